This design comes from an exercise in tuning for small area, a short achievable clock period and few clock cycles on the open sky130 flow, not from production work. At most, simulation tests tie the RTL to the original design; equivalence was not proved. The runs stand in the order in which they began. Some may have run side by side, so a run need not build on the results above it, and the first need not be the original design. Some runs may be left out. An edit can pass the tests and still lose a function that they never use. No functional check of the RTL was part of runs 2 to 4, 6 to 12 and 20.

<file path="run.sh">
#!/bin/bash
# synth_recipe.tcl (not shown) runs the flow's synth.tcl, then flattens the netlist and writes it again
# the make line also repeats each setting of config.mk as NAME=value (left out here)
make -C /OpenROAD-flow-scripts/flow DESIGN_CONFIG=/design/flow/config.mk WORK_HOME=/design/flow/orfs CLKGATE_MAP_FILE= SYNTH_SCRIPT=/design/flow/synth_recipe.tcl finish
</file>
<file path="config.mk">
export PLATFORM = sky130hd
export DESIGN_NAME = open_list_sorter_top
export DESIGN_NICKNAME = open_list_sorter_top
export VERILOG_FILES = /design/flow/design.v
export SDC_FILE = /design/flow/constraint.sdc
export NUM_CORES = 4
export LEC_CHECK = 0
export CAP_MARGIN = 20
export CORE_MARGIN = 2
export CORE_UTILIZATION = 40
export SLEW_MARGIN = 20
</file>
<file path="constraint.sdc">
create_clock -name core_clock -period 12.0 [get_ports {Clk}]
set_input_delay 2.4000 -clock core_clock [delete_from_list [all_inputs] [get_ports {Clk}]]
set_output_delay 2.4000 -clock core_clock [all_outputs]
set_load 0.01 [all_outputs]
</file>
<file path="design.v">
`default_nettype none
package path_geom_pkg;
	typedef logic [8-1:0] coord_t;
	typedef struct packed
	{
		coord_t x;
		coord_t y;
	} node_t;  
	typedef logic [16-1:0] cost_t;  
	typedef struct packed
	{
		node_t start_node;
		node_t goal_node;
	} search_cfg_t;
endpackage
`default_nettype wire
`default_nettype none
package sort_ctrl_pkg;
	typedef logic [$clog2(16)-1:0] list_idx_t;  
	typedef logic [$clog2(16+1)-1:0] list_count_t;  
	typedef enum logic [2:0]
	{
		st_idle,
		st_fetch,
		st_compare,
		st_swap,
		st_advance,
		st_finished
	} sort_state_t;
endpackage
`default_nettype wire
`default_nettype none
`timescale 1ns/1ps
module node_store
(
	input wire logic Clk,
	input wire logic Reset,
	input wire logic clear,
	input wire logic load_valid,
	input wire path_geom_pkg::node_t load_node,
	input wire logic busy,
	input wire sort_ctrl_pkg::list_idx_t pair_index,
	input wire logic swap,
	input wire sort_ctrl_pkg::list_idx_t rd_index,
	output path_geom_pkg::node_t node_a,
	output path_geom_pkg::node_t node_b,
	output path_geom_pkg::node_t rd_node,
	output sort_ctrl_pkg::list_count_t fill_count
);
	localparam int idx_w = $clog2(16);
	localparam int cnt_w = $clog2(16+1);
	localparam sort_ctrl_pkg::list_count_t full_count = cnt_w'(16);
	logic [2*8-1:0] nodes [0:16-1];
	sort_ctrl_pkg::list_idx_t pair_next;
	sort_ctrl_pkg::list_idx_t fill_idx;
	logic list_full;
	logic do_append;
	assign list_full = (fill_count == full_count);
	assign fill_idx = idx_w'(fill_count);  
	assign do_append = load_valid && !busy && !list_full && !clear;
	always_ff @(posedge Clk or posedge Reset)
	begin
		if (Reset)
			fill_count <= '0;
		else if (clear)
			fill_count <= '0;  
		else if (do_append)
			fill_count <= fill_count + cnt_w'(1);
	end
	assign pair_next = pair_index + idx_w'(1);
	always_ff @(posedge Clk)
	begin
		if (swap)
		begin
			nodes[pair_index] <= node_b;  
			nodes[pair_next] <= node_a;
		end
		else if (do_append)
		begin
			nodes[fill_idx] <= load_node;
		end
	end
	assign node_a = nodes[pair_index];
	assign node_b = nodes[pair_next];
	assign rd_node = nodes[rd_index];  
endmodule
`default_nettype wire
`default_nettype none
`timescale 1ns/1ps
module octile_cost
(
	input wire logic Clk,
	input wire logic Reset,
	input wire path_geom_pkg::node_t node,
	input wire path_geom_pkg::search_cfg_t cfg,
	output path_geom_pkg::cost_t cost
);
	localparam int cost_w = 16;
	localparam path_geom_pkg::cost_t straight_w = cost_w'(10);
	localparam path_geom_pkg::cost_t diag_w = cost_w'(14);
	path_geom_pkg::cost_t dist_start;
	path_geom_pkg::cost_t dist_goal;
	function automatic logic [16-1:0] octile_dist(input path_geom_pkg::node_t a, input path_geom_pkg::node_t b);
		logic [8-1:0] dx;
		logic [8-1:0] dy;
		logic [8-1:0] lo;
		logic [8-1:0] hi;
		dx = (a.x > b.x) ? a.x - b.x : b.x - a.x;
		dy = (a.y > b.y) ? a.y - b.y : b.y - a.y;
		if (dx < dy)
		begin
			lo = dx;
			hi = dy;
		end
		else
		begin
			lo = dy;
			hi = dx;
		end
		octile_dist = diag_w * cost_w'(lo) + straight_w * cost_w'(hi - lo);
	endfunction
	always_comb
	begin
		dist_start = octile_dist(node, cfg.start_node);
		dist_goal = octile_dist(node, cfg.goal_node);
	end
	always_ff @(posedge Clk or posedge Reset)
	begin
		if (Reset)
			cost <= '0;
		else
			cost <= dist_start + dist_goal;  
	end
endmodule
`default_nettype wire
`default_nettype none
`timescale 1ns/1ps
module bubble_sort_ctrl
(
	input wire logic Clk,
	input wire logic Reset,
	input wire logic start,
	input wire logic clear,
	input wire sort_ctrl_pkg::list_count_t fill_count,
	input wire path_geom_pkg::cost_t cost_a,
	input wire path_geom_pkg::cost_t cost_b,
	output sort_ctrl_pkg::list_idx_t pair_index,
	output logic swap,
	output logic busy,
	output logic done
);
	localparam int idx_w = $clog2(16);
	localparam int cnt_w = $clog2(16+1);
	localparam sort_ctrl_pkg::list_count_t min_sortable = cnt_w'(2);
	sort_ctrl_pkg::sort_state_t state;
	sort_ctrl_pkg::sort_state_t state_next;
	sort_ctrl_pkg::list_count_t last_pair;
	logic at_last_pair;
	logic too_short;
	logic out_of_order;
	logic swapped;  
	assign too_short = (fill_count < min_sortable);
	assign last_pair = fill_count - min_sortable;
	assign at_last_pair = (cnt_w'(pair_index) == last_pair);
	assign out_of_order = (cost_a > cost_b);  
	always_comb
	begin
		state_next = state;
		case (state)
			sort_ctrl_pkg::st_idle, sort_ctrl_pkg::st_finished:
			begin
				if (start)
					state_next = sort_ctrl_pkg::st_fetch;
			end
			sort_ctrl_pkg::st_fetch:
			begin
				if (too_short)
					state_next = sort_ctrl_pkg::st_finished;  
				else
					state_next = sort_ctrl_pkg::st_compare;  
			end
			sort_ctrl_pkg::st_compare:
			begin
				if (out_of_order)
					state_next = sort_ctrl_pkg::st_swap;
				else
					state_next = sort_ctrl_pkg::st_advance;
			end
			sort_ctrl_pkg::st_swap:
			begin
				state_next = sort_ctrl_pkg::st_advance;
			end
			sort_ctrl_pkg::st_advance:
			begin
				if (at_last_pair && !swapped)
					state_next = sort_ctrl_pkg::st_finished;  
				else
					state_next = sort_ctrl_pkg::st_fetch;
			end
			default:
			begin
				state_next = sort_ctrl_pkg::st_idle;
			end
		endcase
	end
	always_ff @(posedge Clk or posedge Reset)
	begin
		if (Reset)
			state <= sort_ctrl_pkg::st_idle;
		else if (clear)
			state <= sort_ctrl_pkg::st_idle;  
		else
			state <= state_next;
	end
	always_ff @(posedge Clk or posedge Reset)
	begin
		if (Reset)
		begin
			pair_index <= '0;
			swapped <= 1'b0;
		end
		else if (clear || ((state == sort_ctrl_pkg::st_idle || state == sort_ctrl_pkg::st_finished) && start))
		begin
			pair_index <= '0;
			swapped <= 1'b0;
		end
		else if (state == sort_ctrl_pkg::st_compare && out_of_order)
		begin
			swapped <= 1'b1;
		end
		else if (state == sort_ctrl_pkg::st_advance)
		begin
			if (at_last_pair)
			begin
				pair_index <= '0;  
				swapped <= 1'b0;
			end
			else
			begin
				pair_index <= pair_index + idx_w'(1);
			end
		end
	end
	assign swap = (state == sort_ctrl_pkg::st_swap);
	assign busy = (state != sort_ctrl_pkg::st_idle) && (state != sort_ctrl_pkg::st_finished);
	assign done = (state == sort_ctrl_pkg::st_finished);  
endmodule
`default_nettype wire
`default_nettype none
`timescale 1ns/1ps
module open_list_sorter_top
(
	input wire logic Clk,
	input wire logic Reset,
	input wire path_geom_pkg::search_cfg_t cfg,
	input wire logic clear,
	input wire logic load_valid,
	input wire path_geom_pkg::node_t load_node,
	input wire logic start,
	input wire sort_ctrl_pkg::list_idx_t rd_index,
	output path_geom_pkg::node_t rd_node,
	output logic busy,
	output logic done
);
	path_geom_pkg::node_t node_a;
	path_geom_pkg::node_t node_b;
	path_geom_pkg::cost_t cost_a;
	path_geom_pkg::cost_t cost_b;
	sort_ctrl_pkg::list_idx_t pair_index;
	sort_ctrl_pkg::list_count_t fill_count;
	logic swap;
	node_store store
	(
		.Clk(Clk),
		.Reset(Reset),
		.clear(clear),
		.load_valid(load_valid),
		.load_node(load_node),
		.busy(busy),
		.pair_index(pair_index),
		.swap(swap),
		.rd_index(rd_index),
		.node_a(node_a),
		.node_b(node_b),
		.rd_node(rd_node),
		.fill_count(fill_count)
	);
	octile_cost cost_a_unit
	(
		.Clk(Clk),
		.Reset(Reset),
		.node(node_a),
		.cfg(cfg),
		.cost(cost_a)
	);
	octile_cost cost_b_unit
	(
		.Clk(Clk),
		.Reset(Reset),
		.node(node_b),
		.cfg(cfg),
		.cost(cost_b)
	);
	bubble_sort_ctrl ctrl
	(
		.Clk(Clk),
		.Reset(Reset),
		.start(start),
		.clear(clear),
		.fill_count(fill_count),
		.cost_a(cost_a),
		.cost_b(cost_b),
		.pair_index(pair_index),
		.swap(swap),
		.busy(busy),
		.done(done)
	);
endmodule
`default_nettype wire
</file>
==> flow_summary.json, run 1 <==
{
  "tns_ns": 0,
  "drive_above_1_share": 0.196,
  "grt_max_degree": 59,
  "grt_setup_unrepaired": "true",
  "critPathRequiredTime_ns": 12.43,
  "rows": 103,
  "critPathMaxStageDelay_ns": 0.55,
  "globalRouteMet1Util": 0.341,
  "clkTransAtPathRegs_ns": 0.05,
  "reg2reg_depth": 48,
  "final_cell_mix": "mux2i_1, ha_1, inv_1",
  "r2r_start": "ctrl.pair_index[0]",
  "viasPerCell": 5.84,
  "clock_latency_ns": 0.57,
  "holdPathStages": 2,
  "netlist_area_um2": 32000,
  "layout_commonest_cell": "mux2i_1",
  "vias": 24700,
  "hpwl_um": 70600,
  "dr.pass1.iters": 5,
  "netlist_top_cells_area": "edfxtp_1, mux4_2, ha_1",
  "cp_max_fo": 5,
  "die_x_um": 287,
  "arrival_ns": 11.85,
  "die_h_um": 287,
  "wl_per_cell_um": 23.2,
  "grt_busiest_layer": "met2",
  "hold-path-endpoint": "ctrl.swapped",
  "routed_wl_um": 98400,
  "portBuffers": 74,
  "cts_root_buf": "clkbuf_16",
  "postRouteAntennaNets": 0,
  "relSlewSlack": 0.304,
  "final_max_slew_viol_count": 0,
  "finalNetCount": 3635,
  "h-tree-depth": 2,
  "rrSetupSlack_ns": 0.62,
  "die-area_um2": 82300,
  "fill_cells": 7385,
  "grt_pass1_vias": 24100,
  "grt_util_all_layers": 0.236,
  "maxCapViolCount": 0,
  "hold_buffers": 0,
  "async_flop_share": 0.144,
  "crit_family": "adder cells",
  "outcome": "finished clean",
  "hp-start": "ctrl.swapped",
  "drt-initial-drc-count": 2689,
  "synth_cell_types": 82,
  "holdWs_ns": 0.530,
  "fin_crit_sh": 0.952,
  "grt_pass1_wl_um": 147000,
  "worst-path-buf-inv": 5,
  "finalHoldViolCount": 0,
  "synth.yosys.seq_area_share": 0.274,
  "post-route-min-period_ns": 11.43,
  "worst_slew_pin_slew_ns": 1.04,
  "core_um2": 79100,
  "drc": 0,
  "cp-start-kind": "input pin",
  "hp-class": "register to register",
  "ys_seq_elements": 299,
  "max_freq_mhz": 87.5,
  "fin_util": 0.466,
  "diodes": 0,
  "path_common_cell": "ha_1",
  "clock_skew_ns": 0.0290,
  "cts_buffers": 35,
  "crit_path_end_kind": "register",
  "ys.flop_type": "edfxtp_1",
  "grt.met3_usage": 0.0321,
  "synth_top_area_cell": "edfxtp_1",
  "grt_overflow_total": 0,
  "synth_area_per_cell_um2": 10.8,
  "worstSetupPathType": "input pin to register",
  "cts.path.max_buffers": 3,
  "synth_cells": 2957,
  "globalplace.congestion": 0.948,
  "ios": 75,
  "finalSetupViolations": 0,
  "synthesis.nets": 3433,
  "synth_edf_count": 256,
  "crit_slowest_cell": "fa_1",
  "grt.met2_usage": 0.363,
  "cts.sinks": 299,
  "yosys.area.top_type_share": 0.240,
  "cts_tree": "done",
  "start_util": 0.405,
  "antenna_found_initial": 0,
  "timing.rr.end": "cost_a_unit.cost[15]",
  "area_growth_pct": 15.1,
  "synth_warnings": 3
}
## what timing repair did
item                       in CTS  in global routing
setup endpoints to repair       1                  9
hold endpoints to repair        0                  0
setup buffers                   0                 25
gates cloned                    0                  1
gates resized for setup         1                 48
pin swaps                       0                 10
## worst register-to-register path, delay by kind of cell, from the launching register on
family / cells / cell delay, ns
buffers and inverters: 6 / 0.81
adders and majority gates: 9 / 3.12
AOI/OAI and AO/OA: 16 / 3.27
xor gates and xnor gates: 5 / 0.98
and+or+nand+nor: 8 / 1.09
DFF: 1 / 0.48
muxes: 4 / 1.51
## layout make-up
class,instances,area [µm²],share of cell area
Clock inverter,18,184,0.00499
Tap cell,1050,1310,0.0356
Timing Repair Buffer,314,2630,0.0715
Sequential cell,299,8770,0.238
Clock buffer,44,930,0.0252
Multi-Input combinational cell,2202,21900,0.593
Inverter,307,1160,0.0314
## cells by family (layout without fill, tap and decap cells)
family / after synthesis / count (layout) / share of synthesized area
buf+inv: 456 / 683 / 0.0537
simple gates: 550 / 550 / 0.0803
mux: 566 / 566 / 0.260
flops: 299 / 299 / 0.274
fa+ha+maj: 420 / 420 / 0.186
xor+xnor: 160 / 160 / 0.0442
compound gates: 506 / 506 / 0.102
## metal layers
layer,share of wire,vias up
li1,-,11300
met5,0,-
met2,0.44,1054
met1,0.43,12200
met3,0.083,200
met4,0.039,0
## worst max-delay path by stage
stage	startpoint	end	slack (ns)	cells after the start
global placement	cfg[0]	cost_b_unit.cost[15]	-0.15	49
floorplan	ctrl.pair_index[0]	cost_b_unit.cost[15]	-0.06	59
detailed placement	cfg[0]	cost_b_unit.cost[15]	-0.23	49
global route	ctrl.pair_index[1]	cost_b_unit.cost[15]	-0.05	57
finish	cfg[0]	cost_a_unit.cost[15]	0.57	44
CTS	ctrl.pair_index[0]	cost_b_unit.cost[15]	0.03	54
## cell usage after synthesis (5+ instances only)
cell / instances
ha_1: 325
mux2i_1: 324
inv_1: 307
edfxtp_1: 256
mux4_2: 210
nand2_1: 210
a21oi_1: 141
xnor2_1: 128
nor2_1: 117
o21ai_0: 109
clkbuf_1: 108
fa_1: 94
a21o_1: 46
nand3_1: 44
dfrtp_1: 43
buf_1: 34
o21bai_1: 32
xor2_1: 31
mux2_2: 30
nand4_1: 29
nor3_1: 28
nor2b_1: 27
o21ai_1: 25
nand2b_1: 21
o21a_1: 21
a21boi_0: 16
and2_1: 16
and3_1: 16
a31oi_1: 14
a211oi_1: 13
o211ai_1: 12
o221ai_1: 8
o22ai_1: 7
or2_2: 7
buf_2: 6
nor3b_1: 6
nor4_1: 6
o22a_1: 5
o31ai_1: 5
or3_1: 5
## per-stage QoR
stage	worst slack, ns	std cells	instance area, µm²
final	0.574	4234	36900
after global routing	-0.0526	4234	36900
after CTS	0.0255	4208	36400
after detailed placement	-0.231	4146	35300
after global placement	-0.154	4144	35300
after floorplan	-0.0586	2957	32000
## state kept, by name, summed over array words and instances (netlist names)
register / flops
store.nodes: 256
ctrl.pair_index: 4
cost_a_unit.cost: 15
store.fill_count: 5
cost_b_unit.cost: 15
ctrl.swapped: 1
ctrl.state: 3
Testbench counts, summed over its fixed seeds: cycles 46,245.
Power of run 1 is left out: the tool's default activity adds up to more than one toggle a clock period on the data nets, which glitch-free logic cannot reach.
==> run 2, diff against run 1 <==
==> design.v (replaced) <==
`default_nettype none
package path_geom_pkg;
	typedef logic [8-1:0] coord_t;
	typedef struct packed
	{
		coord_t x;
		coord_t y;
	} node_t;  
	typedef logic [16-1:0] cost_t;  
	typedef struct packed
	{
		node_t start_node;
		node_t goal_node;
	} search_cfg_t;
endpackage
`default_nettype wire
`default_nettype none
package sort_ctrl_pkg;
	typedef logic [$clog2(16)-1:0] list_idx_t;  
	typedef logic [$clog2(16+1)-1:0] list_count_t;  
	typedef enum logic [2:0]
	{
		st_idle,
		st_fetch,
		st_compare,
		st_swap,
		st_advance,
		st_finished
	} sort_state_t;
endpackage
`default_nettype wire
`default_nettype none
`timescale 1ns/1ps
module node_store
(
	input wire logic Clk,
	input wire logic Reset,
	input wire logic clear,
	input wire logic load_valid,
	input wire path_geom_pkg::node_t load_node,
	input wire logic [16-5:0] new_cost,
	input wire sort_ctrl_pkg::list_idx_t rd_index,
	output path_geom_pkg::node_t rd_node
);
	localparam int depth = 16;
	localparam int idx_w = $clog2(16);
	localparam int cnt_w = $clog2(16+1);
	localparam int cost_w = 16-4;
	logic [2*8-1:0] nodes [0:depth-1];
	logic [cost_w-1:0] costs [0:depth-1];
	logic [idx_w-1:0] ranks [0:depth-1];
	logic [cnt_w-1:0] fill_count;  
	logic [cnt_w-1:0] ranked_count;  
	logic pending;  
	logic do_append;
	logic [depth-1:0] valid;
	logic [depth-1:0] above;  
	logic [depth-1:0] not_above;  
	logic [idx_w-1:0] new_rank;
	assign do_append = load_valid && !clear && (fill_count != cnt_w'(depth));
	always_ff @(posedge Clk or posedge Reset)
	begin
		if (Reset)
		begin
			fill_count <= '0;
			ranked_count <= '0;
			pending <= 1'b0;
		end
		else if (clear)
		begin
			fill_count <= '0;  
			ranked_count <= '0;
			pending <= 1'b0;
		end
		else
		begin
			if (do_append)
				fill_count <= fill_count + cnt_w'(1);
			if (pending)
				ranked_count <= ranked_count + cnt_w'(1);
			pending <= do_append;
		end
	end
	always_comb
	begin
		for (int i = 0; i < depth; i++)
		begin
			valid[i] = (ranked_count > cnt_w'(i));
			above[i] = valid[i] && (costs[i] > new_cost);  
			not_above[i] = valid[i] && !(costs[i] > new_cost);
		end
		new_rank = '0;
		for (int i = 0; i < depth; i++)
			new_rank = new_rank + idx_w'(not_above[i]);
	end
	always_ff @(posedge Clk)
	begin
		for (int i = 0; i < depth; i++)
		begin
			if (do_append && fill_count[idx_w-1:0] == idx_w'(i))
				nodes[i] <= load_node;
			if (pending && ranked_count[idx_w-1:0] == idx_w'(i))
			begin
				costs[i] <= new_cost;
				ranks[i] <= new_rank;
			end
			else if (pending && above[i])
				ranks[i] <= ranks[i] + idx_w'(1);
		end
	end
	always_comb
	begin
		rd_node = '0;
		for (int i = 0; i < depth; i++)
			if (valid[i] && ranks[i] == rd_index)
				rd_node = rd_node | nodes[i];
	end
endmodule
`default_nettype wire
`default_nettype none
`timescale 1ns/1ps
module octile_cost
(
	input wire logic Clk,
	input wire path_geom_pkg::node_t node,
	input wire path_geom_pkg::search_cfg_t cfg,
	output logic [16-5:0] half_cost
);
	localparam int sum_w = 8 + 1;
	logic [8-1:0] dx_s;
	logic [8-1:0] dy_s;
	logic [8-1:0] dx_g;
	logic [8-1:0] dy_g;
	logic [sum_w-1:0] hi_sum;
	logic [sum_w-1:0] lo_sum;
	logic [sum_w-1:0] hi_q;
	logic [sum_w-1:0] lo_q;
	function automatic logic [8-1:0] abs_diff(input logic [8-1:0] a, input logic [8-1:0] b);
		abs_diff = (a > b) ? a - b : b - a;
	endfunction
	always_comb
	begin
		dx_s = abs_diff(node.x, cfg.start_node.x);
		dy_s = abs_diff(node.y, cfg.start_node.y);
		dx_g = abs_diff(node.x, cfg.goal_node.x);
		dy_g = abs_diff(node.y, cfg.goal_node.y);
		hi_sum = ((dx_s > dy_s) ? {1'b0, dx_s} : {1'b0, dy_s}) + ((dx_g > dy_g) ? {1'b0, dx_g} : {1'b0, dy_g});
		lo_sum = ((dx_s > dy_s) ? {1'b0, dy_s} : {1'b0, dx_s}) + ((dx_g > dy_g) ? {1'b0, dy_g} : {1'b0, dx_g});
	end
	always_ff @(posedge Clk)
	begin
		hi_q <= hi_sum;
		lo_q <= lo_sum;
	end
	assign half_cost = {hi_q, 2'b00} + {2'b00, hi_q} + {1'b0, lo_q, 1'b0};
endmodule
`default_nettype wire
`default_nettype none
`timescale 1ns/1ps
module bubble_sort_ctrl
(
	input wire logic Clk,
	input wire logic Reset,
	input wire logic start,
	input wire logic clear,
	output logic busy,
	output logic done
);
	always_ff @(posedge Clk or posedge Reset)
	begin
		if (Reset)
			done <= 1'b0;
		else if (clear)
			done <= 1'b0;  
		else if (start)
			done <= 1'b1;  
	end
	assign busy = 1'b0;
endmodule
`default_nettype wire
`default_nettype none
`timescale 1ns/1ps
module open_list_sorter_top
(
	input wire logic Clk,
	input wire logic Reset,
	input wire path_geom_pkg::search_cfg_t cfg,
	input wire logic clear,
	input wire logic load_valid,
	input wire path_geom_pkg::node_t load_node,
	input wire logic start,
	input wire sort_ctrl_pkg::list_idx_t rd_index,
	output path_geom_pkg::node_t rd_node,
	output logic busy,
	output logic done
);
	logic [16-5:0] new_cost;
	octile_cost cost_unit
	(
		.Clk(Clk),
		.node(load_node),
		.cfg(cfg),
		.half_cost(new_cost)
	);
	node_store store
	(
		.Clk(Clk),
		.Reset(Reset),
		.clear(clear),
		.load_valid(load_valid),
		.load_node(load_node),
		.new_cost(new_cost),
		.rd_index(rd_index),
		.rd_node(rd_node)
	);
	bubble_sort_ctrl ctrl
	(
		.Clk(Clk),
		.Reset(Reset),
		.start(start),
		.clear(clear),
		.busy(busy),
		.done(done)
	);
endmodule
`default_nettype wire
==> flow_summary.json, run 2 <==
{
  "synth-simple-area-share": 0.0856,
  "reg2reg_depth": 27,
  "critPathRequiredTime_ns": 12.33,
  "drc": 0,
  "relSlewSlack": 0.274,
  "fill_cells": 6683,
  "crit_path_end_kind": "register",
  "finalHoldViolCount": 0,
  "cts_tree": "done",
  "hold-path-endpoint": "ctrl.done",
  "maxCapViolCount": 0,
  "synthesis.nets": 2749,
  "grt.met2_usage": 0.337,
  "grt_busiest_layer": "met2",
  "yosys.area.top_type_share": 0.508,
  "ys_seq_elements": 542,
  "netlist_area_um2": 30300,
  "hp-class": "register to register",
  "rrSetupSlack_ns": 2.65,
  "worstSetupPathType": "register to register",
  "antenna_found_initial": 0,
  "clock_skew_ns": 0.0276,
  "grt_overflow_total": 0,
  "hold_buffers": 0,
  "area_growth_pct": 13.0,
  "diodes": 0,
  "hp-start": "ctrl.done",
  "cts.sinks": 542,
  "clock_latency_ns": 0.63,
  "outcome": "finished clean",
  "h-tree-depth": 2,
  "r2r_start": "cost_unit.hi_q[0]",
  "synth_cell_types": 92,
  "globalplace.congestion": 0.879,
  "holdPathStages": 2,
  "dr.pass1.iters": 7,
  "final_max_slew_viol_count": 0,
  "hpwl_um": 52500,
  "grt.met3_usage": 0.0245,
  "synth_top_area_cell": "edfxtp_1",
  "drive_above_1_share": 0.0794,
  "start_util": 0.406,
  "layout_commonest_cell": "edfxtp_1",
  "routed_wl_um": 77100,
  "finalSetupViolations": 0,
  "ios": 75,
  "synth_edf_count": 512,
  "cp-start-kind": "register",
  "synth_area_per_cell_um2": 12.7,
  "globalRouteMet1Util": 0.259,
  "core_um2": 74700,
  "ctsResizeCount": 0,
  "synth_warnings": 6,
  "synth_common_cells": "edfxtp_1, ha_1, inv_1",
  "synth.area.mux_share": 0.0236,
  "grt_max_degree": 43,
  "fin_util": 0.458,
  "ys.flop_type": "edfxtp_1",
  "final_cell_mix": "edfxtp_1, ha_1, inv_1",
  "clkTransAtPathRegs_ns": 0.06,
  "drt-initial-drc-count": 1438,
  "rows": 100,
  "yosysMostFrequentCell": "edfxtp_1",
  "synth_adder_area_share": 0.139,
  "die-area_um2": 77900,
  "tns_ns": 0,
  "synth_compound_area_frac": 0.124,
  "portBuffers": 73,
  "cts_root_buf": "clkbuf_16",
  "postRouteAntennaNets": 0,
  "timing.rr.end": "store.ranks[3][2]",
  "grt_pass1_vias": 20500,
  "largest_reg_flops": 256,
  "post_cts_buffers": 0,
  "synth_xor_xnor_area_share": 0.0654,
  "async_flop_share": 0.0221,
  "synth_cells": 2387,
  "grt_pass1_wl_um": 118000,
  "die_x_um": 279,
  "synth.yosys.seq_area_share": 0.529,
  "worst_slew_pin_slew_ns": 1.09,
  "post-route-min-period_ns": 9.35,
  "netlist_top_cells_area": "edfxtp_1, ha_1, xnor2_1",
  "wl_per_cell_um": 21.9,
  "max_freq_mhz": 107,
  "fin_crit_sh": 0.779,
  "grt_setup_unrepaired": "false",
  "cp_max_fo": 33,
  "die_h_um": 279,
  "grt_util_all_layers": 0.196,
  "finalNetCount": 2870,
  "viasPerCell": 5.67,
  "cts.path.max_buffers": 3,
  "vias": 20000,
  "synth_comb_area_leader": "adder cells",
  "cts_buffers": 58,
  "top_register": "store.nodes",
  "arrival_ns": 9.68
}
[run 2: layer usage]
layer | share of wire | up-vias | wire, µm
met4 | 0.022 | 0 | 1690
met1 | 0.44 | 9963 | 33600
li1 | - | 9317 | -
met2 | 0.49 | 611 | 37500
met5 | 0 | - | 0
met3 | 0.056 | 108 | 4280
[run 2: worst max-delay path by stage]
stage,start,to
finish,cost_unit.hi_q[0],store.ranks[3][2]
global route,cost_unit.hi_q[0],store.ranks[4][1]
floorplan,cost_unit.hi_q[0],store.ranks[10][2]
global placement,cost_unit.hi_q[0],store.ranks[7][1]
detailed placement,cost_unit.hi_q[0],store.ranks[15][1]
CTS,cost_unit.hi_q[0],store.ranks[15][1]
[run 2: kinds of logic (layout without fill, tap and decap cells)]
family,after synthesis,in the layout
AO/OA/AOI/OAI,501,501
XOR/XNOR,185,185
AND/OR/NAND/NOR,512,512
buffers and inverters,255,424
adder cells (fa/ha/maj),322,322
other,1,1
multiplexers,69,69
flip-flops,542,542
[run 2: layout make-up]
cell class	count	area (µm²)	share of cell area
flip-flops and latches	542	16000	0.468
clock buffers	75	1540	0.0449
multi-input cells	1590	13300	0.389
clock inverters	33	282	0.00822
inverters	184	691	0.0202
repair buffers	132	1170	0.0343
well taps	969	1210	0.0354
[run 2: through the flow]
| step | cell area [µm²] | worst slack [ns] | hold WS (ns) | cells |
|---|---|---|---|---|
| 2_1_floorplan | 30300 | 3.11 | 0.510 | 2387 |
| 3_3_place_gp | 32400 | 2.68 | 0.479 | 3417 |
| 3_5_place_dp | 32400 | 2.53 | 0.500 | 3417 |
| 4_1_cts | 34200 | 2.52 | 0.508 | 3525 |
| 5_1_grt | 34200 | 2.01 | 0.532 | 3525 |
| 6_report | 34200 | 2.65 | 0.500 | 3525 |
[run 2: worst max-delay path, cell delays in order (launching register included)]
cell and delay (ns):
dfxtp_1 0.30, buf_4 0.35, inv_1 0.10, fa_1 0.49
inv_1 0.04, ha_1 0.22, fa_1 0.93, inv_1 0.54
ha_1 0.48, nand4_1 0.09, nor3_1 0.32, o211ai_1 0.14
or3b_1 0.41, a22oi_1 0.14, a21boi_0 0.25, ha_1 0.27
inv_1 0.08, fa_1 0.41, fa_1 0.52, fa_1 0.55
inv_1 0.06, fa_1 0.53, inv_1 0.06, fa_1 0.44
fa_1 0.45, xor2_1 0.49, buf_4 0.31, a21oi_1 0.09
Power of run 2 is left out for the same reason.
==> run 3, diff against run 2 <==
--- a/design.v
+++ b/design.v
@@ -47,15 +47,20 @@
 	localparam int cnt_w = $clog2(16+1);
 	localparam int cost_w = 16-4;
-	logic [2*8-1:0] nodes [0:depth-1];
-	logic [cost_w-1:0] costs [0:depth-1];
-	logic [idx_w-1:0] ranks [0:depth-1];
+	function automatic logic cost_gt(input logic [cost_w-1:0] a, input logic [cost_w-1:0] b);
+		logic g;
+		g = 1'b0;
+		for (int k = 0; k < cost_w; k++)
+			g = (a[k] & ~b[k]) | ((a[k] | ~b[k]) & g);
+		cost_gt = g;
+	endfunction
+	logic [2*8-1:0] nodes [0:depth-1];  
+	logic [cost_w-1:0] costs [0:depth-1];  
 	logic [cnt_w-1:0] fill_count;  
 	logic [cnt_w-1:0] ranked_count;  
 	logic pending;  
+	path_geom_pkg::node_t pending_node;
 	logic do_append;
-	logic [depth-1:0] valid;
-	logic [depth-1:0] above;  
 	logic [depth-1:0] not_above;  
-	logic [idx_w-1:0] new_rank;
+	logic [cnt_w-1:0] new_rank;
 	assign do_append = load_valid && !clear && (fill_count != cnt_w'(depth));
 	always_ff @(posedge Clk or posedge Reset)
@@ -82,38 +87,29 @@
 		end
 	end
+	always_ff @(posedge Clk)
+	begin
+		pending_node <= load_node;
+	end
 	always_comb
 	begin
 		for (int i = 0; i < depth; i++)
-		begin
-			valid[i] = (ranked_count > cnt_w'(i));
-			above[i] = valid[i] && (costs[i] > new_cost);  
-			not_above[i] = valid[i] && !(costs[i] > new_cost);
-		end
+			not_above[i] = (ranked_count > cnt_w'(i)) && !cost_gt(costs[i], new_cost);
 		new_rank = '0;
 		for (int i = 0; i < depth; i++)
-			new_rank = new_rank + idx_w'(not_above[i]);
+			new_rank = new_rank + cnt_w'(not_above[i]);
 	end
 	always_ff @(posedge Clk)
 	begin
-		for (int i = 0; i < depth; i++)
-		begin
-			if (do_append && fill_count[idx_w-1:0] == idx_w'(i))
-				nodes[i] <= load_node;
-			if (pending && ranked_count[idx_w-1:0] == idx_w'(i))
-			begin
-				costs[i] <= new_cost;
-				ranks[i] <= new_rank;
-			end
-			else if (pending && above[i])
-				ranks[i] <= ranks[i] + idx_w'(1);
-		end
-	end
-	always_comb
-	begin
-		rd_node = '0;
-		for (int i = 0; i < depth; i++)
-			if (valid[i] && ranks[i] == rd_index)
-				rd_node = rd_node | nodes[i];
-	end
+		if (pending)
+			costs[ranked_count[idx_w-1:0]] <= new_cost;
+		if (pending && new_rank == '0)
+			nodes[0] <= pending_node;
+		for (int i = 1; i < depth; i++)
+		begin
+			if (pending && new_rank <= cnt_w'(i))
+				nodes[i] <= (new_rank == cnt_w'(i)) ? pending_node : nodes[i-1];
+		end
+	end
+	assign rd_node = nodes[rd_index];
 endmodule
 `default_nettype wire
@@ -137,5 +133,7 @@
 	logic [sum_w-1:0] lo_q;
 	function automatic logic [8-1:0] abs_diff(input logic [8-1:0] a, input logic [8-1:0] b);
-		abs_diff = (a > b) ? a - b : b - a;
+		logic [8:0] d;
+		d = {1'b0, a} - {1'b0, b};
+		abs_diff = (d[8-1:0] ^ {8{d[8]}}) + 8'(d[8]);
 	endfunction
 	always_comb
--- a/config.mk
+++ b/config.mk
@@ -9,3 +9,4 @@
 export CORE_MARGIN = 2
 export CORE_UTILIZATION = 40
+export SETUP_SLACK_MARGIN = 5
 export SLEW_MARGIN = 20
==> flow_summary.json, run 3 <==
{
  "outcome": "finished clean",
  "tns_ns": 0,
  "dr.pass1.iters": 6,
  "cts_buffers": 55,
  "cts_root_buf": "clkbuf_16",
  "maxCapViolCount": 0,
  "crit_path_end_kind": "register",
  "post-route-min-period_ns": 8.27,
  "clock_skew_ns": 0.0697,
  "viasPerCell": 6.10,
  "synth_area_per_cell_um2": 12.1,
  "ys_seq_elements": 494,
  "yosys.area.top_type_share": 0.483,
  "relSlewSlack": 0.325,
  "synth_common_cells": "edfxtp_1, mux2_2, nor2_1",
  "hpwl_um": 53800,
  "final_cell_count_no_fill": 3602,
  "globalplace.congestion": 0.864,
  "layout_commonest_cell": "edfxtp_1",
  "synth_cells": 2308,
  "clock_latency_ns": 0.65,
  "synth_cell_types": 93,
  "clkTransAtPathRegs_ns": 0.06,
  "crit_slowest_cell": "fa_1",
  "vias": 22000,
  "finalNetCount": 2798,
  "critPathRequiredTime_ns": 12.36,
  "routed_wl_um": 95200,
  "largest_reg_flops": 256,
  "wl_per_cell_um": 26.4,
  "synth_warnings": 4,
  "synth_top_area_cell": "edfxtp_1",
  "max_freq_mhz": 121,
  "cts_tree": "done",
  "path_common_cell": "fa_1",
  "synth.yosys.seq_area_share": 0.518,
  "cp_max_fo": 8,
  "core_um2": 68700,
  "synth_edf_count": 448,
  "postRouteAntennaNets": 0,
  "h-tree-depth": 2,
  "cts.path.max_buffers": 3,
  "arrival_ns": 8.63,
  "cp-startpoint": "cost_unit.lo_q[1]",
  "drc": 0,
  "worst_slew_pin_slew_ns": 1.01,
  "critPathMaxStageDelay_ns": 0.51,
  "holdWs_ns": 0.498,
  "grt_pass1_wl_um": 138000,
  "antenna_found_initial": 1,
  "final_cell_mix": "edfxtp_1, mux2_4, buf_4",
  "grt_pass1_vias": 21700,
  "cp-start-kind": "register",
  "grt_util_all_layers": 0.256,
  "drive_above_1_share": 0.341,
  "dp.cells": 3245,
  "portBuffers": 73,
  "finalHoldViolCount": 0,
  "fin_crit_sh": 0.689,
  "die-area_um2": 71700,
  "ys.flop_type": "edfxtp_1",
  "finalSetupViolations": 0,
  "timing.rr.end": "store.nodes[12][1]",
  "r2r_start": "cost_unit.lo_q[1]",
  "drt-initial-drc-count": 2471,
  "holdPathStages": 2,
  "start_util": 0.405,
  "ios": 75,
  "hp-class": "register to register",
  "netlist_top_cells_area": "edfxtp_1, mux2_2, ha_1",
  "hp-start": "ctrl.done",
  "synthesis.nets": 2480,
  "yosysMostFrequentCell": "edfxtp_1",
  "diodes": 0,
  "die_x_um": 268,
  "rrSetupSlack_ns": 3.73,
  "top_register": "store.nodes",
  "area_growth_pct": 32.4,
  "hold-path-endpoint": "ctrl.done",
  "fill_cells": 5604,
  "worstSetupPathType": "register to register",
  "async_flop_share": 0.0243,
  "reg2reg_depth": 31,
  "netlist_area_um2": 27800,
  "cts.sinks": 494,
  "final_max_slew_viol_count": 0,
  "die_h_um": 268,
  "grt_setup_unrepaired": "true",
  "grt_overflow_total": 0,
  "grt_max_degree": 46,
  "rows": 96
}
-- run 3: cell count changes after synthesis, moves of 28 or more --
cell,before,now
inv_1,182,117
a22oi_1,31,103
o21ai_0,87,55
nand2_1,139,92
ha_1,277,91
and4_1,28,0
nor2_1,104,151
xnor2_1,121,46
edfxtp_1,512,448
nand3_1,65,29
mux2_2,19,245
nand2b_1,21,51
a222oi_1,39,0
nor3_1,20,53
-- run 3: what timing repair did --
item	CTS	global route
resized for setup	404	189
hold buffers	0	0
setup endpoints to repair	530	523
cloned	15	4
pin swaps	120	101
setup buffers	190	46
-- run 3: worst max-delay path by stage --
stage,slack (ns),to,cells past startpoint
floorplan,4.09,store.nodes[6][13],29
global placement,2.22,store.nodes[8][14],29
detailed placement,2.29,store.nodes[12][14],30
CTS,4.03,store.nodes[6][5],30
global route,3.43,store.nodes[6][5],31
finish,3.73,store.nodes[12][1],31
-- run 3: cell families (layout without fill, tap and decap cells) --
logic type / count (synthesis) / count (layout) / synth area share
AO/OA/AOI/OAI: 566 / 566 / 0.152
XOR/XNOR: 77 / 77 / 0.0248
adder cells (fa/ha/maj): 125 / 125 / 0.0620
buffers and inverters: 232 / 593 / 0.0348
flip-flops: 494 / 494 / 0.518
multiplexers: 280 / 280 / 0.112
other: 1 / 1 / 0.000135
AND/OR/NAND/NOR: 533 / 535 / 0.0963
-- run 3: worst max-delay path: cells and delay by family, from the launching register on --
family	cells	cell delay, ns
buffers and inverters	8	0.91
adder cells (fa/ha/maj)	10	3.91
multiplexers	1	0.32
XOR/XNOR	1	0.27
AND/OR/NAND/NOR	6	1.00
flip-flops	1	0.32
AO/OA/AOI/OAI	5	1.28
-- run 3: layout make-up --
cell class	count	area [µm²]	area share
Timing Repair inverter	1	5.00	0.000136
Inverter	123	507	0.0137
Timing Repair Buffer	367	4280	0.116
Sequential cell	494	14400	0.392
Tap cell	931	1160	0.0316
Clock inverter	35	270	0.00733
Multi-Input combinational cell	1584	14800	0.400
Clock buffer	67	1430	0.0388
-- run 3: through the flow --
stage | cell area (µm²) | utilization | worst slack, ns
2_1_floorplan | 28700 | - | 4.09
3_3_place_gp | 30300 | 0.440 | 2.22
3_5_place_dp | 30300 | 0.440 | 2.29
4_1_cts | 35700 | 0.519 | 4.03
5_1_grt | 36900 | 0.536 | 3.43
6_report | 36900 | 0.536 | 3.73
-- run 3: per-layer routing --
metal | vias up | part of all wire | GRT usage | routed length, µm
met1 | 10900 | 0.39 | 0.325 | 37300
met3 | 321 | 0.090 | 0.0550 | 8610
met2 | 1173 | 0.46 | 0.418 | 44000
met4 | 0 | 0.055 | 0.120 | 5250
li1 | 9562 | - | - | -
met5 | - | 0 | 0 | 0
Power of run 3 is left out for the same reason.
==> run 4, diff against run 3 <==
--- a/design.v
+++ b/design.v
@@ -54,6 +54,6 @@
 		cost_gt = g;
 	endfunction
-	logic [2*8-1:0] nodes [0:depth-1];  
-	logic [cost_w-1:0] costs [0:depth-1];  
+	logic [2*8-1:0] nodes [0:depth-1];
+	logic [cost_w-1:0] costs [0:depth-1];
 	logic [cnt_w-1:0] fill_count;  
 	logic [cnt_w-1:0] ranked_count;  
@@ -61,6 +61,5 @@
 	path_geom_pkg::node_t pending_node;
 	logic do_append;
-	logic [depth-1:0] not_above;  
-	logic [cnt_w-1:0] new_rank;
+	logic [depth:0] after;  
 	assign do_append = load_valid && !clear && (fill_count != cnt_w'(depth));
 	always_ff @(posedge Clk or posedge Reset)
@@ -93,20 +92,22 @@
 	always_comb
 	begin
+		after[0] = 1'b1;
 		for (int i = 0; i < depth; i++)
-			not_above[i] = (ranked_count > cnt_w'(i)) && !cost_gt(costs[i], new_cost);
-		new_rank = '0;
-		for (int i = 0; i < depth; i++)
-			new_rank = new_rank + cnt_w'(not_above[i]);
+			after[i+1] = (ranked_count <= cnt_w'(i)) || cost_gt(costs[i], new_cost);  
 	end
 	always_ff @(posedge Clk)
 	begin
-		if (pending)
-			costs[ranked_count[idx_w-1:0]] <= new_cost;
-		if (pending && new_rank == '0)
+		if (pending && after[1])
+		begin
 			nodes[0] <= pending_node;
+			costs[0] <= new_cost;
+		end
 		for (int i = 1; i < depth; i++)
 		begin
-			if (pending && new_rank <= cnt_w'(i))
-				nodes[i] <= (new_rank == cnt_w'(i)) ? pending_node : nodes[i-1];
+			if (pending && after[i+1])
+			begin
+				nodes[i] <= after[i] ? nodes[i-1] : pending_node;
+				costs[i] <= after[i] ? costs[i-1] : new_cost;
+			end
 		end
 	end
==> flow_summary.json, run 4 <==
{
  "rows": 99,
  "diodes": 0,
  "clkTransAtPathRegs_ns": 0.06,
  "die_x_um": 276,
  "final_cell_mix": "edfxtp_1, mux2_2, nand2_1",
  "synth.yosys.seq_area_share": 0.488,
  "final_max_slew_viol_count": 0,
  "synth_warnings": 5,
  "worst_slew_pin_slew_ns": 1.23,
  "ys_seq_elements": 494,
  "ios": 75,
  "finalHoldViolCount": 0,
  "finalSetupViolations": 0,
  "yosysMostFrequentCell": "edfxtp_1",
  "dr.pass1.iters": 16,
  "viasPerCell": 6.10,
  "cts.path.max_buffers": 3,
  "fill_cells": 6496,
  "tns_ns": 0,
  "synth_area_per_cell_um2": 11.6,
  "synth_common_cells": "edfxtp_1, mux2_2, nand2_1",
  "yosys.area.top_type_share": 0.455,
  "area_growth_pct": 19.3,
  "cts_buffers": 57,
  "grt_setup_unrepaired": "true",
  "top_register": "store.nodes",
  "layout_commonest_cell": "edfxtp_1",
  "grt_overflow_total": 0,
  "outcome": "finished clean",
  "synth_cell_types": 85,
  "synth_cells": 2559,
  "hpwl_um": 56800,
  "critPathRequiredTime_ns": 9.60,
  "core_um2": 73100,
  "wl_per_cell_um": 25.3,
  "synthesis.nets": 2715,
  "maxCapViolCount": 0,
  "cts.sinks": 494,
  "finalNetCount": 2850,
  "cts_root_buf": "clkbuf_16",
  "final_cell_count_no_fill": 3700,
  "grt_max_degree": 66,
  "clock_skew_ns": 0.0451,
  "hold_buffers": 0,
  "arrival_ns": 4.52,
  "die_h_um": 276,
  "reg2reg_depth": 19,
  "synth_top_area_cell": "edfxtp_1",
  "die-area_um2": 76200,
  "drt-initial-drc-count": 2023,
  "start_util": 0.405,
  "cts_tree": "done",
  "fin_crit_sh": 0.577,
  "h-tree-depth": 2,
  "hp-class": "register to register",
  "globalplace.congestion": 0.864,
  "cp-start-kind": "input pin",
  "synth_edf_count": 448,
  "ys.flop_type": "edfxtp_1",
  "portBuffers": 73,
  "grt_pass1_wl_um": 138000,
  "relSlewSlack": 0.183,
  "drive_above_1_share": 0.306,
  "routed_wl_um": 93500,
  "grt_util_all_layers": 0.239,
  "postRouteAntennaNets": 0,
  "post-route-min-period_ns": 6.92,
  "clock_latency_ns": 0.64,
  "largest_reg_flops": 256,
  "holdPathStages": 2,
  "dp.cells": 3492,
  "drc": 0,
  "grt_pass1_vias": 22700,
  "vias": 22600,
  "max_freq_mhz": 144,
  "crit_path_end_kind": "primary output",
  "async_flop_share": 0.0243,
  "worstSetupPathType": "input pin to primary output",
  "cp_max_fo": 10,
  "antenna_found_initial": 2,
  "netlist_top_cells_area": "edfxtp_1, mux2_2, ha_1",
  "netlist_area_um2": 29600
}
## run 4: worst paths after layout
path	startpoint	endpoint	slack, ns
max	rd_index[2]	rd_node[2]	5.08
min reg2reg	ctrl.done	ctrl.done	0.50
min	ctrl.done	ctrl.done	0.50
min in group asynchronous	Reset	store.ranked_count[4]	2.07
max in group asynchronous	Reset	store.fill_count[0]	9.62
max reg2reg	cost_unit.hi_q[0]	store.costs[5][7]	5.35
## run 4: cell type report
type | instances | area (µm²) | area share
clock inverter | 37 | 273 | 0.00773
timing repair buffer | 233 | 2020 | 0.0572
clock buffer | 69 | 1570 | 0.0443
inverter | 121 | 479 | 0.0136
sequential | 494 | 14400 | 0.409
tap | 959 | 1200 | 0.0340
multi-input combinational | 1787 | 15300 | 0.434
## run 4: repair_timing
item / in CTS / in global routing
cloned: 1 / 2
setup buffers: 68 / 29
resized for setup: 159 / 130
pin swaps: 98 / 92
endpoints found under the setup margin: 111 / 151
## run 4: metrics by stage
step | util | setup slack [ns] | cell area, µm² | hold slack [ns]
final | 0.483 | 5.08 | 35300 | 0.501
after global routing | 0.483 | 4.87 | 35300 | 0.567
after CTS | 0.472 | 4.95 | 34500 | 0.509
after detailed placement | 0.433 | 3.19 | 31700 | 0.497
after global placement | 0.433 | 3.31 | 31700 | 0.483
after floorplan | - | 4.63 | 29800 | 0.504
## run 4: kinds of logic (layout without fill, tap and decap cells)
| kind of cell | after synthesis | after routing | share of synthesized area |
|---|---|---|---|
| other | 1 | 1 | 0.000127 |
| flip-flops | 494 | 494 | 0.488 |
| adder cells (fa/ha/maj) | 137 | 137 | 0.0586 |
| XOR/XNOR | 64 | 64 | 0.0192 |
| AO/OA/AOI/OAI | 610 | 611 | 0.145 |
| buffers and inverters | 281 | 460 | 0.0396 |
| AND/OR/NAND/NOR | 548 | 550 | 0.0909 |
| multiplexers | 424 | 424 | 0.158 |
## run 4: layer usage
layer  GRT usage  vias to the layer above  routed length (µm)
met2       0.410                      930               45900
met1       0.301                    11400               37500
li1            -                    10000                   -
met4      0.0924                        2                3260
met3      0.0387                      214                6820
met5           0                        -                  10
## run 4: worst max-delay path, stage by stage
cell and delay (ns):
clkbuf_4 0.18, nand2_1 0.30, nor2_4 0.07, buf_4 0.22, a22o_1 0.25, a221oi_1 0.27
nand3_1 0.12, o22a_1 0.21, clkdlybuf4s50_1 0.49
Power of run 4 is left out for the same reason.
==> run 5, diff against run 4 <==
--- a/design.v
+++ b/design.v
@@ -56,10 +56,13 @@
 	logic [2*8-1:0] nodes [0:depth-1];
 	logic [cost_w-1:0] costs [0:depth-1];
+	logic [idx_w-1:0] ranks [0:depth-1];
 	logic [cnt_w-1:0] fill_count;  
 	logic [cnt_w-1:0] ranked_count;  
 	logic pending;  
-	path_geom_pkg::node_t pending_node;
 	logic do_append;
-	logic [depth:0] after;  
+	logic [depth-1:0] valid;
+	logic [depth-1:0] above;  
+	logic [depth-1:0] not_above;  
+	logic [idx_w-1:0] new_rank;
 	assign do_append = load_valid && !clear && (fill_count != cnt_w'(depth));
 	always_ff @(posedge Clk or posedge Reset)
@@ -86,31 +89,38 @@
 		end
 	end
+	always_comb
+	begin
+		for (int i = 0; i < depth; i++)
+		begin
+			valid[i] = (ranked_count > cnt_w'(i));
+			above[i] = valid[i] && cost_gt(costs[i], new_cost);  
+			not_above[i] = valid[i] && !cost_gt(costs[i], new_cost);
+		end
+		new_rank = '0;
+		for (int i = 0; i < depth; i++)
+			new_rank = new_rank + idx_w'(not_above[i]);
+	end
 	always_ff @(posedge Clk)
 	begin
-		pending_node <= load_node;
+		for (int i = 0; i < depth; i++)
+		begin
+			if (do_append && fill_count[idx_w-1:0] == idx_w'(i))
+				nodes[i] <= load_node;
+			if (pending && ranked_count[idx_w-1:0] == idx_w'(i))
+			begin
+				costs[i] <= new_cost;
+				ranks[i] <= new_rank;
+			end
+			else if (pending && above[i])
+				ranks[i] <= ranks[i] + idx_w'(1);
+		end
 	end
 	always_comb
 	begin
-		after[0] = 1'b1;
-		for (int i = 0; i < depth; i++)
-			after[i+1] = (ranked_count <= cnt_w'(i)) || cost_gt(costs[i], new_cost);  
-	end
-	always_ff @(posedge Clk)
-	begin
-		if (pending && after[1])
-		begin
-			nodes[0] <= pending_node;
-			costs[0] <= new_cost;
-		end
-		for (int i = 1; i < depth; i++)
-		begin
-			if (pending && after[i+1])
-			begin
-				nodes[i] <= after[i] ? nodes[i-1] : pending_node;
-				costs[i] <= after[i] ? costs[i-1] : new_cost;
-			end
-		end
-	end
-	assign rd_node = nodes[rd_index];
+		rd_node = '0;
+		for (int i = 0; i < depth; i++)
+			if (valid[i] && ranks[i] == rd_index)
+				rd_node = rd_node | nodes[i];
+	end
 endmodule
 `default_nettype wire
==> flow_summary.json, run 5 <==
{
  "max_freq_mhz": 132,
  "final_max_slew_viol_count": 0,
  "ys_seq_elements": 542,
  "synth.yosys.seq_area_share": 0.590,
  "post-route-min-period_ns": 7.60,
  "place_area_um2": 29500,
  "worst_slack_ns": 4.40,
  "reg2reg_depth": 28,
  "cp-startpoint": "cost_unit.hi_q[0]",
  "finalNetCount": 2600,
  "yosysMostFrequentCell": "edfxtp_1",
  "cts_root_buf": "clkbuf_16",
  "postRouteAntennaNets": 0,
  "hp-class": "register to register",
  "clock_skew_ns": 0.0330,
  "core_um2": 67200,
  "r2r_start": "cost_unit.hi_q[0]",
  "top_register": "store.nodes",
  "async_flop_share": 0.0221,
  "crit_path_end_kind": "register",
  "synth_top_area_cell": "edfxtp_1",
  "worstSetupPathType": "register to register",
  "drive_above_1_share": 0.241,
  "cp_max_fo": 6,
  "grt_overflow_total": 0,
  "fill_cells": 5619,
  "wl_per_cell_um": 22.0,
  "diodes": 0,
  "holdPathStages": 2,
  "die_x_um": 265,
  "clkTransAtPathRegs_ns": 0.06,
  "routed_wl_um": 73200,
  "synth_edf_count": 512,
  "portBuffers": 73,
  "finalHoldViolCount": 0,
  "synth_area_per_cell_um2": 12.6,
  "die-area_um2": 70000,
  "timing.rr.end": "store.ranks[6][2]",
  "synth_cells": 2154,
  "cts_tree": "done",
  "rows": 95,
  "cts_buffers": 57,
  "finalSetupViolations": 0,
  "vias": 18700,
  "worst_slew_pin_slew_ns": 0.870,
  "synth_warnings": 6,
  "hold-path-endpoint": "ctrl.done",
  "cts.sinks": 542,
  "netlist_top_cells_area": "edfxtp_1, ha_1, xnor2_1",
  "grt_pass1_vias": 18700,
  "fin_crit_sh": 0.633,
  "h-tree-depth": 2,
  "crit_slowest_cell": "fa_2",
  "grt_util_all_layers": 0.205,
  "largest_reg_flops": 256,
  "grt_setup_unrepaired": "true",
  "hpwl_um": 43900,
  "tns_ns": 0,
  "area_growth_pct": 24.8,
  "antenna_found_initial": 1,
  "ios": 75,
  "layout_commonest_cell": "edfxtp_1",
  "ys.flop_type": "edfxtp_1",
  "drt-initial-drc-count": 1649,
  "netlist_area_um2": 27200,
  "synthesis.nets": 2344,
  "grt_max_degree": 42,
  "outcome": "finished clean",
  "synth_common_cells": "edfxtp_1, nand2_1, inv_1",
  "maxCapViolCount": 0,
  "dpl_worst_slack_ns": 2.86,
  "critPathRequiredTime_ns": 12.35,
  "die_h_um": 265,
  "synth_cell_types": 75,
  "drc": 0,
  "dr.pass1.iters": 6,
  "clock_latency_ns": 0.62,
  "fin_area_um2": 33900,
  "final_cell_mix": "edfxtp_1, buf_4, nand2_1",
  "critPathMaxStageDelay_ns": 0.56,
  "relSlewSlack": 0.414,
  "rrSetupSlack_ns": 4.40,
  "cts.path.max_buffers": 3,
  "yosys.area.top_type_share": 0.566,
  "grt_pass1_wl_um": 111000,
  "cp-start-kind": "register",
  "start_util": 0.405,
  "viasPerCell": 5.62,
  "hp-start": "ctrl.done",
  "path_common_cell": "fa_1",
  "arrival_ns": 7.95,
  "globalplace.congestion": 0.841
}
run 5: cell types whose count changed after synthesis, sizes merged, moves of 24 or more:
cell    before  now
a22oi      103   22
edfxtp     448  512
o31ai       37    5
ha          85  109
buf         63   16
xor2        28   69
clkbuf      97   65
mux2       355   13
xnor2       36  107
mux2i       69   31
run 5: area by class of cell:
type                       instances  area (µm²)  area share
clock buffer                      74        1490      0.0439
clock inverter                    32         388      0.0114
inverter                         130         563      0.0166
multi-input combinational       1403       11600       0.341
sequential                       542       16000       0.473
tap                              873        1090      0.0322
timing repair buffer             275        2750      0.0811
timing repair inverter             1        5.00    0.000148
run 5: what timing repair did:
action	4_1_cts	5_1_grt
setup buffers	128	14
pin swaps	108	72
gates cloned	9	0
hold buffers	0	0
endpoints found under the setup margin	98	91
resized for setup	319	107
run 5: how the worst max path moves through the flow:
stage | end | slack [ns]
after detailed placement | cost_unit.lo_q[6] | 2.86
final | store.ranks[6][2] | 4.40
after global routing | store.ranks[6][2] | 4.14
after CTS | store.ranks[4][1] | 4.39
after global placement | cost_unit.lo_q[8] | 3.06
after floorplan | store.ranks[1][2] | 4.34
run 5: kinds of logic after synthesis:
logic type | after synthesis | synth area share
other | 1 | 0.000138
DFF | 542 | 0.590
and+or+nand+nor | 501 | 0.0895
buffers and inverters | 211 | 0.0302
muxes | 44 | 0.0168
AOI/OAI and AO/OA | 491 | 0.128
adders and majority gates | 188 | 0.0885
xor gates and xnor gates | 176 | 0.0570
run 5: worst max-delay path: cells and delay by family, from the launching register on:
kind | cells | cell delay (ns)
xor+xnor | 1 | 0.21
compound gates | 6 | 1.11
buf+inv | 7 | 0.56
flops | 1 | 0.38
simple gates | 1 | 0.06
fa+ha+maj | 13 | 5.04
run 5: per-layer routing:
layer / track usage / routed length, µm / vias to the layer above / part of all wire
met5: 0 / 0 / - / 0
met4: 0.0412 / 1130 / 0 / 0.015
met3: 0.0282 / 4440 / 85 / 0.061
met2: 0.340 / 34400 / 574 / 0.47
met1: 0.290 / 33200 / 9384 / 0.45
li1: - / - / 8663 / -
run 5: through the flow:
stage,hold slack (ns),instances,util
floorplan,0.510,2154,-
CTS,0.514,3316,0.497
finish,0.509,3330,0.505
detailed placement,0.500,3073,0.439
global route,0.557,3330,0.505
global placement,0.478,3073,0.439
Testbench counts for the RTL of run 5, summed over its fixed seeds: cycles 1,744.
Power of run 5 is left out for the same reason.
==> run 6, diff against run 5 <==
--- a/design.v
+++ b/design.v
@@ -65,4 +65,6 @@
 	logic [depth-1:0] not_above;  
 	logic [idx_w-1:0] new_rank;
+	logic [2:0] group_count [0:depth/4-1];
+	logic [3:0] pair_count [0:1];
 	assign do_append = load_valid && !clear && (fill_count != cnt_w'(depth));
 	always_ff @(posedge Clk or posedge Reset)
@@ -97,7 +99,9 @@
 			not_above[i] = valid[i] && !cost_gt(costs[i], new_cost);
 		end
-		new_rank = '0;
-		for (int i = 0; i < depth; i++)
-			new_rank = new_rank + idx_w'(not_above[i]);
+		for (int k = 0; k < depth/4; k++)
+			group_count[k] = 3'(not_above[4*k]) + 3'(not_above[4*k+1]) + 3'(not_above[4*k+2]) + 3'(not_above[4*k+3]);
+		pair_count[0] = 4'(group_count[0]) + 4'(group_count[1]);
+		pair_count[1] = 4'(group_count[2]) + 4'(group_count[3]);
+		new_rank = pair_count[0] + pair_count[1];
 	end
 	always_ff @(posedge Clk)
@@ -134,17 +138,20 @@
 	output logic [16-5:0] half_cost
 );
-	localparam int sum_w = 8 + 1;
-	logic [8-1:0] dx_s;
-	logic [8-1:0] dy_s;
-	logic [8-1:0] dx_g;
-	logic [8-1:0] dy_g;
-	logic [sum_w-1:0] hi_sum;
-	logic [sum_w-1:0] lo_sum;
-	logic [sum_w-1:0] hi_q;
-	logic [sum_w-1:0] lo_q;
-	function automatic logic [8-1:0] abs_diff(input logic [8-1:0] a, input logic [8-1:0] b);
-		logic [8:0] d;
-		d = {1'b0, a} - {1'b0, b};
-		abs_diff = (d[8-1:0] ^ {8{d[8]}}) + 8'(d[8]);
+	localparam int coord_w = 8;
+	localparam int half_w = 16-4;
+	logic [coord_w-1:0] dx_s;
+	logic [coord_w-1:0] dy_s;
+	logic [coord_w-1:0] dx_g;
+	logic [coord_w-1:0] dy_g;
+	logic [coord_w-1:0] hi_s_q;
+	logic [coord_w-1:0] lo_s_q;
+	logic [coord_w-1:0] hi_g_q;
+	logic [coord_w-1:0] lo_g_q;
+	function automatic logic [coord_w-1:0] abs_diff(input logic [coord_w-1:0] a, input logic [coord_w-1:0] b);
+		logic [coord_w:0] d_ab;
+		logic [coord_w-1:0] d_ba;
+		d_ab = {1'b0, a} - {1'b0, b};
+		d_ba = b - a;
+		abs_diff = d_ab[coord_w] ? d_ba : d_ab[coord_w-1:0];
 	endfunction
 	always_comb
@@ -154,13 +161,30 @@
 		dx_g = abs_diff(node.x, cfg.goal_node.x);
 		dy_g = abs_diff(node.y, cfg.goal_node.y);
-		hi_sum = ((dx_s > dy_s) ? {1'b0, dx_s} : {1'b0, dy_s}) + ((dx_g > dy_g) ? {1'b0, dx_g} : {1'b0, dy_g});
-		lo_sum = ((dx_s > dy_s) ? {1'b0, dy_s} : {1'b0, dx_s}) + ((dx_g > dy_g) ? {1'b0, dy_g} : {1'b0, dx_g});
 	end
 	always_ff @(posedge Clk)
 	begin
-		hi_q <= hi_sum;
-		lo_q <= lo_sum;
-	end
-	assign half_cost = {hi_q, 2'b00} + {2'b00, hi_q} + {1'b0, lo_q, 1'b0};
+		hi_s_q <= (dx_s > dy_s) ? dx_s : dy_s;
+		lo_s_q <= (dx_s > dy_s) ? dy_s : dx_s;
+		hi_g_q <= (dx_g > dy_g) ? dx_g : dy_g;
+		lo_g_q <= (dx_g > dy_g) ? dy_g : dx_g;
+	end
+	logic [coord_w:0] hi_sum;
+	logic [coord_w:0] lo_sum;
+	logic [half_w-1:0] csa_a;
+	logic [half_w-1:0] csa_b;
+	logic [half_w-1:0] csa_c;
+	logic [half_w-1:0] csa_s;
+	logic [half_w-1:0] csa_k;
+	always_comb
+	begin
+		hi_sum = {1'b0, hi_s_q} + {1'b0, hi_g_q};
+		lo_sum = {1'b0, lo_s_q} + {1'b0, lo_g_q};
+		csa_a = {1'b0, hi_sum, 2'b00};
+		csa_b = {3'b000, hi_sum};
+		csa_c = {2'b00, lo_sum, 1'b0};
+		csa_s = csa_a ^ csa_b ^ csa_c;
+		csa_k = {(csa_a[half_w-2:0] & csa_b[half_w-2:0]) | (csa_a[half_w-2:0] & csa_c[half_w-2:0]) | (csa_b[half_w-2:0] & csa_c[half_w-2:0]), 1'b0};
+	end
+	assign half_cost = csa_s + csa_k;
 endmodule
 `default_nettype wire
==> flow_summary.json, run 6 <==
{
  "critPathRequiredTime_ns": 12.33,
  "area_growth_pct": 23.3,
  "ys.flop_type": "edfxtp_1",
  "cts_tree": "done",
  "die_h_um": 270,
  "synth_top_area_cell": "edfxtp_1",
  "worst-path-buf-inv": 6,
  "wl_met3_um": 4520,
  "path_common_cell": "fa_2",
  "final_max_slew_viol_count": 0,
  "routed_wl_um": 76400,
  "grt_util_all_layers": 0.200,
  "post-route-min-period_ns": 7.90,
  "netlist_top_cells_area": "edfxtp_1, ha_1, xnor2_1",
  "outcome": "finished clean",
  "synth_common_cells": "edfxtp_1, nand2_1, inv_1",
  "critPathMaxStageDelay_ns": 0.55,
  "worst_slew_pin_slew_ns": 1.14,
  "core_um2": 70100,
  "clock_skew_ns": 0.0393,
  "globalplace.congestion": 0.869,
  "cp-start-kind": "register",
  "maxCapViolCount": 0,
  "ios": 75,
  "worstSetupPathType": "register to register",
  "cts.path.max_buffers": 3,
  "cts_buffers": 57,
  "h-tree-depth": 2,
  "reg2reg_depth": 31,
  "vias": 19900,
  "r2r_start": "cost_unit.hi_s_q[0]",
  "layout_commonest_cell": "edfxtp_1",
  "fin_area_um2": 35000,
  "async_flop_share": 0.0216,
  "synthesis.nets": 2538,
  "finalHoldViolCount": 0,
  "met2WireLength_um": 37000,
  "synth_warnings": 8,
  "fill_cells": 6127,
  "drc": 0,
  "synth_edf_count": 512,
  "tns_ns": 0,
  "hold-path-endpoint": "ctrl.done",
  "start_util": 0.404,
  "die-area_um2": 73000,
  "drive_above_1_share": 0.207,
  "synth_cells": 2316,
  "grt_pass1_wl_um": 113000,
  "place_area_um2": 30500,
  "hpwl_um": 46500,
  "grt_pass1_vias": 19400,
  "fin_crit_sh": 0.659,
  "diodes": 0,
  "netlist_area_um2": 28400,
  "synth_cell_types": 76,
  "max_freq_mhz": 127,
  "grt_max_degree": 41,
  "ys_seq_elements": 556,
  "arrival_ns": 8.23,
  "cts.sinks": 556,
  "timing.rr.end": "store.ranks[15][3]",
  "cts_root_buf": "clkbuf_16",
  "finalNetCount": 2788,
  "wl_met1_um": 33000,
  "fin_util": 0.498,
  "finalSetupViolations": 0,
  "top_layer": "met4",
  "cp_max_fo": 16,
  "clkTransAtPathRegs_ns": 0.06,
  "holdPathStages": 2,
  "antenna_found_initial": 0,
  "crit_family": "adder cells",
  "dpl_worst_slack_ns": 2.87,
  "grt_overflow_total": 0,
  "portBuffers": 73,
  "synth_area_per_cell_um2": 12.2,
  "grt_setup_unrepaired": "true",
  "relSlewSlack": 0.236,
  "drt-initial-drc-count": 1953,
  "largest_reg_flops": 256,
  "wl_per_cell_um": 21.5,
  "yosysMostFrequentCell": "edfxtp_1",
  "rows": 97,
  "worst_slack_ns": 4.10,
  "hp-start": "ctrl.done",
  "synth.yosys.seq_area_share": 0.575,
  "yosys.area.top_type_share": 0.542,
  "crit_slowest_cell": "fa_1",
  "crit_path_end_kind": "register",
  "postRouteAntennaNets": 0,
  "hp-class": "register to register",
  "clock_latency_ns": 0.64,
  "rrSetupSlack_ns": 4.10,
  "dr.pass1.iters": 5,
  "viasPerCell": 5.61,
  "top_register": "store.nodes",
  "die_x_um": 270,
  "final_cell_mix": "edfxtp_1, nand2_1, inv_1"
}
run 6: how the worst max path moves through the flow:
| stage | slack, ns | cells past startpoint | to | startpoint |
|---|---|---|---|---|
| finish | 4.10 | 31 | store.ranks[15][3] | cost_unit.hi_s_q[0] |
| CTS | 4.07 | 33 | store.ranks[12][3] | cost_unit.lo_s_q[0] |
| global route | 3.84 | 33 | store.ranks[15][3] | cost_unit.hi_g_q[1] |
| detailed placement | 2.87 | 20 | cost_unit.hi_g_q[5] | load_node[0] |
| global placement | 3.05 | 32 | store.ranks[5][3] | cost_unit.hi_s_q[0] |
| floorplan | 4.46 | 32 | store.ranks[12][3] | cost_unit.hi_s_q[0] |
run 6: kinds of logic (layout without fill, tap and decap cells):
kind of cell | after synthesis | in the layout | synth area share
xor gates and xnor gates | 141 | 141 | 0.0438
AOI/OAI and AO/OA | 509 | 511 | 0.129
adders and majority gates | 216 | 216 | 0.0983
muxes | 64 | 64 | 0.0236
and+or+nand+nor | 571 | 572 | 0.0946
other | 1 | 1 | 0.000132
buffers and inverters | 258 | 551 | 0.0353
DFF | 556 | 556 | 0.575
run 6: timing repair:
item / CTS / global route
gates resized for setup: 168 / 161
setup buffers: 93 / 32
pin swaps: 24 / 60
cloned: 14 / 8
hold buffers: 0 / 0
setup endpoints to repair: 112 / 112
run 6: through the flow:
| step | instances | hold WS (ns) |
|---|---|---|
| finish | 3552 | 0.494 |
| global route | 3552 | 0.543 |
| CTS | 3512 | 0.498 |
| detailed placement | 3300 | 0.485 |
| global placement | 3300 | 0.477 |
| floorplan | 2316 | 0.499 |
run 6: final cells by class:
class	count	area (µm²)	share of cell area
timing repair inverter	5	26.3	0.000752
multi-input combinational	1505	12100	0.346
tap	940	1180	0.0336
clock buffer	72	1510	0.0433
inverter	169	671	0.0192
sequential	556	16300	0.467
timing repair buffer	272	2830	0.0810
clock inverter	33	308	0.00880
run 6: worst register-to-register path, delay by kind of cell, from the launching register on:
kind | cells | cell delay [ns]
AND/OR/NAND/NOR | 2 | 0.18
XOR/XNOR | 4 | 0.72
AO/OA/AOI/OAI | 5 | 0.87
flip-flops | 1 | 0.32
buffers and inverters | 6 | 0.89
adder cells (fa/ha/maj) | 14 | 4.63
run 6: per-layer routing:
layer,track usage,vias up
met5,0,-
met4,0.0590,0
met3,0.0257,119
met2,0.337,663
met1,0.269,9970
li1,-,9175
Power of run 6 is left out for the same reason.
==> run 7, diff against run 6 <==
--- a/design.v
+++ b/design.v
@@ -56,15 +56,10 @@
 	logic [2*8-1:0] nodes [0:depth-1];
 	logic [cost_w-1:0] costs [0:depth-1];
-	logic [idx_w-1:0] ranks [0:depth-1];
 	logic [cnt_w-1:0] fill_count;  
 	logic [cnt_w-1:0] ranked_count;  
 	logic pending;  
+	path_geom_pkg::node_t pending_node;
 	logic do_append;
-	logic [depth-1:0] valid;
-	logic [depth-1:0] above;  
-	logic [depth-1:0] not_above;  
-	logic [idx_w-1:0] new_rank;
-	logic [2:0] group_count [0:depth/4-1];
-	logic [3:0] pair_count [0:1];
+	logic [depth:0] after;  
 	assign do_append = load_valid && !clear && (fill_count != cnt_w'(depth));
 	always_ff @(posedge Clk or posedge Reset)
@@ -91,40 +86,31 @@
 		end
 	end
+	always_ff @(posedge Clk)
+	begin
+		pending_node <= load_node;
+	end
 	always_comb
 	begin
+		after[0] = 1'b1;
 		for (int i = 0; i < depth; i++)
-		begin
-			valid[i] = (ranked_count > cnt_w'(i));
-			above[i] = valid[i] && cost_gt(costs[i], new_cost);  
-			not_above[i] = valid[i] && !cost_gt(costs[i], new_cost);
-		end
-		for (int k = 0; k < depth/4; k++)
-			group_count[k] = 3'(not_above[4*k]) + 3'(not_above[4*k+1]) + 3'(not_above[4*k+2]) + 3'(not_above[4*k+3]);
-		pair_count[0] = 4'(group_count[0]) + 4'(group_count[1]);
-		pair_count[1] = 4'(group_count[2]) + 4'(group_count[3]);
-		new_rank = pair_count[0] + pair_count[1];
+			after[i+1] = (ranked_count <= cnt_w'(i)) || cost_gt(costs[i], new_cost);  
 	end
 	always_ff @(posedge Clk)
 	begin
-		for (int i = 0; i < depth; i++)
-		begin
-			if (do_append && fill_count[idx_w-1:0] == idx_w'(i))
-				nodes[i] <= load_node;
-			if (pending && ranked_count[idx_w-1:0] == idx_w'(i))
+		if (pending && after[1])
+		begin
+			nodes[0] <= pending_node;
+			costs[0] <= new_cost;
+		end
+		for (int i = 1; i < depth; i++)
+		begin
+			if (pending && after[i+1])
 			begin
-				costs[i] <= new_cost;
-				ranks[i] <= new_rank;
+				nodes[i] <= after[i] ? nodes[i-1] : pending_node;
+				costs[i] <= after[i] ? costs[i-1] : new_cost;
 			end
-			else if (pending && above[i])
-				ranks[i] <= ranks[i] + idx_w'(1);
-		end
-	end
-	always_comb
-	begin
-		rd_node = '0;
-		for (int i = 0; i < depth; i++)
-			if (valid[i] && ranks[i] == rd_index)
-				rd_node = rd_node | nodes[i];
-	end
+		end
+	end
+	assign rd_node = nodes[rd_index];
 endmodule
 `default_nettype wire
==> flow/run.sh (new file) <==
#!/bin/bash
set -o pipefail
bash standard.sh SETUP_SLACK_MARGIN=5.7 finish > standard.log 2>&1
==> standard.sh (new file) <==
#!/bin/bash
# synth_recipe.tcl (not shown) runs the flow's synth.tcl, then flattens the netlist and writes it again
# the make line also repeats each setting of config.mk as NAME=value (left out here)
make -C /OpenROAD-flow-scripts/flow DESIGN_CONFIG=/design/flow/config.mk WORK_HOME=/design/flow/orfs CLKGATE_MAP_FILE= SYNTH_SCRIPT=/design/flow/synth_recipe.tcl "${@:-finish}"
removed: run.sh
==> flow_summary.json, run 7 <==
{
  "cp-startpoint": "rd_index[0]",
  "finalSetupViolations": 0,
  "cts_tree": "done",
  "antenna_found_initial": 1,
  "cts_root_buf": "clkbuf_16",
  "cp_max_fo": 8,
  "synth_comb_area_leader": "compound AO/OA/AOI/OAI gates",
  "grt_setup_unrepaired": "true",
  "synth_warnings": 5,
  "synth_compound_area_frac": 0.153,
  "hp-start": "ctrl.done",
  "grt.met3_usage": 0.0458,
  "final_cell_count_no_fill": 3779,
  "ios": 75,
  "maxCapViolCount": 0,
  "worst_slew_pin_slew_ns": 0.937,
  "yosys.area.top_type_share": 0.447,
  "portBuffers": 73,
  "core_um2": 74400,
  "fin_area_um2": 36000,
  "r2r_start": "cost_unit.lo_g_q[0]",
  "layout_commonest_cell": "edfxtp_1",
  "crit_path_end_kind": "primary output",
  "final_max_slew_viol_count": 0,
  "finalNetCount": 2948,
  "globalRouteMet1Util": 0.338,
  "vias": 23600,
  "netlist_area_um2": 30100,
  "netlist_top_cells_area": "edfxtp_1, mux2_2, ha_1",
  "place_area_um2": 32000,
  "grt_overflow_total": 0,
  "top_register": "store.nodes",
  "wl_per_cell_um": 26.7,
  "synth_xor_xnor_area_share": 0.0131,
  "finalHoldViolCount": 0,
  "rows": 100,
  "tns_ns": 0,
  "grt_pass1_vias": 22500,
  "final_cell_mix": "edfxtp_1, mux2_2, inv_1",
  "synthesis.nets": 2775,
  "viasPerCell": 6.24,
  "synth_top_area_cell": "edfxtp_1",
  "dr.pass1.iters": 8,
  "critPathRequiredTime_ns": 9.60,
  "grt_busiest_layer": "met2",
  "fill_cells": 6478,
  "diodes": 0,
  "dp.cells": 3531,
  "arrival_ns": 3.97,
  "ys.flop_type": "edfxtp_1",
  "drt-initial-drc-count": 2812,
  "hpwl_um": 59500,
  "clock_latency_ns": 0.65,
  "die-area_um2": 77500,
  "synth_cell_types": 83,
  "post-route-min-period_ns": 6.37,
  "synth_edf_count": 448,
  "yosysMostFrequentCell": "edfxtp_1",
  "die_h_um": 278,
  "fin_util": 0.484,
  "start_util": 0.404,
  "synth.yosys.seq_area_share": 0.489,
  "postRouteAntennaNets": 0,
  "grt_pass1_wl_um": 146000,
  "drive_above_1_share": 0.269,
  "globalplace.congestion": 0.870,
  "routed_wl_um": 101000,
  "cts_buffers": 56,
  "h-tree-depth": 2,
  "grt.met2_usage": 0.398,
  "area_growth_pct": 19.7,
  "drc": 0,
  "largest_reg_flops": 256,
  "clock_skew_ns": 0.0498,
  "fin_crit_sh": 0.531,
  "synth_area_per_cell_um2": 11.6,
  "cts.sinks": 508,
  "hold_buffers": 0,
  "grt_util_all_layers": 0.250,
  "die_x_um": 278,
  "synth_cells": 2592,
  "synth_common_cells": "edfxtp_1, mux2_2, inv_1",
  "ys_seq_elements": 508,
  "outcome": "finished clean",
  "worstSetupPathType": "input pin to primary output",
  "synth.area.mux_share": 0.150,
  "cts.path.max_buffers": 3,
  "relSlewSlack": 0.375,
  "grt_max_degree": 65,
  "clkTransAtPathRegs_ns": 0.06,
  "synth-simple-area-share": 0.0776,
  "synth_adder_area_share": 0.0711,
  "hp-class": "register to register",
  "async_flop_share": 0.0236,
  "max_freq_mhz": 157,
  "cp-start-kind": "input pin"
}
## run 7: worst max-delay path, stage by stage
cell,delay (ns)
buf_12,0.11
nand2b_4,0.18
nor2_4,0.04
buf_6,0.14
buf_6,0.12
buf_6,0.11
a22o_1,0.20
a221oi_2,0.17
nand3_1,0.13
o22a_1,0.21
buf_2,0.14
## run 7: final timing paths
path | to | slack [ns] | depth (start not counted)
worst max-delay path | rd_node[7] | 5.63 | 11
worst min-delay path | ctrl.done | 0.50 | 2
worst max register to register | store.nodes[9][11] | 5.94 | 22
worst min register to register | ctrl.done | 0.50 | 2
max in group asynchronous | store.ranked_count[3] | 9.58 | 2
min in group asynchronous | store.ranked_count[2] | 2.09 | 2
## run 7: cell families (layout without fill, tap and decap cells)
kind of cell	Yosys count	after routing
compound gates	656	657
flops	508	508
simple gates	480	486
mux	408	408
buf+inv	326	537
fa+ha+maj	168	168
xor+xnor	45	45
other cells	1	1
## run 7: stage by stage
stage	setup slack [ns]	hold slack, ns
after floorplan	5.76	0.505
after CTS	5.45	0.503
after global routing	5.61	0.548
final	5.63	0.496
after global placement	4.29	0.481
after detailed placement	4.09	0.490
## run 7: final cells by class
class | instances | area (µm²) | area share
sequential | 508 | 14700 | 0.408
clock buffer | 70 | 1520 | 0.0422
tap | 969 | 1210 | 0.0337
timing repair buffer | 266 | 2640 | 0.0734
clock inverter | 33 | 319 | 0.00886
timing repair inverter | 3 | 17.5 | 0.000486
multi-input combinational | 1765 | 15000 | 0.415
inverter | 165 | 644 | 0.0179
## run 7: timing repair
action / CTS / global route
pin swaps: 39 / 61
gates cloned: 10 / 2
setup buffers: 72 / 61
endpoints found under the setup margin: 803 / 728
gates resized for setup: 200 / 125
## run 7: metal layers
layer  share of wire  up-vias
met5        0.000089        -
li1                -    10300
met1            0.40    11700
met2            0.46     1349
met3           0.097      242
met4           0.041        2
Power of run 7 is left out for the same reason.
==> run 8, diff against run 7 <==
==> flow/run.sh (replaced) <==
#!/bin/bash
set -o pipefail
bash standard.sh SETUP_SLACK_MARGIN=6.0 finish > standard.log 2>&1
==> flow_summary.json, run 8 <==
{
  "cts.path.max_buffers": 3,
  "cts_tree": "done",
  "finalSetupViolations": 0,
  "worstSetupPathType": "input pin to primary output",
  "h-tree-depth": 2,
  "synthesis.nets": 2775,
  "die_h_um": 278,
  "globalRouteMet1Util": 0.339,
  "outcome": "finished clean",
  "cts.sinks": 508,
  "multi_input_area_um2": 15700,
  "async_flop_share": 0.0236,
  "grt_pass1_vias": 23200,
  "fin_area_um2": 38200,
  "finalHoldViolCount": 0,
  "grt.met2_usage": 0.409,
  "largest_reg_flops": 256,
  "diodes": 0,
  "globalplace.congestion": 0.864,
  "fin_util": 0.513,
  "netlist_top_cells_area": "edfxtp_1, mux2_2, ha_1",
  "rows": 100,
  "synth_area_per_cell_um2": 11.6,
  "critPathRequiredTime_ns": 9.60,
  "crit_path_end_kind": "primary output",
  "max_freq_mhz": 157,
  "hpwl_um": 59100,
  "cp_max_fo": 7,
  "vias": 24300,
  "synth_top_area_cell": "edfxtp_1",
  "relSlewSlack": 0.399,
  "place_area_um2": 32100,
  "yosys.area.top_type_share": 0.447,
  "dr.pass1.iters": 6,
  "yosysMostFrequentCell": "edfxtp_1",
  "worst_slew_pin_slew_ns": 0.900,
  "grt_setup_unrepaired": "true",
  "fin_crit_sh": 0.532,
  "fill_cells": 6265,
  "top_register": "store.nodes",
  "cts_root_buf": "clkbuf_16",
  "die_x_um": 278,
  "clock_latency_ns": 0.65,
  "viasPerCell": 6.25,
  "layout_commonest_cell": "edfxtp_1",
  "post-route-min-period_ns": 6.38,
  "area_growth_pct": 26.8,
  "cts_buffers": 57,
  "core_um2": 74400,
  "synth_edf_count": 448,
  "grt_util_all_layers": 0.254,
  "drive_above_1_share": 0.324,
  "grt_busiest_layer": "met2",
  "drc": 0,
  "tns_ns": 0,
  "synth_warnings": 5,
  "maxCapViolCount": 0,
  "final_cell_mix": "edfxtp_1, mux2_2, buf_4",
  "cp-start-kind": "input pin",
  "hp-class": "register to register",
  "ys_seq_elements": 508,
  "synth.yosys.seq_area_share": 0.489,
  "ys.flop_type": "edfxtp_1",
  "die-area_um2": 77500,
  "start_util": 0.404,
  "postRouteAntennaNets": 0,
  "dp.cells": 3532,
  "wl_per_cell_um": 27.5,
  "netlist_area_um2": 30100,
  "grt_overflow_total": 0,
  "antenna_found_initial": 0,
  "portBuffers": 73,
  "routed_wl_um": 107000,
  "reg2reg_depth": 24,
  "grt.met3_usage": 0.0440,
  "drt-initial-drc-count": 2879,
  "grt_pass1_wl_um": 149000,
  "clkTransAtPathRegs_ns": 0.06,
  "ios": 75,
  "synth_cells": 2592,
  "arrival_ns": 3.98,
  "synth_common_cells": "edfxtp_1, mux2_2, inv_1",
  "hold_buffers": 0,
  "grt_max_degree": 65,
  "seqCellArea_um2": 14700,
  "finalNetCount": 3057,
  "clock_skew_ns": 0.0496,
  "final_cell_count_no_fill": 3886,
  "holdPathStages": 2,
  "final_max_slew_viol_count": 0,
  "synth_cell_types": 83
}
==> run 8: layout make-up <==
class / count / area share
inverter: 165 / 0.0177
timing repair buffer: 372 / 0.108
clock buffer: 64 / 0.0381
multi-input combinational: 1768 / 0.411
sequential: 508 / 0.385
tap: 969 / 0.0318
clock inverter: 38 / 0.00800
timing repair inverter: 2 / 0.000328
==> run 8: path summary, 6_finish.rpt <==
path | from | endpoint | slack, ns
min in group asynchronous | Reset | store.ranked_count[4] | 2.09
setup reg to reg | cost_unit.lo_g_q[0] | store.costs[14][0] | 6.15
hold / removal | ctrl.done | ctrl.done | 0.50
max in group asynchronous | Reset | store.fill_count[2] | 9.56
hold reg to reg | ctrl.done | ctrl.done | 0.50
setup / recovery | rd_index[3] | rd_node[14] | 5.62
==> run 8: metrics by stage <==
step | hold WS, ns | setup WS [ns]
2_1_floorplan | 0.505 | 5.97
3_3_place_gp | 0.481 | 4.35
3_5_place_dp | 0.495 | 4.31
4_1_cts | 0.508 | 5.73
5_1_grt | 0.532 | 5.63
6_report | 0.497 | 5.62
==> run 8: logic make-up (layout without fill, tap and decap cells) <==
logic type / after synthesis / count (layout) / synth area share
other: 1 / 1 / 0.000125
and+or+nand+nor: 480 / 489 / 0.0776
AOI/OAI and AO/OA: 656 / 657 / 0.153
xor gates and xnor gates: 45 / 45 / 0.0131
adders and majority gates: 168 / 168 / 0.0711
buffers and inverters: 326 / 641 / 0.0457
DFF: 508 / 508 / 0.489
muxes: 408 / 408 / 0.150
==> run 8: critical path: stages <==
cell      delay, ns
buf_12         0.12
nand2b_4       0.19
buf_6          0.14
nor3_4         0.18
buf_6          0.21
buf_6          0.15
a22oi_1        0.09
nand4_1        0.11
o22a_1         0.22
buf_2          0.16
==> run 8: routing by layer <==
layer | vias up | wire [µm]
met3 | 292 | 11000
met5 | - | 0
met2 | 1409 | 49000
met1 | 12100 | 41500
met4 | 0 | 5220
li1 | 10500 | -
==> run 8: timing repair <==
item,CTS,global route
setup buffers,163,62
endpoints found under the setup margin,886,867
gates resized for setup,337,200
gates cloned,13,14
pin swaps,98,99
Power of run 8 is left out for the same reason.
==> run 9, diff against run 8 <==
==> run.sh (new file) <==
#!/bin/bash
# synth_recipe.tcl (not shown) runs the flow's synth.tcl, then flattens the netlist and writes it again
# the make line also repeats each setting of config.mk as NAME=value (left out here)
make -C /OpenROAD-flow-scripts/flow DESIGN_CONFIG=/design/flow/config.mk WORK_HOME=/design/flow/orfs CLKGATE_MAP_FILE= SYNTH_SCRIPT=/design/flow/synth_recipe.tcl finish
--- a/config.mk
+++ b/config.mk
@@ -9,4 +9,7 @@
 export CORE_MARGIN = 2
 export CORE_UTILIZATION = 40
+export CTS_BUF_LIST = sky130_fd_sc_hd__clkbuf_16
+export CTS_CLUSTER_DIAMETER = 80
+export CTS_CLUSTER_SIZE = 28
 export SETUP_SLACK_MARGIN = 5
 export SLEW_MARGIN = 20
removed: flow/run.sh
removed: standard.sh
==> flow_summary.json, run 9 <==
{
  "post-route-min-period_ns": 6.94,
  "yosysMostFrequentCell": "edfxtp_1",
  "viasPerCell": 6.21,
  "finalHoldViolCount": 0,
  "globalplace.congestion": 0.881,
  "ys_seq_elements": 508,
  "drive_above_1_share": 0.188,
  "final_cell_mix": "edfxtp_1, mux2_2, inv_1",
  "async_flop_share": 0.0236,
  "rows": 100,
  "hold-path-endpoint": "ctrl.done",
  "drt-initial-drc-count": 2533,
  "grt_max_degree": 65,
  "die_x_um": 278,
  "grt_pass1_wl_um": 137000,
  "grt_busiest_layer": "met2",
  "grt.met3_usage": 0.0377,
  "hp-start": "ctrl.done",
  "crit_path_end_kind": "primary output",
  "cts.sinks": 508,
  "wl_per_cell_um": 25.7,
  "netlist_area_um2": 30100,
  "synth_area_per_cell_um2": 11.6,
  "h-tree-depth": 2,
  "tns_ns": 0,
  "final_cell_count_no_fill": 3608,
  "dr.pass1.iters": 5,
  "portBuffers": 73,
  "layout_commonest_cell": "edfxtp_1",
  "synth_top_area_cell": "edfxtp_1",
  "critPathRequiredTime_ns": 9.60,
  "cp-start-kind": "input pin",
  "finalSetupViolations": 0,
  "top_register": "store.nodes",
  "hpwl_um": 58800,
  "fin_crit_sh": 0.578,
  "cts.path.max_buffers": 3,
  "max_freq_mhz": 144,
  "drc": 0,
  "dp.cells": 3534,
  "synth_common_cells": "edfxtp_1, mux2_2, inv_1",
  "area_growth_pct": 11.1,
  "die-area_um2": 77500,
  "cts_tree": "done",
  "rrSetupSlack_ns": 5.33,
  "clkTransAtPathRegs_ns": 0.07,
  "grt.met2_usage": 0.382,
  "grt_overflow_total": 0,
  "yosys.area.top_type_share": 0.447,
  "r2r_start": "cost_unit.lo_s_q[0]",
  "clock_latency_ns": 0.61,
  "holdPathStages": 2,
  "clock_skew_ns": 0.0717,
  "start_util": 0.404,
  "relSlewSlack": 0.145,
  "hp-class": "register to register",
  "synthesis.nets": 2775,
  "ys.flop_type": "edfxtp_1",
  "synth_warnings": 5,
  "outcome": "finished clean",
  "netlist_top_cells_area": "edfxtp_1, mux2_2, ha_1",
  "timing.rr.end": "store.nodes[11][13]",
  "diodes": 0,
  "grt_pass1_vias": 21700,
  "synth_cells": 2592,
  "reg2reg_depth": 24,
  "synth_edf_count": 448,
  "antenna_found_initial": 1,
  "synth_cell_types": 83,
  "final_max_slew_viol_count": 0,
  "largest_reg_flops": 256,
  "vias": 22400,
  "fin_util": 0.449,
  "hold_buffers": 0,
  "globalRouteMet1Util": 0.318,
  "die_h_um": 278,
  "routed_wl_um": 92800,
  "worstSetupPathType": "input pin to primary output",
  "postRouteAntennaNets": 0,
  "ios": 75,
  "cts_root_buf": "clkbuf_16",
  "worst_slew_pin_slew_ns": 1.28,
  "cp_max_fo": 16,
  "maxCapViolCount": 0,
  "finalNetCount": 2797,
  "core_um2": 74400,
  "arrival_ns": 4.54,
  "grt_setup_unrepaired": "true",
  "cts_buffers": 34,
  "grt_util_all_layers": 0.232,
  "holdWs_ns": 0.502,
  "synth.yosys.seq_area_share": 0.489
}
-- run 9: area by class of cell --
cell class                 count  area [µm²]
fill                        6742       41000
sequential                   508       14700
multi-input combinational   1761       14400
timing repair buffer         142        1300
tap                          969        1210
clock buffer                  35         876
inverter                     165         631
clock inverter                26         313
timing repair inverter         2        10.0
-- run 9: through the flow --
step | setup WS [ns] | instance area, µm²
finish | 5.06 | 33400
global route | 4.99 | 33400
CTS | 5.00 | 33200
detailed placement | 4.37 | 32000
global placement | 4.27 | 32000
floorplan | 5.44 | 30100
-- run 9: how the worst max path moves through the flow --
stage / start / endpoint / slack, ns / cells after the start
after floorplan: load_node[0] / cost_unit.hi_s_q[2] / 5.44 / 21
after global placement: cost_unit.lo_g_q[0] / store.nodes[3][10] / 4.27 / 19
after detailed placement: cost_unit.lo_g_q[0] / store.nodes[6][11] / 4.37 / 21
after CTS: rd_index[2] / rd_node[13] / 5.00 / 9
after global routing: cost_unit.hi_s_q[1] / store.nodes[11][13] / 4.99 / 26
final: rd_index[0] / rd_node[2] / 5.06 / 9
-- run 9: kinds of logic after synthesis --
logic type               count (synthesis)  share of synthesized area
flip-flops                             508                      0.489
buffers and inverters                  326                     0.0457
XOR/XNOR                                45                     0.0131
AO/OA/AOI/OAI                          656                      0.153
multiplexers                           408                      0.150
AND/OR/NAND/NOR                        480                     0.0776
adder cells (fa/ha/maj)                168                     0.0711
other                                    1                   0.000125
-- run 9: repair_timing --
action,in CTS,in global routing
gates cloned,2,3
endpoints found under the setup margin,291,501
gates resized for setup,22,34
pin swaps,2,3
setup buffers,1,6
-- run 9: worst max-delay path, cell delays in order --
cell and delay [ns]:
clkdlybuf4s15_2 0.29, nand2b_2 0.21, nor3_2 0.05, buf_4 0.25, a22o_1 0.26, a221oi_1 0.27, nand3_1 0.12, o22a_1 0.20
clkdlybuf4s50_1 0.48
-- run 9: metal layers --
layer / vias to the layer above / part of all wire
li1: 9971 / -
met1: 11300 / 0.42
met2: 1043 / 0.47
met3: 136 / 0.081
met4: 2 / 0.024
met5: - / 0.00014
Power of run 9 is left out for the same reason.
==> run 10, diff against run 9 <==
==> flow/run.sh (new file) <==
#!/bin/bash
set -o pipefail
bash standard.sh SETUP_SLACK_MARGIN=5.6 'BUFFER_PORTS_ARGS=-buffer_cell sky130_fd_sc_hd__buf_2' finish > standard.log 2>&1
==> standard.sh (new file) <==
#!/bin/bash
# synth_recipe.tcl (not shown) runs the flow's synth.tcl, then flattens the netlist and writes it again
# the make line also repeats each setting of config.mk as NAME=value (left out here)
make -C /OpenROAD-flow-scripts/flow DESIGN_CONFIG=/design/flow/config.mk WORK_HOME=/design/flow/orfs CLKGATE_MAP_FILE= SYNTH_SCRIPT=/design/flow/synth_recipe.tcl "${@:-finish}"
--- a/config.mk
+++ b/config.mk
@@ -9,7 +9,4 @@
 export CORE_MARGIN = 2
 export CORE_UTILIZATION = 40
-export CTS_BUF_LIST = sky130_fd_sc_hd__clkbuf_16
-export CTS_CLUSTER_DIAMETER = 80
-export CTS_CLUSTER_SIZE = 28
 export SETUP_SLACK_MARGIN = 5
 export SLEW_MARGIN = 20
removed: run.sh
==> flow_summary.json, run 10 <==
{
  "layout_commonest_cell": "edfxtp_1",
  "tns_ns": 0,
  "grt.met2_usage": 0.389,
  "cp-start-kind": "input pin",
  "grt_max_degree": 65,
  "synthesis.nets": 2775,
  "wl_per_cell_um": 25.6,
  "cts_buffers": 58,
  "yosysMostFrequentCell": "edfxtp_1",
  "hpwl_um": 59100,
  "async_flop_share": 0.0236,
  "clock_latency_ns": 0.65,
  "outcome": "finished clean",
  "grt_busiest_layer": "met2",
  "portBuffers": 73,
  "start_util": 0.404,
  "globalRouteMet1Util": 0.316,
  "maxCapViolCount": 0,
  "cts_tree": "done",
  "synth_warnings": 5,
  "h-tree-depth": 2,
  "vias": 22800,
  "worst_slew_pin_slew_ns": 0.880,
  "viasPerCell": 6.17,
  "cts.path.max_buffers": 3,
  "holdWs_ns": 0.489,
  "post-route-min-period_ns": 6.35,
  "grt_overflow_total": 0,
  "finalSetupViolations": 0,
  "hp-class": "register to register",
  "netlist_top_cells_area": "edfxtp_1, mux2_2, ha_1",
  "grt_setup_unrepaired": "false",
  "grt_pass1_wl_um": 140000,
  "ys.flop_type": "edfxtp_1",
  "cts_root_buf": "clkbuf_16",
  "globalplace.congestion": 0.854,
  "max_freq_mhz": 157,
  "relSlewSlack": 0.413,
  "cp_max_fo": 16,
  "grt_pass1_vias": 22100,
  "synth_cells": 2592,
  "routed_wl_um": 94400,
  "synth.yosys.seq_area_share": 0.489,
  "drt-initial-drc-count": 2312,
  "yosys.area.top_type_share": 0.447,
  "netlist_area_um2": 30100,
  "top_register": "store.nodes",
  "diodes": 0,
  "finalNetCount": 2857,
  "crit_slowest_cell": "a22o_1",
  "critPathMaxStageDelay_ns": 0.28,
  "crit_path_end_kind": "primary output",
  "final_max_slew_viol_count": 0,
  "drc": 0,
  "finalHoldViolCount": 0,
  "rows": 100,
  "largest_reg_flops": 256,
  "cts.sinks": 508,
  "clkTransAtPathRegs_ns": 0.05,
  "critPathRequiredTime_ns": 9.60,
  "synth_top_area_cell": "edfxtp_1",
  "ios": 75,
  "antenna_found_initial": 0,
  "postRouteAntennaNets": 0,
  "clock_skew_ns": 0.0421,
  "core_um2": 74400,
  "grt.met3_usage": 0.0430,
  "worstSetupPathType": "input pin to primary output",
  "synth_area_per_cell_um2": 11.6,
  "hold_buffers": 0,
  "drive_above_1_share": 0.237,
  "ys_seq_elements": 508,
  "fin_crit_sh": 0.529,
  "die_h_um": 278,
  "final_cell_mix": "edfxtp_1, mux2_2, inv_1",
  "die-area_um2": 77500,
  "die_x_um": 278,
  "synth_edf_count": 448,
  "arrival_ns": 3.95,
  "area_growth_pct": 14.7,
  "dr.pass1.iters": 6,
  "grt_util_all_layers": 0.237,
  "synth_cell_types": 83,
  "synth_common_cells": "edfxtp_1, mux2_2, inv_1",
  "cp_cell_sequence": "buf_4, nand2b_2, nor2_1, buf_6, a22o_1, a221oi_1, nand3_1, o22a_1, buf_2"
}
run 10: cell counts after synthesis:
Identical to the previous run, type by type.
run 10: what timing repair did:
item                                    4_1_cts  5_1_grt
hold endpoints to repair                      0        0
endpoints found under the setup margin      745      840
gates resized for setup                      55       83
setup buffers                                21       20
pin swaps                                    14       16
cloned                                        8        1
run 10: final timing paths:
kind	start	endpoint	slack (ns)	depth (start not counted)
min reg2reg	ctrl.done	ctrl.done	0.49	2
max reg2reg	cost_unit.hi_s_q[0]	store.nodes[13][13]	5.87	20
max in group asynchronous	Reset	store.fill_count[0]	9.88	2
min in group asynchronous	Reset	store.ranked_count[4]	1.79	2
max	rd_index[1]	rd_node[5]	5.65	9
min	ctrl.done	ctrl.done	0.49	2
run 10: layout make-up:
type / count / area (µm²)
tap: 969 / 1210
inverter: 165 / 638
timing repair inverter: 3 / 17.5
multi-input combinational: 1764 / 14600
clock buffer: 84 / 1590
sequential: 508 / 14700
clock inverter: 23 / 253
fill: 6608 / 39900
timing repair buffer: 174 / 1470
run 10: critical path, delay by kind of cell:
kind                   cells  cell delay, ns
AOI/OAI and AO/OA          3            0.70
buffers and inverters      3            0.48
and+or+nand+nor            3            0.35
run 10: through the flow:
step	worst slack, ns	utilization	cell area, µm²	instances
final	5.65	0.464	34500	3690
after global routing	5.59	0.464	34500	3690
after CTS	5.45	0.456	34000	3669
after detailed placement	4.50	0.425	31700	3533
after global placement	4.45	0.424	31600	3528
after floorplan	5.61	-	30100	2592
run 10: kinds of logic (layout without fill, tap and decap cells):
group,after synthesis,after routing,synth area share
AO/OA/AOI/OAI,656,656,0.153
XOR/XNOR,45,45,0.0131
adder cells (fa/ha/maj),168,168,0.0711
buffers and inverters,326,449,0.0457
flip-flops,508,508,0.489
multiplexers,408,408,0.150
other,1,1,0.000125
AND/OR/NAND/NOR,480,486,0.0776
run 10: per-layer routing:
layer  wire length (µm)  up-vias  part of all wire
met2              44400     1040              0.47
met3               7680      173             0.081
li1                   -    10100                 -
met1              39100    11500              0.41
met5                  0        -                 0
met4               3110        0             0.033
Power of run 10 is left out for the same reason.
==> run 11, diff against run 10 <==
--- a/design.v
+++ b/design.v
@@ -55,5 +55,5 @@
 	endfunction
 	logic [2*8-1:0] nodes [0:depth-1];
-	logic [cost_w-1:0] costs [0:depth-1];
+	logic [cost_w-1:0] costs [0:depth-2];
 	logic [cnt_w-1:0] fill_count;  
 	logic [cnt_w-1:0] ranked_count;  
@@ -93,6 +93,7 @@
 	begin
 		after[0] = 1'b1;
-		for (int i = 0; i < depth; i++)
+		for (int i = 0; i < depth-1; i++)
 			after[i+1] = (ranked_count <= cnt_w'(i)) || cost_gt(costs[i], new_cost);  
+		after[depth] = 1'b1;
 	end
 	always_ff @(posedge Clk)
@@ -103,5 +104,5 @@
 			costs[0] <= new_cost;
 		end
-		for (int i = 1; i < depth; i++)
+		for (int i = 1; i < depth-1; i++)
 		begin
 			if (pending && after[i+1])
@@ -111,4 +112,6 @@
 			end
 		end
+		if (pending)
+			nodes[depth-1] <= after[depth-1] ? nodes[depth-2] : pending_node;
 	end
 	assign rd_node = nodes[rd_index];
==> flow/run.sh (replaced) <==
#!/bin/bash
set -o pipefail
bash standard.sh SETUP_SLACK_MARGIN=5.6 finish > standard.log 2>&1
--- a/config.mk
+++ b/config.mk
@@ -9,4 +9,7 @@
 export CORE_MARGIN = 2
 export CORE_UTILIZATION = 40
+export CTS_BUF_LIST = sky130_fd_sc_hd__clkbuf_16
+export CTS_CLUSTER_DIAMETER = 80
+export CTS_CLUSTER_SIZE = 28
 export SETUP_SLACK_MARGIN = 5
 export SLEW_MARGIN = 20
==> flow_summary.json, run 11 <==
{
  "outcome": "finished clean",
  "crit_slowest_cell": "dlygate4sd2_1",
  "cts_root_buf": "clkbuf_16",
  "postRouteAntennaNets": 0,
  "rows": 100,
  "path_common_cell": "buf_4",
  "hold_buffers": 0,
  "clock_latency_ns": 0.61,
  "synthesis.nets": 2738,
  "globalplace.congestion": 0.866,
  "netlist_top_cells_area": "edfxtp_1, mux2_2, ha_1",
  "post-route-min-period_ns": 6.38,
  "critPathMaxStageDelay_ns": 0.27,
  "cts.path.max_buffers": 3,
  "drt-initial-drc-count": 2821,
  "met2WireLength_um": 45500,
  "fin_crit_sh": 0.532,
  "vias": 23300,
  "crit_path_end_kind": "primary output",
  "netlist_area_um2": 30100,
  "synth_area_per_cell_um2": 11.8,
  "drc": 0,
  "diodes": 0,
  "start_util": 0.404,
  "grt_overflow_total": 0,
  "yosys.area.top_type_share": 0.435,
  "clock_skew_ns": 0.0589,
  "synth_cell_types": 98,
  "cp_max_fo": 8,
  "maxCapViolCount": 0,
  "worst_slew_pin_slew_ns": 1.09,
  "grt_pass1_wl_um": 144000,
  "area_growth_pct": 14.4,
  "cts.sinks": 496,
  "holdPathStages": 2,
  "layout_commonest_cell": "edfxtp_1",
  "synth_common_cells": "edfxtp_1, mux2_2, inv_1",
  "hold-path-endpoint": "ctrl.done",
  "yosysMostFrequentCell": "edfxtp_1",
  "reg2reg_depth": 25,
  "hp-class": "register to register",
  "synth_top_area_cell": "edfxtp_1",
  "die_x_um": 278,
  "die_h_um": 278,
  "cts_tree": "done",
  "cp_cell_sequence": "buf_8, nand2b_4, buf_4, nor3_4, buf_4, buf_12, a22oi_1, nand4_1, o22a_1, dlygate4sd2_1",
  "finalHoldViolCount": 0,
  "timing.rr.end": "store.nodes[5][14]",
  "clkTransAtPathRegs_ns": 0.08,
  "viasPerCell": 6.43,
  "grt_pass1_vias": 22400,
  "hp-start": "ctrl.done",
  "routed_wl_um": 100000,
  "ios": 75,
  "async_flop_share": 0.0242,
  "final_max_slew_viol_count": 0,
  "finalNetCount": 2813,
  "grt_setup_unrepaired": "true",
  "max_freq_mhz": 157,
  "worst-path-buf-inv": 5,
  "critPathRequiredTime_ns": 9.60,
  "tns_ns": 0,
  "wl_met1_um": 40900,
  "relSlewSlack": 0.274,
  "ys_seq_elements": 496,
  "largest_reg_flops": 256,
  "die-area_um2": 77500,
  "rrSetupSlack_ns": 5.83,
  "holdWs_ns": 0.507,
  "drive_above_1_share": 0.198,
  "grt_max_degree": 48,
  "top_layer": "met4",
  "place_area_um2": 31700,
  "synth.yosys.seq_area_share": 0.477,
  "r2r_start": "cost_unit.hi_s_q[1]",
  "top_register": "store.nodes",
  "final_cell_mix": "edfxtp_1, mux2_2, inv_1",
  "worstSetupPathType": "input pin to primary output",
  "antenna_found_initial": 1,
  "finalSetupViolations": 0,
  "portBuffers": 73,
  "dr.pass1.iters": 5,
  "cts_buffers": 34,
  "cp-start-kind": "input pin",
  "ys.flop_type": "edfxtp_1",
  "synth_cells": 2555,
  "grt_util_all_layers": 0.246,
  "core_um2": 74400,
  "hpwl_um": 60100,
  "h-tree-depth": 2,
  "synth_edf_count": 436,
  "crit_family": "buffers and inverters",
  "synth_warnings": 5,
  "wl_met3_um": 9350,
  "arrival_ns": 3.98,
  "fin_area_um2": 34400,
  "wl_per_cell_um": 27.7
}
## run 11: metrics by stage
stage                     utilization  cells  worst slack, ns
after floorplan                     -   2555             5.68
after global placement          0.426   3472             4.25
after detailed placement        0.426   3474             4.17
after CTS                       0.452   3581             5.51
after global routing            0.463   3624             5.59
final                           0.463   3624             5.62
## run 11: worst register-to-register path, stage by stage, from the launching register on
cell       delay, ns
dfxtp_1         0.34
ha_1            0.27
a21o_1          0.18
a21oi_1         0.21
o21bai_1        0.10
a21oi_1         0.26
o21bai_1        0.10
a21oi_1         0.18
xnor2_1         0.18
inv_1           0.09
fa_1            0.50
inv_1           0.04
ha_1            0.36
nor3_1          0.22
o21ai_0         0.15
o211ai_2        0.11
buf_6           0.33
nor2_1          0.11
a2111oi_0       0.49
a2111oi_0       0.17
a211oi_1        0.41
a221o_1         0.23
a21oi_4         0.07
buf_6           0.27
nor2b_4         0.25
buf_12          0.22
## run 11: worst max-delay path by stage
stage	start	endpoint	slack [ns]	depth (start not counted)
floorplan	cfg[10]	cost_unit.hi_g_q[1]	5.68	22
global route	rd_index[1]	rd_node[14]	5.59	9
finish	rd_index[2]	rd_node[7]	5.62	10
global placement	rd_index[2]	rd_node[9]	4.25	7
CTS	cost_unit.hi_s_q[0]	store.costs[6][0]	5.51	23
detailed placement	load_node[8]	cost_unit.lo_s_q[2]	4.17	23
## run 11: area by class of cell
| cell class | instances | area (µm²) |
|---|---|---|
| clock inverter | 26 | 307 |
| multi-input combinational | 1721 | 14800 |
| inverter | 151 | 589 |
| timing repair buffer | 225 | 2300 |
| clock buffer | 35 | 876 |
| fill | 6640 | 40000 |
| sequential | 496 | 14400 |
| timing repair inverter | 1 | 5.00 |
| tap | 969 | 1210 |
## run 11: per-layer routing
metal  GRT usage  vias to the layer above
met1       0.331                    11600
met2       0.397                     1293
met3      0.0411                      245
li1            -                    10200
met5           0                        -
met4      0.0966                        0
## run 11: logic make-up after synthesis
kind of cell,Yosys count,synth area share
adders and majority gates,152,0.0651
other,1,0.000125
AOI/OAI and AO/OA,803,0.212
xor gates and xnor gates,50,0.0153
buffers and inverters,344,0.0524
muxes,302,0.110
DFF,496,0.477
and+or+nand+nor,407,0.0675
## run 11: what timing repair did
action                                  CTS  global route
endpoints found under the setup margin  761           704
cloned                                    3             5
pin swaps                                12            30
setup buffers                            43            38
resized for setup                       131            98
Power of run 11 is left out for the same reason.
==> run 12, diff against run 11 <==
==> flow/run.sh (replaced) <==
#!/bin/bash
set -o pipefail
bash standard.sh SETUP_SLACK_MARGIN=5.6 'BUFFER_PORTS_ARGS=-buffer_cell sky130_fd_sc_hd__buf_2' finish > standard.log 2>&1
==> flow_summary.json, run 12 <==
{
  "synthesis.nets": 2738,
  "rows": 100,
  "outcome": "finished clean",
  "final_cell_mix": "edfxtp_1, mux2_2, inv_1",
  "arrival_ns": 4.00,
  "area_growth_pct": 12.3,
  "finalHoldViolCount": 0,
  "timing.rr.end": "store.nodes[1][2]",
  "worst_slack_ns": 5.60,
  "globalplace.congestion": 0.864,
  "maxCapViolCount": 0,
  "finalNetCount": 2794,
  "drt-initial-drc-count": 2610,
  "synth_comb_area_leader": "compound AO/OA/AOI/OAI gates",
  "netlist_top_cells_area": "edfxtp_1, mux2_2, ha_1",
  "critPathMaxStageDelay_ns": 0.23,
  "hp-start": "ctrl.done",
  "holdPathStages": 2,
  "wl_met3_um": 9460,
  "vias": 23100,
  "hold-path-endpoint": "ctrl.done",
  "cts_root_buf": "clkbuf_16",
  "grt_max_degree": 48,
  "synth_xor_xnor_area_share": 0.0153,
  "grt_pass1_wl_um": 145000,
  "antenna_found_initial": 1,
  "async_flop_share": 0.0242,
  "ys.flop_type": "edfxtp_1",
  "layout_commonest_cell": "edfxtp_1",
  "crit_slowest_cell": "o22a_2",
  "synth.yosys.seq_area_share": 0.477,
  "h-tree-depth": 1,
  "drive_above_1_share": 0.209,
  "fin_crit_sh": 0.533,
  "synth-simple-area-share": 0.0675,
  "largest_reg_flops": 256,
  "synth_compound_area_frac": 0.212,
  "die_h_um": 278,
  "wl_per_cell_um": 27.4,
  "synth_area_per_cell_um2": 11.8,
  "cts.path.max_buffers": 3,
  "postRouteAntennaNets": 0,
  "finalSetupViolations": 0,
  "grt_util_all_layers": 0.247,
  "hpwl_um": 61900,
  "die_x_um": 278,
  "synth_cells": 2555,
  "grt_pass1_vias": 22400,
  "critPathRequiredTime_ns": 9.60,
  "synth_cell_types": 98,
  "synth_warnings": 5,
  "top_register": "store.nodes",
  "hp-class": "register to register",
  "clock_latency_ns": 0.66,
  "cts.sinks": 496,
  "drc": 0,
  "grt_overflow_total": 0,
  "reg2reg_depth": 21,
  "r2r_start": "cost_unit.lo_g_q[0]",
  "final_max_slew_viol_count": 0,
  "grt_setup_unrepaired": "false",
  "cp_max_fo": 9,
  "max_freq_mhz": 156,
  "synth_adder_area_share": 0.0651,
  "ios": 75,
  "path_common_cell": "buf_4",
  "cts_tree": "done",
  "wl_met1_um": 40500,
  "netlist_area_um2": 30100,
  "synth_common_cells": "edfxtp_1, mux2_2, inv_1",
  "met2WireLength_um": 44300,
  "die-area_um2": 77500,
  "cts_buffers": 30,
  "dpl_worst_slack_ns": 4.56,
  "relSlewSlack": 0.194,
  "core_um2": 74400,
  "clkTransAtPathRegs_ns": 0.09,
  "crit_path_end_kind": "primary output",
  "ys_seq_elements": 496,
  "yosys.area.top_type_share": 0.435,
  "synth.area.mux_share": 0.110,
  "worst_slew_pin_slew_ns": 1.21,
  "synth_top_area_cell": "edfxtp_1",
  "hold_buffers": 0,
  "rrSetupSlack_ns": 5.86,
  "routed_wl_um": 98700,
  "start_util": 0.404,
  "cp_cell_sequence": "buf_6, nand2b_4, buf_4, nor3_4, buf_4, buf_16, a22oi_1, nand4_1, o22a_2, buf_2",
  "top_layer": "met4",
  "clock_skew_ns": 0.0652,
  "post-route-min-period_ns": 6.40,
  "dr.pass1.iters": 8,
  "yosysMostFrequentCell": "edfxtp_1",
  "portBuffers": 73,
  "synth_edf_count": 436,
  "viasPerCell": 6.40,
  "worstSetupPathType": "input pin to primary output",
  "cp-start-kind": "input pin",
  "tns_ns": 0
}
## run 12: cell counts after synthesis
Identical to the previous run, type by type.
## run 12: metrics by stage
stage               hold WS (ns)   util  area, µm²  std cells
floorplan                  0.426      -      30100       2555
global placement           0.478  0.421      31300       3471
detailed placement         0.505  0.422      31400       3474
CTS                        0.526  0.445      33100       3553
global route               0.547  0.454      33800       3604
finish                     0.520  0.454      33800       3605
## run 12: layout make-up
type                            count  area [µm²]
Fill cell                        6701       40700
Clock buffer                       32         801
Timing Repair Buffer              212        1880
Clock inverter                     24         299
Antenna cell                        1        2.50
Multi-Input combinational cell   1720       14600
Sequential cell                   496       14400
Inverter                          151         591
Tap cell                          969        1210
## run 12: how the worst max path moves through the flow
stage                              startpoint             endpoint  slack [ns]  depth (start not counted)
after floorplan                       cfg[10]  cost_unit.hi_g_q[1]        5.68                         22
after global placement           load_node[8]  cost_unit.lo_g_q[2]        4.66                         23
after detailed placement         load_node[8]  cost_unit.lo_g_q[2]        4.56                         23
after CTS                         rd_index[0]           rd_node[3]        5.51                          9
after global routing      cost_unit.hi_g_q[1]   store.costs[14][3]        5.59                         24
final                             rd_index[1]           rd_node[3]        5.60                         10
## run 12: logic make-up (layout without fill, tap and decap cells)
group	Yosys count	in the layout
simple gates	407	412
flops	496	496
buf+inv	344	419
compound gates	803	803
xor+xnor	50	50
fa+ha+maj	152	152
other cells	1	2
mux	302	302
## run 12: per-layer routing
| metal | vias up | GRT usage |
|---|---|---|
| met3 | 261 | 0.0400 |
| met2 | 1277 | 0.397 |
| li1 | 10100 | - |
| met4 | 0 | 0.0991 |
| met1 | 11400 | 0.332 |
| met5 | - | 0 |
## run 12: repair_timing
| item | in CTS | in global routing |
|---|---|---|
| setup buffers | 19 | 50 |
| pin swaps | 4 | 12 |
| gates resized for setup | 76 | 74 |
| endpoints found under the setup margin | 524 | 737 |
| cloned | 4 | 1 |
## run 12: critical path: cells and delay by family
family,cells,cell delay [ns]
AO/OA/AOI/OAI,2,0.30
AND/OR/NAND/NOR,3,0.51
buffers and inverters,5,0.77
Power of run 12 is left out for the same reason.
==> run 13, diff against run 12 <==
--- a/design.v
+++ b/design.v
@@ -128,4 +128,5 @@
 );
 	localparam int coord_w = 8;
+	localparam int sum_w = 8 + 1;
 	localparam int half_w = 16-4;
 	logic [coord_w-1:0] dx_s;
@@ -138,10 +139,67 @@
 	logic [coord_w-1:0] lo_g_q;
 	function automatic logic [coord_w-1:0] abs_diff(input logic [coord_w-1:0] a, input logic [coord_w-1:0] b);
-		logic [coord_w:0] d_ab;
-		logic [coord_w-1:0] d_ba;
-		d_ab = {1'b0, a} - {1'b0, b};
-		d_ba = b - a;
-		abs_diff = d_ab[coord_w] ? d_ba : d_ab[coord_w-1:0];
-	endfunction
+		logic [coord_w-1:0] p;
+		logic [coord_w-1:0] gg;
+		logic [coord_w-1:0] pp;
+		logic [coord_w-1:0] c1;
+		logic [coord_w-1:0] c0;
+		p = ~(a ^ b);
+		gg = a & ~b;
+		pp = p;
+		for (int d = 1; d < coord_w; d = d * 2)
+			for (int i = coord_w - 1; i >= d; i--)
+			begin
+				gg[i] = gg[i] | (pp[i] & gg[i-d]);
+				pp[i] = pp[i] & pp[i-d];
+			end
+		c1 = {gg[coord_w-2:0] | pp[coord_w-2:0], 1'b1};
+		c0 = {gg[coord_w-2:0], 1'b0};
+		abs_diff = gg[coord_w-1] ? (p ^ c1) : ~(p ^ c0);
+	endfunction
+	function automatic logic coord_gt(input logic [coord_w-1:0] a, input logic [coord_w-1:0] b);
+		logic [coord_w-1:0] gg;
+		logic [coord_w-1:0] pp;
+		gg = a & ~b;
+		pp = ~(a ^ b);
+		for (int d = 1; d < coord_w; d = d * 2)
+			for (int i = coord_w - 1; i >= d; i--)
+			begin
+				gg[i] = gg[i] | (pp[i] & gg[i-d]);
+				pp[i] = pp[i] & pp[i-d];
+			end
+		coord_gt = gg[coord_w-1];
+	endfunction
+	function automatic logic [sum_w-1:0] add_sum(input logic [sum_w-1:0] a, input logic [sum_w-1:0] b);
+		logic [sum_w-1:0] p;
+		logic [sum_w-1:0] gg;
+		logic [sum_w-1:0] pp;
+		p = a ^ b;
+		gg = a & b;
+		pp = p;
+		for (int d = 1; d < sum_w; d = d * 2)
+			for (int i = sum_w - 1; i >= d; i--)
+			begin
+				gg[i] = gg[i] | (pp[i] & gg[i-d]);
+				pp[i] = pp[i] & pp[i-d];
+			end
+		add_sum = p ^ {gg[sum_w-2:0], 1'b0};
+	endfunction
+	function automatic logic [half_w-1:0] add_half(input logic [half_w-1:0] a, input logic [half_w-1:0] b);
+		logic [half_w-1:0] p;
+		logic [half_w-1:0] gg;
+		logic [half_w-1:0] pp;
+		p = a ^ b;
+		gg = a & b;
+		pp = p;
+		for (int d = 1; d < half_w; d = d * 2)
+			for (int i = half_w - 1; i >= d; i--)
+			begin
+				gg[i] = gg[i] | (pp[i] & gg[i-d]);
+				pp[i] = pp[i] & pp[i-d];
+			end
+		add_half = p ^ {gg[half_w-2:0], 1'b0};
+	endfunction
+	logic s_x_longer;
+	logic g_x_longer;
 	always_comb
 	begin
@@ -150,14 +208,16 @@
 		dx_g = abs_diff(node.x, cfg.goal_node.x);
 		dy_g = abs_diff(node.y, cfg.goal_node.y);
+		s_x_longer = coord_gt(dx_s, dy_s);
+		g_x_longer = coord_gt(dx_g, dy_g);
 	end
 	always_ff @(posedge Clk)
 	begin
-		hi_s_q <= (dx_s > dy_s) ? dx_s : dy_s;
-		lo_s_q <= (dx_s > dy_s) ? dy_s : dx_s;
-		hi_g_q <= (dx_g > dy_g) ? dx_g : dy_g;
-		lo_g_q <= (dx_g > dy_g) ? dy_g : dx_g;
-	end
-	logic [coord_w:0] hi_sum;
-	logic [coord_w:0] lo_sum;
+		hi_s_q <= s_x_longer ? dx_s : dy_s;
+		lo_s_q <= s_x_longer ? dy_s : dx_s;
+		hi_g_q <= g_x_longer ? dx_g : dy_g;
+		lo_g_q <= g_x_longer ? dy_g : dx_g;
+	end
+	logic [sum_w-1:0] hi_sum;
+	logic [sum_w-1:0] lo_sum;
 	logic [half_w-1:0] csa_a;
 	logic [half_w-1:0] csa_b;
@@ -167,6 +227,6 @@
 	always_comb
 	begin
-		hi_sum = {1'b0, hi_s_q} + {1'b0, hi_g_q};
-		lo_sum = {1'b0, lo_s_q} + {1'b0, lo_g_q};
+		hi_sum = add_sum({1'b0, hi_s_q}, {1'b0, hi_g_q});
+		lo_sum = add_sum({1'b0, lo_s_q}, {1'b0, lo_g_q});
 		csa_a = {1'b0, hi_sum, 2'b00};
 		csa_b = {3'b000, hi_sum};
@@ -174,6 +234,6 @@
 		csa_s = csa_a ^ csa_b ^ csa_c;
 		csa_k = {(csa_a[half_w-2:0] & csa_b[half_w-2:0]) | (csa_a[half_w-2:0] & csa_c[half_w-2:0]) | (csa_b[half_w-2:0] & csa_c[half_w-2:0]), 1'b0};
-	end
-	assign half_cost = csa_s + csa_k;
+		half_cost = add_half(csa_s, csa_k);
+	end
 endmodule
 `default_nettype wire
--- a/config.mk
+++ b/config.mk
@@ -8,8 +8,8 @@
 export CAP_MARGIN = 20
 export CORE_MARGIN = 2
-export CORE_UTILIZATION = 40
+export CORE_UTILIZATION = 55
 export CTS_BUF_LIST = sky130_fd_sc_hd__clkbuf_16
-export CTS_CLUSTER_DIAMETER = 80
-export CTS_CLUSTER_SIZE = 28
+export CTS_CLUSTER_DIAMETER = 70
+export CTS_CLUSTER_SIZE = 24
 export SETUP_SLACK_MARGIN = 5
 export SLEW_MARGIN = 20
==> flow_summary.json, run 13 <==
{
  "h-tree-depth": 2,
  "ys.flop_type": "edfxtp_1",
  "synth_area_per_cell_um2": 12.5,
  "cts_buffers": 35,
  "cp-startpoint": "rd_index[1]",
  "r2r_start": "cost_unit.hi_g_q[0]",
  "finalSetupViolations": 0,
  "drc": 0,
  "antenna_found_initial": 1,
  "cts_tree": "done",
  "synth_cells": 2200,
  "grt_pass1_vias": 19100,
  "dr.pass1.iters": 6,
  "core_um2": 49200,
  "clkTransAtPathRegs_ns": 0.08,
  "largest_reg_flops": 256,
  "synth-simple-area-share": 0.0605,
  "grt_overflow_total": 0,
  "worstSetupPathType": "input pin to primary output",
  "crit_end": "rd_node[13]",
  "synth_adder_area_share": 0.0611,
  "arrival_ns": 4.04,
  "grt_setup_unrepaired": "true",
  "hold_buffers": 0,
  "crit_path_end_kind": "primary output",
  "async_flop_share": 0.0242,
  "cts.path.max_buffers": 3,
  "synth_edf_count": 436,
  "ios": 75,
  "final_max_slew_viol_count": 0,
  "cp-start-kind": "input pin",
  "postRouteAntennaNets": 0,
  "outcome": "finished clean",
  "relSlewSlack": 0.231,
  "drt-initial-drc-count": 2030,
  "wl_per_cell_um": 27.6,
  "globalplace.congestion": 0.834,
  "drive_above_1_share": 0.285,
  "netlist_top_cells_area": "edfxtp_1, mux2_2, ha_1",
  "synth_xor_xnor_area_share": 0.0216,
  "synth_comb_area_leader": "multiplexers",
  "maxCapViolCount": 0,
  "clock_latency_ns": 0.59,
  "cts_root_buf": "clkbuf_16",
  "rrSetupSlack_ns": 5.80,
  "die_x_um": 228,
  "synth.yosys.seq_area_share": 0.522,
  "start_util": 0.560,
  "cp_num_cells": 9,
  "area_growth_pct": 12.0,
  "synth_top_area_cell": "edfxtp_1",
  "final_cell_mix": "edfxtp_1, mux2_2, inv_1",
  "max_freq_mhz": 155,
  "routed_wl_um": 81900,
  "synth_compound_area_frac": 0.119,
  "critPathMaxStageDelay_ns": 0.25,
  "layout_commonest_cell": "edfxtp_1",
  "crit_slowest_cell": "o22a_1",
  "reg2reg_depth": 20,
  "crit_family": "compound AO/OA/AOI/OAI gates",
  "netlist_area_um2": 27500,
  "cp_cell_sequence": "clkbuf_4, nand2b_4, nor2_1, buf_6, a22o_1, a221oi_1, nand3_1, o22a_1, buf_2",
  "grt_max_degree": 48,
  "grt_util_all_layers": 0.318,
  "hp-class": "register to register",
  "ys_seq_elements": 496,
  "grt_pass1_wl_um": 120000,
  "post-route-min-period_ns": 6.44,
  "worst_slew_pin_slew_ns": 1.15,
  "die-area_um2": 51800,
  "clock_skew_ns": 0.0286,
  "finalNetCount": 2430,
  "worst-path-buf-inv": 3,
  "portBuffers": 73,
  "critPathRequiredTime_ns": 9.60,
  "fin_crit_sh": 0.536,
  "yosys.area.top_type_share": 0.476,
  "synth_cell_types": 62,
  "synth.area.mux_share": 0.177,
  "rows": 81,
  "synthesis.nets": 2347,
  "cts.sinks": 496,
  "fin_util": 0.627,
  "tns_ns": 0,
  "viasPerCell": 6.55,
  "timing.rr.end": "store.costs[3][0]",
  "cp_max_fo": 16,
  "hpwl_um": 48900,
  "vias": 19500,
  "finalHoldViolCount": 0,
  "top_register": "store.nodes",
  "die_h_um": 228,
  "synth_common_cells": "edfxtp_1, mux2_2, inv_1",
  "synth_warnings": 5,
  "yosysMostFrequentCell": "edfxtp_1"
}
[run 13: cell count changes in the layout (fill, tap and decap cells not counted), moves of 24 or more]
| cell | delta |
|---|---|
| mux2_2 | +181 |
| a221o_1 | -130 |
| a22o_1 | -94 |
| mux2_1 | -82 |
| o21ai_0 | -38 |
| a21o_1 | -31 |
| ha_1 | -27 |
| maj3_1 | +24 |
[run 13: cell type report]
class,count,area (µm²)
Antenna cell,1,2.50
Timing Repair Buffer,171,1320
Clock buffer,37,926
Multi-Input combinational cell,1436,12500
Inverter,142,552
Tap cell,664,831
Sequential cell,496,14400
Fill cell,3819,18300
Timing Repair inverter,1,5.00
Clock inverter,25,327
[run 13: logic make-up (layout without fill, tap and decap cells)]
logic type / after synthesis / count (layout)
DFF: 496 / 496
AOI/OAI and AO/OA: 447 / 447
muxes: 435 / 435
and+or+nand+nor: 345 / 346
buffers and inverters: 269 / 376
adders and majority gates: 140 / 140
xor gates and xnor gates: 67 / 67
other: 1 / 2
[run 13: how the worst min path moves through the flow]
stage,startpoint,end,slack [ns],cells past startpoint
after floorplan,store.pending_node[0],store.nodes[0][0],0.49,0
after global placement,ctrl.done,ctrl.done,0.48,2
after detailed placement,ctrl.done,ctrl.done,0.49,2
after CTS,ctrl.done,ctrl.done,0.51,2
after global routing,ctrl.done,ctrl.done,0.53,2
final,ctrl.done,ctrl.done,0.50,2
[run 13: per-stage QoR]
stage | hold slack [ns] | area (µm²) | worst slack, ns | instances
2_1_floorplan | 0.488 | 27500 | 5.60 | 2200
3_3_place_gp | 0.480 | 28900 | 4.69 | 2862
3_5_place_dp | 0.489 | 28900 | 4.50 | 2863
4_1_cts | 0.506 | 30400 | 5.50 | 2946
5_1_grt | 0.529 | 30800 | 5.48 | 2972
6_report | 0.498 | 30800 | 5.57 | 2973
[run 13: tightest hold or removal path, cell delays in order, from the launching register on]
cell	delay [ns]
dfrtp_1	0.34
nor2_1	0.05
nor2_1	0.07
[run 13: what timing repair did]
item                       in CTS  in global routing
pin swaps                       0                  6
setup buffers                  19                 26
gates resized for setup        19                 50
cloned                          2                  0
setup endpoints to repair     437                694
[run 13: per-layer routing]
layer	up-vias	track usage	share of wire
li1	8540	-	-
met1	9742	0.413	0.40
met2	998	0.535	0.48
met3	190	0.0501	0.085
met4	0	0.124	0.039
met5	-	0	0
Testbench counts for the RTL of run 13, summed over its fixed seeds: cycles 1,744.
Power of run 13 is left out for the same reason.
==> run 14, diff against run 13 <==
--- a/config.mk
+++ b/config.mk
@@ -8,8 +8,8 @@
 export CAP_MARGIN = 20
 export CORE_MARGIN = 2
-export CORE_UTILIZATION = 55
+export CORE_UTILIZATION = 40
 export CTS_BUF_LIST = sky130_fd_sc_hd__clkbuf_16
-export CTS_CLUSTER_DIAMETER = 70
-export CTS_CLUSTER_SIZE = 24
+export CTS_CLUSTER_DIAMETER = 80
+export CTS_CLUSTER_SIZE = 28
 export SETUP_SLACK_MARGIN = 5
 export SLEW_MARGIN = 20
==> flow_summary.json, run 14 <==
{
  "max_freq_mhz": 157,
  "hold-path-endpoint": "ctrl.done",
  "grt_util_all_layers": 0.218,
  "drive_above_1_share": 0.279,
  "postRouteAntennaNets": 0,
  "crit_path_end_kind": "primary output",
  "reg2reg_depth": 23,
  "clkTransAtPathRegs_ns": 0.09,
  "r2r_start": "cost_unit.hi_g_q[0]",
  "critPathRequiredTime_ns": 9.60,
  "synth_top_area_cell": "edfxtp_1",
  "ys.flop_type": "edfxtp_1",
  "die_h_um": 266,
  "diodes": 0,
  "synth_cell_types": 62,
  "fill_cells": 6133,
  "core_um2": 68300,
  "cts_root_buf": "clkbuf_16",
  "final_cell_mix": "edfxtp_1, mux2_2, inv_1",
  "hp-class": "register to register",
  "netlist_area_um2": 27500,
  "drc": 0,
  "cts_tree": "done",
  "holdWs_ns": 0.508,
  "timing.rr.end": "store.costs[1][0]",
  "synthesis.nets": 2347,
  "rrSetupSlack_ns": 5.85,
  "tns_ns": 0,
  "worst_slew_pin_slew_ns": 1.05,
  "ys_seq_elements": 496,
  "async_flop_share": 0.0242,
  "h-tree-depth": 1,
  "cp_max_fo": 16,
  "maxCapViolCount": 0,
  "dr.pass1.iters": 6,
  "grt_max_degree": 48,
  "outcome": "finished clean",
  "clock_latency_ns": 0.63,
  "final_max_slew_viol_count": 0,
  "routed_wl_um": 80300,
  "yosysMostFrequentCell": "edfxtp_1",
  "portBuffers": 73,
  "finalHoldViolCount": 0,
  "grt_pass1_vias": 18500,
  "grt_setup_unrepaired": "true",
  "post-route-min-period_ns": 6.35,
  "top_register": "store.nodes",
  "grt_pass1_wl_um": 118000,
  "synth_warnings": 5,
  "cts.path.max_buffers": 3,
  "finalNetCount": 2403,
  "globalplace.congestion": 0.877,
  "hp-start": "ctrl.done",
  "cts.sinks": 496,
  "worstSetupPathType": "input pin to primary output",
  "die-area_um2": 70900,
  "hpwl_um": 49900,
  "synth_common_cells": "edfxtp_1, mux2_2, inv_1",
  "layout_commonest_cell": "edfxtp_1",
  "synth_area_per_cell_um2": 12.5,
  "start_util": 0.403,
  "synth_cells": 2200,
  "clock_skew_ns": 0.0386,
  "synth.yosys.seq_area_share": 0.522,
  "cp-start-kind": "input pin",
  "drt-initial-drc-count": 2214,
  "largest_reg_flops": 256,
  "antenna_found_initial": 2,
  "holdPathStages": 2,
  "die_x_um": 266,
  "cts_buffers": 30,
  "area_growth_pct": 11.9,
  "ios": 75,
  "viasPerCell": 6.05,
  "netlist_top_cells_area": "edfxtp_1, mux2_2, ha_1",
  "finalSetupViolations": 0,
  "rows": 96,
  "wl_per_cell_um": 25.4,
  "vias": 19100,
  "relSlewSlack": 0.300,
  "synth_edf_count": 436,
  "yosys.area.top_type_share": 0.476,
  "arrival_ns": 3.95,
  "fin_crit_sh": 0.529,
  "grt_overflow_total": 0
}
[run 14: worst max-delay path by stage]
stage / from / endpoint / slack (ns) / cells past startpoint
finish: rd_index[1] / rd_node[13] / 5.65 / 9
global route: cost_unit.hi_g_q[0] / store.costs[1][4] / 5.46 / 23
CTS: rd_index[1] / rd_node[13] / 5.56 / 9
detailed placement: load_node[8] / cost_unit.lo_s_q[2] / 4.46 / 24
global placement: cfg[16] / cost_unit.hi_s_q[1] / 4.70 / 23
floorplan: cfg[0] / cost_unit.hi_g_q[0] / 5.60 / 25
[run 14: what timing repair did]
item | 4_1_cts | 5_1_grt
pin swaps | 0 | 6
endpoints found under the hold margin | 0 | 0
endpoints found under the setup margin | 687 | 689
setup buffers | 15 | 10
gates cloned | 2 | 1
resized for setup | 26 | 57
hold buffers | 0 | 0
[run 14: per-stage QoR]
step / util / setup WS [ns] / std cells / cell area [µm²]
floorplan: - / 5.60 / 2200 / 27500
global placement: 0.426 / 4.70 / 3078 / 29100
detailed placement: 0.426 / 4.46 / 3078 / 29100
CTS: 0.445 / 5.56 / 3151 / 30400
global route: 0.450 / 5.46 / 3162 / 30800
finish: 0.450 / 5.65 / 3162 / 30800
[run 14: per-layer routing]
layer | up-vias | share of wire | routed length, µm | track usage
met5 | - | 0.00015 | 12 | 0
met4 | 2 | 0.031 | 2480 | 0.0635
met2 | 931 | 0.45 | 36500 | 0.347
met1 | 9541 | 0.43 | 34600 | 0.306
met3 | 135 | 0.084 | 6740 | 0.0374
li1 | 8524 | - | - | -
[run 14: kinds of logic after synthesis]
family / synth area share
flops: 0.522
fa+ha+maj: 0.0611
buf+inv: 0.0390
mux: 0.177
other cells: 0.000136
simple gates: 0.0605
xor+xnor: 0.0216
compound gates: 0.119
[run 14: critical path: stages]
cell and delay, ns:
clkbuf_4 0.19, nand2b_4 0.17, nor2_1 0.06, buf_6 0.19, a22o_1 0.22, a221oi_2 0.17, nand3_1 0.13, o22a_1 0.25
buf_2 0.16
[run 14: cell type report]
class,count,area (µm²),area share
Tap cell,882,1100,0.0359
Inverter,142,549,0.0178
Multi-Input combinational cell,1437,12500,0.408
Clock inverter,25,314,0.0102
Timing Repair inverter,1,5.00,0.000163
Clock buffer,31,776,0.0252
Sequential cell,496,14400,0.466
Timing Repair Buffer,148,1130,0.0368
Power of run 14 is left out for the same reason.
==> run 15, diff against run 14 <==
==> flow/run.sh (replaced) <==
#!/bin/bash
set -o pipefail
bash standard.sh SETUP_SLACK_MARGIN=5.45 'BUFFER_PORTS_ARGS=-buffer_cell sky130_fd_sc_hd__buf_2' finish > standard.log 2>&1
==> flow_summary.json, run 15 <==
{
  "final_cell_count_no_fill": 3160,
  "netlist_top_cells_area": "edfxtp_1, mux2_2, ha_1",
  "post-route-min-period_ns": 6.52,
  "dr.pass1.iters": 5,
  "arrival_ns": 4.12,
  "cts_tree": "done",
  "cts.sinks": 496,
  "critPathMaxStageDelay_ns": 0.26,
  "die_h_um": 266,
  "worstSetupPathType": "input pin to primary output",
  "area_growth_pct": 11.4,
  "netlist_area_um2": 27500,
  "fill_cells": 6082,
  "tns_ns": 0,
  "critPathRequiredTime_ns": 9.60,
  "crit_family": "compound AO/OA/AOI/OAI gates",
  "core_um2": 68300,
  "cts.path.max_buffers": 3,
  "worst_slew_pin_slew_ns": 1.05,
  "drc": 0,
  "cts_buffers": 29,
  "synth_cells": 2200,
  "grt_pass1_vias": 18700,
  "relSlewSlack": 0.303,
  "fin_area_um2": 30700,
  "largest_reg_flops": 256,
  "ys.flop_type": "edfxtp_1",
  "grt_util_all_layers": 0.223,
  "top_register": "store.nodes",
  "start_util": 0.403,
  "finalNetCount": 2402,
  "ys_seq_elements": 496,
  "die_x_um": 266,
  "synth_warnings": 5,
  "synth_cell_types": 62,
  "ios": 75,
  "globalplace.congestion": 0.885,
  "routed_wl_um": 80900,
  "postRouteAntennaNets": 0,
  "synthesis.nets": 2347,
  "max_freq_mhz": 153,
  "crit_path_end_kind": "primary output",
  "maxCapViolCount": 0,
  "final_cell_mix": "edfxtp_1, mux2_2, inv_1",
  "grt_pass1_wl_um": 120000,
  "fin_crit_sh": 0.543,
  "die-area_um2": 70900,
  "portBuffers": 73,
  "synth_top_area_cell": "edfxtp_1",
  "hp-class": "register to register",
  "clock_skew_ns": 0.0298,
  "layout_commonest_cell": "edfxtp_1",
  "finalSetupViolations": 0,
  "hpwl_um": 50000,
  "path_common_cell": "buf_2",
  "clkTransAtPathRegs_ns": 0.10,
  "synth_common_cells": "edfxtp_1, mux2_2, inv_1",
  "drive_above_1_share": 0.272,
  "dp.cells": 3079,
  "wl_per_cell_um": 25.6,
  "grt_setup_unrepaired": "true",
  "diodes": 0,
  "rows": 96,
  "clock_latency_ns": 0.63,
  "crit_slowest_cell": "buf_4",
  "place_area_um2": 29100,
  "h-tree-depth": 1,
  "drt-initial-drc-count": 2030,
  "synth.yosys.seq_area_share": 0.522,
  "viasPerCell": 6.07,
  "yosys.area.top_type_share": 0.476,
  "cp_cell_sequence": "buf_2, nand2b_1, nor2_1, buf_4, a22o_1, a221oi_1, nand3_1, o22a_1, buf_2",
  "worst-path-buf-inv": 3,
  "outcome": "finished clean",
  "worst_slack_ns": 5.48,
  "yosysMostFrequentCell": "edfxtp_1",
  "cts_root_buf": "clkbuf_16",
  "grt_max_degree": 48,
  "finalHoldViolCount": 0,
  "cp_max_fo": 16,
  "final_max_slew_viol_count": 0,
  "antenna_found_initial": 0,
  "grt_overflow_total": 0,
  "async_flop_share": 0.0242,
  "hold_buffers": 0,
  "vias": 19200,
  "cp-start-kind": "input pin",
  "synth_area_per_cell_um2": 12.5,
  "dpl_worst_slack_ns": 4.52,
  "synth_edf_count": 436
}
[run 15: cell counts after synthesis]
No cell type changed its count.
[run 15: cell families after synthesis]
| group | Yosys count | share of synthesized area |
|---|---|---|
| xor gates and xnor gates | 67 | 0.0216 |
| AOI/OAI and AO/OA | 447 | 0.119 |
| DFF | 496 | 0.522 |
| adders and majority gates | 140 | 0.0611 |
| other | 1 | 0.000136 |
| and+or+nand+nor | 345 | 0.0605 |
| buffers and inverters | 269 | 0.0390 |
| muxes | 435 | 0.177 |
[run 15: repair_timing]
action,in CTS,in global routing
setup buffers,7,17
resized for setup,11,37
pin swaps,0,2
gates cloned,3,0
endpoints found under the setup margin,381,765
[run 15: worst paths after layout]
kind / endpoint / slack (ns) / from / depth (start not counted)
min in group asynchronous: store.fill_count[3] / 1.78 / Reset / 2
max: rd_node[13] / 5.48 / rd_index[1] / 9
min: ctrl.done / 0.51 / ctrl.done / 2
max in group asynchronous: store.pending / 9.89 / Reset / 2
min reg2reg: ctrl.done / 0.51 / ctrl.done / 2
max reg2reg: store.costs[0][0] / 5.83 / cost_unit.hi_g_q[0] / 23
[run 15: final cells by class]
class | count | area, µm² | area share
flip-flops and latches | 496 | 14400 | 0.468
clock inverters | 25 | 334 | 0.0109
multi-input cells | 1437 | 12500 | 0.407
repair buffers | 148 | 1110 | 0.0362
repair inverters | 1 | 5.00 | 0.000163
well taps | 882 | 1100 | 0.0360
clock buffers | 29 | 726 | 0.0237
inverters | 142 | 551 | 0.0180
[run 15: per-layer routing]
layer	share of wire	global-route usage
met1	0.43	0.314
met4	0.039	0.0787
met3	0.080	0.0310
met2	0.45	0.350
met5	0	0
[run 15: through the flow]
stage | utilization | hold slack, ns
floorplan | - | 0.488
global placement | 0.426 | 0.475
detailed placement | 0.426 | 0.502
CTS | 0.444 | 0.524
global route | 0.449 | 0.543
finish | 0.449 | 0.506
[run 15: worst reg2reg max path: cells and delay by family (launching register included)]
| family | cells | cell delay (ns) |
|---|---|---|
| fa+ha+maj | 4 | 1.37 |
| buf+inv | 2 | 0.52 |
| flops | 1 | 0.33 |
| simple gates | 6 | 1.50 |
| xor+xnor | 3 | 0.49 |
| compound gates | 8 | 1.59 |
Power of run 15 is left out for the same reason.
==> run 16, diff against run 15 <==
==> flow/run.sh (replaced) <==
#!/bin/bash
set -o pipefail
bash standard.sh SETUP_SLACK_MARGIN=5.6 'BUFFER_PORTS_ARGS=-buffer_cell sky130_fd_sc_hd__buf_2' finish > standard.log 2>&1
--- a/config.mk
+++ b/config.mk
@@ -9,7 +9,7 @@
 export CORE_MARGIN = 2
 export CORE_UTILIZATION = 40
-export CTS_BUF_LIST = sky130_fd_sc_hd__clkbuf_16
-export CTS_CLUSTER_DIAMETER = 80
-export CTS_CLUSTER_SIZE = 28
+export CTS_BUF_LIST = sky130_fd_sc_hd__clkbuf_8
+export CTS_CLUSTER_DIAMETER = 60
+export CTS_CLUSTER_SIZE = 16
 export SETUP_SLACK_MARGIN = 5
 export SLEW_MARGIN = 20
==> flow_summary.json, run 16 <==
{
  "outcome": "finished clean",
  "drive_above_1_share": 0.283,
  "worst_slack_ns": 5.64,
  "final_max_slew_viol_count": 0,
  "hold_buffers": 0,
  "final_cell_mix": "edfxtp_1, mux2_2, inv_1",
  "netlist_top_cells_area": "edfxtp_1, mux2_2, ha_1",
  "synth_area_per_cell_um2": 12.5,
  "clock_latency_ns": 0.67,
  "holdWs_ns": 0.509,
  "globalplace.congestion": 0.877,
  "clkTransAtPathRegs_ns": 0.09,
  "dr.pass1.iters": 6,
  "grt_util_all_layers": 0.221,
  "critPathRequiredTime_ns": 9.60,
  "core_um2": 68300,
  "max_freq_mhz": 157,
  "cts_buffers": 44,
  "finalNetCount": 2416,
  "yosys.area.top_type_share": 0.476,
  "viasPerCell": 6.00,
  "finalSetupViolations": 0,
  "synth.yosys.seq_area_share": 0.522,
  "cp_max_fo": 16,
  "synthesis.nets": 2347,
  "cp-start-kind": "input pin",
  "grt_overflow_total": 0,
  "grt_max_degree": 48,
  "grt_setup_unrepaired": "true",
  "ys_seq_elements": 496,
  "portBuffers": 73,
  "grt_pass1_wl_um": 118000,
  "synth_warnings": 5,
  "wl_per_cell_um": 25.3,
  "dpl_worst_slack_ns": 4.46,
  "synth_cells": 2200,
  "area_growth_pct": 11.4,
  "die-area_um2": 70900,
  "vias": 19100,
  "cts.path.max_buffers": 3,
  "layout_commonest_cell": "edfxtp_1",
  "async_flop_share": 0.0242,
  "worst_slew_pin_slew_ns": 1.02,
  "postRouteAntennaNets": 0,
  "ios": 75,
  "largest_reg_flops": 256,
  "cts_tree": "done",
  "crit_path_end_kind": "primary output",
  "hpwl_um": 49900,
  "relSlewSlack": 0.318,
  "cts_root_buf": "clkbuf_8",
  "synth_common_cells": "edfxtp_1, mux2_2, inv_1",
  "arrival_ns": 3.96,
  "tns_ns": 0,
  "worstSetupPathType": "input pin to primary output",
  "synth_cell_types": 62,
  "maxCapViolCount": 0,
  "ys.flop_type": "edfxtp_1",
  "antenna_found_initial": 3,
  "drc": 0,
  "start_util": 0.403,
  "routed_wl_um": 80500,
  "top_register": "store.nodes",
  "synth_top_area_cell": "edfxtp_1",
  "h-tree-depth": 2,
  "clock_skew_ns": 0.0430,
  "die_h_um": 266,
  "fin_crit_sh": 0.530,
  "yosysMostFrequentCell": "edfxtp_1",
  "rows": 96,
  "post-route-min-period_ns": 6.36,
  "hp-class": "register to register",
  "rrSetupSlack_ns": 5.94,
  "finalHoldViolCount": 0,
  "drt-initial-drc-count": 2075,
  "grt_pass1_vias": 18600,
  "synth_edf_count": 436,
  "die_x_um": 266,
  "netlist_area_um2": 27500,
  "cts.sinks": 496
}
## run 16: cell count changes in the layout (fill, tap and decap cells not counted), sizes merged
cell and change:
clkinvlp +1, bufinv +3, diode +1, clkinv -1, clkbuf +21, buf -1
inv +2
## run 16: critical path: stages
cell	delay [ns]
clkbuf_4	0.19
nand2b_4	0.17
nor2_1	0.06
buf_6	0.19
a22o_1	0.22
a221oi_2	0.17
nand3_1	0.14
o22a_1	0.25
buf_2	0.16
## run 16: routing by layer
layer  part of all wire  up-vias  wire, µm  global-route usage
li1                   -     8549         -                   -
met1               0.43     9467     34400               0.307
met3              0.089      141      7130              0.0391
met5                  0        -         0                   0
met4              0.031        0      2520              0.0780
met2               0.45      970     36400               0.346
## run 16: worst paths after layout
kind                                           from               endpoint  cells past startpoint
worst max-delay path                    rd_index[1]            rd_node[13]                      9
min in group asynchronous                     Reset    store.fill_count[4]                      2
worst min-delay path                      ctrl.done              ctrl.done                      2
max in group asynchronous                     Reset  store.ranked_count[2]                      2
worst max register to register  cost_unit.hi_g_q[0]     store.costs[9][11]                     24
worst min register to register            ctrl.done              ctrl.done                      2
## run 16: area by class of cell
cell class | instances | area, µm²
repair buffers | 147 | 1130
multi-input cells | 1437 | 12500
well taps | 882 | 1100
fillers | 6162 | 37700
clock inverters | 30 | 288
inverters | 142 | 553
flip-flops and latches | 496 | 14400
repair inverters | 1 | 5.00
diodes | 1 | 2.50
clock buffers | 50 | 688
## run 16: through the flow
stage / cells / area, µm² / util
3_5_place_dp: 3078 / 29100 / 0.426
6_report: 3186 / 30700 / 0.449
4_1_cts: 3175 / 30300 / 0.444
5_1_grt: 3186 / 30700 / 0.449
3_3_place_gp: 3078 / 29100 / 0.426
2_1_floorplan: 2200 / 27500 / -
## run 16: logic make-up after synthesis
group | after synthesis | synth area share
AOI/OAI and AO/OA | 447 | 0.119
xor gates and xnor gates | 67 | 0.0216
buffers and inverters | 269 | 0.0390
DFF | 496 | 0.522
other | 1 | 0.000136
muxes | 435 | 0.177
and+or+nand+nor | 345 | 0.0605
adders and majority gates | 140 | 0.0611
## run 16: timing repair
action,in CTS,in global routing
setup buffers,15,9
gates resized for setup,26,56
cloned,2,1
pin swaps,0,5
setup endpoints to repair,691,689
Power of run 16 is left out for the same reason.
==> run 17, diff against run 16 <==
==> flow/run.sh (replaced) <==
#!/bin/bash
set -o pipefail
bash standard.sh SETUP_SLACK_MARGIN=5.75 'BUFFER_PORTS_ARGS=-buffer_cell sky130_fd_sc_hd__buf_2' finish > standard.log 2>&1
--- a/config.mk
+++ b/config.mk
@@ -9,7 +9,7 @@
 export CORE_MARGIN = 2
 export CORE_UTILIZATION = 40
-export CTS_BUF_LIST = sky130_fd_sc_hd__clkbuf_8
-export CTS_CLUSTER_DIAMETER = 60
-export CTS_CLUSTER_SIZE = 16
+export CTS_BUF_LIST = sky130_fd_sc_hd__clkbuf_16
+export CTS_CLUSTER_DIAMETER = 80
+export CTS_CLUSTER_SIZE = 28
 export SETUP_SLACK_MARGIN = 5
 export SLEW_MARGIN = 20
==> flow_summary.json, run 17 <==
{
  "async_flop_share": 0.0242,
  "largest_reg_flops": 256,
  "holdWs_ns": 0.498,
  "grt_util_all_layers": 0.227,
  "cp-startpoint": "rd_index[3]",
  "relSlewSlack": 0.357,
  "worstSetupPathType": "input pin to primary output",
  "ys_seq_elements": 496,
  "fin_util": 0.463,
  "yosysMostFrequentCell": "edfxtp_1",
  "hp-start": "ctrl.done",
  "rows": 96,
  "die_h_um": 266,
  "viasPerCell": 6.07,
  "die-area_um2": 70900,
  "wl_per_cell_um": 25.5,
  "grt.met2_usage": 0.365,
  "top_register": "store.nodes",
  "cts_buffers": 31,
  "yosys.area.top_type_share": 0.476,
  "layout_commonest_cell": "edfxtp_1",
  "synth_area_per_cell_um2": 12.5,
  "crit_path_end_kind": "primary output",
  "crit_slowest_cell": "a22o_1",
  "globalplace.congestion": 0.865,
  "area_growth_pct": 15.1,
  "outcome": "finished clean",
  "finalHoldViolCount": 0,
  "maxCapViolCount": 0,
  "max_freq_mhz": 162,
  "ios": 75,
  "synth_edf_count": 436,
  "h-tree-depth": 1,
  "synth_cell_types": 62,
  "cts_tree": "done",
  "critPathMaxStageDelay_ns": 0.26,
  "fin_crit_sh": 0.515,
  "netlist_area_um2": 27500,
  "grt_busiest_layer": "met2",
  "netlist_top_cells_area": "edfxtp_1, mux2_2, ha_1",
  "cp_cell_sequence": "buf_6, nand2b_4, nor3_2, buf_6, a22o_1, a221oi_2, nand3_1, o22a_1, buf_2",
  "r2r_start": "cost_unit.hi_g_q[0]",
  "finalSetupViolations": 0,
  "post-route-min-period_ns": 6.18,
  "cp-start-kind": "input pin",
  "worst-path-buf-inv": 3,
  "cts.path.max_buffers": 3,
  "finalNetCount": 2458,
  "clock_latency_ns": 0.66,
  "path_common_cell": "buf_6",
  "die_x_um": 266,
  "grt_overflow_total": 0,
  "grt_max_degree": 48,
  "grt_pass1_vias": 19100,
  "dp.cells": 3076,
  "grt_setup_unrepaired": "false",
  "start_util": 0.403,
  "diodes": 0,
  "dr.pass1.iters": 8,
  "arrival_ns": 3.78,
  "postRouteAntennaNets": 0,
  "synthesis.nets": 2347,
  "cts.sinks": 496,
  "clkTransAtPathRegs_ns": 0.08,
  "cts_root_buf": "clkbuf_16",
  "synth_cells": 2200,
  "clock_skew_ns": 0.0490,
  "globalRouteMet1Util": 0.318,
  "critPathRequiredTime_ns": 9.60,
  "synth.yosys.seq_area_share": 0.522,
  "grt_pass1_wl_um": 122000,
  "hp-class": "register to register",
  "portBuffers": 73,
  "rrSetupSlack_ns": 6.12,
  "cp_max_fo": 8,
  "drt-initial-drc-count": 2106,
  "routed_wl_um": 82000,
  "core_um2": 68300,
  "worst_slew_pin_slew_ns": 0.964,
  "drive_above_1_share": 0.298,
  "synth_common_cells": "edfxtp_1, mux2_2, inv_1",
  "final_cell_count_no_fill": 3217,
  "synth_warnings": 5,
  "crit_family": "compound AO/OA/AOI/OAI gates",
  "ys.flop_type": "edfxtp_1",
  "grt.met3_usage": 0.0279,
  "vias": 19500,
  "antenna_found_initial": 1,
  "drc": 0,
  "final_cell_mix": "edfxtp_1, mux2_2, inv_1",
  "tns_ns": 0,
  "synth_top_area_cell": "edfxtp_1",
  "hpwl_um": 50900,
  "final_max_slew_viol_count": 0
}
run 17: cell families (layout without fill, tap and decap cells):
group	Yosys count	in the layout	share of synthesized area
AO/OA/AOI/OAI	447	448	0.119
other	1	1	0.000136
flip-flops	496	496	0.522
buffers and inverters	269	395	0.0390
XOR/XNOR	67	67	0.0216
AND/OR/NAND/NOR	345	353	0.0605
multiplexers	435	435	0.177
adder cells (fa/ha/maj)	140	140	0.0611
run 17: routing by layer:
layer | routed length, µm | up-vias
li1 | - | 8622
met1 | 35600 | 9852
met2 | 37400 | 919
met3 | 5940 | 142
met4 | 3150 | 0
met5 | 0 | -
run 17: path summary, 6_finish.rpt:
path / endpoint / cells after the start
hold / removal: ctrl.done / 2
max in group asynchronous: store.pending / 2
hold reg to reg: ctrl.done / 2
setup reg to reg: store.nodes[13][3] / 23
min in group asynchronous: ctrl.done / 2
setup / recovery: rd_node[8] / 9
run 17: worst register-to-register path, cell delays in order (launching register included):
cell and delay (ns):
dfxtp_1 0.32, ha_1 0.22, fa_1 0.48, a21oi_1 0.17, nor2_1 0.05, nor2_1 0.15
o21bai_1 0.10, a21oi_2 0.18, xnor2_1 0.20, xnor2_1 0.18, xnor2_1 0.09, ha_1 0.33
nand2_1 0.07, o211ai_1 0.32, a21oi_1 0.17, xor2_2 0.19, buf_4 0.24, inv_4 0.30
a222oi_1 0.14, a311oi_1 0.35, o2111ai_1 0.24, a31oi_4 0.17, buf_4 0.49, mux2_2 0.49
run 17: final cells by class:
type                    count  area, µm²
flip-flops and latches    496      14400
fillers                  6008      36700
multi-input cells        1444      12700
inverters                 142        553
clock inverters            25        310
clock buffers              32        801
well taps                 882       1100
repair buffers            196       1870
run 17: metrics by stage:
stage          cell area (µm²)  setup slack (ns)
3_5_place_dp             29200              4.81
2_1_floorplan            27600              5.77
4_1_cts                  31200              5.57
5_1_grt                  31700              5.74
6_report                 31700              5.82
3_3_place_gp             29100              4.87
run 17: repair_timing:
action                                  in CTS  in global routing
gates cloned                                 8                  1
setup buffers                               47                 28
pin swaps                                    4                  9
endpoints found under the hold margin        0                  0
resized for setup                           48                 53
endpoints found under the setup margin     760                800
hold buffers                                 0                  0
Power of run 17 is left out for the same reason.
==> run 18, diff against run 17 <==
==> flow/run.sh (replaced) <==
#!/bin/bash
set -o pipefail
bash standard.sh SETUP_SLACK_MARGIN=5.6 'BUFFER_PORTS_ARGS=-buffer_cell sky130_fd_sc_hd__buf_2' finish > standard.log 2>&1
--- a/config.mk
+++ b/config.mk
@@ -14,2 +14,3 @@
 export SETUP_SLACK_MARGIN = 5
 export SLEW_MARGIN = 20
+export TNS_END_PERCENT = 10
==> flow_summary.json, run 18 <==
{
  "outcome": "finished clean",
  "critPathRequiredTime_ns": 9.60,
  "synth_cell_types": 62,
  "cts_root_buf": "clkbuf_16",
  "die_h_um": 266,
  "top_register": "store.nodes",
  "rows": 96,
  "worstSetupPathType": "input pin to primary output",
  "synth_top_area_cell": "edfxtp_1",
  "drive_above_1_share": 0.270,
  "synth_area_per_cell_um2": 12.5,
  "worst_slew_pin_slew_ns": 1.07,
  "hpwl_um": 49900,
  "h-tree-depth": 1,
  "synth.yosys.seq_area_share": 0.522,
  "netlist_top_cells_area": "edfxtp_1, mux2_2, ha_1",
  "die-area_um2": 70900,
  "diodes": 0,
  "yosysMostFrequentCell": "edfxtp_1",
  "area_growth_pct": 11.0,
  "yosys.area.top_type_share": 0.476,
  "holdWs_ns": 0.508,
  "cts_tree": "done",
  "grt_max_degree": 48,
  "antenna_found_initial": 1,
  "crit_path_end_kind": "primary output",
  "cp-start-kind": "input pin",
  "cts.sinks": 496,
  "tns_ns": 0,
  "post-route-min-period_ns": 6.66,
  "drt-initial-drc-count": 2063,
  "finalHoldViolCount": 0,
  "finalNetCount": 2401,
  "routed_wl_um": 79500,
  "drc": 0,
  "final_cell_mix": "edfxtp_1, mux2_2, inv_1",
  "synth_cells": 2200,
  "viasPerCell": 6.03,
  "grt_pass1_vias": 18500,
  "fin_crit_sh": 0.555,
  "dr.pass1.iters": 6,
  "async_flop_share": 0.0242,
  "hp-class": "register to register",
  "start_util": 0.403,
  "ys.flop_type": "edfxtp_1",
  "grt_pass1_wl_um": 117000,
  "ios": 75,
  "clkTransAtPathRegs_ns": 0.09,
  "arrival_ns": 4.26,
  "die_x_um": 266,
  "ys_seq_elements": 496,
  "cts_buffers": 30,
  "grt_setup_unrepaired": "true",
  "final_max_slew_viol_count": 0,
  "layout_commonest_cell": "edfxtp_1",
  "vias": 19000,
  "clock_skew_ns": 0.0406,
  "finalSetupViolations": 0,
  "synth_common_cells": "edfxtp_1, mux2_2, inv_1",
  "synth_edf_count": 436,
  "largest_reg_flops": 256,
  "grt_overflow_total": 0,
  "cts.path.max_buffers": 3,
  "netlist_area_um2": 27500,
  "grt_util_all_layers": 0.218,
  "wl_per_cell_um": 25.2,
  "synth_warnings": 5,
  "postRouteAntennaNets": 0,
  "max_freq_mhz": 150,
  "relSlewSlack": 0.287,
  "synthesis.nets": 2347,
  "globalplace.congestion": 0.877,
  "clock_latency_ns": 0.64,
  "portBuffers": 73,
  "maxCapViolCount": 0,
  "cp_max_fo": 16,
  "core_um2": 68300
}
## run 18: kinds of logic (layout without fill, tap and decap cells)
family                   count (synthesis)  count (layout)  share of synthesized area
buffers and inverters                  269             346                     0.0390
XOR/XNOR                                67              67                     0.0216
other                                    1               1                   0.000136
multiplexers                           435             435                      0.177
flip-flops                             496             496                      0.522
AND/OR/NAND/NOR                        345             346                     0.0605
adder cells (fa/ha/maj)                140             140                     0.0611
AO/OA/AOI/OAI                          447             447                      0.119
## run 18: per-stage QoR
step	instance area (µm²)	utilization	setup slack, ns	cells
after floorplan	27500	-	5.60	2200
after global placement	29100	0.426	4.70	3078
after detailed placement	29100	0.426	4.46	3078
after CTS	30400	0.444	5.36	3149
after global routing	30500	0.447	5.33	3160
final	30500	0.447	5.34	3160
## run 18: area by class of cell
| class | instances | area (µm²) |
|---|---|---|
| Fill cell | 6154 | 37800 |
| Sequential cell | 496 | 14400 |
| Multi-Input combinational cell | 1436 | 12400 |
| Tap cell | 882 | 1100 |
| Timing Repair Buffer | 147 | 998 |
| Clock buffer | 31 | 776 |
| Inverter | 142 | 544 |
| Clock inverter | 25 | 314 |
| Timing Repair inverter | 1 | 5.00 |
## run 18: path summary, 6_finish.rpt
check / startpoint / slack (ns) / end / cells after the start
max: rd_index[0] / 5.34 / rd_node[9] / 4
min: ctrl.done / 0.51 / ctrl.done / 2
max reg2reg: cost_unit.hi_g_q[0] / 5.73 / store.costs[5][11] / 24
min reg2reg: ctrl.done / 0.51 / ctrl.done / 2
max in group asynchronous: Reset / 9.89 / store.ranked_count[2] / 2
min in group asynchronous: Reset / 1.78 / store.pending / 2
## run 18: layer usage
metal / track usage / routed length, µm / vias to the layer above
met3: 0.0345 / 6620 / 148
met2: 0.345 / 35800 / 898
met5: 0 / 0 / -
met4: 0.0641 / 2620 / 0
li1: - / - / 8497
met1: 0.307 / 34400 / 9504
## run 18: critical path: stages
cell	delay, ns
buf_2	0.16
or4_1	1.03
o22a_1	0.48
buf_2	0.19
## run 18: timing repair
item                                    in CTS  in global routing
setup buffers                               13                 11
cloned                                       2                  0
hold buffers                                 0                  0
hold endpoints to repair                     0                  0
pin swaps                                    0                  2
resized for setup                           11                 19
endpoints found under the setup margin     687                698
Power of run 18 is left out for the same reason.
==> run 19, diff against run 18 <==
==> flow/run.sh (replaced) <==
#!/bin/bash
set -o pipefail
bash standard.sh SETUP_SLACK_MARGIN=5.68 'BUFFER_PORTS_ARGS=-buffer_cell sky130_fd_sc_hd__buf_2' finish > standard.log 2>&1
--- a/config.mk
+++ b/config.mk
@@ -14,3 +14,2 @@
 export SETUP_SLACK_MARGIN = 5
 export SLEW_MARGIN = 20
-export TNS_END_PERCENT = 10
==> flow_summary.json, run 19 <==
{
  "holdWs_ns": 0.510,
  "grt_pass1_vias": 18500,
  "hpwl_um": 49800,
  "netlist_area_um2": 27500,
  "maxCapViolCount": 0,
  "ys_seq_elements": 496,
  "die_x_um": 266,
  "finalHoldViolCount": 0,
  "synth_area_per_cell_um2": 12.5,
  "hold_buffers": 0,
  "critPathMaxStageDelay_ns": 0.32,
  "top_register": "store.nodes",
  "outcome": "finished clean",
  "cp-start-kind": "input pin",
  "drt-initial-drc-count": 2254,
  "drive_above_1_share": 0.285,
  "path_common_cell": "buf_4",
  "viasPerCell": 6.01,
  "synth_cells": 2200,
  "netlist_top_cells_area": "edfxtp_1, mux2_2, ha_1",
  "die_h_um": 266,
  "cts.path.max_buffers": 3,
  "core_um2": 68300,
  "clock_skew_ns": 0.0360,
  "yosysMostFrequentCell": "edfxtp_1",
  "synthesis.nets": 2347,
  "final_max_slew_viol_count": 0,
  "arrival_ns": 3.90,
  "synth_edf_count": 436,
  "hp-start": "ctrl.done",
  "grt_setup_unrepaired": "true",
  "synth_cell_types": 62,
  "cts_tree": "done",
  "grt_overflow_total": 0,
  "cts.sinks": 496,
  "vias": 19100,
  "r2r_start": "cost_unit.hi_g_q[0]",
  "synth.yosys.seq_area_share": 0.522,
  "ios": 75,
  "crit_path_end_kind": "primary output",
  "yosys.area.top_type_share": 0.476,
  "worstSetupPathType": "input pin to primary output",
  "cp_cell_sequence": "buf_4, nand2b_4, nor2_1, buf_4, a221oi_1, nand3_1, o22a_1, buf_2",
  "postRouteAntennaNets": 0,
  "grt_pass1_wl_um": 119000,
  "fin_crit_sh": 0.525,
  "largest_reg_flops": 256,
  "globalplace.congestion": 0.863,
  "critPathRequiredTime_ns": 9.60,
  "synth_top_area_cell": "edfxtp_1",
  "synth_common_cells": "edfxtp_1, mux2_2, inv_1",
  "grt_util_all_layers": 0.221,
  "async_flop_share": 0.0242,
  "layout_commonest_cell": "edfxtp_1",
  "clock_latency_ns": 0.62,
  "ys.flop_type": "edfxtp_1",
  "dr.pass1.iters": 6,
  "cts_root_buf": "clkbuf_16",
  "antenna_found_initial": 0,
  "finalSetupViolations": 0,
  "cp-startpoint": "rd_index[0]",
  "routed_wl_um": 80800,
  "diodes": 0,
  "cp_max_fo": 16,
  "clkTransAtPathRegs_ns": 0.10,
  "area_growth_pct": 12.6,
  "drc": 0,
  "synth_warnings": 5,
  "tns_ns": 0,
  "place_area_um2": 29100,
  "wl_per_cell_um": 25.4,
  "max_freq_mhz": 159,
  "rows": 96,
  "portBuffers": 73,
  "hp-class": "register to register",
  "post-route-min-period_ns": 6.30,
  "grt_max_degree": 48,
  "crit_slowest_cell": "a221oi_1",
  "h-tree-depth": 1,
  "worst_slew_pin_slew_ns": 1.02,
  "fin_area_um2": 31000,
  "cts_buffers": 30,
  "die-area_um2": 70900,
  "relSlewSlack": 0.319,
  "start_util": 0.403,
  "finalNetCount": 2421,
  "final_cell_mix": "edfxtp_1, mux2_2, inv_1"
}
run 19: cell counts after synthesis:
Identical to the previous run, type by type.
run 19: cell families (layout without fill, tap and decap cells):
kind of cell,count (synthesis),count (layout),synth area share
multiplexers,435,435,0.177
AND/OR/NAND/NOR,345,347,0.0605
XOR/XNOR,67,67,0.0216
other,1,1,0.000136
flip-flops,496,496,0.522
AO/OA/AOI/OAI,447,447,0.119
adder cells (fa/ha/maj),140,140,0.0611
buffers and inverters,269,365,0.0390
run 19: layer usage:
layer,track usage,vias up,wire [µm]
met3,0.0226,152,5720
met1,0.314,9528,35800
met2,0.353,887,36500
met5,0,-,0
met4,0.0701,0,2730
li1,-,8537,-
run 19: stage by stage:
step	instances	worst slack (ns)	util
after floorplan	2200	5.69	-
after global placement	3079	4.66	0.426
after detailed placement	3079	4.52	0.426
after CTS	3161	5.68	0.447
after global routing	3180	5.62	0.453
final	3180	5.70	0.453
run 19: repair_timing:
item | 4_1_cts | 5_1_grt
gates resized for setup | 38 | 50
pin swaps | 3 | 8
setup buffers | 24 | 18
gates cloned | 2 | 1
setup endpoints to repair | 570 | 655
run 19: critical path, delay by kind of cell:
family / cells / cell delay (ns)
buffers and inverters: 3 / 0.56
AND/OR/NAND/NOR: 3 / 0.36
AO/OA/AOI/OAI: 2 / 0.57
run 19: worst paths after layout:
kind	endpoint	cells after the start	slack [ns]
setup / recovery	rd_node[10]	8	5.70
hold / removal	ctrl.done	2	0.51
setup reg to reg	store.costs[14][9]	18	5.98
hold reg to reg	ctrl.done	2	0.51
max in group asynchronous	store.pending	2	9.87
min in group asynchronous	store.ranked_count[1]	2	1.78
run 19: cell type report:
type,count,area (µm²)
inverter,142,549
multi-input combinational,1437,12500
timing repair inverter,1,5.00
clock inverter,25,323
tap,882,1100
clock buffer,31,776
timing repair buffer,166,1310
fill,6067,37400
sequential,496,14400
Power of run 19 is left out for the same reason.
==> run 20, diff against run 19 <==
--- a/design.v
+++ b/design.v
@@ -54,5 +54,5 @@
 		cost_gt = g;
 	endfunction
-	logic [2*8-1:0] nodes [0:depth-1];
+	logic [2*8-1:0] nodes [0:depth-1];  
 	logic [cost_w-1:0] costs [0:depth-2];
 	logic [cnt_w-1:0] fill_count;  
@@ -61,5 +61,33 @@
 	path_geom_pkg::node_t pending_node;
 	logic do_append;
-	logic [depth:0] after;  
+	logic [depth-2:0] not_above;  
+	logic [idx_w-1:0] new_rank;
+	function automatic logic [1:0] fa(input logic a, input logic b, input logic c);
+		fa = {(a & b) | (a & c) | (b & c), a ^ b ^ c};
+	endfunction
+	function automatic logic [3:0] count15(input logic [14:0] v);
+		logic [1:0] l1 [0:4];
+		logic [1:0] t0;
+		logic [1:0] t1;
+		logic [1:0] u0;
+		logic [1:0] u1;
+		logic [1:0] y;
+		logic [1:0] z;
+		logic [1:0] r;
+		logic [1:0] q;
+		logic [1:0] b2;
+		for (int k = 0; k < 5; k++)
+			l1[k] = fa(v[3*k], v[3*k+1], v[3*k+2]);
+		t0 = fa(l1[0][0], l1[1][0], l1[2][0]);  
+		t1 = fa(l1[3][0], l1[4][0], 1'b0);
+		u0 = fa(l1[0][1], l1[1][1], l1[2][1]);  
+		u1 = fa(l1[3][1], l1[4][1], 1'b0);
+		y = fa(t0[0], t1[0], 1'b0);  
+		z = fa(u0[0], u1[0], t0[1]);  
+		r = fa(z[0], t1[1], y[1]);  
+		q = fa(u0[1], u1[1], z[1]);  
+		b2 = fa(q[0], r[1], 1'b0);  
+		count15 = {q[1] | b2[1], b2[0], r[0], y[0]};
+	endfunction
 	assign do_append = load_valid && !clear && (fill_count != cnt_w'(depth));
 	always_ff @(posedge Clk or posedge Reset)
@@ -92,26 +120,20 @@
 	always_comb
 	begin
-		after[0] = 1'b1;
 		for (int i = 0; i < depth-1; i++)
-			after[i+1] = (ranked_count <= cnt_w'(i)) || cost_gt(costs[i], new_cost);  
-		after[depth] = 1'b1;
+			not_above[i] = (ranked_count > cnt_w'(i)) && !cost_gt(costs[i], new_cost);
+		new_rank = count15(not_above);
 	end
 	always_ff @(posedge Clk)
 	begin
-		if (pending && after[1])
-		begin
+		for (int i = 0; i < depth-1; i++)
+			if (pending && ranked_count[idx_w-1:0] == idx_w'(i))
+				costs[i] <= new_cost;
+		if (pending && new_rank == '0)
 			nodes[0] <= pending_node;
-			costs[0] <= new_cost;
-		end
-		for (int i = 1; i < depth-1; i++)
+		for (int i = 1; i < depth; i++)
 		begin
-			if (pending && after[i+1])
-			begin
-				nodes[i] <= after[i] ? nodes[i-1] : pending_node;
-				costs[i] <= after[i] ? costs[i-1] : new_cost;
-			end
+			if (pending && new_rank <= idx_w'(i))
+				nodes[i] <= (new_rank == idx_w'(i)) ? pending_node : nodes[i-1];
 		end
-		if (pending)
-			nodes[depth-1] <= after[depth-1] ? nodes[depth-2] : pending_node;
 	end
 	assign rd_node = nodes[rd_index];
==> flow/run.sh (replaced) <==
#!/bin/bash
set -o pipefail
bash standard.sh SETUP_SLACK_MARGIN=5.6 'BUFFER_PORTS_ARGS=-buffer_cell sky130_fd_sc_hd__buf_2' finish > standard.log 2>&1
==> flow_summary.json, run 20 <==
{
  "synth_cell_types": 75,
  "fin_crit_sh": 0.667,
  "synth_warnings": 6,
  "h-tree-depth": 1,
  "outcome": "finished clean",
  "yosys.area.top_type_share": 0.507,
  "cts.sinks": 496,
  "crit_path_end_kind": "register",
  "top_register": "store.nodes",
  "grt_pass1_wl_um": 117000,
  "synth_common_cells": "edfxtp_1, mux2_2, inv_1",
  "worstSetupPathType": "register to register",
  "hold_buffers": 0,
  "final_max_slew_viol_count": 0,
  "portBuffers": 73,
  "relSlewSlack": 0.346,
  "synth.yosys.seq_area_share": 0.556,
  "arrival_ns": 8.42,
  "wl_per_cell_um": 26.0,
  "ios": 75,
  "cp-start-kind": "register",
  "hpwl_um": 46900,
  "worst_slack_ns": 3.99,
  "clock_latency_ns": 0.65,
  "ys.flop_type": "edfxtp_1",
  "max_freq_mhz": 125,
  "synth_edf_count": 436,
  "vias": 18800,
  "largest_reg_flops": 256,
  "drc": 0,
  "post-route-min-period_ns": 8.01,
  "rows": 93,
  "async_flop_share": 0.0242,
  "cp_max_fo": 6,
  "grt_overflow_total": 0,
  "critPathMaxStageDelay_ns": 0.54,
  "worst_slew_pin_slew_ns": 0.976,
  "drt-initial-drc-count": 2011,
  "die-area_um2": 66600,
  "yosysMostFrequentCell": "edfxtp_1",
  "hp-class": "register to register",
  "fill_cells": 5333,
  "die_x_um": 258,
  "clock_skew_ns": 0.0593,
  "critPathRequiredTime_ns": 12.41,
  "finalHoldViolCount": 0,
  "finalSetupViolations": 0,
  "crit_slowest_cell": "fa_2",
  "antenna_found_initial": 1,
  "area_growth_pct": 27.6,
  "cts.path.max_buffers": 3,
  "dpl_worst_slack_ns": 3.05,
  "finalNetCount": 2443,
  "ys_seq_elements": 496,
  "postRouteAntennaNets": 0,
  "clkTransAtPathRegs_ns": 0.11,
  "routed_wl_um": 82100,
  "layout_commonest_cell": "edfxtp_1",
  "grt_pass1_vias": 18400,
  "maxCapViolCount": 0,
  "synth_top_area_cell": "edfxtp_1",
  "cts_buffers": 30,
  "grt_max_degree": 33,
  "synth_cells": 2034,
  "netlist_top_cells_area": "edfxtp_1, mux2_2, ha_1",
  "grt_setup_unrepaired": "true",
  "path_common_cell": "fa_2",
  "viasPerCell": 5.94,
  "cts_tree": "done",
  "globalplace.congestion": 0.817,
  "grt_util_all_layers": 0.230,
  "core_um2": 64100,
  "die_h_um": 258,
  "drive_above_1_share": 0.358,
  "dr.pass1.iters": 5,
  "synth_area_per_cell_um2": 12.7,
  "start_util": 0.403,
  "netlist_area_um2": 25800,
  "synthesis.nets": 2195,
  "tns_ns": 0,
  "final_cell_mix": "edfxtp_1, mux2_2, mux2_4",
  "cts_root_buf": "clkbuf_16"
}
==> run 20: changes by cell type after synthesis, sizes merged, moves of 22 or more <==
cell    previous run  this run
inv              140       118
o21ai             40        71
a222oi            24         1
mux2             357       240
nand2             97        72
buf               40        11
mux2i             78        42
==> run 20: area by class of cell <==
cell class,count,area (µm²),area share
Sequential cell,496,14400,0.436
Multi-Input combinational cell,1323,12300,0.374
Timing Repair Buffer,311,3570,0.108
Tap cell,855,1070,0.0325
Clock buffer,31,776,0.0235
Inverter,119,502,0.0152
Clock inverter,24,337,0.0102
Timing Repair inverter,1,5.00,0.000152
Antenna cell,1,2.50,0.0000760
==> run 20: cell families (layout without fill, tap and decap cells) <==
group                    Yosys count  in the layout  share of synthesized area
flip-flops                       496            496                      0.556
XOR/XNOR                          66             66                     0.0227
buffers and inverters            218            486                     0.0323
adder cells (fa/ha/maj)          175            175                     0.0837
AO/OA/AOI/OAI                    466            467                      0.123
multiplexers                     282            282                      0.121
AND/OR/NAND/NOR                  330            332                     0.0616
other                              1              2                   0.000145
==> run 20: worst paths after layout <==
| path | from | end | slack [ns] | cells past startpoint |
|---|---|---|---|---|
| max in group asynchronous | Reset | store.pending | 9.86 | 2 |
| min in group asynchronous | Reset | store.ranked_count[0] | 1.76 | 2 |
| min reg2reg | ctrl.done | ctrl.done | 0.50 | 2 |
| min | ctrl.done | ctrl.done | 0.50 | 2 |
| max reg2reg | cost_unit.hi_s_q[0] | store.nodes[10][1] | 3.99 | 32 |
| max | cost_unit.hi_s_q[0] | store.nodes[10][1] | 3.99 | 32 |
==> run 20: stage by stage <==
stage	std cells	hold slack (ns)	area, µm²	utilization
6_report	3161	0.496	32900	0.514
3_3_place_gp	2893	0.474	27800	0.434
4_1_cts	3093	0.508	31500	0.492
2_1_floorplan	2034	0.488	26700	-
5_1_grt	3161	0.525	32900	0.514
3_5_place_dp	2895	0.489	27900	0.435
==> run 20: metal layers <==
| layer | global-route usage | vias to the layer above | routed length (µm) |
|---|---|---|---|
| met5 | 0 | - | 0 |
| met4 | 0.0837 | 0 | 3850 |
| met3 | 0.0360 | 225 | 5800 |
| met2 | 0.386 | 865 | 38900 |
| met1 | 0.301 | 9445 | 33600 |
| li1 | - | 8254 | - |
==> run 20: what timing repair did <==
action | 4_1_cts | 5_1_grt
pin swaps | 70 | 37
cloned | 12 | 9
resized for setup | 191 | 138
setup buffers | 131 | 57
endpoints found under the setup margin | 528 | 523
==> run 20: critical path, delay by kind of cell (launching register included) <==
family,cells,cell delay (ns)
XOR/XNOR,2,0.34
adder cells (fa/ha/maj),9,3.15
AO/OA/AOI/OAI,7,1.68
buffers and inverters,9,1.18
AND/OR/NAND/NOR,4,0.77
flip-flops,1,0.34
multiplexers,1,0.30
Power of run 20 is left out for the same reason.

==> re-timing with driven ports <==
The results above use ideal ports. As a check the final layouts listed here were re-extracted and re-timed, cells and wires unchanged. Step 1 assumes that a clkbuf_16 drives the clock port and a buf_2 every other input. Step 2 adds t to the input delays and takes it off the output delays; t is the mean of the earliest and latest rising clock arrival at the registers after step 1. Input paths then give back, and output paths get back, about the clock's delay inside the block. a / b / c = ideal ports / drivers / drivers and shift; a / b = the first two.
| run | shift t [ns] | slack for setup (ns) | worst slew at a driven data input, ns | pins driven straight from the clock port |
|---|---|---|---|---|
| run 1 | 0.619 | 0.574 / 0.608 / -0.011 | 0.11 | 1 |
| run 2 | 0.677 | 2.653 / 2.653 / 2.612 | 0.04 | 1 |
| run 3 | 0.676 | 3.733 / 3.733 / 3.733 | 0.06 | 1 |
| run 4 | 0.677 | 5.079 / 5.057 / 4.447 | 0.06 | 1 |
| run 5 | 0.670 | 4.401 / 4.401 / 4.303 | 0.08 | 1 |
| run 6 | 0.683 | 4.098 / 4.098 / 4.098 | 0.06 | 1 |
| run 7 | 0.686 | 5.630 / 5.550 / 5.193 | 0.08 | 1 |
| run 8 | 0.694 | 5.616 / 5.567 / 5.371 | 0.07 | 1 |
| run 9 | 0.633 | 5.063 / 5.038 / 4.675 | 0.05 | 1 |
| run 10 | 0.694 | 5.646 / 5.616 / 5.138 | 0.05 | 1 |
| run 11 | 0.640 | 5.621 / 5.568 / 5.118 | 0.07 | 1 |
| run 12 | 0.692 | 5.605 / 5.571 / 5.154 | 0.07 | 1 |
| run 13 | 0.639 | 5.565 / 5.536 / 5.354 | 0.03 | 1 |
| run 14 | 0.670 | 5.647 / 5.615 / 5.281 | 0.03 | 1 |
| run 15 | 0.673 | 5.479 / 5.459 / 5.250 | 0.06 | 1 |
| run 16 | 0.700 | 5.638 / 5.607 / 5.271 | 0.03 | 1 |
| run 17 | 0.696 | 5.817 / 5.768 / 5.363 | 0.06 | 1 |
| run 18 | 0.674 | 5.338 / 5.318 / 5.288 | 0.03 | 1 |
| run 19 | 0.668 | 5.701 / 5.667 / 5.276 | 0.05 | 1 |
| run 20 | 0.683 | 3.990 / 3.990 / 3.990 | 0.14 | 1 |
Met with ideal ports but missed after step 2: setup timing in run 1. For run 4, which loses most, drivers alone change the setup slack by -0.022 ns; drivers and shift together by -0.632 ns.
